Source: an optimization exercise on an open RTL-to-GDS flow (aim: small area, a short achievable clock period and few clock cycles). Production flows keep margins and buffers that such runs may drop. Function was checked by simulation only, so behaviour that the tests miss may differ from the original. The runs stand in the order in which they began. Some may have run side by side, so a run need not build on the results above it, and the first need not be the original design. Not every run is shown, and edits may drop behaviour that the tests do not exercise. No activity file was given, so power comes from the tool's default toggle rates.

==> flow/design.v <==
`default_nettype none
module muldiv_sequencer #(
  parameter int XLEN = 32
) (
  input  logic            clk,
  input  logic            rst,
  input  logic            start,
  input  logic [2:0]      funct3,
  input  logic [XLEN-1:0] rs1_val,
  input  logic [XLEN-1:0] rs2_val,
  input  logic            flush,
  output logic            stall,
  output logic            busy,
  output logic            done,
  output logic [XLEN-1:0] result
);
  localparam int              CNT_W    = $clog2(XLEN);
  localparam logic [XLEN-1:0] MIN_INT  = {1'b1, {(XLEN-1){1'b0}}};
  localparam logic [XLEN-1:0] ALL_ONES = '1;
  localparam logic [CNT_W-1:0] LAST_IT = CNT_W'(XLEN - 1);
  typedef enum logic [2:0] {
    ST_IDLE = 3'd0,
    ST_MUL  = 3'd1,
    ST_DIV  = 3'd2,
    ST_FIX  = 3'd3,
    ST_DONE = 3'd4
  } state_t;
  state_t           state, next_state;
  logic             accept;
  logic [1:0]       op;
  logic [XLEN-1:0]  mul_a, mul_b;
  logic [XLEN-1:0]  quot, rem, divisor;
  logic [CNT_W-1:0] cnt;
  logic             q_neg, r_neg;
  logic             signed_div, div_by_zero, div_ovf, div_special;
  logic [XLEN-1:0]  special_result, rs1_mag, rs2_mag;
  assign signed_div     = ~funct3[0];
  assign div_by_zero    = (rs2_val == '0);
  assign div_ovf        = signed_div & (rs1_val == MIN_INT) & (rs2_val == ALL_ONES);
  assign div_special    = div_by_zero | div_ovf;
  assign special_result = div_by_zero ? (funct3[1] ? rs1_val : ALL_ONES)
                                      : (funct3[1] ? '0      : MIN_INT);
  assign rs1_mag        = (signed_div & rs1_val[XLEN-1]) ? -rs1_val : rs1_val;
  assign rs2_mag        = (signed_div & rs2_val[XLEN-1]) ? -rs2_val : rs2_val;
  logic              a_signed, b_signed;
  logic [2*XLEN-1:0] a_wide, b_wide, product;
  logic [XLEN-1:0]   mul_result;
  assign a_signed   = op[0] ^ op[1];           
  assign b_signed   = (op == 2'b01);           
  assign a_wide     = {{XLEN{a_signed & mul_a[XLEN-1]}}, mul_a};
  assign b_wide     = {{XLEN{b_signed & mul_b[XLEN-1]}}, mul_b};
  assign product    = a_wide * b_wide;
  assign mul_result = (op == 2'b00) ? product[XLEN-1:0] : product[2*XLEN-1:XLEN];
  logic [XLEN:0]   shifted;
  logic            fits;
  logic [XLEN-1:0] trial, rem_next, quot_next, q_fixed, r_fixed;
  assign shifted   = {rem, quot[XLEN-1]};
  assign fits      = (shifted >= {1'b0, divisor});
  assign trial     = shifted[XLEN-1:0] - divisor;
  assign rem_next  = fits ? trial : shifted[XLEN-1:0];
  assign quot_next = {quot[XLEN-2:0], fits};
  assign q_fixed   = q_neg ? -quot : quot;
  assign r_fixed   = r_neg ? -rem  : rem;
  always_comb begin
    next_state = state;
    accept     = 1'b0;
    stall      = 1'b0;
    if (flush) begin
      next_state = ST_IDLE;
    end else begin
      case (state)
        ST_IDLE, ST_DONE: begin
          if (start) begin
            accept = 1'b1;
            stall  = 1'b1;
            if (!funct3[2])      next_state = ST_MUL;
            else if (div_special) next_state = ST_DONE;
            else                  next_state = ST_DIV;
          end else begin
            next_state = ST_IDLE;
          end
        end
        ST_MUL:  next_state = ST_DONE;
        ST_DIV:  next_state = (cnt == LAST_IT) ? ST_FIX : ST_DIV;
        ST_FIX:  next_state = ST_DONE;
        default: next_state = ST_IDLE;
      endcase
    end
    if (state == ST_MUL || state == ST_DIV || state == ST_FIX) stall = 1'b1;
  end
  always_ff @(posedge clk) begin
    if (rst) begin
      state <= ST_IDLE;
      busy  <= 1'b0;
      done  <= 1'b0;
    end else begin
      state <= next_state;
      busy  <= (next_state == ST_MUL) || (next_state == ST_DIV) || (next_state == ST_FIX);
      done  <= (next_state == ST_DONE);
    end
  end
  always_ff @(posedge clk) begin
    if (rst) begin
      op      <= '0;
      mul_a   <= '0;
      mul_b   <= '0;
      quot    <= '0;
      rem     <= '0;
      divisor <= '0;
      cnt     <= '0;
      q_neg   <= 1'b0;
      r_neg   <= 1'b0;
      result  <= '0;
    end else if (accept) begin
      op      <= funct3[1:0];
      mul_a   <= rs1_val;
      mul_b   <= rs2_val;
      quot    <= rs1_mag;
      rem     <= '0;
      divisor <= rs2_mag;
      cnt     <= '0;
      q_neg   <= signed_div & (rs1_val[XLEN-1] ^ rs2_val[XLEN-1]);
      r_neg   <= signed_div & rs1_val[XLEN-1];
      if (funct3[2] && div_special) result <= special_result;
    end else if (!flush) begin
      case (state)
        ST_MUL: result <= mul_result;
        ST_DIV: begin
          rem  <= rem_next;
          quot <= quot_next;
          cnt  <= cnt + CNT_W'(1);
        end
        ST_FIX: result <= op[1] ? r_fixed : q_fixed;
        default: ;
      endcase
    end
  end
endmodule
`default_nettype wire
==> flow/run.sh <==
#!/bin/bash
# synth_recipe.tcl (not shown) runs the flow's synth.tcl, then flattens the netlist and writes it again
# the make line also repeats each setting of config.mk as NAME=value (left out here)
make -C /OpenROAD-flow-scripts/flow DESIGN_CONFIG=/design/flow/config.mk WORK_HOME=/design/flow/orfs CLKGATE_MAP_FILE= SYNTH_SCRIPT=/design/flow/synth_recipe.tcl finish
==> flow/config.mk <==
export PLATFORM = sky130hd
export DESIGN_NAME = muldiv_sequencer
export DESIGN_NICKNAME = muldiv_sequencer
export VERILOG_FILES = /design/flow/design.v
export SDC_FILE = /design/flow/constraint.sdc
export NUM_CORES = 4
export LEC_CHECK = 0
export CAP_MARGIN = 20
export CORE_MARGIN = 2
export CORE_UTILIZATION = 40
export SLEW_MARGIN = 20
==> flow/constraint.sdc <==
create_clock -name core_clock -period 11.0 [get_ports {clk}]
set_input_delay 2.2000 -clock core_clock [delete_from_list [all_inputs] [get_ports {clk}]]
set_output_delay 2.2000 -clock core_clock [all_outputs]
set_load 0.01 [all_outputs]
==> key figures, run 1 <==
Yosys
  • Main synth FF type: dfxtp_1
  • #FFs+latches synth: 205
  • Mapped Cells: 6,144
  • Syn_area_per_cell: 8.395 um^2
  • Largest cells by area after synthesis: fa_1, inv_1, dfxtp_1, nand2_1, ha_1
  • Count leader, synth: inv_1
  • Synth warn: 1
  • Synth area leader: fa_1
  • Number of flops mapped to enable cells by yosys: 0
  • Top-area cell type share of the netlist area: 0.4370
  • Synthesized area: 51,580 um^2
  • Async set-reset flop share out of synthesis: 0
  • Syn nets: 7,594
  • Synth unique cells: 87
  • Seq/Total Area, Yosys: 0.07957
  • Ranking of synthesized cells by instance count: inv_1, fa_1, nand2_1

Power
  • Leakage dissipation: 24.54 nW
  • Cell area power density: 52.92 nW/um^2
  • Pwr Total: 0.002909 W
  • Peak supply drop: 0.1079 mV

Setup path
  • Worst endpoint data arrival time: 10,680 ps
  • Critical Path Slowest Stage Cell: fa_1
  • Crit path max-delay family: adder cells
  • Crit path required time: 11,460 ps
  • Startpoint Class: flip-flop
  • Crit path max fanout: 18
  • Crit path largest cell delay: 870 ps
  • Worst path buffer plus inverter count: 8
  • CP Class: flip-flop to flip-flop
  • Crit. End Element: flip-flop

Clock tree
  • CTS tree: done
  • Clk sinks: 205
  • CTS Buf Count: 27
  • H-tree depth: 1
  • Hold-fix buffers, CTS: 0
  • Reg clk slew, reported paths: 60 ps
  • Clock Latency Late Sink: 560 ps
  • Root Driver: clkbuf_16
  • Clk buf depth: 3
  • Post-cts repair resize count: 0
  • Setup Buffers After CTS: 0

Global route
  • Met2 Resource Use GR: 0.4097
  • Antenna violations before repair: 7
  • Total grt overflow: 0
  • Layer with the highest usage: met2
  • Met3 Resource Use GR: 0.01735
  • Vias in the first global route: 43.03k
  • Largest net degree at the start of global routing: 88
  • Total track usage: 0.2395
  • Met1 usage: 0.3256
  • First-pass GRT wire length: 247.3 mm

STA
  • Least-Margin Pin Slew: 1137 ps
  • RSZ-0062 raised after global routing: no
  • Fmax: 97.89 MHz
  • Tmin final: 10,220 ps
  • Max Clock Skew: 10.54 ps
  • Hold Vio Cnt, Final: 0
  • Max-slew violations: 0
  • Setup TNS Final: 0 ps
  • Post-route setup slack: 784.3 ps
  • Setup-failing EPs final: 0
  • Worst hold margin: 454.9 ps
  • Final Cycle Share: 0.9287
  • Slew headroom: 0.2409

Route
  • DR vias: 41.07k
  • Routed Antenna Nets: 0
  • DR vias/cell: 5.348
  • Routed wire length: 154.1 mm
  • Drt initial violations: 2,972
  • TritonRoute pass-1 iters: 6
  • DR DRC count: 0
  • DR WL/cell: 20.07 um

Run
  • Max-cap violations: 0

Layout
  • Area added between synthesis and finish: 6.567%
  • Final net count: 7,446
  • Util after Layout: 0.4305
  • FILL cells: 12.84k
  • Seq. cell area: 4108 um^2
  • Area occupied by multi-input gates: 41,400 um^2
  • Share of cells above drive strength 1: 0.03241

Placed design
  • DP Worst Slack: 808.7 ps
  • Count of buffers from port buffering: 105
  • Final GP Congestion: 0.9403
  • Detail Placement HPWL: 125.1 mm

Min path
  • HP Class: flip-flop to flip-flop

Floorplanning
  • Number of top-level pins: 106
  • FP Rows: 131
  • Starting Density: 0.4039
  • Core ar.: 127,700 um^2
  • DIE AREA: 131,800 um^2
  • Die Wd: 363.1 um
  • Die H: 363.1 um

Run status
  • Status: complete, no violations
==> logic make-up after synthesis <==
kind of cell | count (synthesis) | synth area share
flip-flops | 205 | 0.07957
buffers and inverters | 1618 | 0.1182
adder cells (fa/ha/maj) | 1379 | 0.4984
AND/OR/NAND/NOR | 1975 | 0.1737
multiplexers | 22 | 0.004391
XOR/XNOR | 191 | 0.03243
AO/OA/AOI/OAI | 754 | 0.09325
==> area by class of cell <==
cell class,instances,area share
multi-input cells,4321,0.7533
clock inverters,18,0.004211
inverters,1241,0.08475
diodes,1,0.00004553
flip-flops and latches,205,0.07473
well taps,1662,0.03783
clock buffers,32,0.01282
repair buffers,200,0.03235
==> worst min-delay path: cells and delay by family (launching register included) <==
kind / cells / cell delay (ps)
flip-flops: 1 / 310
AO/OA/AOI/OAI: 1 / 50
AND/OR/NAND/NOR: 1 / 50
==> sequential cells by signal, summed over array words and instances (netlist names) <==
register / flops
divisor: 32
mul_a: 32
op: 2
busy: 1
rem: 32
result: 32
quot: 32
mul_b: 31
q_neg: 1
state: 3
cnt: 5
done: 1
r_neg: 1
==> metal layers <==
| layer | routed length (um) | share of wire |
|---|---|---|
| met1 | 65700 | 0.43 |
| met2 | 74840 | 0.49 |
| met3 | 8159 | 0.053 |
| met4 | 5422 | 0.035 |
| met5 | 0 | 0 |
==> final timing paths <==
path	cells after the start	slack, ps	endpoint	startpoint
min reg2reg	2	450	mul_b[28]	mul_b[28]
min	2	450	mul_b[28]	mul_b[28]
max	29	780	result[24]	op[1]
max reg2reg	29	780	result[24]	op[1]
==> cell usage in the layout, fill, tap and decap left out, drive strengths merged, types with 11 or more instances in the layout <==
master and instances:
nor3 71, ha 253, o21a 15, fa 1126, and2 281, o21bai 15, a31oi 21, xor2 83
dfxtp 205, or4 14, o21ai 175, clkdlybuf4s50 104, nand2 1086, nor2b 25, nand3 40, clkbuf 32
or2 17, buf 96, nor2 275, and3 33, o22ai 11, nor4 24, xnor2 108, or3 27
inv 1242, o41ai 17, a21o 36, a311oi 45, mux2i 17, a21oi 238, nand2b 29, a211oi 61
nand4 30, o211ai 26, o31ai 28
==> power breakdown <==
part           internal, W  switching (W)
registers         0.000776      0.0000664
logic             0.000381       0.000731
clock network     0.000576       0.000378
==> through the flow <==
step | area, um^2 | std cells
2_1_floorplan | 51580 | 6144
3_3_place_gp | 54020 | 7629
3_5_place_dp | 54020 | 7629
4_1_cts | 54960 | 7679
5_1_grt | 54960 | 7679
6_report | 54960 | 7680
Testbench counts, summed over its fixed seeds: cycles 83,385.
==> inputs of run 2 (changes only) <==
==> flow/design.v (replaced) <==
`default_nettype none
module muldiv_sequencer #(
  parameter int XLEN = 32
) (
  input  logic            clk,
  input  logic            rst,
  input  logic            start,
  input  logic [2:0]      funct3,
  input  logic [XLEN-1:0] rs1_val,
  input  logic [XLEN-1:0] rs2_val,
  input  logic            flush,
  output logic            stall,
  output logic            busy,
  output logic            done,
  output logic [XLEN-1:0] result
);
  logic        st_mul, st_norm, st_div, st_fix;    
  logic [3:0]  cnt;                                
  logic        op_hi;                              
  logic        a_sgn, b_sgn;                       
  logic        d_sgn;                              
  logic        neg_res;                            
  logic        sel_r2;                             
  logic [31:0] r1, r3;
  logic [32:0] r2;
  logic accept;
  assign accept = start & ~flush & ~busy;
  assign stall  = busy | (start & ~flush);
  logic is_div, f_sgn_div, dbz, ovf, special;
  assign is_div    = funct3[2];
  assign f_sgn_div = ~funct3[0];
  assign dbz       = (rs2_val == 32'd0);
  assign ovf       = f_sgn_div & (rs1_val == 32'h8000_0000) & (&rs2_val);
  assign special   = dbz | ovf;
  logic signed [32:0] m_a;
  logic signed [8:0]  m_d;
  logic signed [41:0] m_acc, m_t;
  assign m_a = {a_sgn & r1[31], r1};
  assign m_d = {b_sgn & (cnt == 4'd0) & r3[7], r3[7:0]};
  assign m_acc = {{9{r2[32]}}, r2};
  assign m_t = m_acc + m_a * m_d;
  logic        sa, sb;
  logic [31:0] mag_a, mag_b, inv_a, inv_b;
  logic        lt;
  logic [5:0]  na, nb;
  logic [6:0]  s_est;
  logic [4:0]  s_half;
  logic [63:0] norm;
  assign sa    = d_sgn & r2[31];
  assign sb    = d_sgn & r1[31];
  assign mag_a = sa ? -r2[31:0] : r2[31:0];
  assign mag_b = sb ? -r1 : r1;
  assign lt    = mag_a < mag_b;
  assign inv_a = r2[31:0] ^ {32{sa}};
  assign inv_b = r1 ^ {32{sb}};
  function automatic logic [5:0] width32(input logic [31:0] v);
    width32 = 6'd0;
    for (int i = 0; i < 32; i++) if (v[i]) width32 = 6'(i + 1);
  endfunction
  assign na     = width32(inv_a) + {5'd0, sa};
  assign nb     = width32(inv_b | 32'd1);
  assign s_est  = {1'b0, na} - {1'b0, nb} + 7'd2;
  assign s_half = s_est[5:1];
  assign norm   = {mag_a, 32'd0} >> {s_half, 1'b0};
  logic [32:0] sh1, sh2, df1, df2;
  logic        q1, q2;
  logic [31:0] rem1, rem2;
  assign sh1  = {r2[31:0], r3[31]};
  assign df1  = sh1 - {1'b0, r1};
  assign q1   = ~df1[32];
  assign rem1 = q1 ? df1[31:0] : sh1[31:0];
  assign sh2  = {rem1, r3[30]};
  assign df2  = sh2 - {1'b0, r1};
  assign q2   = ~df2[32];
  assign rem2 = q2 ? df2[31:0] : sh2[31:0];
  logic [31:0] fix_in;
  assign fix_in = op_hi ? r2[31:0] : r3;
  always_ff @(posedge clk) begin
    if (rst) begin
      busy    <= 1'b0;
      done    <= 1'b0;
      st_mul  <= 1'b0;
      st_norm <= 1'b0;
      st_div  <= 1'b0;
      st_fix  <= 1'b0;
    end else if (flush) begin
      busy    <= 1'b0;
      done    <= 1'b0;
      st_mul  <= 1'b0;
      st_norm <= 1'b0;
      st_div  <= 1'b0;
      st_fix  <= 1'b0;
    end else if (accept) begin
      busy    <= ~(is_div & special);
      done    <= is_div & special;
      st_mul  <= ~is_div;
      st_norm <= is_div & ~special;
      st_div  <= 1'b0;
      st_fix  <= 1'b0;
    end else begin
      done    <= 1'b0;
      if (st_mul && cnt == 4'd0) begin
        st_mul <= 1'b0;
        busy   <= 1'b0;
        done   <= 1'b1;
      end
      if (st_norm) begin
        st_norm <= 1'b0;
        if (lt) begin
          busy <= 1'b0;
          done <= 1'b1;
        end else begin
          st_div <= 1'b1;
        end
      end
      if (st_div && cnt == 4'd0) begin
        st_div <= 1'b0;
        if (neg_res) begin
          st_fix <= 1'b1;
        end else begin
          busy <= 1'b0;
          done <= 1'b1;
        end
      end
      if (st_fix) begin
        st_fix <= 1'b0;
        busy   <= 1'b0;
        done   <= 1'b1;
      end
    end
  end
  always_ff @(posedge clk) begin
    if (accept) begin
      op_hi   <= funct3[1];
      a_sgn   <= ~funct3[2] & (funct3[1] ^ funct3[0]);
      b_sgn   <= ~funct3[2] & ~funct3[1] & funct3[0];
      d_sgn   <= f_sgn_div;
      neg_res <= f_sgn_div & (funct3[1] ? rs1_val[31] : rs1_val[31] ^ rs2_val[31]);
      sel_r2  <= ~is_div & (funct3[1:0] != 2'b00);
      cnt     <= 4'd3;
      if (!is_div) begin
        r1 <= rs1_val;
        r2 <= 33'd0;
        r3 <= rs2_val;
      end else begin
        r1 <= rs2_val;
        r2 <= {1'b0, rs1_val};
        r3 <= (dbz & ~funct3[1]) ? 32'hFFFF_FFFF :
              (ovf &  funct3[1]) ? 32'd0 : rs1_val;
      end
    end else begin
      if (st_mul) begin
        r2  <= m_t[40:8];
        r3  <= {m_t[7:0], r3[31:8]};
        cnt <= cnt - 4'd1;
      end
      if (st_norm) begin
        if (lt) begin
          if (!op_hi) r3 <= 32'd0;
        end else begin
          r1  <= mag_b;
          r2  <= {1'b0, norm[63:32]};
          r3  <= norm[31:0];
          cnt <= s_half - 5'd1;
        end
      end
      if (st_div) begin
        r2     <= {1'b0, rem2};
        r3     <= {r3[29:0], q1, q2};
        cnt    <= cnt - 4'd1;
        sel_r2 <= op_hi;
      end
      if (st_fix) begin
        r3     <= -fix_in;
        sel_r2 <= 1'b0;
      end
    end
  end
  assign result = sel_r2 ? r2[31:0] : r3;
endmodule
`default_nettype wire
==> key figures, run 2 <==
Run status
  • Status: complete, no violations

Placed design
  • Final GP Congestion: 1.070 (+14%)
  • Placed Area: 29,920 um^2 (-45%)
  • Count of buffers from port buffering: 105 (unchanged)
  • Detail Placement HPWL: 89.92 mm (-28%)

Min path
  • HP Class: flip-flop to flip-flop
  • Hold Path End: cnt[3]
  • Hold Path Stages: 2 (unchanged)
  • Launch point of the worst hold path: cnt[3]

Clock tree
  • Clk sinks: 113 (-45%)
  • CTS tree: done
  • Post-cts repair resize count: 0 (unchanged)
  • Reg clk slew, reported paths: 70 ps (about the same)
  • Clk buf depth: 2 (-1)
  • CTS Buf Count: 17 (-37%)
  • Setup Buffers After CTS: 0 (unchanged)
  • H-tree depth: 4 (+3)
  • Clock Latency Late Sink: 470 ps (-90 ps)
  • Hold-fix buffers, CTS: 0 (unchanged)
  • Root Driver: clkbuf_16

Yosys
  • Seq/Total Area, Yosys: 0.09430 (+0.01473)
  • Number of flops mapped to enable cells by yosys: 38 (+38)
  • Syn_area_per_cell: 7.804 um^2 (-7.0%)
  • Main synth FF type: dfxtp_1
  • Synth area leader: fa_1
  • Synth warn: 1 (unchanged)
  • #FFs+latches synth: 113 (-45%)
  • Syn nets: 4,140 (-45%)
  • Synth unique cells: 92 (+5.7%)
  • Top-area cell type share of the netlist area: 0.1957 (-0.2413)
  • Largest cells by area after synthesis: fa_1, ha_1, nand2_1, dfxtp_1, mux2i_1
  • Ranking of synthesized cells by instance count: nand2_1, inv_1, fa_1
  • Async set-reset flop share out of synthesis: 0 (unchanged)
  • Mapped Cells: 3,591 (-42%)
  • Synthesized area: 28,020 um^2 (-46%)
  • Count leader, synth: nand2_1

STA
  • Max-slew violations: 0 (unchanged)
  • Max Clock Skew: 14.02 ps (+3.476 ps)
  • Slew headroom: 0.1793 (-0.06158)
  • Setup-failing EPs final: 0 (unchanged)
  • Hold Vio Cnt, Final: 0 (unchanged)
  • Least-Margin Pin Slew: 1222 ps (+84.53 ps)
  • Fmax: 114.2 MHz (+17%)
  • Final Cycle Share: 0.7961 (-0.1326)
  • RSZ-0062 raised after global routing: no
  • Setup TNS Final: 0 ps (unchanged)
  • Tmin final: 8757 ps (-1458 ps)

Route
  • DR DRC count: 0 (unchanged)
  • Routed wire length: 114.1 mm (-26%)
  • DR vias/cell: 6.193 (+16%)
  • Drt initial violations: 3,913 (+32%)
  • TritonRoute pass-1 iters: 6 (unchanged)
  • DR WL/cell: 25.34 um (+26%)
  • Routed Antenna Nets: 0 (unchanged)
  • DR vias: 27.89k (-32%)

Floorplanning
  • Number of top-level pins: 106 (unchanged)
  • DIE AREA: 72,190 um^2 (-45%)
  • Core ar.: 69,660 um^2 (-45%)
  • Die H: 268.7 um (-26%)
  • FP Rows: 97 (-26%)
  • Starting Density: 0.4023 (-0.001684)
  • Die Wd: 268.7 um (-26%)

Run
  • Max-cap violations: 0 (unchanged)

Setup path
  • Crit path max fanout: 33 (+15)
  • RR Endpoint: r2[8]
  • Startpoint Class: flip-flop
  • R2R Path Start: r1[21]
  • Crit. End Element: flip-flop
  • Reg2Reg Setup Slack: 2240 ps (+1460 ps)
  • Crit path required time: 11,350 ps (-110 ps)
  • Crit path launch: r1[21]
  • Crit path largest cell delay: 720 ps (-150 ps)
  • Critical Path Slowest Stage Cell: edfxtp_1
  • R2R cell count: 27 (-6.9%)
  • Worst path most repeated cell: o21a_1
  • CP Class: flip-flop to flip-flop
  • Worst endpoint data arrival time: 9110 ps (-1570 ps)

Layout
  • Max reg flops: 33
  • Util after Layout: 0.4383 (+0.007782)
  • Layout Cell Area excl Fill: 30,530 um^2 (-44%)
  • Largest regs: r2 x33, r1 x32, r3 x32
  • Largest register by flop count: r2
  • Final net count: 4,099 (-45%)
  • Most frequent cells in the layout: nand2_1, inv_1, fa_1
  • Area added between synthesis and finish: 8.948%
  • Commonest non-fill, non-tap cell in the layout: nand2_1
  • Share of cells above drive strength 1: 0.05782 (+0.02541)
  • Ant. Diodes: 0 (-1)

Global route
  • Total track usage: 0.3152 (+0.07568)
  • Total grt overflow: 0 (unchanged)
  • Antenna violations before repair: 2 (-5)
  • Vias in the first global route: 26.14k (-39%)
  • Largest net degree at the start of global routing: 73 (-17%)
  • First-pass GRT wire length: 170.6 mm (-31%)
[run 2: cell count changes after synthesis, moves of 101 or more]
cell / previous run / this run
inv_1: 1241 / 306
fa_1: 1126 / 274
nand2_1: 1084 / 425
and2_1: 280 / 110
clkbuf_1: 352 / 198
dfxtp_1: 205 / 75
mux2i_1: 17 / 118
[run 2: layout make-up]
type	count	area, um^2
clock buffers	21	471.7
flip-flops and latches	113	2646
well taps	940	1176
fillers	7108	39130
clock inverters	11	135.1
inverters	315	1182
multi-input cells	2924	23320
repair buffers	179	1602
[run 2: kinds of logic after synthesis]
family / after synthesis / share of synthesized area
and+or+nand+nor: 1149 / 0.1938
buffers and inverters: 554 / 0.07577
xor gates and xnor gates: 201 / 0.06349
adders and majority gates: 478 / 0.2868
AOI/OAI and AO/OA: 911 / 0.2131
muxes: 185 / 0.07269
DFF: 113 / 0.09430
[run 2: worst max-delay path: cells and delay by family, from the launching register on]
| family | cells | cell delay, ps |
|---|---|---|
| buffers and inverters | 3 | 1380 |
| AOI/OAI and AO/OA | 17 | 4180 |
| DFF | 1 | 720 |
| adders and majority gates | 2 | 820 |
| muxes | 2 | 740 |
| xor gates and xnor gates | 1 | 180 |
| and+or+nand+nor | 2 | 510 |
[run 2: worst max path at each step]
| stage | endpoint | slack (ps) |
|---|---|---|
| after floorplan | r2[29] | 4230 |
| after global placement | r2[24] | 2620 |
| after detailed placement | r2[24] | 2500 |
| after CTS | r2[24] | 2440 |
| after global routing | r2[8] | 1700 |
| final | r2[8] | 2240 |
[run 2: per-layer routing]
layer | global-route usage | up-vias | part of all wire
met1 | 0.4299 | 13620 | 0.42
met4 | 0.1242 | 4 | 0.047
met5 | 0 | - | 0.00020
met2 | 0.4703 | 1576 | 0.43
li1 | - | 12430 | -
met3 | 0.08785 | 258 | 0.11
[run 2: per-stage QoR]
step | setup slack [ps] | hold slack, ps | instances
floorplan | 4233 | 481.8 | 3591
global placement | 2616 | 513.9 | 4471
detailed placement | 2503 | 531.6 | 4471
CTS | 2443 | 538.7 | 4503
global route | 1701 | 585.9 | 4503
finish | 2243 | 535.4 | 4503
Testbench counts for the RTL of run 2, summed over its fixed seeds: cycles 22,515.
Power of run 2 is not shown: default switching activity piles up to over one toggle a cycle in this logic, so the estimate is an artifact.
==> inputs of run 3 (changes only) <==
==> flow/design.v (replaced) <==
`default_nettype none
module muldiv_sequencer #(
  parameter int XLEN = 32
) (
  input  logic            clk,
  input  logic            rst,
  input  logic            start,
  input  logic [2:0]      funct3,
  input  logic [XLEN-1:0] rs1_val,
  input  logic [XLEN-1:0] rs2_val,
  input  logic            flush,
  output logic            stall,
  output logic            busy,
  output logic            done,
  output logic [XLEN-1:0] result
);
  logic        st_mul, st_norm, st_div;    
  logic [3:0]  cnt;                        
  logic        op_hi;                      
  logic        a_sgn;                      
  logic        b_sgn;                      
  logic        neg7;                       
  logic        d_sgn;                      
  logic        neg_res;                    
  logic        sel_s, use_c, inv;          
  logic [31:0] r1, r3;
  logic [33:0] s, c;
  logic        mcy;
  logic accept;
  assign accept = start & ~flush & ~busy;
  assign stall  = busy | (start & ~flush);
  logic is_div, f_sgn_div, dbz, ovf, special;
  assign is_div    = funct3[2];
  assign f_sgn_div = ~funct3[0];
  assign dbz       = (rs2_val == 32'd0);
  assign ovf       = f_sgn_div & (rs1_val == 32'h8000_0000) & (&rs2_val);
  assign special   = dbz | ovf;
  logic [32:0] m_a;
  logic [41:0] pp [8];
  assign m_a = {a_sgn & r1[31], r1};
  always_comb begin
    for (int i = 0; i < 8; i++) begin
      logic [32:0] row;
      row   = (m_a & {33{r3[i]}}) ^ {33{(i == 7) & neg7}};
      pp[i] = 42'({~row[32], row[31:0]}) << i;
    end
  end
  function automatic logic [83:0] csa(input logic [41:0] x, y, z);
    logic [41:0] sm, cy;
    sm  = x ^ y ^ z;
    cy  = ((x & y) | (x & z) | (y & z)) << 1;
    csa = {sm, cy};
  endfunction
  logic [41:0] l1s0, l1c0, l1s1, l1c1, l1s2, l1c2;
  logic [41:0] l2s0, l2c0, l2s1, l2c1;
  logic [41:0] l3s0, l3c0, l3s1, l3c1;
  logic [41:0] l4s0, l4c0;
  logic [41:0] ts, tc;
  logic [8:0]  lowsum;
  assign {l1s0, l1c0} = csa(pp[0], pp[1], pp[2]);
  assign {l1s1, l1c1} = csa(pp[3], pp[4], pp[5]);
  assign {l1s2, l1c2} = csa(pp[6], pp[7], {8'd0, s});
  assign {l2s0, l2c0} = csa(l1s0, l1c0 | {41'd0, mcy}, l1s1);
  assign {l2s1, l2c1} = csa(l1c1, l1s2, l1c2);
  assign {l3s0, l3c0} = csa(l2s0, l2c0, l2s1);
  assign {l3s1, l3c1} = csa(l2c1, {8'd0, c}, 42'd0);
  assign {l4s0, l4c0} = csa(l3s0, l3c0, l3s1);
  assign {ts, tc}     = csa(l4s0, l4c0, l3c1);
  assign lowsum       = {1'b0, ts[7:0]} + {1'b0, tc[7:0]};
  logic        sa, sb;
  logic [31:0] mag_a, mag_b, inv_a, inv_b;
  logic        lt;
  logic [5:0]  na, nb;
  logic [6:0]  s_est;
  logic [4:0]  s_half;
  logic [63:0] norm;
  assign sa    = d_sgn & s[31];
  assign sb    = d_sgn & r1[31];
  assign mag_a = sa ? -s[31:0] : s[31:0];
  assign mag_b = sb ? -r1 : r1;
  assign lt    = mag_a < mag_b;
  assign inv_a = s[31:0] ^ {32{sa}};
  assign inv_b = r1 ^ {32{sb}};
  function automatic logic [5:0] width32(input logic [31:0] v);
    width32 = 6'd0;
    for (int i = 0; i < 32; i++) if (v[i]) width32 = 6'(i + 1);
  endfunction
  assign na     = width32(inv_a) + {5'd0, sa};
  assign nb     = width32(inv_b | 32'd1);
  assign s_est  = {1'b0, na} - {1'b0, nb} + 7'd2;
  assign s_half = s_est[5:1];
  assign norm   = {mag_a, 32'd0} >> {s_half, 1'b0};
  logic [32:0] sh1, sh2, df1, df2;
  logic        q1, q2;
  logic [31:0] rem1, rem2;
  assign sh1  = {s[31:0], r3[31]};
  assign df1  = sh1 - {1'b0, r1};
  assign q1   = ~df1[32];
  assign rem1 = q1 ? df1[31:0] : sh1[31:0];
  assign sh2  = {rem1, r3[30]};
  assign df2  = sh2 - {1'b0, r1};
  assign q2   = ~df2[32];
  assign rem2 = q2 ? df2[31:0] : sh2[31:0];
  always_ff @(posedge clk) begin
    if (rst || flush) begin
      busy    <= 1'b0;
      done    <= 1'b0;
      st_mul  <= 1'b0;
      st_norm <= 1'b0;
      st_div  <= 1'b0;
    end else if (accept) begin
      busy    <= ~(is_div & special);
      done    <= is_div & special;
      st_mul  <= ~is_div;
      st_norm <= is_div & ~special;
      st_div  <= 1'b0;
    end else begin
      done    <= 1'b0;
      if (st_mul && cnt == 4'd0) begin
        st_mul <= 1'b0;
        busy   <= 1'b0;
        done   <= 1'b1;
      end
      if (st_norm) begin
        st_norm <= 1'b0;
        if (lt) begin
          busy <= 1'b0;
          done <= 1'b1;
        end else begin
          st_div <= 1'b1;
        end
      end
      if (st_div && cnt == 4'd0) begin
        st_div <= 1'b0;
        busy   <= 1'b0;
        done   <= 1'b1;
      end
    end
  end
  always_ff @(posedge clk) begin
    if (accept) begin
      op_hi   <= funct3[1];
      a_sgn   <= funct3[1] ^ funct3[0];
      b_sgn   <= ~funct3[1] & funct3[0];
      neg7    <= 1'b0;
      d_sgn   <= f_sgn_div;
      neg_res <= f_sgn_div & (funct3[1] ? rs1_val[31] : rs1_val[31] ^ rs2_val[31]);
      sel_s   <= ~is_div & (funct3[1:0] != 2'b00);
      use_c   <= ~is_div & (funct3[1:0] != 2'b00);
      inv     <= 1'b0;
      cnt     <= 4'd3;
      mcy     <= 1'b0;
      c       <= 34'd0;
      if (!is_div) begin
        r1 <= rs1_val;
        s  <= {2'b01, ~funct3[1] & funct3[0], 31'd0};
        r3 <= rs2_val;
      end else begin
        r1 <= rs2_val;
        s  <= {2'b00, rs1_val};
        r3 <= (dbz & ~funct3[1]) ? 32'hFFFF_FFFF :
              (ovf &  funct3[1]) ? 32'd0 : rs1_val;
      end
    end else begin
      if (st_mul) begin
        s    <= ts[41:8];
        c    <= tc[41:8];
        mcy  <= lowsum[8];
        r3   <= {lowsum[7:0], r3[31:8]};
        cnt  <= cnt - 4'd1;
        neg7 <= b_sgn & (cnt == 4'd1);
      end
      if (st_norm) begin
        if (lt) begin
          if (!op_hi) r3 <= 32'd0;
        end else begin
          r1    <= mag_b;
          s     <= {2'b00, norm[63:32]};
          r3    <= norm[31:0];
          cnt   <= s_half - 5'd1;
          sel_s <= op_hi;
          inv   <= neg_res;
        end
      end
      if (st_div) begin
        s   <= {2'b00, rem2};
        r3  <= {r3[29:0], q1, q2};
        cnt <= cnt - 4'd1;
      end
    end
  end
  logic [31:0] out_x, out_y;
  logic        out_ci;
  assign out_x  = (sel_s ? s[31:0] : r3) ^ {32{inv}};
  assign out_y  = use_c ? c[31:0] : 32'd0;
  assign out_ci = use_c ? mcy : inv;
  assign result = out_x + out_y + {31'd0, out_ci};
endmodule
`default_nettype wire
--- a/flow/config.mk
+++ b/flow/config.mk
@@ -9,3 +9,4 @@
 export CORE_MARGIN = 2
 export CORE_UTILIZATION = 40
+export SETUP_SLACK_MARGIN = 5
 export SLEW_MARGIN = 20
==> key figures, run 3 <==
Floorplanning
  • Die H: 272.3 um (+1.4%)
  • Die Wd: 272.3 um (+1.4%)
  • Starting Density: 0.4036 (+0.001293)
  • Core ar.: 71,360 um^2 (+2.4%)
  • Number of top-level pins: 106 (unchanged)
  • DIE AREA: 74,160 um^2 (+2.7%)
  • FP Rows: 98 (+1.0%)

Setup path
  • Crit path max fanout: 11 (-67%)
  • Worst endpoint data arrival time: 4780 ps (-4330 ps)
  • Crit. End Element: output port
  • Reg2Reg Setup Slack: 4260 ps (+2020 ps)
  • Crit path required time: 8800 ps (-2550 ps)
  • R2R cell count: 31 (+15%)
  • RR Endpoint: s[7]
  • R2R Path Start: r3[31]
  • CP Class: flip-flop to output port
  • Startpoint Class: flip-flop

Min path
  • Hold Path End: inv
  • Hold Path Stages: 2 (unchanged)
  • HP Class: flip-flop to flip-flop
  • Launch point of the worst hold path: neg_res

STA
  • Final Cycle Share: 0.6347 (-0.1615)
  • Hold Vio Cnt, Final: 0 (unchanged)
  • Post-route setup slack: 4019 ps (+1776 ps)
  • Least-Margin Pin Slew: 998.7 ps (-222.8 ps)
  • Max Clock Skew: 19.24 ps (+5.220 ps)
  • Tmin final: 6981 ps (-1776 ps)
  • Setup TNS Final: 0 ps (unchanged)
  • Setup-failing EPs final: 0 (unchanged)
  • RSZ-0062 raised after global routing: yes
  • Fmax: 143.2 MHz (+25%)
  • Worst hold margin: 519.1 ps (-16.26 ps)
  • Max-slew violations: 0 (unchanged)
  • Slew headroom: 0.3342 (+0.1548)

Yosys
  • Count leader, synth: inv_1
  • Main synth FF type: dfxtp_1
  • Syn_area_per_cell: 7.892 um^2 (+1.1%)
  • Syn nets: 4,188 (+1.2%)
  • Seq/Total Area, Yosys: 0.1185 (+0.02422)
  • Ranking of synthesized cells by instance count: inv_1, nand2_1, fa_1
  • Synth warn: 2 (+1)
  • Synth unique cells: 96 (+4.3%)
  • Number of flops mapped to enable cells by yosys: 39 (+2.6%)
  • #FFs+latches synth: 151 (+34%)
  • Largest cells by area after synthesis: fa_1, ha_1, dfxtp_1, mux2i_1, xnor2_1
  • Async set-reset flop share out of synthesis: 0 (unchanged)
  • Mapped Cells: 3,649 (+1.6%)
  • Synth area leader: fa_1
  • Synthesized area: 28,800 um^2 (+2.8%)
  • Top-area cell type share of the netlist area: 0.1800 (-0.01570)

Global route
  • Vias in the first global route: 29.01k (+11%)
  • Met1 usage: 0.4889 (+0.05900)
  • Layer with the highest usage: met2
  • Total track usage: 0.3705 (+0.05537)
  • First-pass GRT wire length: 201.3 mm (+18%)
  • Antenna violations before repair: 3 (+1)
  • Total grt overflow: 0 (unchanged)
  • Largest net degree at the start of global routing: 76 (+4.1%)
  • Met2 Resource Use GR: 0.5380 (+0.06771)
  • Met3 Resource Use GR: 0.1198 (+0.03196)

Clock tree
  • Root Driver: clkbuf_16
  • CTS tree: done
  • CTS Buf Count: 17 (unchanged)
  • Clock Latency Late Sink: 530 ps (+60 ps)
  • Hold-fix buffers, CTS: 0 (unchanged)
  • Reg clk slew, reported paths: 70 ps (about the same)
  • Clk buf depth: 2 (unchanged)
  • Clk sinks: 151 (+34%)
  • H-tree depth: 4 (unchanged)

Run
  • Max-cap violations: 0 (unchanged)

Layout
  • Layout Cell Area excl Fill: 36,290 um^2 (+19%)
  • Most frequent cells in the layout: inv_1, nand2_1, fa_1
  • Area added between synthesis and finish: 26.00%
  • Largest regs: c x34, s x34
  • Final net count: 4,392 (+7.1%)
  • Commonest non-fill, non-tap cell in the layout: inv_1
  • Share of cells above drive strength 1: 0.2012 (+0.1434)

Route
  • Routed Antenna Nets: 0 (unchanged)
  • TritonRoute pass-1 iters: 10 (+4)
  • DR vias: 30.84k (+11%)
  • Routed wire length: 143.2 mm (+26%)
  • Drt initial violations: 4,965 (+27%)
  • DR vias/cell: 6.397 (+3.3%)
  • DR DRC count: 0 (unchanged)
  • DR WL/cell: 29.71 um (+17%)

Run status
  • Status: complete, no violations

Placed design
  • DP Worst Slack: 2794 ps (+291.0 ps)
  • Count of buffers from port buffering: 105 (unchanged)
  • Detail Placement HPWL: 101.1 mm (+12%)
  • Placed Area: 30,670 um^2 (+2.5%)
  • Final GP Congestion: 1.074 (+0.41%)
run 3: layout make-up:
| cell class | count | area (um^2) |
|---|---|---|
| Clock buffer | 19 | 452.9 |
| Clock inverter | 13 | 108.9 |
| Antenna cell | 5 | 12.51 |
| Fill cell | 6857 | 35080 |
| Inverter | 382 | 1464 |
| Timing Repair Buffer | 418 | 4174 |
| Multi-Input combinational cell | 2883 | 25440 |
| Tap cell | 950 | 1189 |
| Sequential cell | 151 | 3447 |
run 3: logic make-up (layout without fill, tap and decap cells):
| family | after synthesis | count (layout) | synth area share |
|---|---|---|---|
| multiplexers | 189 | 189 | 0.06812 |
| AO/OA/AOI/OAI | 905 | 905 | 0.2052 |
| flip-flops | 151 | 151 | 0.1185 |
| adder cells (fa/ha/maj) | 468 | 468 | 0.2708 |
| other | 0 | 5 | 0 |
| buffers and inverters | 619 | 832 | 0.08181 |
| XOR/XNOR | 216 | 217 | 0.06634 |
| AND/OR/NAND/NOR | 1101 | 1104 | 0.1891 |
run 3: per-stage QoR:
step,cells,util
global route,4817,0.5083
global placement,4523,0.4296
floorplan,3649,-
CTS,4727,0.4815
finish,4821,0.5085
detailed placement,4524,0.4298
run 3: critical path: stages (launching register included):
cell and delay (ps):
edfxtp_1 430, buf_6 140, buf_4 180, buf_12 170, buf_4 130, mux2i_1 570
xnor2_1 150, ha_1 360, and4_1 220, nand3_1 150, a211oi_4 300, o21a_2 220
o31ai_4 100, a31o_4 290, o21ai_2 150, a21oi_2 90, xnor2_2 390, buf_2 220
run 3: worst max path at each step:
stage                from  depth (start not counted)    endpoint  slack (ps)
CTS                 sel_s                         21  result[30]        4060
global route        sel_s                         18  result[29]        3970
finish              sel_s                         17  result[31]        4020
detailed placement  r1[0]                         27       s[13]        2790
floorplan           sel_s                         19  result[30]        5000
global placement    r1[1]                         28       s[13]        2790
run 3: metal layers:
metal  vias to the layer above  wire length, um
met5                         -                0
met4                         0             9811
met3                       609            19680
met2                      2257            58400
met1                     14970            55330
li1                      13010                -
run 3: what timing repair did:
| item | 4_1_cts | 5_1_grt |
|---|---|---|
| setup buffers | 159 | 80 |
| hold endpoints to repair | 0 | 0 |
| resized for setup | 470 | 261 |
| endpoints found under the setup margin | 134 | 110 |
| pin swaps | 101 | 139 |
| cloned | 12 | 9 |
Testbench counts for the RTL of run 3, summed over its fixed seeds: cycles 22,228.
Power of run 3 is not shown: the default activity estimate is doubtful for this run.
==> inputs of run 4 (changes only) <==
==> flow/design.v (replaced) <==
`default_nettype none
module muldiv_sequencer #(
  parameter int XLEN = 32
) (
  input  logic            clk,
  input  logic            rst,
  input  logic            start,
  input  logic [2:0]      funct3,
  input  logic [XLEN-1:0] rs1_val,
  input  logic [XLEN-1:0] rs2_val,
  input  logic            flush,
  output logic            stall,
  output logic            busy,
  output logic            done,
  output logic [XLEN-1:0] result
);
  logic        st_mul, st_div;             
  logic [3:0]  cnt;                        
  logic        last;                       
  logic        a_sgn;                      
  logic        b_sgn;                      
  logic        bprev;                      
  logic        x_s, x_ns, x_r, use_c, inv;  
  logic [31:0] r1;
  logic [31:0] r3;
  logic        qinv;                       
  logic [32:0] s, c;
  logic        mcy;
  logic accept;
  assign accept = start & ~flush & ~busy;
  assign stall  = busy | (start & ~flush);
  logic        is_div, f_sgn, dbz, sa, sb, lt, invq;
  logic [31:0] mag_a, mag_b, inv_a, inv_b;
  logic [5:0]  lza, lzb;
  logic [6:0]  sdiff;
  logic [4:0]  nit;
  logic [63:0] norm;
  assign is_div = funct3[2];
  assign f_sgn  = ~funct3[0];
  assign dbz    = (rs2_val == 32'd0);
  assign sa     = f_sgn & rs1_val[31];
  assign sb     = f_sgn & rs2_val[31];
  assign inv_a  = rs1_val ^ {32{sa}};
  assign inv_b  = rs2_val ^ {32{sb}};
  assign mag_a  = inv_a + {31'd0, sa};
  assign mag_b  = inv_b + {31'd0, sb};
  assign invq   = f_sgn & ~funct3[1] & (rs1_val[31] ^ rs2_val[31]);
  function automatic logic [5:0] lzc32(input logic [31:0] v);
    logic [15:0] v1; logic [1:0] c1 [16];
    logic [7:0]  v2; logic [2:0] c2 [8];
    logic [3:0]  v3; logic [3:0] c3 [4];
    logic [1:0]  v4; logic [4:0] c4 [2];
    for (int i = 0; i < 16; i++) begin
      v1[i] = v[2*i+1] | v[2*i];
      c1[i] = v[2*i+1] ? 2'd0 : (v[2*i] ? 2'd1 : 2'd2);
    end
    for (int i = 0; i < 8; i++) begin
      v2[i] = v1[2*i+1] | v1[2*i];
      c2[i] = v1[2*i+1] ? {1'b0, c1[2*i+1]} : 3'(c1[2*i]) + 3'd2;
    end
    for (int i = 0; i < 4; i++) begin
      v3[i] = v2[2*i+1] | v2[2*i];
      c3[i] = v2[2*i+1] ? {1'b0, c2[2*i+1]} : 4'(c2[2*i]) + 4'd4;
    end
    for (int i = 0; i < 2; i++) begin
      v4[i] = v3[2*i+1] | v3[2*i];
      c4[i] = v3[2*i+1] ? {1'b0, c3[2*i+1]} : 5'(c3[2*i]) + 5'd8;
    end
    lzc32 = v4[1] ? {1'b0, c4[1]} : 6'(c4[0]) + 6'd16;
  endfunction
  assign lza   = sa ? lzc32(~rs1_val) : lzc32(rs1_val);
  assign lzb   = sb ? lzc32(~rs2_val | 32'd1) : lzc32(rs2_val | 32'd1);
  assign sdiff = {1'b0, lzb} - {1'b0, lza} + {6'd0, sa} + 7'd1;
  assign lt    = sdiff[6] | (sdiff == 7'd0);
  assign nit   = 5'((sdiff + 7'd1) >> 1);            
  assign norm  = {mag_a, {32{invq}}} >> {nit, 1'b0};
  localparam int W = 49;
  localparam logic [W-1:0] KFIX = W'(64'h5555_5556) << 16;
  logic [32:0] m_a;
  logic [16:0] y;
  logic [W-1:0] row [10];
  assign m_a = {a_sgn & r1[31], r1};
  assign y   = {r3[15:0], bprev};
  always_comb begin
    logic        neg, one, two;
    logic [33:0] mag, pr;
    logic [32:0] e;
    for (int j = 0; j < 10; j++) row[j] = '0;
    for (int j = 0; j < 8; j++) begin
      neg = y[2*j+2] & ~(y[2*j+1] & y[2*j]);
      one = y[2*j+1] ^ y[2*j];
      two = (y[2*j+2] & ~y[2*j+1] & ~y[2*j]) | (~y[2*j+2] & y[2*j+1] & y[2*j]);
      mag = ({34{one}} & {m_a[32], m_a}) | ({34{two}} & {m_a, 1'b0});
      pr  = mag ^ {34{neg}};
      row[j]     = row[j] | (W'({~pr[33], pr[32:0]}) << (2 * j));
      row[j + 1] = row[j + 1] | (W'(neg) << (2 * j));
    end
    e = m_a & {33{last & ~b_sgn & r3[15]}};
    row[8] = row[8] | (W'({~e[32] & last, e[31:0]}) << 16);
    row[2] = row[2] | W'(mcy);
    row[9] = KFIX & {W{last}};
  end
  function automatic logic [2*W-1:0] csa(input logic [W-1:0] x, y, z);
    logic [W-1:0] sm, cy;
    sm  = x ^ y ^ z;
    cy  = ((x & y) | (x & z) | (y & z)) << 1;
    csa = {sm, cy};
  endfunction
  logic [W-1:0] a0, a1, a2, a3, b0, b1, b2, b3, d0, d1, d2, d3;
  logic [W-1:0] e0, e1, f0, f1, ts, tc;
  logic [16:0]  lowsum;
  assign {a0, a1} = csa(row[0], row[1], row[2]);
  assign {a2, a3} = csa(row[3], row[4], row[5]);
  assign {b0, b1} = csa(row[6], row[7], row[8]);
  assign {b2, b3} = csa(row[9], W'(s), W'(c));
  assign {d0, d1} = csa(a0, a1, a2);
  assign {d2, d3} = csa(a3, b0, b1);
  assign {e0, e1} = csa(d0, d1, d2);
  assign {f0, f1} = csa(d3, b2, b3);
  assign {ts, tc} = csa(e0, e1, f0);
  logic [W-1:0] us, uc;
  assign {us, uc} = csa(ts, tc, f1);
  assign lowsum   = {1'b0, us[15:0]} + {1'b0, uc[15:0]};
  function automatic logic [33:0] ks_add(input logic [32:0] a, b, input logic ci);
    logic [32:0] g, p, gg, pp, pt, gt;
    g  = a & b;
    p  = a ^ b;
    gg = g;
    pp = p;
    gg[0] = g[0] | (p[0] & ci);
    for (int d = 1; d < 33; d = d * 2) begin
      gt = gg;
      pt = pp;
      for (int i = d; i < 33; i++) begin
        gg[i] = gt[i] | (pt[i] & gt[i - d]);
        pp[i] = pt[i] & pt[i - d];
      end
    end
    ks_add = {gg[32], p ^ {gg[31:0], ci}};
  endfunction
  logic [32:0] sh1, sh2, df1, df2;
  logic        q1, q2;
  logic [31:0] rem1, rem2;
  logic [33:0] ad1, ad2;
  assign sh1  = {s[31:0], r3[31]};
  assign ad1  = ks_add(sh1, {1'b1, ~r1}, 1'b1);
  assign df1  = ad1[32:0];
  assign q1   = ad1[33];
  assign rem1 = q1 ? df1[31:0] : sh1[31:0];
  assign sh2  = {rem1, r3[30]};
  assign ad2  = ks_add(sh2, {1'b1, ~r1}, 1'b1);
  assign df2  = ad2[32:0];
  assign q2   = ad2[33];
  assign rem2 = q2 ? df2[31:0] : sh2[31:0];
  logic div_now;    
  assign div_now = dbz | lt;
  always_ff @(posedge clk) begin
    if (rst || flush) begin
      busy   <= 1'b0;
      done   <= 1'b0;
      st_mul <= 1'b0;
      st_div <= 1'b0;
    end else if (accept) begin
      busy   <= ~(is_div & div_now);
      done   <= is_div & div_now;
      st_mul <= ~is_div;
      st_div <= is_div & ~div_now;
    end else begin
      done <= 1'b0;
      if ((st_mul && last) || (st_div && cnt == 4'd0)) begin
        st_mul <= 1'b0;
        st_div <= 1'b0;
        busy   <= 1'b0;
        done   <= 1'b1;
      end
    end
  end
  always_ff @(posedge clk) begin
    if (accept) begin
      a_sgn <= funct3[1] ^ funct3[0];
      b_sgn <= ~funct3[1] & funct3[0];
      last  <= 1'b0;
      bprev <= 1'b0;
      mcy   <= 1'b0;
      c     <= '0;
      cnt   <= 4'(nit - 5'd1);
      if (!is_div) begin
        x_s   <= funct3[1:0] != 2'b00;
        x_ns  <= 1'b0;
        x_r   <= funct3[1:0] == 2'b00;
        use_c <= funct3[1:0] != 2'b00;
        inv   <= 1'b0;
        qinv  <= 1'b0;
        r1    <= rs1_val;
        s     <= '0;
        r3    <= rs2_val;
      end else begin
        x_s   <= funct3[1] & ~div_now & ~(f_sgn & rs1_val[31]);
        x_ns  <= funct3[1] & ~div_now &  (f_sgn & rs1_val[31]);
        x_r   <= ~funct3[1] | div_now;
        use_c <= 1'b0;
        inv   <= ~div_now & f_sgn &
                 (funct3[1] ? rs1_val[31] : rs1_val[31] ^ rs2_val[31]);
        qinv  <= invq;
        r1    <= mag_b;
        s     <= {1'b0, norm[63:32]};
        if (dbz)     r3 <= funct3[1] ? rs1_val : 32'hFFFF_FFFF;
        else if (lt) r3 <= funct3[1] ? rs1_val : 32'd0;
        else         r3 <= norm[31:0];
      end
    end else begin
      if (st_mul) begin
        s     <= us[W-1:16];
        c     <= uc[W-1:16];
        mcy   <= lowsum[16];
        r3    <= {lowsum[15:0], r3[31:16]};
        bprev <= r3[15];
        last  <= 1'b1;
      end
      if (st_div) begin
        s   <= {1'b0, rem2};
        r3  <= {r3[29:0], q1 ^ qinv, q2 ^ qinv};
        cnt <= cnt - 4'd1;
      end
    end
  end
  logic [31:0] out_x, out_y;
  logic        out_ci;
  assign out_x  = ({32{x_s}} & s[31:0]) | ({32{x_ns}} & ~s[31:0]) | ({32{x_r}} & r3);
  assign out_y  = {32{use_c}} & c[31:0];
  assign out_ci = (use_c & mcy) | inv;
  logic [33:0] out_sum;
  assign out_sum = ks_add({1'b0, out_x}, {1'b0, out_y}, out_ci);
  assign result  = out_sum[31:0];
endmodule
`default_nettype wire
==> key figures, run 4 <==
Setup path
  • R2R Path Start: r3[10]
  • R2R cell count: 18 (-42%)
  • Crit path required time: 11,220 ps (+2420 ps)
  • Crit. End Element: flip-flop
  • RR Endpoint: r3[31]
  • Reg2Reg Setup Slack: 4630 ps (+370 ps)
  • Startpoint Class: primary input
  • CP Class: primary input to flip-flop
  • Worst endpoint data arrival time: 6940 ps (+2160 ps)
  • Crit path launch: rs1_val[16]
  • Crit path max fanout: 5 (-6)

STA
  • Tmin final: 6713 ps (-267.9 ps)
  • Max-slew violations: 0 (unchanged)
  • Slew headroom: 0.1316 (-0.2025)
  • Post-route setup slack: 4287 ps (+267.9 ps)
  • Final Cycle Share: 0.6103 (-0.02436)
  • Hold Vio Cnt, Final: 0 (unchanged)
  • Least-Margin Pin Slew: 1297 ps (+297.8 ps)
  • Setup TNS Final: 0 ps (unchanged)
  • Setup-failing EPs final: 0 (unchanged)
  • Fmax: 149.0 MHz (+4.0%)
  • RSZ-0062 raised after global routing: yes
  • Max Clock Skew: 15.77 ps (-3.468 ps)

Route
  • Routed Antenna Nets: 0 (unchanged)
  • TritonRoute pass-1 iters: 12 (+2)
  • DR vias: 37.06k (+20%)
  • DR vias/cell: 6.560 (+2.5%)
  • Routed wire length: 178.0 mm (+24%)
  • DR WL/cell: 31.50 um (+6.0%)
  • DR DRC count: 0 (unchanged)
  • Drt initial violations: 4,838 (-2.6%)

Clock tree
  • Clock Latency Late Sink: 520 ps (about the same)
  • Clk buf depth: 2 (unchanged)
  • Root Driver: clkbuf_16
  • CTS Buf Count: 17 (unchanged)
  • Clk sinks: 149 (-1.3%)
  • Reg clk slew, reported paths: 80 ps (about the same)
  • CTS tree: done
  • H-tree depth: 4 (unchanged)

Floorplanning
  • FP Rows: 107 (+9.2%)
  • Core ar.: 85,280 um^2 (+20%)
  • DIE AREA: 88,660 um^2 (+20%)
  • Die Wd: 297.8 um (+9.3%)
  • Die H: 297.8 um (+9.3%)
  • Starting Density: 0.4047 (+0.001193)
  • Number of top-level pins: 106 (unchanged)

Layout
  • Seq. cell area: 4076 um^2 (+18%)
  • Final net count: 5,079 (+16%)
  • Area occupied by multi-input gates: 30,600 um^2 (+20%)
  • Util after Layout: 0.5104 (+0.001923)
  • Most frequent cells in the layout: inv_1, buf_4, fa_1
  • Commonest non-fill, non-tap cell in the layout: inv_1
  • Final std cells w/o fill: 5,650 (+17%)
  • Area added between synthesis and finish: 26.11% (about the same)
  • FILL cells: 8,097 (+18%)
  • Largest regs: c x33, s x33
  • Share of cells above drive strength 1: 0.2342 (+0.03298)

Placed design
  • Detail Placement HPWL: 126.4 mm (+25%)
  • Count of buffers from port buffering: 105 (unchanged)
  • DP Cell Count: 5,282 (+17%)
  • Final GP Congestion: 1.052 (-2.1%)
  • DP Worst Slack: 2179 ps (-615.0 ps)

Yosys
  • Post-synthesis adder-cell area fraction: 0.2541 (-0.01674)
  • Synth warn: 18 (+16)
  • Synth unique cells: 98 (+2.1%)
  • Number of flops mapped to enable cells by yosys: 109 (+180%)
  • Synth area leader: fa_1
  • Mapped Cells: 4,296 (+18%)
  • Synthesized-area fraction occupied by and/or/nand/nor cells: 0.1448 (-0.04431)
  • #FFs+latches synth: 149 (-1.3%)
  • Largest family of logic cells by synthesized area: adder cells
  • Main synth FF type: edfxtp_1
  • Largest cells by area after synthesis: fa_1, edfxtp_1, ha_1, a22oi_1, xor2_1
  • Syn_area_per_cell: 8.035 um^2 (+1.8%)
  • Syn nets: 4,888 (+17%)
  • XOR/XNOR Fraction of Synth Area: 0.1175 (+0.05118)
  • Seq/Total Area, Yosys: 0.1180 (-0.0004945)
  • Ranking of synthesized cells by instance count: inv_1, nor2_1, clkbuf_1
  • Compound-cell area share of the yosys netlist: 0.2338 (+0.02860)
  • Synthesized area: 34,520 um^2 (+20%)
  • Count leader, synth: inv_1
  • Top-area cell type share of the netlist area: 0.1740 (-0.006046)
  • Mux contribution to synthesized area: 0.04585 (-0.02227)
  • Async set-reset flop share out of synthesis: 0 (unchanged)

Global route
  • First-pass GRT wire length: 252.7 mm (+26%)
  • Total track usage: 0.3899 (+0.01933)
  • Total grt overflow: 0 (unchanged)
  • Largest net degree at the start of global routing: 65 (-14%)
  • Vias in the first global route: 34.83k (+20%)
  • Antenna violations before repair: 11 (+8)

Min path
  • Launch point of the worst hold path: c[29]
  • HP Class: flip-flop to flip-flop
  • Hold Path Stages: 2 (unchanged)
  • Hold Path End: c[29]

Run
  • Max-cap violations: 0 (unchanged)

Run status
  • Status: complete, no violations
-- run 4: cell types whose count changed after synthesis, sizes merged, moves of 63 or more --
cell    previous run  this run
a22oi             31       294
xor2              55       247
and2             220        50
clkbuf           202       303
nor2             226       309
nand2            336       261
dfxtp            112        40
edfxtp            39       109
mux2i            175       112
-- run 4: through the flow --
step / instance area [um^2] / hold slack (ps)
6_report: 43530 / 550.0
5_1_grt: 43510 / 567.1
4_1_cts: 41850 / 547.4
3_5_place_dp: 36800 / 527.9
3_3_place_gp: 36800 / 501.6
2_1_floorplan: 35190 / 472.6
-- run 4: logic make-up (layout without fill, tap and decap cells) --
| family | after synthesis | in the layout |
|---|---|---|
| AO/OA/AOI/OAI | 1194 | 1194 |
| AND/OR/NAND/NOR | 1046 | 1049 |
| buffers and inverters | 777 | 977 |
| adder cells (fa/ha/maj) | 521 | 521 |
| XOR/XNOR | 460 | 461 |
| multiplexers | 149 | 149 |
| flip-flops | 149 | 149 |
| other | 0 | 6 |
-- run 4: how the worst max path moves through the flow --
stage               endpoint  slack (ps)  depth (start not counted)
floorplan              s[31]        4430                         24
global placement      r3[22]        2130                         21
detailed placement    r3[22]        2180                         19
CTS                    r3[3]        4410                         23
global route           r3[1]        4240                         21
finish                r3[22]        4290                         23
-- run 4: repair_timing --
item / CTS / global route
setup buffers: 224 / 85
resized for setup: 930 / 237
endpoints found under the setup margin: 101 / 132
cloned: 17 / 4
pin swaps: 190 / 138
hold buffers: 0 / 0
-- run 4: cell type report --
type,instances,area share
Timing Repair inverter,2,0.0004024
Inverter,417,0.03711
Sequential cell,149,0.09365
Timing Repair Buffer,526,0.1182
Tap cell,1144,0.03288
Clock buffer,22,0.01043
Clock inverter,10,0.003909
Antenna cell,6,0.0003449
Multi-Input combinational cell,3374,0.7031
-- run 4: layer usage --
layer,GRT usage,part of all wire,vias to the layer above
li1,-,-,15560
met1,0.4761,0.35,17870
met2,0.5894,0.43,2824
met3,0.09429,0.11,796
met4,0.3057,0.10,6
met5,0,0.00020,-
-- run 4: worst max-delay path: stages --
cell	delay, ps
buf_8	100
buf_12	110
or4_4	570
buf_12	150
buf_4	140
a31oi_1	220
o21ai_0	140
a32oi_1	280
ha_1	330
fa_2	690
buf_4	140
nand3b_1	90
buf_6	150
nor3b_4	200
mux2i_4	150
xnor2_4	160
buf_12	150
buf_12	140
mux2i_2	150
a21oi_1	180
o221ai_1	160
a21oi_1	220
o21ai_1	100
Testbench counts for the RTL of run 4, summed over its fixed seeds: cycles 15,340.
Power of run 4 is not shown: default switching activity piles up to over one toggle a cycle in this logic, so the estimate is an artifact.
==> inputs of run 5 (changes only) <==
--- a/flow/config.mk
+++ b/flow/config.mk
@@ -8,5 +8,5 @@
 export CAP_MARGIN = 20
 export CORE_MARGIN = 2
-export CORE_UTILIZATION = 40
-export SETUP_SLACK_MARGIN = 5
+export CORE_UTILIZATION = 55
+export SETUP_SLACK_MARGIN = 3
 export SLEW_MARGIN = 20
==> key figures, run 5 <==
Run
  • Max-cap violations: 0 (unchanged)

Layout
  • Area added between synthesis and finish: 7.464%
  • FILL cells: 5,787 (-29%)
  • Share of cells above drive strength 1: 0.07363 (-0.1606)
  • Final net count: 4,762 (-6.2%)
  • Most frequent cells in the layout: inv_1, nor2_1, fa_1
  • Largest regs: c x33, s x33
  • Commonest non-fill, non-tap cell in the layout: inv_1

STA
  • Setup-failing EPs final: 0 (unchanged)
  • Tmin final: 7947 ps (+1233 ps)
  • Fmax: 125.8 MHz (-16%)
  • Max Clock Skew: 18.55 ps (+2.782 ps)
  • Final Cycle Share: 0.7224 (+0.1121)
  • Hold Vio Cnt, Final: 0 (unchanged)
  • Max-slew violations: 0 (unchanged)
  • Slew headroom: 0.2698 (+0.1382)
  • RSZ-0062 raised after global routing: no
  • Setup TNS Final: 0 ps (unchanged)
  • Least-Margin Pin Slew: 1084 ps (-212.6 ps)

Clock tree
  • Clock Latency Late Sink: 470 ps (-50 ps)
  • Clk sinks: 149 (unchanged)
  • Root Driver: clkbuf_16
  • Clk buf depth: 2 (unchanged)
  • Reg clk slew, reported paths: 70 ps (about the same)
  • CTS tree: done
  • CTS Buf Count: 17 (unchanged)
  • H-tree depth: 4 (unchanged)
  • Hold-fix buffers, CTS: 0 (unchanged)

Placed design
  • Detail Placement HPWL: 117.3 mm (-7.2%)
  • Final GP Congestion: 1.123 (+6.7%)
  • Count of buffers from port buffering: 105 (unchanged)

Setup path
  • Worst path buffer plus inverter count: 4 (-4)
  • R2R cell count: 21 (+3)
  • Ordered list of cells on the worst path: clkdlybuf4s50_1, nand2b_4, inv_2, buf_6, ha_1, ha_1, inv_1, a2111o_1, o31a_1, o211a_1, mux2_2, o21ai_0, mux2i_2, a32oi_2, o22ai_1
  • Critical Path Slowest Stage Cell: clkdlybuf4s50_1
  • Crit path max fanout: 63 (+58)
  • CP Class: primary input to flip-flop
  • Crit path max-delay family: compound AO/OA/AOI/OAI gates
  • Worst endpoint data arrival time: 8140 ps (+1200 ps)
  • WP depth: 15 (-35%)
  • Worst path most repeated cell: ha_1
  • Crit path required time: 11,190 ps (-30 ps)
  • Crit path largest cell delay: 840 ps (+150 ps)
  • Crit. End Element: flip-flop
  • Startpoint Class: primary input

Route
  • TritonRoute pass-1 iters: 9 (-3)
  • Drt initial violations: 4,668 (-3.5%)
  • DR vias/cell: 6.879 (+4.9%)
  • DR DRC count: 0 (unchanged)
  • DR WL/cell: 30.04 um (-4.6%)
  • DR vias: 34.56k (-6.8%)
  • Routed wire length: 150.9 mm (-15%)
  • Routed Antenna Nets: 0 (unchanged)

Yosys
  • Main synth FF type: edfxtp_1
  • Count leader, synth: inv_1
  • Mapped Cells: 4,296 (unchanged)
  • Top-area cell type share of the netlist area: 0.1740 (unchanged)
  • Synth area leader: fa_1
  • Syn nets: 4,888 (unchanged)
  • #FFs+latches synth: 149 (unchanged)
  • Ranking of synthesized cells by instance count: inv_1, nor2_1, clkbuf_1
  • Async set-reset flop share out of synthesis: 0 (unchanged)
  • Synth unique cells: 98 (unchanged)
  • Synth warn: 18 (unchanged)
  • Number of flops mapped to enable cells by yosys: 109 (unchanged)
  • Synthesized area: 34,520 um^2 (unchanged)
  • Largest cells by area after synthesis: fa_1, edfxtp_1, ha_1, a22oi_1, xor2_1
  • Syn_area_per_cell: 8.035 um^2 (unchanged)
  • Seq/Total Area, Yosys: 0.1180 (unchanged)

Global route
  • Largest net degree at the start of global routing: 66 (+1.5%)
  • First-pass GRT wire length: 218.0 mm (-14%)
  • Vias in the first global route: 32.04k (-8.0%)
  • Total grt overflow: 0 (unchanged)
  • Antenna violations before repair: 5 (-6)
  • Total track usage: 0.4616 (+0.07172)

Min path
  • Hold Path Stages: 2 (unchanged)
  • HP Class: flip-flop to flip-flop

Floorplanning
  • Starting Density: 0.5583 (+0.1535)
  • Die Wd: 254.5 um (-15%)
  • Core ar.: 61,830 um^2 (-28%)
  • DIE AREA: 64,780 um^2 (-27%)
  • Number of top-level pins: 106 (unchanged)
  • Die H: 254.5 um (-15%)
  • FP Rows: 91 (-15%)

Run status
  • Status: complete, no violations
-- run 5: cell counts after synthesis --
No cell type changed its count.
-- run 5: repair_timing --
action | 4_1_cts | 5_1_grt
gates cloned | 0 | 2
endpoints found under the hold margin | 0 | 0
setup endpoints to repair | 54 | 66
resized for setup | 28 | 77
pin swaps | 3 | 5
setup buffers | 5 | 13
-- run 5: cells by family after synthesis --
logic type,count (synthesis),synth area share
and+or+nand+nor,1046,0.1448
AOI/OAI and AO/OA,1194,0.2338
muxes,149,0.04586
DFF,149,0.1180
adders and majority gates,521,0.2541
buffers and inverters,777,0.08584
xor gates and xnor gates,460,0.1175
-- run 5: worst paths after layout --
path	start	endpoint	slack (ps)
min reg2reg	c[0]	c[0]	520
min	c[0]	c[0]	520
max	funct3[0]	r3[14]	3050
max reg2reg	r1[20]	s[13]	3310
-- run 5: final cells by class --
class | instances | area (um^2) | share of cell area
timing repair buffer | 213 | 1899 | 0.05120
antenna | 4 | 10.01 | 0.0002699
multi-input combinational | 3372 | 27890 | 0.7518
tap | 837 | 1047 | 0.02823
clock inverter | 5 | 33.78 | 0.0009107
sequential | 149 | 4076 | 0.1099
clock buffer | 27 | 568.0 | 0.01531
inverter | 417 | 1572 | 0.04237
-- run 5: per-layer routing --
metal	share of wire	GRT usage	vias up	wire, um
met3	0.12	0.1043	576	17890
met2	0.42	0.6831	2436	63150
met5	0.000086	0	-	13
met4	0.096	0.3375	2	14430
li1	-	-	14880	-
met1	0.37	0.5923	16660	55440
-- run 5: through the flow --
stage / hold WS [ps] / utilization / setup WS [ps] / cell area [um^2] / instances
floorplan: 472.6 / - / 3689 / 34520 / 4296
global placement: 504.6 / 0.5828 / 1082 / 36030 / 4968
detailed placement: 509.3 / 0.5828 / 1423 / 36030 / 4968
CTS: 517.7 / 0.5943 / 2902 / 36740 / 5005
global route: 562.9 / 0.5998 / 2991 / 37080 / 5020
finish: 515.9 / 0.6000 / 3053 / 37090 / 5024
-- run 5: worst min-delay path: cells and delay by family (launching register included) --
family / cells / cell delay [ps]
AND/OR/NAND/NOR: 1 / 90
AO/OA/AOI/OAI: 1 / 40
flip-flops: 1 / 340
Power of run 5 is left out for the same reason.
==> inputs of run 6 (changes only) <==
--- a/flow/config.mk
+++ b/flow/config.mk
@@ -9,4 +9,5 @@
 export CORE_MARGIN = 2
 export CORE_UTILIZATION = 55
-export SETUP_SLACK_MARGIN = 3
+export SETUP_SLACK_MARGIN = 5
 export SLEW_MARGIN = 20
+export TNS_END_PERCENT = 50
==> key figures, run 6 <==
Placed design
  • Final GP Congestion: 1.046 (-6.9%)
  • Count of buffers from port buffering: 105 (unchanged)
  • Detail Placement HPWL: 120.4 mm (+2.7%)

Floorplanning
  • DIE AREA: 64,780 um^2 (unchanged)
  • Core ar.: 61,830 um^2 (unchanged)
  • Die Wd: 254.5 um (unchanged)
  • Starting Density: 0.5583 (unchanged)
  • Die H: 254.5 um (unchanged)
  • FP Rows: 91 (unchanged)
  • Number of top-level pins: 106 (unchanged)

Setup path
  • Crit path largest cell delay: 570 ps (-270 ps)
  • Startpoint Class: primary input
  • Crit path max-delay family: simple AND/OR/NAND/NOR gates
  • Crit path max fanout: 5 (-92%)
  • Worst endpoint data arrival time: 7080 ps (-1060 ps)
  • Crit path required time: 11,260 ps (+70 ps)
  • Worst path buffer plus inverter count: 5 (+1)
  • Critical Path Slowest Stage Cell: or4_4
  • Ordered list of cells on the worst path: buf_6, buf_12, or4_4, nor2_4, nor2_4, a32o_2, a311oi_2, a21oi_1, ha_1, inv_2, ha_4, fa_2, buf_12, and3b_1, a31oi_1, o32a_1, o211ai_1, buf_4, or2_4, nor2_2, o2111ai_4, o211a_1
  • CP Class: primary input to flip-flop
  • Crit. End Element: flip-flop

Yosys
  • Synthesized area: 34,520 um^2 (unchanged)
  • Count leader, synth: inv_1
  • Number of flops mapped to enable cells by yosys: 109 (unchanged)
  • XOR/XNOR Fraction of Synth Area: 0.1175 (unchanged)
  • Synthesized-area fraction occupied by and/or/nand/nor cells: 0.1448 (unchanged)
  • Synth warn: 18 (unchanged)
  • Synth area leader: fa_1
  • Top-area cell type share of the netlist area: 0.1740 (unchanged)
  • Mapped Cells: 4,296 (unchanged)
  • Synth unique cells: 98 (unchanged)
  • Largest family of logic cells by synthesized area: adder cells
  • #FFs+latches synth: 149 (unchanged)
  • Mux contribution to synthesized area: 0.04585 (unchanged)
  • Post-synthesis adder-cell area fraction: 0.2541 (unchanged)
  • Syn nets: 4,888 (unchanged)
  • Seq/Total Area, Yosys: 0.1180 (unchanged)
  • Ranking of synthesized cells by instance count: inv_1, nor2_1, clkbuf_1
  • Compound-cell area share of the yosys netlist: 0.2338 (unchanged)
  • Async set-reset flop share out of synthesis: 0 (unchanged)
  • Syn_area_per_cell: 8.035 um^2 (unchanged)
  • Main synth FF type: edfxtp_1
  • Largest cells by area after synthesis: fa_1, edfxtp_1, ha_1, a22oi_1, xor2_1

Global route
  • First-pass GRT wire length: 235.2 mm (+7.9%)
  • Total grt overflow: 0 (unchanged)
  • Vias in the first global route: 34.38k (+7.3%)
  • Total track usage: 0.5021 (+0.04049)
  • Largest net degree at the start of global routing: 67 (+1.5%)
  • Antenna violations before repair: 9 (+4)

STA
  • Hold Vio Cnt, Final: 0 (unchanged)
  • Tmin final: 6828 ps (-1119 ps)
  • Fmax: 146.5 MHz (+16%)
  • Max Clock Skew: 16.16 ps (-2.390 ps)
  • Final Cycle Share: 0.6207 (-0.1017)
  • Least-Margin Pin Slew: 1102 ps (+17.80 ps)
  • Max-slew violations: 0 (unchanged)
  • RSZ-0062 raised after global routing: yes
  • Setup TNS Final: 0 ps (unchanged)
  • Slew headroom: 0.2588 (-0.01100)
  • Setup-failing EPs final: 0 (unchanged)

Layout
  • Largest regs: c x33, s x33
  • FILL cells: 5,229 (-9.6%)
  • Share of cells above drive strength 1: 0.1986 (+0.1250)
  • Area added between synthesis and finish: 20.22%
  • Most frequent cells in the layout: inv_1, fa_1, a22oi_1
  • Final net count: 4,975 (+4.5%)
  • Commonest non-fill, non-tap cell in the layout: inv_1

Clock tree
  • Clock Latency Late Sink: 500 ps (+30 ps)
  • Clk sinks: 149 (unchanged)
  • Clk buf depth: 2 (unchanged)
  • Root Driver: clkbuf_16
  • CTS Buf Count: 17 (unchanged)
  • H-tree depth: 4 (unchanged)
  • Reg clk slew, reported paths: 80 ps (about the same)
  • CTS tree: done

Route
  • DR DRC count: 0 (unchanged)
  • TritonRoute pass-1 iters: 10 (+1)
  • DR WL/cell: 31.82 um (+5.9%)
  • DR vias/cell: 7.053 (+2.5%)
  • Routed wire length: 166.6 mm (+10%)
  • DR vias: 36.93k (+6.9%)
  • Drt initial violations: 5,390 (+15%)
  • Routed Antenna Nets: 0 (unchanged)

Min path
  • HP Class: flip-flop to flip-flop

Run
  • Max-cap violations: 0 (unchanged)

Run status
  • Status: complete, no violations
==> run 6: cell counts after synthesis <==
No cell type changed its count.
==> run 6: cell type report <==
class,count,area [um^2],area share
Clock buffer,17,425.4,0.01025
Tap cell,837,1047,0.02524
Antenna cell,3,7.507,0.0001809
Sequential cell,149,4076,0.09824
Inverter,417,1594,0.03842
Multi-Input combinational cell,3373,30150,0.7267
Clock inverter,15,157.7,0.003799
Timing Repair Buffer,425,4033,0.09718
==> run 6: stage by stage <==
| stage | hold slack (ps) | utilization | cell area (um^2) | instances | setup WS [ps] |
|---|---|---|---|---|---|
| floorplan | 472.6 | - | 35100 | 4296 | 4428 |
| CTS | 540.5 | 0.6473 | 40020 | 5162 | 4372 |
| finish | 540.3 | 0.6712 | 41490 | 5236 | 4172 |
| global placement | 516.9 | 0.5879 | 36350 | 4968 | 2291 |
| global route | 558.6 | 0.6710 | 41490 | 5233 | 4111 |
| detailed placement | 522.4 | 0.5879 | 36350 | 4968 | 2226 |
==> run 6: timing repair <==
action	in CTS	in global routing
resized for setup	650	246
endpoints found under the setup margin	98	97
gates cloned	8	5
pin swaps	106	106
setup buffers	154	65
hold buffers	0	0
==> run 6: kinds of logic after synthesis <==
family,after synthesis
XOR/XNOR,460
AO/OA/AOI/OAI,1194
multiplexers,149
flip-flops,149
buffers and inverters,777
adder cells (fa/ha/maj),521
AND/OR/NAND/NOR,1046
==> run 6: per-layer routing <==
layer	GRT usage	wire, um
met4	0.4407	19100
met1	0.5962	56300
met5	0	76
met2	0.7523	70460
met3	0.1316	20680
==> run 6: worst min-delay path, delay by kind of cell (launching register included) <==
kind / cells / cell delay, ps
flip-flops: 1 / 360
multiplexers: 1 / 80
AND/OR/NAND/NOR: 1 / 70
==> run 6: path summary, 6_finish.rpt <==
kind                     from     end  slack (ps)  depth (start not counted)
setup reg to reg        r3[5]  r3[31]        4290                         18
hold / removal          c[15]   c[15]         540                          2
hold reg to reg         c[15]   c[15]         540                          2
setup / recovery  rs1_val[16]  r3[27]        4170                         22
Power of run 6 is left out for the same reason.
==> inputs of run 7 (changes only) <==
--- a/flow/design.v
+++ b/flow/design.v
@@ -21,10 +21,10 @@
   logic        b_sgn;                      
   logic        bprev;                      
-  logic        x_s, x_ns, x_r, use_c, inv;  
+  logic        x_s, x_ns, x_r, use_c, use_lc, inv;  
   logic [31:0] r1;
+  logic [31:0] lc;                         
   logic [31:0] r3;
   logic        qinv;                       
   logic [32:0] s, c;
-  logic        mcy;
   logic accept;
   assign accept = start & ~flush & ~busy;
@@ -80,6 +80,10 @@
   logic [16:0] y;
   logic [W-1:0] row [10];
-  assign m_a = {a_sgn & r1[31], r1};
-  assign y   = {r3[15:0], bprev};
+  logic        m_asgn, m_bsgn;
+  assign last   = busy;
+  assign m_asgn = busy ? a_sgn : funct3[1] ^ funct3[0];
+  assign m_bsgn = busy ? b_sgn : ~funct3[1] & funct3[0];
+  assign m_a    = busy ? {a_sgn & r1[31], r1} : {m_asgn & rs1_val[31], rs1_val};
+  assign y      = busy ? {r3[31:16], bprev} : {rs2_val[15:0], 1'b0};
   always_comb begin
     logic        neg, one, two;
@@ -96,7 +100,6 @@
       row[j + 1] = row[j + 1] | (W'(neg) << (2 * j));
     end
-    e = m_a & {33{last & ~b_sgn & r3[15]}};
+    e = m_a & {33{last & ~b_sgn & r3[31]}};
     row[8] = row[8] | (W'({~e[32] & last, e[31:0]}) << 16);
-    row[2] = row[2] | W'(mcy);
     row[9] = KFIX & {W{last}};
   end
@@ -109,9 +112,8 @@
   logic [W-1:0] a0, a1, a2, a3, b0, b1, b2, b3, d0, d1, d2, d3;
   logic [W-1:0] e0, e1, f0, f1, ts, tc;
-  logic [16:0]  lowsum;
   assign {a0, a1} = csa(row[0], row[1], row[2]);
   assign {a2, a3} = csa(row[3], row[4], row[5]);
   assign {b0, b1} = csa(row[6], row[7], row[8]);
-  assign {b2, b3} = csa(row[9], W'(s), W'(c));
+  assign {b2, b3} = csa(row[9], W'(s) & {W{busy}}, W'(c) & {W{busy}});
   assign {d0, d1} = csa(a0, a1, a2);
   assign {d2, d3} = csa(a3, b0, b1);
@@ -121,6 +123,5 @@
   logic [W-1:0] us, uc;
   assign {us, uc} = csa(ts, tc, f1);
-  assign lowsum   = {1'b0, us[15:0]} + {1'b0, uc[15:0]};
-  function automatic logic [33:0] ks_add(input logic [32:0] a, b, input logic ci);
+  function automatic logic [33:0] hc_add(input logic [32:0] a, b, input logic ci);
     logic [32:0] g, p, gg, pp, pt, gt;
     g  = a & b;
@@ -129,13 +130,19 @@
     pp = p;
     gg[0] = g[0] | (p[0] & ci);
-    for (int d = 1; d < 33; d = d * 2) begin
+    for (int i = 1; i < 33; i += 2) begin
+      gg[i] = g[i] | (p[i] & gg[i - 1]);
+      pp[i] = p[i] & p[i - 1];
+    end
+    for (int d = 2; d < 33; d = d * 2) begin
       gt = gg;
       pt = pp;
-      for (int i = d; i < 33; i++) begin
+      for (int i = d + 1; i < 33; i += 2) begin
         gg[i] = gt[i] | (pt[i] & gt[i - d]);
         pp[i] = pt[i] & pt[i - d];
       end
     end
-    ks_add = {gg[32], p ^ {gg[31:0], ci}};
+    for (int i = 2; i < 33; i += 2)
+      gg[i] = g[i] | (p[i] & gg[i - 1]);
+    hc_add = {gg[32], p ^ {gg[31:0], ci}};
   endfunction
   logic [32:0] sh1, sh2, df1, df2;
@@ -144,10 +151,10 @@
   logic [33:0] ad1, ad2;
   assign sh1  = {s[31:0], r3[31]};
-  assign ad1  = ks_add(sh1, {1'b1, ~r1}, 1'b1);
+  assign ad1  = hc_add(sh1, {1'b1, ~r1}, 1'b1);
   assign df1  = ad1[32:0];
   assign q1   = ad1[33];
   assign rem1 = q1 ? df1[31:0] : sh1[31:0];
   assign sh2  = {rem1, r3[30]};
-  assign ad2  = ks_add(sh2, {1'b1, ~r1}, 1'b1);
+  assign ad2  = hc_add(sh2, {1'b1, ~r1}, 1'b1);
   assign df2  = ad2[32:0];
   assign q2   = ad2[33];
@@ -168,5 +175,5 @@
     end else begin
       done <= 1'b0;
-      if ((st_mul && last) || (st_div && cnt == 4'd0)) begin
+      if (st_mul || (st_div && cnt == 4'd0)) begin
         st_mul <= 1'b0;
         st_div <= 1'b0;
@@ -177,60 +184,105 @@
   end
   always_ff @(posedge clk) begin
-    if (accept) begin
-      a_sgn <= funct3[1] ^ funct3[0];
-      b_sgn <= ~funct3[1] & funct3[0];
-      last  <= 1'b0;
-      bprev <= 1'b0;
-      mcy   <= 1'b0;
-      c     <= '0;
-      cnt   <= 4'(nit - 5'd1);
+    c         <= uc[W-1:16];
+    lc[31:16] <= uc[15:0];
+    if (!busy) begin
+      a_sgn     <= funct3[1] ^ funct3[0];
+      b_sgn     <= ~funct3[1] & funct3[0];
+      bprev     <= rs2_val[15];
+      cnt       <= 4'(nit - 5'd1);
+      lc[15:0]  <= uc[15:0];
       if (!is_div) begin
-        x_s   <= funct3[1:0] != 2'b00;
-        x_ns  <= 1'b0;
-        x_r   <= funct3[1:0] == 2'b00;
-        use_c <= funct3[1:0] != 2'b00;
-        inv   <= 1'b0;
-        qinv  <= 1'b0;
-        r1    <= rs1_val;
-        s     <= '0;
-        r3    <= rs2_val;
+        x_s    <= funct3[1:0] != 2'b00;
+        x_ns   <= 1'b0;
+        x_r    <= funct3[1:0] == 2'b00;
+        use_c  <= funct3[1:0] != 2'b00;
+        use_lc <= funct3[1:0] == 2'b00;
+        inv    <= 1'b0;
+        qinv   <= 1'b0;
+        r1     <= rs1_val;
+        s      <= us[W-1:16];
+        r3     <= {rs2_val[31:16], us[15:0]};
       end else begin
-        x_s   <= funct3[1] & ~div_now & ~(f_sgn & rs1_val[31]);
-        x_ns  <= funct3[1] & ~div_now &  (f_sgn & rs1_val[31]);
-        x_r   <= ~funct3[1] | div_now;
-        use_c <= 1'b0;
-        inv   <= ~div_now & f_sgn &
-                 (funct3[1] ? rs1_val[31] : rs1_val[31] ^ rs2_val[31]);
-        qinv  <= invq;
-        r1    <= mag_b;
-        s     <= {1'b0, norm[63:32]};
+        x_s    <= funct3[1] & ~div_now & ~(f_sgn & rs1_val[31]);
+        x_ns   <= funct3[1] & ~div_now &  (f_sgn & rs1_val[31]);
+        x_r    <= ~funct3[1] | div_now;
+        use_c  <= 1'b0;
+        use_lc <= 1'b0;
+        inv    <= ~div_now & f_sgn &
+                  (funct3[1] ? rs1_val[31] : rs1_val[31] ^ rs2_val[31]);
+        qinv   <= invq;
+        r1     <= mag_b;
+        s      <= {1'b0, norm[63:32]};
         if (dbz)     r3 <= funct3[1] ? rs1_val : 32'hFFFF_FFFF;
         else if (lt) r3 <= funct3[1] ? rs1_val : 32'd0;
         else         r3 <= norm[31:0];
       end
+    end else if (st_mul) begin
+      s   <= us[W-1:16];
+      r3  <= {us[15:0], r3[15:0]};
+      cnt <= cnt - 4'd1;
     end else begin
-      if (st_mul) begin
-        s     <= us[W-1:16];
-        c     <= uc[W-1:16];
-        mcy   <= lowsum[16];
-        r3    <= {lowsum[15:0], r3[31:16]};
-        bprev <= r3[15];
-        last  <= 1'b1;
-      end
-      if (st_div) begin
-        s   <= {1'b0, rem2};
-        r3  <= {r3[29:0], q1 ^ qinv, q2 ^ qinv};
-        cnt <= cnt - 4'd1;
-      end
+      s   <= {1'b0, rem2};
+      r3  <= {r3[29:0], q1 ^ qinv, q2 ^ qinv};
+      cnt <= cnt - 4'd1;
     end
   end
+  function automatic logic [31:0] hc_add_lci(input logic [31:0] a, b, input logic ci);
+    logic [31:0] g, p, gg, pp, gt, pt, cy;
+    g  = a & b;
+    p  = a ^ b;
+    gg = g;
+    pp = p;
+    for (int i = 1; i < 32; i += 2) begin
+      gg[i] = g[i] | (p[i] & g[i - 1]);
+      pp[i] = p[i] & p[i - 1];
+    end
+    for (int d = 2; d < 32; d = d * 2) begin
+      gt = gg;
+      pt = pp;
+      for (int i = d + 1; i < 32; i += 2) begin
+        gg[i] = gt[i] | (pt[i] & gt[i - d]);
+        pp[i] = pt[i] & pt[i - d];
+      end
+    end
+    for (int i = 2; i < 32; i += 2) begin
+      gg[i] = g[i] | (p[i] & gg[i - 1]);
+      pp[i] = p[i] & pp[i - 1];
+    end
+    cy = {gg[30:0] | (pp[30:0] & {31{ci}}), ci};
+    hc_add_lci = p ^ cy;
+  endfunction
+  function automatic logic carry32(input logic [31:0] a, b);
+    logic [31:0] g, p;
+    logic [15:0] g1, p1;
+    logic [7:0]  g2, p2;
+    logic [3:0]  g3, p3;
+    logic [1:0]  g4, p4;
+    g = a & b;
+    p = a | b;
+    for (int i = 0; i < 16; i++) begin
+      g1[i] = g[2*i+1] | (p[2*i+1] & g[2*i]);
+      p1[i] = p[2*i+1] & p[2*i];
+    end
+    for (int i = 0; i < 8; i++) begin
+      g2[i] = g1[2*i+1] | (p1[2*i+1] & g1[2*i]);
+      p2[i] = p1[2*i+1] & p1[2*i];
+    end
+    for (int i = 0; i < 4; i++) begin
+      g3[i] = g2[2*i+1] | (p2[2*i+1] & g2[2*i]);
+      p3[i] = p2[2*i+1] & p2[2*i];
+    end
+    for (int i = 0; i < 2; i++) begin
+      g4[i] = g3[2*i+1] | (p3[2*i+1] & g3[2*i]);
+      p4[i] = p3[2*i+1] & p3[2*i];
+    end
+    carry32 = g4[1] | (p4[1] & g4[0]);
+  endfunction
   logic [31:0] out_x, out_y;
   logic        out_ci;
   assign out_x  = ({32{x_s}} & s[31:0]) | ({32{x_ns}} & ~s[31:0]) | ({32{x_r}} & r3);
-  assign out_y  = {32{use_c}} & c[31:0];
-  assign out_ci = (use_c & mcy) | inv;
-  logic [33:0] out_sum;
-  assign out_sum = ks_add({1'b0, out_x}, {1'b0, out_y}, out_ci);
-  assign result  = out_sum[31:0];
+  assign out_y  = ({32{use_c}} & c[31:0]) | ({32{use_lc}} & lc);
+  assign out_ci = (use_c & carry32(r3, lc)) | inv;
+  assign result = hc_add_lci(out_x, out_y, out_ci);
 endmodule
 `default_nettype wire
--- a/flow/config.mk
+++ b/flow/config.mk
@@ -8,5 +8,5 @@
 export CAP_MARGIN = 20
 export CORE_MARGIN = 2
-export CORE_UTILIZATION = 55
+export CORE_UTILIZATION = 45
 export SETUP_SLACK_MARGIN = 5
 export SLEW_MARGIN = 20
==> key figures, run 7 <==
Yosys
  • Count leader, synth: inv_1
  • Mapped Cells: 3,981 (-7.3%)
  • Synth area leader: fa_1
  • Top-area cell type share of the netlist area: 0.1912 (+0.01722)
  • Ranking of synthesized cells by instance count: inv_1, xnor2_1, fa_1
  • Main synth FF type: dfxtp_1
  • #FFs+latches synth: 176 (+18%)
  • Synth unique cells: 95 (-3.1%)
  • Number of flops mapped to enable cells by yosys: 71 (-35%)
  • Syn_area_per_cell: 8.389 um^2 (+4.4%)
  • Synthesized area: 33,400 um^2 (-3.2%)
  • Async set-reset flop share out of synthesis: 0 (unchanged)
  • Seq/Total Area, Yosys: 0.1268 (+0.008748)
  • Syn nets: 4,580 (-6.3%)
  • Synth warn: 18 (unchanged)
  • Largest cells by area after synthesis: fa_1, xnor2_1, ha_1, a22oi_1, edfxtp_1

Placed design
  • Final GP Congestion: 1.069 (+2.2%)
  • Placed Area: 35,760 um^2 (-1.6%)
  • DP Worst Slack: 2234 ps (+8.110 ps)
  • Count of buffers from port buffering: 105 (unchanged)
  • Detail Placement HPWL: 117.9 mm (-2.1%)

STA
  • Setup-failing EPs final: 0 (unchanged)
  • Slew headroom: 0.2741 (+0.01535)
  • RSZ-0062 raised after global routing: yes
  • Final Cycle Share: 0.6190 (-0.001732)
  • Fmax: 146.9 MHz (+0.28%)
  • Max-slew violations: 0 (unchanged)
  • Least-Margin Pin Slew: 1086 ps (-15.50 ps)
  • Post-route setup slack: 4192 ps (+19.05 ps)
  • Hold Vio Cnt, Final: 0 (unchanged)
  • Max Clock Skew: 21.02 ps (+4.860 ps)
  • Tmin final: 6808 ps (-19.05 ps)
  • Setup TNS Final: 0 ps (unchanged)

Route
  • TritonRoute pass-1 iters: 7 (-3)
  • Routed wire length: 168.5 mm (+1.1%)
  • DR WL/cell: 31.68 um (-0.44%)
  • Drt initial violations: 5,373 (-0.32%)
  • DR vias: 35.98k (-2.6%)
  • Routed Antenna Nets: 0 (unchanged)
  • DR vias/cell: 6.765 (-4.1%)
  • DR DRC count: 0 (unchanged)

Floorplanning
  • Die Wd: 276.4 um (+8.6%)
  • Starting Density: 0.4562 (-0.1021)
  • FP Rows: 99 (+8.8%)
  • DIE AREA: 76,410 um^2 (+18%)
  • Number of top-level pins: 106 (unchanged)
  • Core ar.: 73,210 um^2 (+18%)
  • Die H: 276.4 um (+8.6%)

Clock tree
  • Root Driver: clkbuf_16
  • Clk sinks: 176 (+18%)
  • CTS tree: done
  • CTS Buf Count: 17 (unchanged)
  • Hold-fix buffers, CTS: 0 (unchanged)
  • Reg clk slew, reported paths: 70 ps (about the same)
  • Clk buf depth: 2 (unchanged)
  • H-tree depth: 4 (unchanged)
  • Clock Latency Late Sink: 510 ps (about the same)

Setup path
  • Startpoint Class: primary input
  • Crit path max fanout: 9 (+4)
  • CP Class: primary input to flip-flop
  • Worst endpoint data arrival time: 7060 ps (-20 ps)
  • Crit. End Element: flip-flop
  • Crit path required time: 11,250 ps (about the same)

Layout
  • Largest regs: c x33, s x33
  • Most frequent cells in the layout: buf_4, inv_1, xnor2_1
  • Area added between synthesis and finish: 32.55%
  • Final net count: 4,943 (-0.64%)
  • Commonest non-fill, non-tap cell in the layout: buf_4
  • Share of cells above drive strength 1: 0.2885 (+0.08991)
  • Layout Cell Area excl Fill: 44,270 um^2 (+6.7%)

Global route
  • Antenna violations before repair: 8 (-1)
  • Largest net degree at the start of global routing: 73 (+9.0%)
  • First-pass GRT wire length: 235.6 mm (+0.20%)
  • Total grt overflow: 0 (unchanged)
  • Vias in the first global route: 33.50k (-2.5%)
  • Total track usage: 0.4195 (-0.08256)

Run
  • Max-cap violations: 0 (unchanged)

Run status
  • Status: complete, no violations

Min path
  • HP Class: flip-flop to flip-flop
[run 7: logic make-up (layout without fill, tap and decap cells)]
group,Yosys count,count (layout),synth area share
AOI/OAI and AO/OA,1117,1121,0.2274
and+or+nand+nor,854,855,0.1249
buffers and inverters,699,1066,0.07908
adders and majority gates,528,528,0.2695
xor gates and xnor gates,444,446,0.1177
DFF,176,176,0.1268
muxes,163,165,0.05466
other,0,3,0
[run 7: routing by layer]
| metal | global-route usage | vias to the layer above | share of wire |
|---|---|---|---|
| met5 | 0 | - | 0.00055 |
| li1 | - | 14920 | - |
| met1 | 0.5365 | 17380 | 0.36 |
| met4 | 0.2741 | 12 | 0.086 |
| met3 | 0.1290 | 773 | 0.14 |
| met2 | 0.6105 | 2901 | 0.41 |
[run 7: layout make-up]
type | count | area, um^2
antenna | 3 | 7.507
clock buffer | 20 | 436.7
clock inverter | 12 | 157.7
fill | 6325 | 28940
inverter | 385 | 1493
multi-input combinational | 3115 | 29950
sequential | 176 | 4258
tap | 959 | 1200
timing repair buffer | 648 | 6761
timing repair inverter | 1 | 7.507
[run 7: stage by stage]
stage               hold WS, ps  std cells  utilization
global placement          464.7       4826       0.4885
global route              529.6       5316       0.6046
CTS                       488.7       5180       0.5719
floorplan                 457.0       3981            -
finish                    494.9       5319       0.6047
detailed placement        473.7       4826       0.4885
[run 7: final timing paths]
kind                     from  endpoint  slack [ps]  cells after the start
setup / recovery  rs1_val[13]    r3[14]        4190                     15
hold / removal          a_sgn     a_sgn         490                      1
setup reg to reg         busy    r3[23]        4210                     17
hold reg to reg         a_sgn     a_sgn         490                      1
[run 7: worst max-delay path, stage by stage]
cell and delay [ps]:
clkdlybuf4s15_2 300, buf_6 230, mux2_4 350, a22oi_2 160
xnor2_1 120, fa_1 540, inv_1 60, fa_1 560
fa_1 440, fa_1 510, inv_1 60, fa_2 560
a222oi_1 450, o41ai_1 170, or3_1 330
[run 7: what timing repair did]
action,4_1_cts,5_1_grt
resized for setup,811,342
endpoints found under the setup margin,162,126
pin swaps,181,164
setup buffers,298,124
cloned,24,12
endpoints found under the hold margin,0,0
Testbench counts for the RTL of run 7, summed over its fixed seeds: cycles 12,894.
Power of run 7 is not shown: the default activity estimate is doubtful for this run.
==> inputs of run 8 (changes only) <==
--- a/flow/config.mk
+++ b/flow/config.mk
@@ -9,5 +9,5 @@
 export CORE_MARGIN = 2
 export CORE_UTILIZATION = 45
-export SETUP_SLACK_MARGIN = 5
+export SETUP_SLACK_MARGIN = 4.3
 export SLEW_MARGIN = 20
 export TNS_END_PERCENT = 50
==> key figures, run 8 <==
Min path
  • HP Class: flip-flop to flip-flop

Yosys
  • Number of flops mapped to enable cells by yosys: 71 (unchanged)
  • Synth area leader: fa_1
  • Synthesized-area fraction occupied by and/or/nand/nor cells: 0.1249 (unchanged)
  • #FFs+latches synth: 176 (unchanged)
  • Seq/Total Area, Yosys: 0.1268 (unchanged)
  • Largest cells by area after synthesis: fa_1, xnor2_1, ha_1, a22oi_1, edfxtp_1
  • XOR/XNOR Fraction of Synth Area: 0.1177 (unchanged)
  • Mapped Cells: 3,981 (unchanged)
  • Top-area cell type share of the netlist area: 0.1912 (unchanged)
  • Mux contribution to synthesized area: 0.05466 (unchanged)
  • Synth unique cells: 95 (unchanged)
  • Compound-cell area share of the yosys netlist: 0.2274 (unchanged)
  • Ranking of synthesized cells by instance count: inv_1, xnor2_1, fa_1
  • Count leader, synth: inv_1
  • Syn_area_per_cell: 8.389 um^2 (unchanged)
  • Main synth FF type: dfxtp_1
  • Syn nets: 4,580 (unchanged)
  • Post-synthesis adder-cell area fraction: 0.2695 (unchanged)
  • Async set-reset flop share out of synthesis: 0 (unchanged)
  • Largest family of logic cells by synthesized area: adder cells
  • Synth warn: 18 (unchanged)
  • Synthesized area: 33,400 um^2 (unchanged)

Layout
  • Commonest non-fill, non-tap cell in the layout: inv_1
  • Final std cells w/o fill: 5,191 (-2.4%)
  • Area added between synthesis and finish: 23.76%
  • Most frequent cells in the layout: inv_1, xnor2_1, buf_4
  • Share of cells above drive strength 1: 0.2186 (-0.06985)
  • Final net count: 4,812 (-2.7%)
  • Largest regs: c x33, s x33

Placed design
  • DP Cell Count: 4,831 (+0.10%)
  • Final GP Congestion: 1.088 (+1.8%)
  • DP Worst Slack: 1876 ps (-357.5 ps)
  • Count of buffers from port buffering: 105 (unchanged)
  • Detail Placement HPWL: 117.7 mm (-0.15%)

STA
  • Hold Vio Cnt, Final: 0 (unchanged)
  • Least-Margin Pin Slew: 1380 ps (+293.8 ps)
  • Final Cycle Share: 0.6240 (+0.005064)
  • Slew headroom: 0.07662 (-0.1975)
  • RSZ-0062 raised after global routing: yes
  • Setup TNS Final: 0 ps (unchanged)
  • Tmin final: 6864 ps (+55.70 ps)
  • Setup-failing EPs final: 0 (unchanged)
  • Max-slew violations: 0 (unchanged)
  • Post-route setup slack: 4136 ps (-55.70 ps)
  • Fmax: 145.7 MHz (-0.81%)
  • Max Clock Skew: 14.09 ps (-6.933 ps)

Run
  • Max-cap violations: 0 (unchanged)

Floorplanning
  • Starting Density: 0.4562 (unchanged)
  • Die H: 276.4 um (unchanged)
  • Core ar.: 73,210 um^2 (unchanged)
  • FP Rows: 99 (unchanged)
  • Die Wd: 276.4 um (unchanged)
  • DIE AREA: 76,410 um^2 (unchanged)
  • Number of top-level pins: 106 (unchanged)

Clock tree
  • Reg clk slew, reported paths: 80 ps (about the same)
  • CTS tree: done
  • Clk buf depth: 2 (unchanged)
  • Hold-fix buffers, CTS: 0 (unchanged)
  • Clk sinks: 176 (unchanged)
  • Clock Latency Late Sink: 510 ps (about the same)
  • CTS Buf Count: 17 (unchanged)
  • Root Driver: clkbuf_16
  • H-tree depth: 4 (unchanged)

Setup path
  • Crit path max fanout: 9 (unchanged)
  • Crit path required time: 11,260 ps (about the same)
  • Crit. End Element: flip-flop
  • Worst endpoint data arrival time: 7120 ps (+60 ps)
  • CP Class: primary input to flip-flop
  • Startpoint Class: primary input

Route
  • TritonRoute pass-1 iters: 7 (unchanged)
  • DR DRC count: 0 (unchanged)
  • Drt initial violations: 5,710 (+6.3%)
  • Routed Antenna Nets: 0 (unchanged)
  • DR vias: 35.11k (-2.4%)
  • DR WL/cell: 31.69 um (about the same)
  • DR vias/cell: 6.764 (about the same)
  • Routed wire length: 164.5 mm (-2.4%)

Run status
  • Status: complete, no violations

Global route
  • Total grt overflow: 0 (unchanged)
  • Vias in the first global route: 32.29k (-3.6%)
  • First-pass GRT wire length: 229.4 mm (-2.7%)
  • Largest net degree at the start of global routing: 82 (+12%)
  • Total track usage: 0.4088 (-0.01072)
  • Antenna violations before repair: 16 (+8)
==> run 8: changes by cell type in the layout (fill, tap and decap cells not counted), sizes merged, moves of 2 or more <==
cell,change
bufbuf,-5
diode,+3
clkdlybuf4s50,+12
inv,+4
buf,-131
a31o,+2
clkdlybuf4s15,-2
dlygate4sd2,-10
clkinvlp,+3
bufinv,-3
==> run 8: final timing paths <==
| kind | to | start | slack, ps | cells after the start |
|---|---|---|---|---|
| worst max-delay path | r3[14] | rs2_val[7] | 4140 | 16 |
| worst min-delay path | a_sgn | a_sgn | 490 | 1 |
| worst max register to register | s[9] | r1[4] | 4280 | 23 |
| worst min register to register | a_sgn | a_sgn | 490 | 1 |
==> run 8: stage by stage <==
stage,hold WS [ps],util,area [um^2]
2_1_floorplan,457.0,-,33870
4_1_cts,489.9,0.5316,38910
3_3_place_gp,464.4,0.4859,35570
5_1_grt,514.7,0.5644,41320
3_5_place_dp,473.8,0.4859,35570
6_report,490.5,0.5646,41330
==> run 8: area by class of cell <==
type | instances | area (um^2)
Antenna cell | 6 | 15.01
Clock buffer | 17 | 425.4
Clock inverter | 15 | 123.9
Fill cell | 6583 | 31870
Inverter | 385 | 1488
Multi-Input combinational cell | 3115 | 28680
Sequential cell | 176 | 4242
Tap cell | 959 | 1200
Timing Repair Buffer | 517 | 5154
Timing Repair inverter | 1 | 7.507
==> run 8: routing by layer <==
metal,part of all wire,GRT usage,vias to the layer above
li1,-,-,14620
met1,0.37,0.5326,16910
met2,0.41,0.5890,2825
met3,0.14,0.1137,737
met4,0.083,0.2743,22
met5,0.0013,0,-
==> run 8: kinds of logic (layout without fill, tap and decap cells) <==
family,count (synthesis),in the layout
AO/OA/AOI/OAI,1117,1122
XOR/XNOR,444,445
adder cells (fa/ha/maj),528,528
buffers and inverters,699,935
flip-flops,176,176
multiplexers,163,165
other,0,6
AND/OR/NAND/NOR,854,855
==> run 8: worst max-delay path, cell delays in order <==
cell	delay [ps]
buf_4	160
mux2i_4	210
inv_2	100
ha_4	420
a22oi_2	150
xnor2_2	160
fa_1	510
inv_2	50
fa_1	530
fa_1	450
fa_1	520
inv_2	50
fa_2	590
a222oi_1	470
o41ai_2	160
or3_1	360
==> run 8: timing repair <==
| item | 4_1_cts | 5_1_grt |
|---|---|---|
| pin swaps | 65 | 116 |
| gates resized for setup | 470 | 328 |
| cloned | 14 | 9 |
| setup endpoints to repair | 135 | 80 |
| setup buffers | 152 | 147 |
Power of run 8 is not shown: the default activity estimate is doubtful for this run.
==> inputs of run 9 (changes only) <==
--- a/flow/config.mk
+++ b/flow/config.mk
@@ -9,5 +9,5 @@
 export CORE_MARGIN = 2
 export CORE_UTILIZATION = 45
-export SETUP_SLACK_MARGIN = 4.3
+export SETUP_SLACK_MARGIN = 3.8
 export SLEW_MARGIN = 20
 export TNS_END_PERCENT = 50
==> key figures, run 9 <==
Run status
  • Status: complete, no violations

Global route
  • First-pass GRT wire length: 225.7 mm (-1.6%)
  • Largest net degree at the start of global routing: 72 (-12%)
  • Antenna violations before repair: 7 (-9)
  • Vias in the first global route: 31.59k (-2.1%)
  • Total grt overflow: 0 (unchanged)
  • Total track usage: 0.4048 (-0.004033)

Layout
  • Largest regs: c x33, s x33
  • Share of cells above drive strength 1: 0.1352 (-0.08344)
  • Final net count: 4,617 (-4.1%)
  • Most frequent cells in the layout: inv_1, xnor2_1, fa_1
  • Commonest non-fill, non-tap cell in the layout: inv_1
  • Area added between synthesis and finish: 13.97%
  • Final std cells w/o fill: 4,995 (-3.8%)

Route
  • TritonRoute pass-1 iters: 8 (+1)
  • Routed wire length: 159.4 mm (-3.1%)
  • DR vias: 33.45k (-4.7%)
  • DR DRC count: 0 (unchanged)
  • DR vias/cell: 6.696 (-1.0%)
  • DR WL/cell: 31.91 um (+0.68%)
  • Drt initial violations: 4,878 (-15%)
  • Routed Antenna Nets: 0 (unchanged)

STA
  • Slew headroom: 0.1660 (+0.08941)
  • Worst hold margin: 510.1 ps (+19.63 ps)
  • Tmin final: 7171 ps (+306.4 ps)
  • Fmax: 139.5 MHz (-4.3%)
  • Max-slew violations: 0 (unchanged)
  • Setup TNS Final: 0 ps (unchanged)
  • Max Clock Skew: 18.07 ps (+3.985 ps)
  • RSZ-0062 raised after global routing: yes
  • Least-Margin Pin Slew: 1246 ps (-133.6 ps)
  • Hold Vio Cnt, Final: 0 (unchanged)
  • Final Cycle Share: 0.6519 (+0.02786)
  • Post-route setup slack: 3829 ps (-306.4 ps)
  • Setup-failing EPs final: 0 (unchanged)

Yosys
  • Async set-reset flop share out of synthesis: 0 (unchanged)
  • Ranking of synthesized cells by instance count: inv_1, xnor2_1, fa_1
  • Main synth FF type: dfxtp_1
  • Largest cells by area after synthesis: fa_1, xnor2_1, ha_1, a22oi_1, edfxtp_1
  • Syn_area_per_cell: 8.389 um^2 (unchanged)
  • Count leader, synth: inv_1
  • Seq/Total Area, Yosys: 0.1268 (unchanged)
  • Synth area leader: fa_1
  • Top-area cell type share of the netlist area: 0.1912 (unchanged)
  • Synthesized area: 33,400 um^2 (unchanged)
  • Syn nets: 4,580 (unchanged)
  • Synth unique cells: 95 (unchanged)
  • Number of flops mapped to enable cells by yosys: 71 (unchanged)
  • Synth warn: 18 (unchanged)
  • #FFs+latches synth: 176 (unchanged)
  • Mapped Cells: 3,981 (unchanged)

Setup path
  • Ordered list of cells on the worst path: dlygate4sd2_1, nor2b_2, buf_4, nand4_1, o21ai_0, ha_1, ha_1, a21o_1, a21oi_2, xnor2_2, nand3b_1, xnor2_2, buf_4, nor2_1, nand2_2, nor2_2, a222oi_1, o21ai_0
  • Crit path required time: 11,380 ps (+120 ps)
  • Crit path max fanout: 26 (+17)
  • Crit. End Element: flip-flop
  • CP Class: primary input to flip-flop
  • Critical Path Slowest Stage Cell: dlygate4sd2_1
  • Crit path largest cell delay: 800 ps (+210 ps)
  • Startpoint Class: primary input
  • Worst endpoint data arrival time: 7550 ps (+430 ps)

Floorplanning
  • DIE AREA: 76,410 um^2 (unchanged)
  • Die H: 276.4 um (unchanged)
  • Starting Density: 0.4562 (unchanged)
  • Number of top-level pins: 106 (unchanged)
  • Core ar.: 73,210 um^2 (unchanged)
  • FP Rows: 99 (unchanged)
  • Die Wd: 276.4 um (unchanged)

Run
  • Max-cap violations: 0 (unchanged)

Clock tree
  • H-tree depth: 4 (unchanged)
  • CTS tree: done
  • Reg clk slew, reported paths: 80 ps (about the same)
  • CTS Buf Count: 17 (unchanged)
  • Clk sinks: 176 (unchanged)
  • Clk buf depth: 2 (unchanged)
  • Root Driver: clkbuf_16
  • Clock Latency Late Sink: 510 ps (about the same)

Placed design
  • DP Worst Slack: 2138 ps (+261.6 ps)
  • DP Cell Count: 4,834 (+0.062%)
  • Detail Placement HPWL: 122.0 mm (+3.7%)
  • Final GP Congestion: 1.055 (-3.1%)
  • Count of buffers from port buffering: 105 (unchanged)

Min path
  • HP Class: flip-flop to flip-flop
[run 9: cell counts after synthesis]
No cell type changed its count.
[run 9: logic make-up (layout without fill, tap and decap cells)]
family	after synthesis	after routing	share of synthesized area
multiplexers	163	163	0.05466
buffers and inverters	699	746	0.07908
flip-flops	176	176	0.1268
AND/OR/NAND/NOR	854	855	0.1249
adder cells (fa/ha/maj)	528	528	0.2695
XOR/XNOR	444	445	0.1177
other	0	5	0
AO/OA/AOI/OAI	1117	1118	0.2274
[run 9: layout make-up]
class	instances	area [um^2]
clock buffer	19	442.9
sequential	176	4239
antenna	5	12.51
timing repair buffer	328	2940
timing repair inverter	1	5.005
clock inverter	13	142.6
inverter	385	1491
multi-input combinational	3109	27590
fill	6956	35140
tap	959	1200
[run 9: per-layer routing]
layer | vias up | part of all wire | global-route usage
met2 | 2441 | 0.42 | 0.5970
met4 | 8 | 0.070 | 0.2421
li1 | 14210 | - | -
met1 | 16250 | 0.38 | 0.5368
met3 | 546 | 0.12 | 0.09752
met5 | - | 0.00033 | 0
[run 9: timing repair]
| action | in CTS | in global routing |
|---|---|---|
| cloned | 4 | 3 |
| setup buffers | 60 | 57 |
| endpoints found under the setup margin | 99 | 72 |
| resized for setup | 192 | 181 |
| pin swaps | 18 | 31 |
| hold buffers | 0 | 0 |
[run 9: path summary, 6_finish.rpt]
check	from	end	slack, ps	cells past startpoint
worst max-delay path	rs2_val[31]	s[16]	3830	18
worst min-delay path	cnt[0]	cnt[0]	510	1
worst max register to register	r1[3]	s[9]	3890	25
worst min register to register	cnt[0]	cnt[0]	510	1
[run 9: through the flow]
stage | area, um^2 | utilization
2_1_floorplan | 33470 | -
3_3_place_gp | 35450 | 0.4842
3_5_place_dp | 35450 | 0.4842
4_1_cts | 37200 | 0.5081
5_1_grt | 38060 | 0.5198
6_report | 38070 | 0.5200
[run 9: worst max-delay path, delay by kind of cell]
kind / cells / cell delay (ps)
buf+inv: 3 / 1510
compound gates: 5 / 1500
simple gates: 6 / 1230
fa+ha+maj: 2 / 650
xor+xnor: 2 / 410
Power of run 9 is not shown: the default activity estimate is doubtful for this run.
==> inputs of run 10 (changes only) <==
--- a/flow/config.mk
+++ b/flow/config.mk
@@ -9,5 +9,5 @@
 export CORE_MARGIN = 2
 export CORE_UTILIZATION = 45
-export SETUP_SLACK_MARGIN = 3.8
+export SETUP_SLACK_MARGIN = 4.3
 export SLEW_MARGIN = 20
-export TNS_END_PERCENT = 50
+export TNS_END_PERCENT = 20
==> key figures, run 10 <==
Setup path
  • Crit path max-delay family: compound AO/OA/AOI/OAI gates
  • Worst endpoint data arrival time: 7140 ps (-410 ps)
  • Ordered list of cells on the worst path: buf_12, or4_4, nor4_4, inv_1, o32a_1, o22ai_2, a21oi_1, a41o_1, fa_2, inv_1, ha_4, buf_12, or4_1, o2111ai_2, a222oi_1, buf_4, mux4_2, a2111oi_4, o22ai_1
  • Crit path largest cell delay: 570 ps (-230 ps)
  • Crit. End Element: flip-flop
  • CP Class: primary input to flip-flop
  • Crit path required time: 11,240 ps (-140 ps)
  • Startpoint Class: primary input
  • Worst path buffer plus inverter count: 5 (+2)
  • Critical Path Slowest Stage Cell: fa_2
  • Crit path max fanout: 20 (-23%)

Route
  • TritonRoute pass-1 iters: 7 (-1)
  • Routed wire length: 162.6 mm (+2.0%)
  • DR DRC count: 0 (unchanged)
  • Top sig layer: met5
  • DR WL/cell: 31.49 um (-1.3%)
  • Post-Route M1 WL: 59.55 mm (-2.5%)
  • Met3 WL: 22.32 mm (+13%)
  • DR vias/cell: 6.695 (about the same)
  • Drt initial violations: 4,957 (+1.6%)
  • Met2 wire length: 66.47 mm (-1.2%)
  • DR vias: 34.57k (+3.3%)
  • Routed Antenna Nets: 0 (unchanged)

STA
  • RSZ-0062 raised after global routing: yes
  • Least-Margin Pin Slew: 1026 ps (-220.3 ps)
  • Setup TNS Final: 0 ps (unchanged)
  • Tmin final: 6900 ps (-270.8 ps)
  • Max Clock Skew: 12.76 ps (-5.313 ps)
  • Max-slew violations: 0 (unchanged)
  • Hold Vio Cnt, Final: 0 (unchanged)
  • Final Cycle Share: 0.6273 (-0.02462)
  • Fmax: 144.9 MHz (+3.9%)
  • Slew headroom: 0.3097 (+0.1436)
  • Setup-failing EPs final: 0 (unchanged)

Global route
  • Antenna violations before repair: 9 (+2)
  • Total track usage: 0.4061 (+0.001343)
  • Total grt overflow: 0 (unchanged)
  • Vias in the first global route: 32.08k (+1.5%)
  • Largest net degree at the start of global routing: 79 (+9.7%)
  • First-pass GRT wire length: 227.5 mm (+0.80%)

Floorplanning
  • Starting Density: 0.4562 (unchanged)
  • DIE AREA: 76,410 um^2 (unchanged)
  • Die H: 276.4 um (unchanged)
  • Number of top-level pins: 106 (unchanged)
  • Core ar.: 73,210 um^2 (unchanged)
  • Die Wd: 276.4 um (unchanged)
  • FP Rows: 99 (unchanged)

Yosys
  • Number of flops mapped to enable cells by yosys: 71 (unchanged)
  • Synth unique cells: 95 (unchanged)
  • Ranking of synthesized cells by instance count: inv_1, xnor2_1, fa_1
  • Synth area leader: fa_1
  • Syn nets: 4,580 (unchanged)
  • Async set-reset flop share out of synthesis: 0 (unchanged)
  • Synth warn: 18 (unchanged)
  • Mapped Cells: 3,981 (unchanged)
  • Seq/Total Area, Yosys: 0.1268 (unchanged)
  • Largest cells by area after synthesis: fa_1, xnor2_1, ha_1, a22oi_1, edfxtp_1
  • #FFs+latches synth: 176 (unchanged)
  • Synthesized area: 33,400 um^2 (unchanged)
  • Count leader, synth: inv_1
  • Main synth FF type: dfxtp_1
  • Top-area cell type share of the netlist area: 0.1912 (unchanged)
  • Syn_area_per_cell: 8.389 um^2 (unchanged)

Clock tree
  • CTS Buf Count: 17 (unchanged)
  • H-tree depth: 4 (unchanged)
  • Clk sinks: 176 (unchanged)
  • Root Driver: clkbuf_16
  • CTS tree: done
  • Clk buf depth: 2 (unchanged)
  • Clock Latency Late Sink: 500 ps (about the same)
  • Hold-fix buffers, CTS: 0 (unchanged)
  • Reg clk slew, reported paths: 80 ps (about the same)

Layout
  • Share of cells above drive strength 1: 0.1999 (+0.06465)
  • Final net count: 4,784 (+3.6%)
  • Largest regs: c x33, s x33
  • Area added between synthesis and finish: 22.00%
  • Commonest non-fill, non-tap cell in the layout: inv_1
  • Most frequent cells in the layout: inv_1, xnor2_1, fa_1

Placed design
  • Detail Placement HPWL: 117.9 mm (-3.4%)
  • Count of buffers from port buffering: 105 (unchanged)
  • Final GP Congestion: 1.064 (+0.88%)

Run status
  • Status: complete, no violations

Min path
  • HP Class: flip-flop to flip-flop

Run
  • Max-cap violations: 0 (unchanged)
[run 10: cell counts after synthesis]
No cell type changed its count.
[run 10: logic make-up after synthesis]
logic type | synth area share
compound gates | 0.2274
simple gates | 0.1249
buf+inv | 0.07908
fa+ha+maj | 0.2695
xor+xnor | 0.1177
flops | 0.1268
mux | 0.05466
[run 10: final cells by class]
cell class | instances | area, um^2
clock inverter | 15 | 166.4
tap | 959 | 1200
timing repair inverter | 1 | 5.005
fill | 6736 | 32460
clock buffer | 17 | 425.4
sequential | 176 | 4248
timing repair buffer | 489 | 4853
inverter | 385 | 1499
multi-input combinational | 3115 | 28330
antenna | 6 | 15.01
[run 10: worst paths after layout]
kind / from / to / slack, ps / cells past startpoint
setup / recovery: rs2_val[10] / r3[0] / 4100 / 19
hold / removal: a_sgn / a_sgn / 510 / 1
hold reg to reg: a_sgn / a_sgn / 510 / 1
setup reg to reg: r3[31] / s[18] / 4290 / 26
[run 10: repair_timing]
action                     in CTS  in global routing
setup endpoints to repair     141                 78
setup buffers                 159                109
pin swaps                      77                 81
cloned                         14                  9
resized for setup             456                253
[run 10: layer usage]
metal  vias to the layer above  GRT usage
met5                         -          0
met4                        10     0.2763
met3                       668     0.1251
met2                      2657     0.5849
met1                     16680     0.5202
li1                      14550          -
[run 10: stage by stage]
stage               cell area [um^2]  setup slack [ps]  hold WS [ps]  utilization  cells
finish                         40750              4100         512.9       0.5566   5163
detailed placement             35590              2074         470.4       0.4861   4833
global placement               35580              2095         463.5       0.4861   4833
global route                   40730              3998         536.7       0.5564   5157
floorplan                      33860              4052         457.0            -   3981
CTS                            38920              4096         509.9       0.5316   5038
Power of run 10 is not shown: the default activity estimate is doubtful for this run.
==> inputs of run 11 (changes only) <==
--- a/flow/config.mk
+++ b/flow/config.mk
@@ -9,5 +9,5 @@
 export CORE_MARGIN = 2
 export CORE_UTILIZATION = 45
-export SETUP_SLACK_MARGIN = 4.3
+export SETUP_SLACK_MARGIN = 3.3
 export SLEW_MARGIN = 20
-export TNS_END_PERCENT = 20
+export TNS_END_PERCENT = 50
==> key figures, run 11 <==
Run status
  • Status: complete, no violations

Setup path
  • Critical Path Slowest Stage Cell: dlygate4sd2_1
  • Crit path launch: rs1_val[12]
  • Ordered list of cells on the worst path: dlygate4sd2_1, inv_1, o21ai_2, a22oi_1, xnor2_1, fa_1, inv_1, fa_1, fa_1, fa_1, inv_1, fa_1, a222oi_1, o41ai_1, or3_1
  • Reg2Reg Setup Slack: 3510 ps (-780 ps)
  • Crit. End Element: flip-flop
  • Crit path max-delay family: adder cells
  • Crit path largest cell delay: 710 ps (+140 ps)
  • Crit path required time: 11,260 ps (+20 ps)
  • Worst path most repeated cell: fa_1
  • Worst path buffer plus inverter count: 4 (-1)
  • RR Endpoint: s[9]
  • Startpoint Class: primary input
  • Worst endpoint data arrival time: 7940 ps (+800 ps)
  • CP Class: primary input to flip-flop
  • Crit path max fanout: 15 (-25%)
  • R2R Path Start: r1[2]
  • R2R cell count: 24 (-7.7%)

Floorplanning
  • Number of top-level pins: 106 (unchanged)
  • FP Rows: 99 (unchanged)
  • Die H: 276.4 um (unchanged)
  • Starting Density: 0.4562 (unchanged)
  • Die Wd: 276.4 um (unchanged)
  • Core ar.: 73,210 um^2 (unchanged)
  • DIE AREA: 76,410 um^2 (unchanged)

Yosys
  • Mux contribution to synthesized area: 0.05466 (unchanged)
  • Seq/Total Area, Yosys: 0.1268 (unchanged)
  • Largest family of logic cells by synthesized area: adder cells
  • Main synth FF type: dfxtp_1
  • Synth warn: 18 (unchanged)
  • Synthesized-area fraction occupied by and/or/nand/nor cells: 0.1249 (unchanged)
  • Post-synthesis adder-cell area fraction: 0.2695 (unchanged)
  • Compound-cell area share of the yosys netlist: 0.2274 (unchanged)
  • Syn_area_per_cell: 8.389 um^2 (unchanged)
  • Top-area cell type share of the netlist area: 0.1912 (unchanged)
  • Synth area leader: fa_1
  • Async set-reset flop share out of synthesis: 0 (unchanged)
  • Syn nets: 4,580 (unchanged)
  • Mapped Cells: 3,981 (unchanged)
  • #FFs+latches synth: 176 (unchanged)
  • Synthesized area: 33,400 um^2 (unchanged)
  • XOR/XNOR Fraction of Synth Area: 0.1177 (unchanged)
  • Count leader, synth: inv_1
  • Synth unique cells: 95 (unchanged)
  • Largest cells by area after synthesis: fa_1, xnor2_1, ha_1, a22oi_1, edfxtp_1
  • Number of flops mapped to enable cells by yosys: 71 (unchanged)
  • Ranking of synthesized cells by instance count: inv_1, xnor2_1, fa_1

STA
  • Slew headroom: 0.2096 (-0.1000)
  • Max-slew violations: 0 (unchanged)
  • Setup-failing EPs final: 0 (unchanged)
  • Max Clock Skew: 19.78 ps (+7.018 ps)
  • Tmin final: 7676 ps (+776.3 ps)
  • Fmax: 130.3 MHz (-10%)
  • Final Cycle Share: 0.6978 (+0.07057)
  • RSZ-0062 raised after global routing: yes
  • Setup TNS Final: 0 ps (unchanged)
  • Least-Margin Pin Slew: 1181 ps (+155.1 ps)
  • Hold Vio Cnt, Final: 0 (unchanged)

Global route
  • Antenna violations before repair: 6 (-3)
  • First-pass GRT wire length: 219.6 mm (-3.4%)
  • Vias in the first global route: 31.47k (-1.9%)
  • Total grt overflow: 0 (unchanged)
  • Largest net degree at the start of global routing: 73 (-7.6%)
  • Total track usage: 0.3895 (-0.01664)

Layout
  • Largest regs: c x33, s x33
  • Final net count: 4,519 (-5.5%)
  • Commonest non-fill, non-tap cell in the layout: inv_1
  • Share of cells above drive strength 1: 0.08924 (-0.1106)
  • FILL cells: 7,092 (+5.3%)
  • Area added between synthesis and finish: 10.27%
  • Most frequent cells in the layout: inv_1, xnor2_1, fa_1

Placed design
  • Count of buffers from port buffering: 105 (unchanged)
  • Detail Placement HPWL: 116.7 mm (-1.0%)
  • Final GP Congestion: 1.050 (-1.4%)

Clock tree
  • Root Driver: clkbuf_16
  • Clock Latency Late Sink: 510 ps (about the same)
  • Clk sinks: 176 (unchanged)
  • Reg clk slew, reported paths: 90 ps (about the same)
  • Hold-fix buffers, CTS: 0 (unchanged)
  • CTS Buf Count: 17 (unchanged)
  • CTS tree: done
  • H-tree depth: 4 (unchanged)
  • Clk buf depth: 2 (unchanged)

Route
  • DR vias/cell: 6.654 (-0.62%)
  • Routed Antenna Nets: 0 (unchanged)
  • TritonRoute pass-1 iters: 8 (+1)
  • DR WL/cell: 30.75 um (-2.4%)
  • DR DRC count: 0 (unchanged)
  • Drt initial violations: 3,989 (-20%)
  • Routed wire length: 150.6 mm (-7.4%)
  • DR vias: 32.58k (-5.7%)

Run
  • Max-cap violations: 0 (unchanged)

Min path
  • Hold Path End: a_sgn
  • HP Class: flip-flop to flip-flop
  • Hold Path Stages: 1 (unchanged)
  • Launch point of the worst hold path: a_sgn
[run 11: cell counts after synthesis]
No cell type changed its count.
[run 11: cell type report]
class / instances / area, um^2 / area share
Multi-Input combinational cell: 3107 / 27100 / 0.7360
Sequential cell: 176 / 4238 / 0.1151
Timing Repair Buffer: 233 / 2208 / 0.05996
Inverter: 385 / 1463 / 0.03972
Tap cell: 959 / 1200 / 0.03258
Clock buffer: 18 / 429.2 / 0.01165
Clock inverter: 14 / 172.7 / 0.004688
Antenna cell: 5 / 12.51 / 0.0003397
[run 11: how the worst max path moves through the flow]
stage,endpoint,slack [ps],depth (start not counted)
CTS,r3[0],3260,20
global route,s[16],3270,16
detailed placement,r3[0],1980,20
finish,r3[14],3320,15
global placement,r3[0],1980,20
floorplan,r3[0],3490,19
[run 11: logic make-up after synthesis]
| family | after synthesis |
|---|---|
| and+or+nand+nor | 854 |
| adders and majority gates | 528 |
| xor gates and xnor gates | 444 |
| muxes | 163 |
| buffers and inverters | 699 |
| AOI/OAI and AO/OA | 1117 |
| DFF | 176 |
[run 11: what timing repair did]
action | 4_1_cts | 5_1_grt
pin swaps | 6 | 6
cloned | 1 | 1
endpoints found under the setup margin | 69 | 69
gates resized for setup | 53 | 70
setup buffers | 14 | 20
hold endpoints to repair | 0 | 0
[run 11: per-stage QoR]
stage	setup slack [ps]	area (um^2)	instances	util	hold WS (ps)
floorplan	3488	33400	3981	-	457.0
global placement	1977	35330	4824	0.4826	462.5
detailed placement	1979	35340	4824	0.4827	476.1
CTS	3263	36330	4871	0.4963	494.2
global route	3273	36820	4892	0.5029	518.0
finish	3324	36830	4897	0.5031	495.7
[run 11: layer usage]
| layer | track usage | wire length [um] | up-vias |
|---|---|---|---|
| met5 | 0 | 34 | - |
| met4 | 0.2018 | 9437 | 4 |
| met3 | 0.09143 | 17360 | 444 |
| met2 | 0.5839 | 64430 | 2152 |
| met1 | 0.5219 | 59320 | 15990 |
| li1 | - | - | 14000 |
Power of run 11 is not shown: the default activity estimate is doubtful for this run.
==> inputs of run 12 (changes only) <==
--- a/flow/config.mk
+++ b/flow/config.mk
@@ -9,5 +9,5 @@
 export CORE_MARGIN = 2
 export CORE_UTILIZATION = 45
-export SETUP_SLACK_MARGIN = 3.3
+export SETUP_SLACK_MARGIN = 2.8
 export SLEW_MARGIN = 20
 export TNS_END_PERCENT = 50
==> key figures, run 12 <==
Setup path
  • Crit path max-delay family: simple AND/OR/NAND/NOR gates
  • Critical Path Slowest Stage Cell: clkdlybuf4s50_1
  • Crit path required time: 11,230 ps (-30 ps)
  • Startpoint Class: primary input
  • Crit path max fanout: 22 (+7)
  • Worst endpoint data arrival time: 8300 ps (+360 ps)
  • Crit path largest cell delay: 870 ps (+160 ps)
  • Crit. End Element: flip-flop
  • CP Class: primary input to flip-flop
  • Ordered list of cells on the worst path: clkdlybuf4s50_1, nand2b_2, inv_2, buf_4, ha_1, nor4bb_1, a32oi_1, nor4_1, a21oi_1, a31oi_1, xnor2_1, mux4_2, o2bb2ai_1, mux2i_2, o311ai_1
  • Worst path buffer plus inverter count: 3 (-1)

Global route
  • Met2 Resource Use GR: 0.5807 (-0.003229)
  • Layer with the highest usage: met2
  • Met1 usage: 0.5222 (about the same)
  • Total track usage: 0.3877 (-0.001781)
  • Antenna violations before repair: 7 (+1)
  • First-pass GRT wire length: 218.5 mm (-0.52%)
  • Met3 Resource Use GR: 0.08509 (-0.006338)
  • Total grt overflow: 0 (unchanged)
  • Vias in the first global route: 31.28k (-0.59%)
  • Largest net degree at the start of global routing: 73 (unchanged)

Min path
  • HP Class: flip-flop to flip-flop

Route
  • Routed wire length: 150.2 mm (-0.27%)
  • DR vias: 32.53k (-0.17%)
  • TritonRoute pass-1 iters: 7 (-1)
  • DR DRC count: 0 (unchanged)
  • DR vias/cell: 6.670 (+0.24%)
  • DR WL/cell: 30.79 um (+0.13%)
  • Drt initial violations: 4,369 (+9.5%)
  • Routed Antenna Nets: 0 (unchanged)

STA
  • Fmax: 123.8 MHz (-4.9%)
  • Max-slew violations: 0 (unchanged)
  • Max Clock Skew: 17.12 ps (-2.658 ps)
  • Hold Vio Cnt, Final: 0 (unchanged)
  • Slew headroom: 0.1966 (-0.01302)
  • Tmin final: 8076 ps (+399.5 ps)
  • Setup-failing EPs final: 0 (unchanged)
  • RSZ-0062 raised after global routing: yes
  • Worst hold margin: 494.5 ps (-1.201 ps)
  • Final Cycle Share: 0.7341 (+0.03631)
  • Least-Margin Pin Slew: 1201 ps (+19.46 ps)
  • Setup TNS Final: 0 ps (unchanged)

Clock tree
  • Hold-fix buffers, CTS: 0 (unchanged)
  • Root Driver: clkbuf_16
  • Clk buf depth: 2 (unchanged)
  • H-tree depth: 4 (unchanged)
  • CTS tree: done
  • Reg clk slew, reported paths: 80 ps (about the same)
  • CTS Buf Count: 17 (unchanged)
  • Clk sinks: 176 (unchanged)
  • Clock Latency Late Sink: 510 ps (about the same)

Yosys
  • Async set-reset flop share out of synthesis: 0 (unchanged)
  • Synth unique cells: 95 (unchanged)
  • Top-area cell type share of the netlist area: 0.1912 (unchanged)
  • Main synth FF type: dfxtp_1
  • Synth warn: 18 (unchanged)
  • Ranking of synthesized cells by instance count: inv_1, xnor2_1, fa_1
  • Syn nets: 4,580 (unchanged)
  • Count leader, synth: inv_1
  • Seq/Total Area, Yosys: 0.1268 (unchanged)
  • Synthesized area: 33,400 um^2 (unchanged)
  • Synth area leader: fa_1
  • Mapped Cells: 3,981 (unchanged)
  • #FFs+latches synth: 176 (unchanged)
  • Syn_area_per_cell: 8.389 um^2 (unchanged)
  • Largest cells by area after synthesis: fa_1, xnor2_1, ha_1, a22oi_1, edfxtp_1
  • Number of flops mapped to enable cells by yosys: 71 (unchanged)

Floorplanning
  • FP Rows: 99 (unchanged)
  • Core ar.: 73,210 um^2 (unchanged)
  • DIE AREA: 76,410 um^2 (unchanged)
  • Starting Density: 0.4562 (unchanged)
  • Die Wd: 276.4 um (unchanged)
  • Number of top-level pins: 106 (unchanged)
  • Die H: 276.4 um (unchanged)

Layout
  • Ant. Diodes: 0 (-5)
  • Most frequent cells in the layout: inv_1, xnor2_1, fa_1
  • Largest regs: c x33, s x33
  • Share of cells above drive strength 1: 0.07989 (-0.009357)
  • Area added between synthesis and finish: 8.751%
  • Commonest non-fill, non-tap cell in the layout: inv_1
  • Final net count: 4,504 (-0.33%)

Placed design
  • Count of buffers from port buffering: 105 (unchanged)
  • Final GP Congestion: 1.050 (unchanged)
  • Detail Placement HPWL: 116.7 mm (unchanged)

Run
  • Max-cap violations: 0 (unchanged)

Run status
  • Status: complete, no violations
[run 12: cell families after synthesis]
group | share of synthesized area
compound gates | 0.2274
simple gates | 0.1249
buf+inv | 0.07908
fa+ha+maj | 0.2695
xor+xnor | 0.1177
flops | 0.1268
mux | 0.05466
[run 12: layer usage]
| metal | routed length (um) | part of all wire |
|---|---|---|
| met4 | 9158 | 0.061 |
| met1 | 59530 | 0.40 |
| met2 | 64180 | 0.43 |
| met5 | 45 | 0.00030 |
| met3 | 17260 | 0.11 |
[run 12: through the flow]
step	area (um^2)	utilization	setup WS (ps)	instances
2_1_floorplan	33400	-	3488	3981
6_report	36320	0.4961	2924	4877
5_1_grt	36320	0.4961	2735	4877
3_3_place_gp	35330	0.4826	1977	4824
4_1_cts	35990	0.4916	2802	4856
3_5_place_dp	35340	0.4827	1979	4824
[run 12: final cells by class]
type	count	area [um^2]
fill	7137	36890
multi-input combinational	3108	26910
sequential	176	4238
timing repair buffer	217	1919
inverter	385	1451
tap	959	1200
clock buffer	18	429.2
clock inverter	14	172.7
[run 12: timing repair]
item | CTS | global route
endpoints found under the setup margin | 20 | 55
pin swaps | 0 | 4
setup buffers | 0 | 19
gates resized for setup | 6 | 33
gates cloned | 0 | 2
[run 12: final timing paths]
kind / start / endpoint / slack, ps / cells after the start
worst max-delay path: funct3[0] / r3[5] / 2920 / 15
worst min-delay path: a_sgn / a_sgn / 490 / 1
worst max register to register: r1[2] / s[9] / 3110 / 22
worst min register to register: a_sgn / a_sgn / 490 / 1
Power of run 12 is not shown: the default activity estimate is doubtful for this run.
==> inputs of run 13 (changes only) <==
--- a/flow/config.mk
+++ b/flow/config.mk
@@ -9,5 +9,5 @@
 export CORE_MARGIN = 2
 export CORE_UTILIZATION = 45
-export SETUP_SLACK_MARGIN = 2.8
+export SETUP_SLACK_MARGIN = 3.8
 export SLEW_MARGIN = 20
-export TNS_END_PERCENT = 50
+export TNS_END_PERCENT = 20
==> key figures, run 13 <==
Setup path
  • R2R cell count: 25 (+14%)
  • Startpoint Class: primary input
  • CP Class: primary input to flip-flop
  • Crit. End Element: flip-flop
  • Crit path max fanout: 18 (-18%)
  • RR Endpoint: s[9]
  • Worst endpoint data arrival time: 7610 ps (-690 ps)
  • Crit path required time: 11,380 ps (+150 ps)
  • R2R Path Start: r1[2]
  • Reg2Reg Setup Slack: 3830 ps (+720 ps)

Global route
  • Largest net degree at the start of global routing: 72 (-1.4%)
  • Vias in the first global route: 31.59k (+1.0%)
  • Total track usage: 0.4048 (+0.01708)
  • Total grt overflow: 0 (unchanged)
  • Antenna violations before repair: 7 (unchanged)
  • First-pass GRT wire length: 225.7 mm (+3.3%)

Placed design
  • DP Cell Count: 4,834 (+0.21%)
  • Count of buffers from port buffering: 105 (unchanged)
  • Final GP Congestion: 1.055 (+0.49%)
  • Detail Placement HPWL: 122.0 mm (+4.6%)

Yosys
  • Synth area leader: fa_1
  • #FFs+latches synth: 176 (unchanged)
  • Top-area cell type share of the netlist area: 0.1912 (unchanged)
  • Synthesized area: 33,400 um^2 (unchanged)
  • Async set-reset flop share out of synthesis: 0 (unchanged)
  • Largest cells by area after synthesis: fa_1, xnor2_1, ha_1, a22oi_1, edfxtp_1
  • Synth unique cells: 95 (unchanged)
  • Ranking of synthesized cells by instance count: inv_1, xnor2_1, fa_1
  • Number of flops mapped to enable cells by yosys: 71 (unchanged)
  • Seq/Total Area, Yosys: 0.1268 (unchanged)
  • Syn_area_per_cell: 8.389 um^2 (unchanged)
  • Main synth FF type: dfxtp_1
  • Mapped Cells: 3,981 (unchanged)
  • Synth warn: 18 (unchanged)
  • Syn nets: 4,580 (unchanged)
  • Count leader, synth: inv_1

STA
  • Max-slew violations: 0 (unchanged)
  • Setup TNS Final: 0 ps (unchanged)
  • Max Clock Skew: 18.32 ps (+1.203 ps)
  • Final Cycle Share: 0.6577 (-0.07647)
  • Hold Vio Cnt, Final: 0 (unchanged)
  • Tmin final: 7234 ps (-841.2 ps)
  • Fmax: 138.2 MHz (+12%)
  • Setup-failing EPs final: 0 (unchanged)
  • RSZ-0062 raised after global routing: yes
  • Least-Margin Pin Slew: 1252 ps (+50.89 ps)
  • Slew headroom: 0.1626 (-0.03405)

Route
  • DR WL/cell: 31.91 um (+3.6%)
  • DR vias: 33.56k (+3.2%)
  • TritonRoute pass-1 iters: 8 (+1)
  • Routed wire length: 159.4 mm (+6.1%)
  • Routed Antenna Nets: 0 (unchanged)
  • DR vias/cell: 6.719 (+0.74%)
  • Drt initial violations: 4,791 (+9.7%)
  • DR DRC count: 0 (unchanged)

Layout
  • Most frequent cells in the layout: inv_1, xnor2_1, fa_1
  • Area added between synthesis and finish: 13.84%
  • Commonest non-fill, non-tap cell in the layout: inv_1
  • Share of cells above drive strength 1: 0.1318 (+0.05191)
  • Final net count: 4,615 (+2.5%)
  • Final std cells w/o fill: 4,995 (+2.4%)
  • Largest regs: c x33, s x33

Floorplanning
  • DIE AREA: 76,410 um^2 (unchanged)
  • Core ar.: 73,210 um^2 (unchanged)
  • FP Rows: 99 (unchanged)
  • Die H: 276.4 um (unchanged)
  • Die Wd: 276.4 um (unchanged)
  • Starting Density: 0.4562 (unchanged)
  • Number of top-level pins: 106 (unchanged)

Clock tree
  • Clock Latency Late Sink: 510 ps (about the same)
  • H-tree depth: 4 (unchanged)
  • Clk sinks: 176 (unchanged)
  • Reg clk slew, reported paths: 80 ps (about the same)
  • CTS tree: done
  • Clk buf depth: 2 (unchanged)
  • Root Driver: clkbuf_16
  • CTS Buf Count: 17 (unchanged)

Min path
  • Hold Path End: cnt[0]
  • Launch point of the worst hold path: cnt[0]
  • Hold Path Stages: 1 (unchanged)
  • HP Class: flip-flop to flip-flop

Run
  • Max-cap violations: 0 (unchanged)

Run status
  • Status: complete, no violations
==> run 13: cell types whose count changed in the layout (fill, tap and decap cells not counted), moves of 9 or more <==
cell             delta
mux2_2             -11
mux2i_4             +9
mux2i_1            -12
buf_12             +19
clkbuf_2           +28
mux2_4             +11
buf_4              +75
inv_1              -11
o21ai_0             -9
buf_6              +10
clkdlybuf4s50_1    -45
==> run 13: what timing repair did <==
action,CTS,global route
endpoints found under the setup margin,99,72
pin swaps,18,29
cloned,4,3
endpoints found under the hold margin,0,0
hold buffers,0,0
setup buffers,60,55
gates resized for setup,191,160
==> run 13: metrics by stage <==
stage | hold WS, ps | setup slack (ps) | area (um^2) | util
floorplan | 457.0 | 3773 | 33470 | -
global placement | 462.6 | 2175 | 35450 | 0.4842
detailed placement | 477.5 | 2138 | 35450 | 0.4842
CTS | 494.5 | 3715 | 37190 | 0.5081
global route | 522.0 | 3667 | 38000 | 0.5191
finish | 509.8 | 3766 | 38020 | 0.5193
==> run 13: layout make-up <==
type	instances	area, um^2
clock inverter	13	142.6
tap	959	1200
fill	6961	35190
antenna	7	17.52
inverter	385	1488
timing repair buffer	326	2930
multi-input combinational	3109	27550
sequential	176	4239
clock buffer	19	442.9
timing repair inverter	1	5.005
==> run 13: kinds of logic (layout without fill, tap and decap cells) <==
logic type,count (synthesis),after routing,share of synthesized area
compound gates,1117,1118,0.2274
mux,163,163,0.05466
buf+inv,699,744,0.07908
xor+xnor,444,445,0.1177
simple gates,854,855,0.1249
flops,176,176,0.1268
other cells,0,7,0
fa+ha+maj,528,528,0.2695
==> run 13: routing by layer <==
metal,track usage,vias up,share of wire,wire [um]
met5,0,-,0.00027,43
li1,-,14210,-,-
met3,0.09752,523,0.13,19960
met4,0.2421,6,0.070,11120
met1,0.5368,16370,0.38,61090
met2,0.5970,2451,0.42,67190
==> run 13: worst max path at each step <==
| stage | start | slack, ps | endpoint | cells after the start |
|---|---|---|---|---|
| after floorplan | funct3[0] | 3770 | r3[0] | 18 |
| after global placement | rs2_val[3] | 2170 | r3[23] | 18 |
| after detailed placement | rs2_val[3] | 2140 | r3[23] | 18 |
| after CTS | rs2_val[4] | 3710 | r3[23] | 18 |
| after global routing | r1[2] | 3670 | s[9] | 25 |
| final | funct3[1] | 3770 | s[16] | 17 |
==> run 13: critical path, cell delays in order <==
cell             delay [ps]
clkdlybuf4s50_1         450
buf_4                   340
clkinvlp_4              220
ha_1                    390
a32o_1                  260
buf_4                   210
a22oi_1                 230
xnor2_1                 110
fa_1                    500
inv_1                    50
fa_1                    500
fa_1                    460
fa_1                    490
inv_1                    50
fa_1                    530
a222oi_1                450
o21ai_0                 140
Power of run 13 is not shown: the default activity estimate is doubtful for this run.
==> inputs of run 14 (changes only) <==
--- a/flow/config.mk
+++ b/flow/config.mk
@@ -8,6 +8,6 @@
 export CAP_MARGIN = 20
 export CORE_MARGIN = 2
-export CORE_UTILIZATION = 45
+export CORE_UTILIZATION = 50
 export SETUP_SLACK_MARGIN = 3.8
 export SLEW_MARGIN = 20
-export TNS_END_PERCENT = 20
+export TNS_END_PERCENT = 50
==> key figures, run 14 <==
Layout
  • Final net count: 4,546 (-1.5%)
  • Most frequent cells in the layout: inv_1, xnor2_1, fa_1
  • Share of cells above drive strength 1: 0.1131 (-0.01866)
  • Util after Layout: 0.5642 (+0.04485)
  • Commonest non-fill, non-tap cell in the layout: inv_1
  • Area added between synthesis and finish: 11.46%
  • Area occupied by multi-input gates: 27,520 um^2 (-0.13%)
  • FILL cells: 6,175 (-11%)
  • Layout Cell Area excl Fill: 37,230 um^2 (-2.1%)
  • Largest regs: c x33, s x33
  • Seq. cell area: 4238 um^2 (about the same)

Route
  • Routed wire length: 152.8 mm (-4.2%)
  • Routed Antenna Nets: 0 (unchanged)
  • DR DRC count: 0 (unchanged)
  • DR WL/cell: 31.65 um (-0.83%)
  • TritonRoute pass-1 iters: 7 (-1)
  • Drt initial violations: 4,836 (+0.94%)
  • DR vias: 32.80k (-2.3%)
  • DR vias/cell: 6.796 (+1.1%)

Setup path
  • Worst endpoint data arrival time: 7590 ps (-20 ps)
  • Crit path required time: 11,390 ps (about the same)
  • Crit path max-delay family: adder cells
  • CP Class: primary input to flip-flop
  • Crit path max fanout: 21 (+3)
  • Startpoint Class: primary input
  • Worst path most repeated cell: fa_1
  • Crit. End Element: flip-flop
  • Ordered list of cells on the worst path: dlygate4sd2_1, mux2i_4, inv_1, ha_4, buf_4, a22oi_1, xnor2_1, fa_1, fa_1, fa_2, fa_1, fa_1, mux2_2, nand2_1, o211ai_1, o41a_1
  • Critical Path Slowest Stage Cell: fa_2
  • Crit path largest cell delay: 630 ps (+100 ps)
  • Worst path buffer plus inverter count: 3 (-3)

Clock tree
  • Clk sinks: 176 (unchanged)
  • Clk buf depth: 2 (unchanged)
  • H-tree depth: 4 (unchanged)
  • Root Driver: clkbuf_16
  • Reg clk slew, reported paths: 80 ps (about the same)
  • Clock Latency Late Sink: 500 ps (about the same)
  • CTS Buf Count: 17 (unchanged)
  • CTS tree: done

STA
  • RSZ-0062 raised after global routing: yes
  • Setup-failing EPs final: 0 (unchanged)
  • Max-slew violations: 0 (unchanged)
  • Worst hold margin: 491.3 ps (-18.47 ps)
  • Hold Vio Cnt, Final: 0 (unchanged)
  • Max Clock Skew: 10.50 ps (-7.824 ps)
  • Fmax: 138.8 MHz (+0.38%)
  • Least-Margin Pin Slew: 1202 ps (-49.03 ps)
  • Setup TNS Final: 0 ps (unchanged)
  • Slew headroom: 0.1954 (+0.03281)
  • Final Cycle Share: 0.6552 (-0.002497)
  • Tmin final: 7207 ps (-27.47 ps)

Placed design
  • Final GP Congestion: 1.053 (-0.18%)
  • Count of buffers from port buffering: 105 (unchanged)
  • Placed Area: 35,240 um^2 (-0.59%)
  • Detail Placement HPWL: 118.4 mm (-3.0%)

Yosys
  • Top-area cell type share of the netlist area: 0.1912 (unchanged)
  • Mapped Cells: 3,981 (unchanged)
  • Synth unique cells: 95 (unchanged)
  • Main synth FF type: dfxtp_1
  • Count leader, synth: inv_1
  • Syn nets: 4,580 (unchanged)
  • Synthesized area: 33,400 um^2 (unchanged)
  • #FFs+latches synth: 176 (unchanged)
  • Number of flops mapped to enable cells by yosys: 71 (unchanged)
  • Synth warn: 18 (unchanged)
  • Synth area leader: fa_1
  • Syn_area_per_cell: 8.389 um^2 (unchanged)
  • Seq/Total Area, Yosys: 0.1268 (unchanged)
  • Async set-reset flop share out of synthesis: 0 (unchanged)
  • Largest cells by area after synthesis: fa_1, xnor2_1, ha_1, a22oi_1, edfxtp_1
  • Ranking of synthesized cells by instance count: inv_1, xnor2_1, fa_1

Min path
  • HP Class: flip-flop to flip-flop

Global route
  • Antenna violations before repair: 7 (unchanged)
  • Vias in the first global route: 31.48k (-0.36%)
  • First-pass GRT wire length: 219.8 mm (-2.6%)
  • Total grt overflow: 0 (unchanged)
  • Largest net degree at the start of global routing: 63 (-13%)
  • Total track usage: 0.4349 (+0.03007)

Floorplanning
  • Core ar.: 65,980 um^2 (-9.9%)
  • FP Rows: 94 (-5.1%)
  • DIE AREA: 68,880 um^2 (-9.9%)
  • Die H: 262.5 um (-5.1%)
  • Number of top-level pins: 106 (unchanged)
  • Die Wd: 262.5 um (-5.1%)
  • Starting Density: 0.5062 (+0.04996)

Run
  • Max-cap violations: 0 (unchanged)

Run status
  • Status: complete, no violations
[run 14: cell counts after synthesis]
Identical to the previous run, type by type.
[run 14: area by class of cell]
class,instances,share of cell area
Multi-Input combinational cell,3110,0.7392
Sequential cell,176,0.1138
Timing Repair Buffer,257,0.06174
Inverter,385,0.03929
Tap cell,864,0.02904
Clock buffer,17,0.01143
Clock inverter,15,0.005243
Antenna cell,3,0.0002017
[run 14: logic make-up (layout without fill, tap and decap cells)]
logic type,after synthesis,after routing,share of synthesized area
flops,176,176,0.1268
mux,163,163,0.05466
fa+ha+maj,528,528,0.2695
xor+xnor,444,444,0.1177
buf+inv,699,674,0.07908
simple gates,854,856,0.1249
other cells,0,3,0
compound gates,1117,1119,0.2274
[run 14: what timing repair did]
item / in CTS / in global routing
hold endpoints to repair: 0 / 0
hold buffers: 0 / 0
gates resized for setup: 167 / 136
setup endpoints to repair: 104 / 67
gates cloned: 4 / 2
setup buffers: 34 / 25
pin swaps: 18 / 18
[run 14: worst paths after layout]
check / start / to / slack, ps / depth (start not counted)
worst max-delay path: rs2_val[4] / r3[23] / 3790 / 16
worst min-delay path: a_sgn / a_sgn / 490 / 1
worst max register to register: r1[6] / s[22] / 3920 / 22
worst min register to register: a_sgn / a_sgn / 490 / 1
[run 14: metal layers]
layer,share of wire,wire [um],track usage
met5,0.00022,33,0
met4,0.081,12380,0.2992
met3,0.12,19030,0.1039
met2,0.42,63980,0.6361
met1,0.38,57340,0.5680
[run 14: per-stage QoR]
stage          setup slack, ps  instances
2_1_floorplan             3773       3981
3_3_place_gp              2213       4727
3_5_place_dp              2139       4727
4_1_cts                   3794       4797
5_1_grt                   3694       4824
6_report                  3793       4827
Power of run 14 is not shown: the default activity estimate is doubtful for this run.
==> inputs of run 15 (changes only) <==
--- a/flow/config.mk
+++ b/flow/config.mk
@@ -8,5 +8,5 @@
 export CAP_MARGIN = 20
 export CORE_MARGIN = 2
-export CORE_UTILIZATION = 50
+export CORE_UTILIZATION = 55
 export SETUP_SLACK_MARGIN = 3.8
 export SLEW_MARGIN = 20
==> key figures, run 15 <==
Layout
  • Layout Cell Area excl Fill: 37,300 um^2 (+0.20%)
  • Largest regs: c x33, s x33
  • Commonest non-fill, non-tap cell in the layout: inv_1
  • Share of cells above drive strength 1: 0.1218 (+0.008667)
  • Seq. cell area: 4238 um^2 (unchanged)
  • Most frequent cells in the layout: inv_1, xnor2_1, a22oi_1
  • Util after Layout: 0.6191 (+0.05494)
  • Area occupied by multi-input gates: 27,550 um^2 (+0.11%)
  • Final net count: 4,568 (+0.48%)
  • Area added between synthesis and finish: 11.68%
  • FILL cells: 5,214 (-16%)

Min path
  • Launch point of the worst hold path: a_sgn
  • HP Class: flip-flop to flip-flop
  • Hold Path Stages: 1 (unchanged)

STA
  • Max-slew violations: 0 (unchanged)
  • Post-route setup slack: 3729 ps (-64.06 ps)
  • Final Cycle Share: 0.6610 (+0.005824)
  • Setup-failing EPs final: 0 (unchanged)
  • Hold Vio Cnt, Final: 0 (unchanged)
  • RSZ-0062 raised after global routing: yes
  • Max Clock Skew: 25.65 ps (+15.15 ps)
  • Setup TNS Final: 0 ps (unchanged)
  • Least-Margin Pin Slew: 1106 ps (-96.02 ps)
  • Fmax: 137.5 MHz (-0.88%)
  • Slew headroom: 0.2590 (+0.06363)
  • Tmin final: 7271 ps (+64.06 ps)

Clock tree
  • Clk sinks: 176 (unchanged)
  • Clock Latency Late Sink: 520 ps (+20 ps)
  • Root Driver: clkbuf_16
  • CTS Buf Count: 17 (unchanged)
  • H-tree depth: 4 (unchanged)
  • CTS tree: done
  • Clk buf depth: 2 (unchanged)
  • Hold-fix buffers, CTS: 0 (unchanged)
  • Reg clk slew, reported paths: 70 ps (about the same)

Yosys
  • Count leader, synth: inv_1
  • Seq/Total Area, Yosys: 0.1268 (unchanged)
  • Largest cells by area after synthesis: fa_1, xnor2_1, ha_1, a22oi_1, edfxtp_1
  • Syn_area_per_cell: 8.389 um^2 (unchanged)
  • Synthesized area: 33,400 um^2 (unchanged)
  • Synth warn: 18 (unchanged)
  • XOR/XNOR Fraction of Synth Area: 0.1177 (unchanged)
  • Post-synthesis adder-cell area fraction: 0.2695 (unchanged)
  • #FFs+latches synth: 176 (unchanged)
  • Compound-cell area share of the yosys netlist: 0.2274 (unchanged)
  • Ranking of synthesized cells by instance count: inv_1, xnor2_1, fa_1
  • Number of flops mapped to enable cells by yosys: 71 (unchanged)
  • Mapped Cells: 3,981 (unchanged)
  • Syn nets: 4,580 (unchanged)
  • Synth unique cells: 95 (unchanged)
  • Async set-reset flop share out of synthesis: 0 (unchanged)
  • Mux contribution to synthesized area: 0.05466 (unchanged)
  • Synth area leader: fa_1
  • Main synth FF type: dfxtp_1
  • Largest family of logic cells by synthesized area: adder cells
  • Top-area cell type share of the netlist area: 0.1912 (unchanged)
  • Synthesized-area fraction occupied by and/or/nand/nor cells: 0.1249 (unchanged)

Placed design
  • Placed Area: 35,130 um^2 (-0.30%)
  • DP Worst Slack: 2075 ps (-64.77 ps)
  • Count of buffers from port buffering: 105 (unchanged)
  • Final GP Congestion: 1.104 (+4.8%)
  • Detail Placement HPWL: 120.7 mm (+2.0%)

Setup path
  • Worst endpoint data arrival time: 7640 ps (+50 ps)
  • Ordered list of cells on the worst path: dlygate4sd2_1, mux2i_2, inv_1, ha_4, buf_4, a22oi_1, xnor2_1, fa_1, fa_1, inv_1, fa_1, fa_1, inv_1, fa_1, a221oi_1, o21ai_1
  • Crit path launch: rs2_val[12]
  • Critical Path Slowest Stage Cell: a221oi_1
  • Worst path most repeated cell: fa_1
  • R2R cell count: 21 (-4.5%)
  • Crit path largest cell delay: 550 ps (-80 ps)
  • Startpoint Class: primary input
  • Crit. End Element: flip-flop
  • R2R Path Start: r1[0]
  • Crit path max fanout: 18 (-14%)
  • CP Class: primary input to flip-flop
  • Crit path required time: 11,370 ps (-20 ps)

Floorplanning
  • Core ar.: 60,250 um^2 (-8.7%)
  • Number of top-level pins: 106 (unchanged)
  • FP Rows: 90 (-4.3%)
  • Starting Density: 0.5544 (+0.04819)
  • Die Wd: 250.4 um (-4.6%)
  • DIE AREA: 62,710 um^2 (-9.0%)
  • Die H: 250.4 um (-4.6%)

Route
  • DR vias/cell: 7.297 (+7.4%)
  • DR vias: 34.79k (+6.1%)
  • Drt initial violations: 5,605 (+16%)
  • Routed Antenna Nets: 0 (unchanged)
  • TritonRoute pass-1 iters: 11 (+4)
  • Routed wire length: 159.6 mm (+4.5%)
  • DR DRC count: 0 (unchanged)
  • DR WL/cell: 33.48 um (+5.8%)

Global route
  • First-pass GRT wire length: 227.4 mm (+3.5%)
  • Total track usage: 0.4961 (+0.06120)
  • Vias in the first global route: 33.27k (+5.7%)
  • Largest net degree at the start of global routing: 71 (+13%)
  • Antenna violations before repair: 11 (+4)
  • Total grt overflow: 0 (unchanged)

Run status
  • Status: complete, no violations

Run
  • Max-cap violations: 0 (unchanged)
-- run 15: cell counts after synthesis --
No cell type changed its count.
-- run 15: final timing paths --
kind,end,slack (ps)
max,s[15],3730
min,a_sgn,500
max reg2reg,s[9],3900
min reg2reg,a_sgn,500
-- run 15: final cells by class --
| cell class | count | share of cell area |
|---|---|---|
| Timing Repair inverter | 2 | 0.0002684 |
| Multi-Input combinational cell | 3112 | 0.7386 |
| Inverter | 385 | 0.03982 |
| Clock inverter | 13 | 0.004327 |
| Clock buffer | 19 | 0.01214 |
| Antenna cell | 4 | 0.0002684 |
| Tap cell | 782 | 0.02623 |
| Timing Repair Buffer | 275 | 0.06477 |
| Sequential cell | 176 | 0.1136 |
-- run 15: through the flow --
step | hold slack (ps) | instances
global placement | 465.6 | 4646
floorplan | 457.0 | 3981
CTS | 492.6 | 4727
global route | 520.9 | 4764
detailed placement | 476.1 | 4646
finish | 497.2 | 4768
-- run 15: cells by family (layout without fill, tap and decap cells) --
logic type,Yosys count,after routing
AOI/OAI and AO/OA,1117,1119
xor gates and xnor gates,444,445
adders and majority gates,528,528
buffers and inverters,699,694
DFF,176,176
muxes,163,163
other,0,4
and+or+nand+nor,854,857
-- run 15: routing by layer --
metal  vias up  share of wire  GRT usage
li1      14100              -          -
met2      3087           0.41     0.7356
met1     16720           0.34     0.6015
met3       868           0.14     0.1533
met4        18           0.10     0.3825
met5         -        0.00098          0
-- run 15: critical path, delay by kind of cell --
| kind | cells | cell delay (ps) |
|---|---|---|
| adders and majority gates | 6 | 3010 |
| AOI/OAI and AO/OA | 3 | 830 |
| buffers and inverters | 5 | 980 |
| xor gates and xnor gates | 1 | 240 |
| muxes | 1 | 330 |
-- run 15: what timing repair did --
action	4_1_cts	5_1_grt
setup endpoints to repair	104	80
gates cloned	5	3
setup buffers	44	34
pin swaps	16	17
resized for setup	204	132
Power of run 15 is not shown: the default activity estimate is doubtful for this run.
==> inputs of run 16 (changes only) <==
--- a/flow/config.mk
+++ b/flow/config.mk
@@ -8,6 +8,6 @@
 export CAP_MARGIN = 20
 export CORE_MARGIN = 2
-export CORE_UTILIZATION = 55
-export SETUP_SLACK_MARGIN = 3.8
+export CORE_UTILIZATION = 50
+export SETUP_SLACK_MARGIN = 4.0
 export SLEW_MARGIN = 20
 export TNS_END_PERCENT = 50
==> key figures, run 16 <==
Yosys
  • Count leader, synth: inv_1
  • Number of flops mapped to enable cells by yosys: 71 (unchanged)
  • Mapped Cells: 3,981 (unchanged)
  • Largest cells by area after synthesis: fa_1, xnor2_1, ha_1, a22oi_1, edfxtp_1
  • Seq/Total Area, Yosys: 0.1268 (unchanged)
  • Async set-reset flop share out of synthesis: 0 (unchanged)
  • Syn nets: 4,580 (unchanged)
  • Top-area cell type share of the netlist area: 0.1912 (unchanged)
  • Ranking of synthesized cells by instance count: inv_1, xnor2_1, fa_1
  • Synthesized area: 33,400 um^2 (unchanged)
  • Main synth FF type: dfxtp_1
  • Synth area leader: fa_1
  • Synth unique cells: 95 (unchanged)
  • Syn_area_per_cell: 8.389 um^2 (unchanged)
  • #FFs+latches synth: 176 (unchanged)
  • Synth warn: 18 (unchanged)

Setup path
  • Crit. End Element: flip-flop
  • CP Class: primary input to flip-flop
  • Crit path max fanout: 16 (-2)
  • Worst endpoint data arrival time: 7240 ps (-400 ps)
  • Startpoint Class: primary input
  • Crit path required time: 11,240 ps (-130 ps)

STA
  • Setup-failing EPs final: 0 (unchanged)
  • Final Cycle Share: 0.6360 (-0.02500)
  • Hold Vio Cnt, Final: 0 (unchanged)
  • Fmax: 142.9 MHz (+3.9%)
  • Slew headroom: 0.2319 (-0.02708)
  • Setup TNS Final: 0 ps (unchanged)
  • Max-slew violations: 0 (unchanged)
  • RSZ-0062 raised after global routing: yes
  • Tmin final: 6996 ps (-275.1 ps)
  • Least-Margin Pin Slew: 1148 ps (+41.39 ps)
  • Max Clock Skew: 17.89 ps (-7.761 ps)

Layout
  • Final net count: 4,647 (+1.7%)
  • Area occupied by multi-input gates: 27,900 um^2 (+1.3%)
  • Largest regs: c x33, s x33
  • Seq. cell area: 4245 um^2 (+0.18%)
  • FILL cells: 6,081 (+17%)
  • Final std cells w/o fill: 4,927 (+3.3%)
  • Area added between synthesis and finish: 15.84%
  • Most frequent cells in the layout: inv_1, xnor2_1, fa_1
  • Commonest non-fill, non-tap cell in the layout: inv_1
  • Share of cells above drive strength 1: 0.1569 (+0.03506)

Run status
  • Status: complete, no violations

Clock tree
  • Clk buf depth: 2 (unchanged)
  • H-tree depth: 4 (unchanged)
  • Reg clk slew, reported paths: 90 ps (+20 ps)
  • Clk sinks: 176 (unchanged)
  • CTS tree: done
  • Clock Latency Late Sink: 510 ps (about the same)
  • Root Driver: clkbuf_16
  • CTS Buf Count: 17 (unchanged)

Route
  • Routed wire length: 158.5 mm (-0.74%)
  • DR DRC count: 0 (unchanged)
  • DR vias/cell: 6.873 (-5.8%)
  • DR vias: 33.86k (-2.7%)
  • TritonRoute pass-1 iters: 9 (-2)
  • Drt initial violations: 4,810 (-14%)
  • Routed Antenna Nets: 0 (unchanged)
  • DR WL/cell: 32.16 um (-3.9%)

Placed design
  • Detail Placement HPWL: 120.8 mm (about the same)
  • DP Cell Count: 4,731 (+1.8%)
  • Final GP Congestion: 1.083 (-1.8%)
  • Count of buffers from port buffering: 105 (unchanged)

Floorplanning
  • Core ar.: 65,980 um^2 (+9.5%)
  • Number of top-level pins: 106 (unchanged)
  • FP Rows: 94 (+4.4%)
  • Die Wd: 262.5 um (+4.8%)
  • Starting Density: 0.5062 (-0.04819)
  • DIE AREA: 68,880 um^2 (+9.8%)
  • Die H: 262.5 um (+4.8%)

Global route
  • Vias in the first global route: 31.68k (-4.8%)
  • Met1 usage: 0.5928 (-0.008723)
  • Largest net degree at the start of global routing: 125 (+76%)
  • First-pass GRT wire length: 224.3 mm (-1.4%)
  • Total grt overflow: 0 (unchanged)
  • Layer with the highest usage: met2
  • Total track usage: 0.4454 (-0.05065)
  • Met2 Resource Use GR: 0.6734 (-0.06219)
  • Met3 Resource Use GR: 0.08508 (-0.06820)
  • Antenna violations before repair: 5 (-6)

Min path
  • HP Class: flip-flop to flip-flop

Run
  • Max-cap violations: 0 (unchanged)
run 16: cell counts after synthesis:
Identical to the previous run, type by type.
run 16: final timing paths:
| check | startpoint | endpoint | slack, ps | depth (start not counted) |
|---|---|---|---|---|
| worst max-delay path | rs1_val[5] | r3[15] | 4000 | 17 |
| worst min-delay path | a_sgn | a_sgn | 530 | 1 |
| worst max register to register | r1[11] | r3[0] | 4110 | 23 |
| worst min register to register | a_sgn | a_sgn | 530 | 1 |
run 16: repair_timing:
item / CTS / global route
setup buffers: 72 / 78
endpoints found under the setup margin: 111 / 71
cloned: 6 / 6
hold buffers: 0 / 0
pin swaps: 34 / 46
resized for setup: 311 / 222
run 16: area by class of cell:
class / instances / area share
tap: 864 / 0.02794
clock inverter: 15 / 0.004107
sequential: 176 / 0.1097
clock buffer: 17 / 0.01100
timing repair inverter: 1 / 0.0001294
multi-input combinational: 3113 / 0.7211
antenna: 2 / 0.0001294
inverter: 385 / 0.03826
timing repair buffer: 354 / 0.08764
run 16: routing by layer:
layer / routed length, um / vias to the layer above
met2: 68270 / 2610
met5: 16 / -
met4: 11640 / 2
met3: 19350 / 516
met1: 59180 / 16460
li1: - / 14270
run 16: through the flow:
stage | hold slack (ps) | cell area, um^2 | utilization | setup WS, ps
CTS | 520.2 | 37460 | 0.5678 | 3953
detailed placement | 478.2 | 35330 | 0.5354 | 2181
global placement | 466.1 | 35330 | 0.5354 | 2184
global route | 550.2 | 38680 | 0.5863 | 3922
floorplan | 457.0 | 33590 | - | 3976
finish | 526.4 | 38690 | 0.5864 | 4004
run 16: logic make-up (layout without fill, tap and decap cells):
group / after synthesis / after routing / share of synthesized area
adder cells (fa/ha/maj): 528 / 528 / 0.2695
AND/OR/NAND/NOR: 854 / 857 / 0.1249
buffers and inverters: 699 / 772 / 0.07908
XOR/XNOR: 444 / 445 / 0.1177
multiplexers: 163 / 163 / 0.05466
AO/OA/AOI/OAI: 1117 / 1120 / 0.2274
other: 0 / 2 / 0
flip-flops: 176 / 176 / 0.1268
run 16: worst max-delay path, stage by stage:
cell and delay [ps]:
buf_4 250, inv_1 220, o21ai_1 230, buf_4 340, a22oi_1 130, xnor2_1 190
fa_1 560, inv_1 70, fa_2 610, fa_1 450, fa_1 510, inv_2 40
fa_2 510, a22o_1 320, a211o_1 300, a31oi_1 140, a31oi_1 140
Power of run 16 is not shown: the default activity estimate is doubtful for this run.

-- afterwards: timing with drivers on the ports --
The flow's constraints put no driver on any port. The routed layouts listed below were extracted and timed again, unchanged, in two steps.
Step 1 assumes that a clkbuf_16 drives the clock port and a buf_2 every other input.
Step 2 moves the port delays by t, midway between the first and last clock arrival at a register: inputs arrive t later, outputs are due t later. That takes back most of the time a late clock gives input paths.
Three values: ideal ports, drivers, drivers and shift; two values: the first two.
| run | t, ns | setup slack, ns | worst register clock-pin slew, ns |
|---|---|---|---|
| run 1 | 0.607 | 0.784 / 0.784 / 0.784 | 0.07 / 0.07 |
| run 2 | 0.517 | 2.243 / 2.243 / 2.243 | 0.07 / 0.07 |
| run 3 | 0.587 | 4.019 / 3.954 / 4.262 | 0.08 / 0.08 |
| run 4 | 0.572 | 4.287 / 4.309 / 3.737 | 0.08 / 0.08 |
| run 5 | 0.524 | 3.053 / 3.094 / 2.571 | 0.07 / 0.07 |
| run 6 | 0.577 | 4.172 / 4.223 / 3.646 | 0.08 / 0.08 |
| run 7 | 0.560 | 4.192 / 4.197 / 3.636 | 0.08 / 0.08 |
| run 8 | 0.565 | 4.136 / 4.156 / 3.591 | 0.09 / 0.09 |
| run 9 | 0.564 | 3.829 / 3.880 / 3.316 | 0.09 / 0.09 |
| run 10 | 0.550 | 4.100 / 4.113 / 3.563 | 0.09 / 0.09 |
| run 11 | 0.560 | 3.324 / 3.364 / 2.804 | 0.09 / 0.09 |
| run 12 | 0.555 | 2.924 / 2.960 / 2.404 | 0.09 / 0.09 |
| run 13 | 0.567 | 3.766 / 3.805 / 3.239 | 0.09 / 0.09 |
| run 14 | 0.556 | 3.793 / 3.835 / 3.279 | 0.08 / 0.08 |
| run 15 | 0.569 | 3.729 / 3.752 / 3.183 | 0.10 / 0.10 |
| run 16 | 0.570 | 4.004 / 3.996 / 3.474 | 0.09 / 0.09 |
After both steps every run listed still meets setup and hold. The setup slack of run 7, which loses most, moves by +0.005 ns with the drivers and by -0.556 ns with both steps.
